This design comes from an exercise in tuning for small area, a short achievable clock period and few clock cycles per item on the open sky130 flow, not from production work. At most, simulation tests tie the RTL to the original design; equivalence was not proved. The runs stand in the order in which they began. Some may have run side by side, so a run need not build on the results above it, and the first need not be the original design. Some runs may be left out. An edit can pass the tests and still lose a function that they never use. The RTL of run 1 was laid out without a check of its function. The flow treats the clock pin as an ideal source, which a real chip does not have. Power figures rest on the tool's default switching activity, not on a simulated workload.

## constraint.sdc

```tcl
create_clock -name core_clock -period 8.0 [get_ports {clk_i}]
set_input_delay 1.6000 -clock core_clock [delete_from_list [all_inputs] [get_ports {clk_i}]]
set_output_delay 1.6000 -clock core_clock [all_outputs]
set_load 0.01 [all_outputs]
```

## config.mk

```make
export PLATFORM = sky130hd
export DESIGN_NAME = tga_byte_stream_decoder_unit
export DESIGN_NICKNAME = tga_byte_stream_decoder_unit
export VERILOG_FILES = /design/flow/design.v
export SDC_FILE = /design/flow/constraint.sdc
export NUM_CORES = 4
export LEC_CHECK = 0
export CAP_MARGIN = 20
export CORE_MARGIN = 2
export CORE_UTILIZATION = 30
export PLACE_DENSITY = 0.45
export SLEW_MARGIN = 20
export SYNTH_MEMORY_MAX_BITS = 16384
```

## run.sh

```bash
#!/bin/bash
# synth_recipe.tcl (not shown) runs the flow's synth.tcl, then flattens the netlist and writes it again
# the make line also repeats each setting of config.mk as NAME=value (left out here)
make -C /OpenROAD-flow-scripts/flow DESIGN_CONFIG=/design/flow/config.mk WORK_HOME=/design/flow/orfs CLKGATE_MAP_FILE= SYNTH_SCRIPT=/design/flow/synth_recipe.tcl finish
```

## design.v

```verilog
package tgadec_pkg;
  localparam int unsigned PaletteEntriesDef = 256;
  localparam int unsigned LenW = 9;
  localparam logic [31:0] OpaqueBlack = 32'hFF00_0000;
  typedef enum logic [1:0] {
    KIND_PIXEL   = 2'd0,
    KIND_PALETTE = 2'd1,
    KIND_ERROR   = 2'd2,
    KIND_INFO    = 2'd3
  } kind_e;
  typedef enum logic [2:0] {
    ERR_IMG_TYPE    = 3'd0,
    ERR_MAP_ORIGIN  = 3'd1,
    ERR_MAP_DEPTH   = 3'd2,
    ERR_PIXEL_DEPTH = 3'd3,
    ERR_MAP_LENGTH  = 3'd4
  } err_e;
  typedef struct packed {
    kind_e       kind;
    logic [15:0] column;
    logic [15:0] row;
    logic [31:0] value;
    logic [15:0] width;
    logic [15:0] height;
    logic [5:0]  bpp;
    err_e        err;
    logic        last;
    logic        pal_read;
    logic        pal_hit;
  } result_t;
endpackage
module tgadec_ram #(
  parameter int unsigned Width = 32,
  parameter int unsigned Depth = 256
) (
  input  logic                     clk_i,
  input  logic                     we_i,
  input  logic [$clog2(Depth)-1:0] waddr_i,
  input  logic [Width-1:0]         wdata_i,
  input  logic                     re_i,
  input  logic [$clog2(Depth)-1:0] raddr_i,
  output logic [Width-1:0]         rdata_o
);
  logic [Width-1:0] mem_q [Depth];
  logic [Width-1:0] rdata_q;
  always_ff @(posedge clk_i) begin
    if (we_i) begin
      mem_q[waddr_i] <= wdata_i;
    end
    if (re_i) begin
      rdata_q <= mem_q[raddr_i];
    end
  end
  assign rdata_o = rdata_q;
endmodule
module tgadec_out (
  input  logic                clk_i,
  input  logic                rst_ni,
  input  logic                accept_i,
  input  logic                res_valid_i,
  input  tgadec_pkg::result_t res_i,
  input  logic [31:0]         rdata_i,
  input  logic                out_ready_i,
  output logic                in_ready_o,
  output logic                out_valid_o,
  output tgadec_pkg::result_t out_res_o
);
  logic                s1_valid_q, s1_valid_d;
  tgadec_pkg::result_t s1_q, s1_d;
  logic                s2_valid_q, s2_valid_d;
  tgadec_pkg::result_t s2_q, s2_d;
  logic                adv;
  logic                load;
  assign adv        = s1_valid_q && (!s2_valid_q || out_ready_i);
  assign in_ready_o = !s1_valid_q || adv;
  assign load       = accept_i && res_valid_i;
  always_comb begin
    s1_valid_d = s1_valid_q;
    s1_d       = s1_q;
    s2_valid_d = s2_valid_q;
    s2_d       = s2_q;
    if (adv) begin
      s1_valid_d = 1'b0;
      s2_valid_d = 1'b1;
      s2_d       = s1_q;
      if (s1_q.pal_read) begin
        s2_d.value = s1_q.pal_hit ? rdata_i : tgadec_pkg::OpaqueBlack;
      end
    end else if (out_ready_i) begin
      s2_valid_d = 1'b0;
    end
    if (load) begin
      s1_valid_d = 1'b1;
      s1_d       = res_i;
    end
  end
  always_ff @(posedge clk_i or negedge rst_ni) begin
    if (!rst_ni) begin
      s1_valid_q <= 1'b0;
      s2_valid_q <= 1'b0;
    end else begin
      s1_valid_q <= s1_valid_d;
      s2_valid_q <= s2_valid_d;
    end
  end
  always_ff @(posedge clk_i) begin
    s1_q <= s1_d;
    s2_q <= s2_d;
  end
  assign out_valid_o = s2_valid_q;
  assign out_res_o   = s2_q;
endmodule
module tgadec_parser #(
  parameter int unsigned PALETTE_ENTRIES = tgadec_pkg::PaletteEntriesDef,
  localparam int unsigned AW = $clog2(PALETTE_ENTRIES)
) (
  input  logic                clk_i,
  input  logic                rst_ni,
  input  logic                accept_i,
  input  logic                func_i,
  input  logic [7:0]          data_byte_i,
  input  logic                first_byte_i,
  input  logic [7:0]          palette_index_i,
  output logic                res_valid_o,
  output tgadec_pkg::result_t res_o,
  output logic                ram_we_o,
  output logic [AW-1:0]       ram_waddr_o,
  output logic [31:0]         ram_wdata_o
);
  localparam int unsigned LenW = tgadec_pkg::LenW;
  localparam logic [LenW-1:0] PalLimit = LenW'(PALETTE_ENTRIES);
  localparam logic [4:0] HdrIdLen    = 5'd0;
  localparam logic [4:0] HdrMapType  = 5'd1;
  localparam logic [4:0] HdrImgType  = 5'd2;
  localparam logic [4:0] HdrOrgLo    = 5'd3;
  localparam logic [4:0] HdrOrgHi    = 5'd4;
  localparam logic [4:0] HdrLenLo    = 5'd5;
  localparam logic [4:0] HdrLenHi    = 5'd6;
  localparam logic [4:0] HdrMapDepth = 5'd7;
  localparam logic [4:0] HdrWidthLo  = 5'd12;
  localparam logic [4:0] HdrWidthHi  = 5'd13;
  localparam logic [4:0] HdrHeightLo = 5'd14;
  localparam logic [4:0] HdrHeightHi = 5'd15;
  localparam logic [4:0] HdrPxDepth  = 5'd16;
  localparam logic [4:0] HdrDesc     = 5'd17;
  localparam logic [7:0] ImgTypeMapped = 8'd1;
  localparam logic [7:0] ImgTypeTrue   = 8'd2;
  localparam logic [7:0] Depth24       = 8'd24;
  localparam logic [7:0] Depth32       = 8'd32;
  localparam logic [15:0] SmallMap     = 16'd16;
  typedef enum logic [5:0] {
    PH_IDLE    = 6'b000001,
    PH_HEADER  = 6'b000010,
    PH_IDSKIP  = 6'b000100,
    PH_PALETTE = 6'b001000,
    PH_PIXELS  = 6'b010000,
    PH_DONE    = 6'b100000
  } phase_e;
  function automatic phase_e start_phase(logic [15:0] w, logic [15:0] h);
    if ((w == '0) || (h == '0)) begin
      start_phase = PH_DONE;
    end else begin
      start_phase = PH_PIXELS;
    end
  endfunction
  function automatic phase_e after_id_phase(logic has, logic [LenW-1:0] len,
                                            logic [15:0] w, logic [15:0] h);
    if (has && (len != '0)) begin
      after_id_phase = PH_PALETTE;
    end else begin
      after_id_phase = start_phase(w, h);
    end
  endfunction
  phase_e            phase_q, phase_d;
  logic [4:0]        header_count_q, header_count_d;
  logic [7:0]        id_skip_q, id_skip_d;
  logic              has_palette_q, has_palette_d;
  logic [LenW-1:0]   palette_length_q, palette_length_d;
  logic              pal_alpha_q, pal_alpha_d;
  logic              tc_alpha_q, tc_alpha_d;
  logic [63:0]       scratch_q, scratch_d;
  logic [15:0]       width_q, width_d;
  logic [15:0]       height_q, height_d;
  logic              top_down_q, top_down_d;
  logic [LenW-1:0]   entry_index_q, entry_index_d;
  logic [1:0]        bie_q, bie_d;
  logic [23:0]       partial_q, partial_d;
  logic [15:0]       column_q, column_d;
  logic [15:0]       row_q, row_d;
  logic [LenW-1:0]   loaded;
  logic [23:0]       partial_new;
  logic              alpha_sel;
  logic              complete;
  logic [7:0]        alpha_byte;
  logic              do_put;
  logic [31:0]       pix_val;
  logic              info_ok;
  logic [5:0]        info_bpp;
  logic [7:0]  hdr_map_type;
  logic [7:0]  hdr_img_type;
  logic [15:0] hdr_origin;
  logic [15:0] hdr_length;
  logic [7:0]  hdr_map_depth;
  logic [7:0]  hdr_px_depth;
  assign hdr_map_type  = scratch_q[7:0];
  assign hdr_img_type  = scratch_q[15:8];
  assign hdr_origin    = scratch_q[31:16];
  assign hdr_length    = scratch_q[47:32];
  assign hdr_map_depth = scratch_q[55:48];
  assign hdr_px_depth  = scratch_q[63:56];
  always_comb begin
    case (phase_q)
      PH_PALETTE: loaded = entry_index_q;
      PH_PIXELS,
      PH_DONE:    loaded = palette_length_q;
      default:    loaded = '0;
    endcase
  end
  always_comb begin
    phase_d          = phase_q;
    header_count_d   = header_count_q;
    id_skip_d        = id_skip_q;
    has_palette_d    = has_palette_q;
    palette_length_d = palette_length_q;
    pal_alpha_d      = pal_alpha_q;
    tc_alpha_d       = tc_alpha_q;
    scratch_d        = scratch_q;
    width_d          = width_q;
    height_d         = height_q;
    top_down_d       = top_down_q;
    entry_index_d    = entry_index_q;
    bie_d            = bie_q;
    partial_d        = partial_q;
    column_d         = column_q;
    row_d            = row_q;
    res_valid_o = 1'b0;
    res_o       = '0;
    ram_we_o    = 1'b0;
    ram_waddr_o = '0;
    ram_wdata_o = '0;
    partial_new = '0;
    alpha_sel   = 1'b0;
    complete    = 1'b0;
    alpha_byte  = 8'hFF;
    do_put      = 1'b0;
    pix_val     = '0;
    info_ok     = 1'b0;
    info_bpp    = '0;
    if (accept_i && func_i) begin
      res_valid_o    = 1'b1;
      res_o.kind     = tgadec_pkg::KIND_PALETTE;
      res_o.pal_read = 1'b1;
      res_o.pal_hit  = ({1'b0, palette_index_i} < loaded) &&
                       ({1'b0, palette_index_i} < PalLimit);
    end else if (accept_i) begin
      if (first_byte_i) begin
        phase_d          = PH_HEADER;
        header_count_d   = '0;
        id_skip_d        = '0;
        has_palette_d    = 1'b0;
        palette_length_d = '0;
        pal_alpha_d      = 1'b0;
        tc_alpha_d       = 1'b0;
        scratch_d        = '0;
        width_d          = '0;
        height_d         = '0;
        top_down_d       = 1'b0;
        entry_index_d    = '0;
        bie_d            = '0;
        partial_d        = '0;
        column_d         = '0;
        row_d            = '0;
      end
      alpha_sel   = (phase_d == PH_PALETTE) ? pal_alpha_d : tc_alpha_d;
      partial_new = partial_d;
      case (bie_d)
        2'd0:    partial_new[23:16] = data_byte_i;
        2'd1:    partial_new[15:8]  = data_byte_i;
        2'd2:    partial_new[7:0]   = data_byte_i;
        default: partial_new        = partial_d;
      endcase
      complete   = alpha_sel ? (bie_d == 2'd3) : (bie_d == 2'd2);
      alpha_byte = alpha_sel ? data_byte_i : 8'hFF;
      case (phase_d)
        PH_HEADER: begin
          header_count_d = header_count_d + 5'd1;
          case (header_count_q & {5{~first_byte_i}})
            HdrIdLen:    id_skip_d          = data_byte_i;
            HdrMapType:  scratch_d[7:0]     = data_byte_i;
            HdrImgType:  scratch_d[15:8]    = data_byte_i;
            HdrOrgLo:    scratch_d[23:16]   = data_byte_i;
            HdrOrgHi:    scratch_d[31:24]   = data_byte_i;
            HdrLenLo:    scratch_d[39:32]   = data_byte_i;
            HdrLenHi:    scratch_d[47:40]   = data_byte_i;
            HdrMapDepth: scratch_d[55:48]   = data_byte_i;
            HdrWidthLo:  width_d[7:0]       = data_byte_i;
            HdrWidthHi:  width_d[15:8]      = data_byte_i;
            HdrHeightLo: height_d[7:0]      = data_byte_i;
            HdrHeightHi: height_d[15:8]     = data_byte_i;
            HdrPxDepth:  scratch_d[63:56]   = data_byte_i;
            HdrDesc: begin
              top_down_d  = data_byte_i[5];
              phase_d     = PH_DONE;
              res_valid_o = 1'b1;
              res_o.kind  = tgadec_pkg::KIND_ERROR;
              if ((hdr_img_type != ImgTypeMapped) && (hdr_img_type != ImgTypeTrue)) begin
                res_o.err = tgadec_pkg::ERR_IMG_TYPE;
              end else if (hdr_map_type != '0) begin
                if (hdr_origin != '0) begin
                  res_o.err = tgadec_pkg::ERR_MAP_ORIGIN;
                end else if ((hdr_map_depth != Depth24) && (hdr_map_depth != Depth32)) begin
                  res_o.err = tgadec_pkg::ERR_MAP_DEPTH;
                end else if (hdr_length > 16'(PALETTE_ENTRIES)) begin
                  res_o.err = tgadec_pkg::ERR_MAP_LENGTH;
                end else begin
                  has_palette_d    = 1'b1;
                  palette_length_d = hdr_length[LenW-1:0];
                  pal_alpha_d      = (hdr_map_depth == Depth32);
                  info_bpp         = (hdr_length <= SmallMap) ? 6'd4 : 6'd8;
                  info_ok          = 1'b1;
                end
              end else if ((hdr_px_depth != Depth24) && (hdr_px_depth != Depth32)) begin
                res_o.err = tgadec_pkg::ERR_PIXEL_DEPTH;
              end else begin
                tc_alpha_d = (hdr_px_depth == Depth32);
                info_bpp   = 6'd32;
                info_ok    = 1'b1;
              end
              if (info_ok) begin
                res_o.kind   = tgadec_pkg::KIND_INFO;
                res_o.width  = width_d;
                res_o.height = height_d;
                res_o.bpp    = info_bpp;
                if (id_skip_d != '0) begin
                  phase_d = PH_IDSKIP;
                end else begin
                  phase_d = after_id_phase(has_palette_d, palette_length_d, width_d,
                                           height_d);
                end
              end
            end
            default: scratch_d = scratch_d;
          endcase
        end
        PH_IDSKIP: begin
          if (id_skip_d != '0) begin
            id_skip_d = id_skip_d - 8'd1;
          end
          if (id_skip_d == '0) begin
            phase_d = after_id_phase(has_palette_d, palette_length_d, width_d, height_d);
          end
        end
        PH_PALETTE: begin
          if (complete) begin
            ram_we_o      = (entry_index_d < PalLimit);
            ram_waddr_o   = entry_index_d[AW-1:0];
            ram_wdata_o   = {alpha_byte, partial_new};
            entry_index_d = entry_index_d + LenW'(1);
            bie_d         = '0;
            partial_d     = '0;
            if (entry_index_d >= palette_length_d) begin
              phase_d = start_phase(width_d, height_d);
            end
          end else begin
            bie_d     = bie_d + 2'd1;
            partial_d = partial_new;
          end
        end
        PH_PIXELS: begin
          if (has_palette_d) begin
            do_put  = 1'b1;
            pix_val = {24'd0, data_byte_i};
          end else if (complete) begin
            do_put    = 1'b1;
            pix_val   = {alpha_byte, partial_new};
            bie_d     = '0;
            partial_d = '0;
          end else begin
            bie_d     = bie_d + 2'd1;
            partial_d = partial_new;
          end
        end
        default: phase_d = phase_d;
      endcase
      if (do_put) begin
        res_valid_o  = 1'b1;
        res_o.kind   = tgadec_pkg::KIND_PIXEL;
        res_o.column = column_d;
        res_o.row    = top_down_d ? row_d : (height_d - 16'd1 - row_d);
        res_o.value  = pix_val;
        if (({1'b0, column_d} + 17'd1) >= {1'b0, width_d}) begin
          column_d = '0;
          if (({1'b0, row_d} + 17'd1) >= {1'b0, height_d}) begin
            res_o.last = 1'b1;
            phase_d    = PH_DONE;
          end else begin
            row_d = row_d + 16'd1;
          end
        end else begin
          column_d = column_d + 16'd1;
        end
      end
    end
  end
  always_ff @(posedge clk_i or negedge rst_ni) begin
    if (!rst_ni) begin
      phase_q          <= PH_IDLE;
      header_count_q   <= '0;
      id_skip_q        <= '0;
      has_palette_q    <= 1'b0;
      palette_length_q <= '0;
      pal_alpha_q      <= 1'b0;
      tc_alpha_q       <= 1'b0;
      scratch_q        <= '0;
      width_q          <= '0;
      height_q         <= '0;
      top_down_q       <= 1'b0;
      entry_index_q    <= '0;
      bie_q            <= '0;
      partial_q        <= '0;
      column_q         <= '0;
      row_q            <= '0;
    end else begin
      phase_q          <= phase_d;
      header_count_q   <= header_count_d;
      id_skip_q        <= id_skip_d;
      has_palette_q    <= has_palette_d;
      palette_length_q <= palette_length_d;
      pal_alpha_q      <= pal_alpha_d;
      tc_alpha_q       <= tc_alpha_d;
      scratch_q        <= scratch_d;
      width_q          <= width_d;
      height_q         <= height_d;
      top_down_q       <= top_down_d;
      entry_index_q    <= entry_index_d;
      bie_q            <= bie_d;
      partial_q        <= partial_d;
      column_q         <= column_d;
      row_q            <= row_d;
    end
  end
endmodule
module tga_byte_stream_decoder_unit #(
  parameter int unsigned PALETTE_ENTRIES = tgadec_pkg::PaletteEntriesDef
) (
  input  logic        clk_i,
  input  logic        rst_ni,
  input  logic        in_valid_i,
  output logic        in_ready_o,
  input  logic        func_i,
  input  logic [7:0]  data_byte_i,
  input  logic        first_byte_i,
  input  logic [7:0]  palette_index_i,
  output logic        out_valid_o,
  input  logic        out_ready_i,
  output logic [1:0]  kind_o,
  output logic [15:0] column_o,
  output logic [15:0] row_o,
  output logic [31:0] pixel_value_o,
  output logic [15:0] image_width_o,
  output logic [15:0] image_height_o,
  output logic [5:0]  bits_per_pixel_o,
  output logic [2:0]  error_code_o,
  output logic        last_pixel_o
);
  localparam int unsigned AW = $clog2(PALETTE_ENTRIES);
  logic                accept;
  logic                res_valid;
  tgadec_pkg::result_t res;
  tgadec_pkg::result_t out_res;
  logic                ram_we;
  logic [AW-1:0]       ram_waddr;
  logic [31:0]         ram_wdata;
  logic [31:0]         ram_rdata;
  assign accept = in_valid_i && in_ready_o;
  tgadec_parser #(
    .PALETTE_ENTRIES(PALETTE_ENTRIES)
  ) u_parser (
    .clk_i          (clk_i),
    .rst_ni         (rst_ni),
    .accept_i       (accept),
    .func_i         (func_i),
    .data_byte_i    (data_byte_i),
    .first_byte_i   (first_byte_i),
    .palette_index_i(palette_index_i),
    .res_valid_o    (res_valid),
    .res_o          (res),
    .ram_we_o       (ram_we),
    .ram_waddr_o    (ram_waddr),
    .ram_wdata_o    (ram_wdata)
  );
  tgadec_ram #(
    .Width(32),
    .Depth(PALETTE_ENTRIES)
  ) u_palette_ram (
    .clk_i  (clk_i),
    .we_i   (ram_we),
    .waddr_i(ram_waddr),
    .wdata_i(ram_wdata),
    .re_i   (accept && func_i),
    .raddr_i(palette_index_i[AW-1:0]),
    .rdata_o(ram_rdata)
  );
  tgadec_out u_out (
    .clk_i      (clk_i),
    .rst_ni     (rst_ni),
    .accept_i   (accept),
    .res_valid_i(res_valid),
    .res_i      (res),
    .rdata_i    (ram_rdata),
    .out_ready_i(out_ready_i),
    .in_ready_o (in_ready_o),
    .out_valid_o(out_valid_o),
    .out_res_o  (out_res)
  );
  assign kind_o           = out_res.kind;
  assign column_o         = out_res.column;
  assign row_o            = out_res.row;
  assign pixel_value_o    = out_res.value;
  assign image_width_o    = out_res.width;
  assign image_height_o   = out_res.height;
  assign bits_per_pixel_o = out_res.bpp;
  assign error_code_o     = out_res.err;
  assign last_pixel_o     = out_res.last;
endmodule
```

==> run summary, run 1 <==
Synth
The synthesized design contains around 8400 enable-type register cells. The proportion of synthesized chip area in sequential cells is around 78%. Among all flip-flop cells after synthesis, the most frequent one is sky130_fd_sc_hd__edfxtp_1. The cell area after synthesis is approximately 330000 sq um.

The average footprint of a synthesized cell is roughly 24 sq um. By area the synthesized netlist is led by sky130_fd_sc_hd__edfxtp_1 76%, sky130_fd_sc_hd__mux4_2 18%, sky130_fd_sc_hd__dfrtp_1 1.5%. The post-synthesis cell type with the largest combined area is sky130_fd_sc_hd__edfxtp_1. For this run, the number of Yosys warnings is 3. Yosys mapped the design onto 75 distinct sky130hd cell types. Of all flip-flops after synthesis, the portion carrying an async set or reset was about 2.3%. The cell count after synthesis is 13800. Of the post-synthesis cell area, the dominant cell type holds between 70% and 80%. In this run, synthesis produced a sequential element count of approximately 8600.

Setup path
The worst path arrival time is around 7.4 ns. The required time of the critical path is between 8 and 9 ns. In this run the worst path has a maximum fanout of 24. The number of cells on the worst reg-to-reg path is 10.

The critical path crosses 14 cells after its start point. On the worst path, the slowest cell contributes a delay of around 1.2 ns. The number of buffer and inverter instances along the worst setup path is 5. The critical path's slowest cell is sky130_fd_sc_hd__nor2_4. The cell family contributing the most delay on the critical path is simple AND/OR/NAND/NOR gates. Across all register-to-register paths, the minimum setup slack is between 2 and 2.5 ns. The worst setup path is of the in -> reg kind. The critical path launch point type is a primary input. The kind of end point of the critical path is a flip-flop. The critical path goes through buf_4 -> inv_2 -> nand2_1 -> inv_1 -> ha_1 -> mux2i_1 -> nor3_2 -> and2_1 -> nand2_1 -> nor3_1 -> buf_4 -> nand3_2 -> nor2_4 -> buf_4. The cell repeated most along the worst path is sky130_fd_sc_hd__buf_4.

Power and ir drop
In this run the static leakage power is 130 nW. IR analysis of the VDD net gives a maximum drop of between 0.0002 and 0.00025 V. Power spread over the standard cell area amounts to 240 nW/um^2. Per report_power, the sequential group accounts for between 50 and 60% of the total. The fraction of power spent switching nets is between 20% and 30%.

The part of the power in combinational logic is under 10%. Summed over all nets, the switching power comes to 19.3 mW. The cell internal power dissipation is ~74 mW. The part of the power in the clock network is 44.8%.

Floorplanning
From bottom edge to top edge, the die measures approximately 1100 microns. The width of the chip is ~1100 microns. The region available for standard cell placement spans about 1100000 sq um. The number of core rows is between 300 and 400. The initial utilization of the core area, before any placement, comes to ~30%. The floorplan step defined a die boundary enclosing between 1000000 and 1500000 sq um. The count of pins on the block boundary is around 130.

Timing
The post-route clock period utilization is between 80% and 90%. For the pin with the worst max-slew slack, the measured transition is ~1.2 ns. Static timing analysis puts the maximum clock frequency at 151 MHz. Final hold analysis gives a worst-case slack of slightly above 0.4 ns. Setup repair after global routing left no endpoint under its margin. The final hold violation count is 0. The tightest slew margin relative to the limit is about 18%.

The clock tree skew after final layout is 0.111 ns. Setup violations remaining at the end of the flow were counted as 0. Adding up every negative setup slack in the final design gives 0 ns. The worst path in the final design needs a cycle of 6.64 ns, including I/O delays and setup. The number of max-slew violations in the final report is 0.

Layout
The layout overhead on the synthesized area is 16.7%. The number of nets in the final layout is ~15000. In the final layout, the share of cells above drive strength 1 is between 30 and 40%. The finished layout holds ~30000 standard cells, fillers aside.

Place
Detailed placement finished with a half-perimeter wire length of approximately 630000 microns. Once placement completed, the tool counted placed cells totaling approximately 29000. The number of buffers added on ports is approximately 130. The routability-driven placement congestion ratio is 0.808.

Clock tree
The number of buffers inserted by post-CTS setup repair is 0. The clock net in this run drives a total of about 8600 sinks. For the worst-skew pair, the clock arrives at the later sink with an insertion delay of 1.15 ns.

The CTS tree is done. Counting the buffers created by CTS gives slightly above 900. The longest clock path from root to sink contains 5 buffers. The H-tree was split into 6 levels. In this run, post-CTS repair resized a total of 0 instances. The clock root buffer master is sky130_fd_sc_hd__clkbuf_16. The number of hold buffers added after CTS was 0.

The clock transition at the registers of the reported paths is about 0.060 ns.

Global routing
Entering global routing, the biggest net connects roughly 160 pins. After global routing the overflow that remains totals 0. The total global-route track usage is between 15 and 20%. The first global-routing pass estimated about 1400000 microns of wire. The number of global-route vias before repair came to 158000.

The initial antenna violation count is 127.

Drt
The detail-routed via count per cell is ~5.1. The detailed router placed approximately 150k vias in this run. The iteration-0 DRC count of the detailed router is about 20000. Before antenna repair, the detailed router went through 6 iterations. After detailed routing, the number of remaining DRC violations is 0. The detailed-route wire length per cell is about 34 microns.

The aggregate routed wire length is ~1000000 microns. In this run the remaining antenna-violating nets after routing total 0.

Run status
The flow ran to the end and the layout has no timing, DRC or antenna violations.

Worst hold path
The count of cells along the worst hold path is 0. The classification of the worst-slack hold path is reg -> reg.

Job
The tool flagged a number of max-cap violations equal to 0.
[cells in the final DEF, fill, tap and decap left out, types with 17 or more instances in the layout]
master                            instances
sky130_fd_sc_hd__clkbuf_1               179
sky130_fd_sc_hd__xor2_1                  17
sky130_fd_sc_hd__nand2_1                190
sky130_fd_sc_hd__buf_12                 170
sky130_fd_sc_hd__nor2_1                 179
sky130_fd_sc_hd__edfxtp_1              8436
sky130_fd_sc_hd__clkinv_2               172
sky130_fd_sc_hd__bufinv_16               86
sky130_fd_sc_hd__dfrtp_1                196
sky130_fd_sc_hd__xnor2_1                 39
sky130_fd_sc_hd__inv_1                   80
sky130_fd_sc_hd__inv_6                   19
sky130_fd_sc_hd__a22oi_1                 44
sky130_fd_sc_hd__nor3_1                  39
sky130_fd_sc_hd__nor2b_1                 30
sky130_fd_sc_hd__and3_1                  70
sky130_fd_sc_hd__ha_1                    78
sky130_fd_sc_hd__diode_2                 97
sky130_fd_sc_hd__clkinv_1               217
sky130_fd_sc_hd__nor2_4                 290
sky130_fd_sc_hd__buf_4                  547
sky130_fd_sc_hd__o21ai_0                119
sky130_fd_sc_hd__nand3_1                 46
sky130_fd_sc_hd__nor4_1                  23
sky130_fd_sc_hd__clkdlybuf4s50_1        118
sky130_fd_sc_hd__a22o_1                 114
sky130_fd_sc_hd__clkinvlp_4              19
sky130_fd_sc_hd__clkbuf_16              920
sky130_fd_sc_hd__a21oi_1                 66
sky130_fd_sc_hd__a31oi_1                 32
sky130_fd_sc_hd__mux4_2                2720
[cell families after synthesis]
| logic type | share of synthesized area [%] |
|---|---|
| flip-flops | 77.7 |
| multiplexers | 18.5 |
| AND/OR/NAND/NOR | 1.36 |
| buffers and inverters | 1.05 |
| AO/OA/AOI/OAI | 0.986 |
| adder cells (fa/ha/maj) | 0.300 |
| XOR/XNOR | 0.148 |
| other | 0.00113 |
[routing by layer]
layer / up-vias / GRT usage, % / share of wire (%)
met5: - / 0 / 0.0066
met4: 10 / 3.97 / 2.1
met2: 5422 / 29.4 / 48
met3: 1046 / 3.04 / 6.4
li1: 61800 / - / -
met1: 86700 / 25.3 / 43
[sequential cells by signal, summed over array words and instances (netlist names), 2 cells and up]
name	count
u_parser.palette_length_q	9
u_parser.phase_q	6
u_parser.scratch_q	64
u_out.s2_q	105
u_parser.entry_index_q	9
u_parser.column_q	16
u_palette_ram.rdata_q	32
u_parser.partial_q	24
u_parser.bie_q	2
u_parser.header_count_q	5
u_out.s1_q	107
u_palette_ram.mem_q	8192
u_parser.width_q	16
u_parser.id_skip_q	8
u_parser.row_q	16
u_parser.height_q	16
[final timing paths]
kind | startpoint | end
max | first_byte_i | u_palette_ram.mem_q[127][20]
min | u_out.s1_q[79] | u_out.s2_q[79]
max reg2reg | u_parser.phase_q[2] | u_palette_ram.mem_q[127][20]
min reg2reg | u_out.s1_q[79] | u_out.s2_q[79]
max in group asynchronous | rst_ni | u_parser.entry_index_q[7]
min in group asynchronous | rst_ni | u_parser.width_q[10]
[area by class of cell]
cell class	count	area (sq um)
clock inverters	542	5030
diodes	97	243
repair buffers	847	8910
inverters	82	308
well taps	14700	18400
multi-input cells	4349	73100
clock buffers	1103	23700
flip-flops and latches	8633	258000
fillers	101000	717000
[through the flow]
step | setup slack [ns] | util, % | power, mW | cell area [sq um]
after floorplan | -1.28 | - | 51.5 | 333000
after global placement | 0.408 | 32.5 | 52.3 | 359000
after detailed placement | 0.369 | 32.5 | 52.3 | 359000
after CTS | 1.57 | 35.1 | 93.9 | 388000
after global routing | 1.31 | 35.1 | 95.6 | 388000
final | 1.36 | 35.1 | 92.9 | 388000
[power groups by stage]
stage	Sequential [mW]	Combinational [mW]	Clock [mW]
final	49.1	2.17	41.7
after detailed placement	50.1	2.22	0
after global routing	49.1	2.32	44.2
after global placement	50.1	2.22	0
after CTS	49.1	2.22	42.6
after floorplan	50.0	1.43	0
[cells in the mapped netlist, types with 67 or more instances]
cell                       number
sky130_fd_sc_hd__a21oi_1       67
sky130_fd_sc_hd__a22o_1       114
sky130_fd_sc_hd__and3_1        70
sky130_fd_sc_hd__buf_1        111
sky130_fd_sc_hd__buf_2        174
sky130_fd_sc_hd__clkbuf_1     443
sky130_fd_sc_hd__dfrtp_1      196
sky130_fd_sc_hd__edfxtp_1    8436
sky130_fd_sc_hd__ha_1          78
sky130_fd_sc_hd__inv_1         82
sky130_fd_sc_hd__mux4_2      2720
sky130_fd_sc_hd__nand2_1      198
sky130_fd_sc_hd__nor2_1       470
sky130_fd_sc_hd__o21ai_0      121
==> run 2: changes to the inputs <==
==> design.v (replaced) <==
package tgadec_pkg;
  localparam int unsigned PaletteEntriesDef = 256;
  localparam logic [31:0] OpaqueBlack = 32'hFF00_0000;
  typedef enum logic [1:0] {
    KIND_PIXEL   = 2'd0,
    KIND_PALETTE = 2'd1,
    KIND_ERROR   = 2'd2,
    KIND_INFO    = 2'd3
  } kind_e;
  typedef enum logic [2:0] {
    ERR_IMG_TYPE    = 3'd0,
    ERR_MAP_ORIGIN  = 3'd1,
    ERR_MAP_DEPTH   = 3'd2,
    ERR_PIXEL_DEPTH = 3'd3,
    ERR_MAP_LENGTH  = 3'd4
  } err_e;
  typedef struct packed {
    logic [1:0]  kind;
    logic [15:0] column;
    logic [15:0] row;
    logic [31:0] value;
    logic [15:0] width;
    logic [15:0] height;
    logic [5:0]  bpp;
    logic [2:0]  err;
    logic        last;
  } result_t;
endpackage
module tgadec_ram (
  input  logic        clk_i,
  input  logic        we_i,
  input  logic [7:0]  waddr_i,
  input  logic [31:0] wdata_i,
  input  logic [7:0]  raddr_i,
  input  logic        rhit_i,
  output logic [31:0] rdata_o
);
  logic [255:0][31:0] mem_q;
  logic [15:0]        rsel_hi, rsel_lo;
  logic [15:0]        wsel_hi, wsel_lo;
  logic [255:0][31:0] terms;
  always_comb begin
    rsel_hi = '0;
    rsel_lo = '0;
    wsel_hi = '0;
    wsel_lo = '0;
    rsel_hi[raddr_i[7:4]] = rhit_i;
    rsel_lo[raddr_i[3:0]] = 1'b1;
    wsel_hi[waddr_i[7:4]] = we_i;
    wsel_lo[waddr_i[3:0]] = 1'b1;
  end
  for (genvar i = 0; i < 256; i++) begin : g_word
    always_ff @(posedge clk_i) begin
      if (wsel_hi[i / 16] && wsel_lo[i % 16]) begin
        mem_q[i] <= wdata_i;
      end
    end
    assign terms[i] = {32{rsel_hi[i / 16] & rsel_lo[i % 16]}} & mem_q[i];
  end
  logic [127:0][31:0] l1;
  logic [63:0][31:0]  l2;
  logic [31:0][31:0]  l3;
  logic [15:0][31:0]  l4;
  logic [7:0][31:0]   l5;
  logic [3:0][31:0]   l6;
  logic [1:0][31:0]   l7;
  for (genvar i = 0; i < 128; i++) begin : g_l1
    assign l1[i] = terms[2*i] | terms[2*i+1];
  end
  for (genvar i = 0; i < 64; i++) begin : g_l2
    assign l2[i] = l1[2*i] | l1[2*i+1];
  end
  for (genvar i = 0; i < 32; i++) begin : g_l3
    assign l3[i] = l2[2*i] | l2[2*i+1];
  end
  for (genvar i = 0; i < 16; i++) begin : g_l4
    assign l4[i] = l3[2*i] | l3[2*i+1];
  end
  for (genvar i = 0; i < 8; i++) begin : g_l5
    assign l5[i] = l4[2*i] | l4[2*i+1];
  end
  for (genvar i = 0; i < 4; i++) begin : g_l6
    assign l6[i] = l5[2*i] | l5[2*i+1];
  end
  for (genvar i = 0; i < 2; i++) begin : g_l7
    assign l7[i] = l6[2*i] | l6[2*i+1];
  end
  assign rdata_o = l7[0] | l7[1];
endmodule
module tgadec_out (
  input  logic                clk_i,
  input  logic                rst_ni,
  input  logic                res_i,
  input  tgadec_pkg::result_t r_i,
  input  logic                out_ready_i,
  output logic                out_valid_o,
  output logic                skid_valid_o,
  output tgadec_pkg::result_t out_res_o
);
  logic                o_valid_q, s_valid_q;
  tgadec_pkg::result_t o_q, s_q;
  logic                o_free;
  assign o_free = !o_valid_q || out_ready_i;
  always_ff @(posedge clk_i or negedge rst_ni) begin
    if (!rst_ni) begin
      o_valid_q <= 1'b0;
      s_valid_q <= 1'b0;
    end else begin
      if (o_free) begin
        o_valid_q <= s_valid_q || res_i;
        s_valid_q <= 1'b0;
      end else if (res_i) begin
        s_valid_q <= 1'b1;
      end
    end
  end
  always_ff @(posedge clk_i) begin
    if (o_free) begin
      o_q <= s_valid_q ? s_q : r_i;
    end
    if (!o_free && res_i) begin
      s_q <= r_i;
    end
  end
  assign out_valid_o  = o_valid_q;
  assign skid_valid_o = s_valid_q;
  assign out_res_o    = o_q;
endmodule
module tgadec_parser (
  input  logic                clk_i,
  input  logic                rst_ni,
  input  logic                proc_i,
  input  logic                func_i,
  input  logic [7:0]          data_byte_i,
  input  logic                first_byte_i,
  input  logic [7:0]          palette_index_i,
  input  logic [31:0]         rdata_i,
  output logic                res_o,
  output tgadec_pkg::result_t r_o,
  output logic                rhit_o,
  output logic                ram_we_o,
  output logic [7:0]          ram_waddr_o,
  output logic [31:0]         ram_wdata_o
);
  typedef enum logic [5:0] {
    PH_IDLE    = 6'b000001,
    PH_HEADER  = 6'b000010,
    PH_IDSKIP  = 6'b000100,
    PH_PALETTE = 6'b001000,
    PH_PIXELS  = 6'b010000,
    PH_DONE    = 6'b100000
  } phase_e;
  phase_e      phase_q;
  logic [4:0]  hcnt_q;
  logic [7:0]  idlen_q;
  logic        map_nz_q;      
  logic        img_bad_q;     
  logic        org_nz_q;      
  logic [8:0]  len_q;         
  logic        len_big_q;     
  logic        len_small_q;   
  logic        mdep_bad_q;    
  logic        mdep32_q;
  logic        pdep_bad_q;    
  logic        pdep32_q;
  logic [15:0] wid_q;         
  logic [15:0] hgt_q;         
  logic        tdown_q;
  logic        nopix_q;       
  logic        alpha_q;
  logic        haspal_q;
  logic [8:0]  eidx_q;        
  logic [1:0]  bie_q;
  logic [23:0] part_q;
  logic [15:0] col_q;
  logic [15:0] row_q;         
  logic        is_byte;
  logic        first;
  logic [7:0]  b;
  logic        complete;
  logic [31:0] colour;
  logic        col_last, row_last;
  logic [8:0]  eidx_inc;
  logic [4:0]  hc;
  assign is_byte  = proc_i && !func_i;
  assign first    = first_byte_i;
  assign b        = data_byte_i;
  assign complete = alpha_q ? (bie_q == 2'd3) : (bie_q == 2'd2);
  assign colour   = {alpha_q ? b : 8'hFF, part_q[23:8], alpha_q ? part_q[7:0] : b};
  assign col_last = (col_q == wid_q);
  assign row_last = (row_q == hgt_q);
  assign eidx_inc = eidx_q + 9'd1;
  assign hc       = first ? 5'd0 : hcnt_q;
  assign rhit_o = ({1'b0, palette_index_i} < eidx_q);
  assign ram_we_o    = is_byte && !first && (phase_q == PH_PALETTE) && complete;
  assign ram_waddr_o = eidx_q[7:0];
  assign ram_wdata_o = colour;
  logic       h_err;
  logic [2:0] h_code;
  logic [5:0] h_bpp;
  always_comb begin
    h_err  = 1'b1;
    h_code = tgadec_pkg::ERR_IMG_TYPE;
    h_bpp  = 6'd32;
    if (img_bad_q) begin
      h_code = tgadec_pkg::ERR_IMG_TYPE;
    end else if (map_nz_q) begin
      h_bpp = len_small_q ? 6'd4 : 6'd8;
      if (org_nz_q) begin
        h_code = tgadec_pkg::ERR_MAP_ORIGIN;
      end else if (mdep_bad_q) begin
        h_code = tgadec_pkg::ERR_MAP_DEPTH;
      end else if (len_big_q) begin
        h_code = tgadec_pkg::ERR_MAP_LENGTH;
      end else begin
        h_err = 1'b0;
      end
    end else if (pdep_bad_q) begin
      h_code = tgadec_pkg::ERR_PIXEL_DEPTH;
    end else begin
      h_err = 1'b0;
    end
  end
  logic in_hdr, in_idskip, in_pal, in_pix, hdr_last;
  assign in_hdr    = first || (phase_q == PH_HEADER);
  assign in_idskip = !first && (phase_q == PH_IDSKIP);
  assign in_pal    = !first && (phase_q == PH_PALETTE);
  assign in_pix    = !first && (phase_q == PH_PIXELS);
  assign hdr_last  = in_hdr && (hc == 5'd17);
  logic pix_put;
  assign pix_put = in_pix && (haspal_q || complete);
  phase_e after_pal, after_id;
  assign after_pal = nopix_q ? PH_DONE : PH_PIXELS;
  assign after_id  = (haspal_q && (len_q != '0)) ? PH_PALETTE : after_pal;
  always_comb begin
    res_o = 1'b0;
    r_o   = '0;
    if (proc_i && func_i) begin
      res_o      = 1'b1;
      r_o.kind   = tgadec_pkg::KIND_PALETTE;
      r_o.value  = rdata_i | (rhit_o ? 32'h0 : tgadec_pkg::OpaqueBlack);
    end else if (is_byte && hdr_last) begin
      res_o = 1'b1;
      if (h_err) begin
        r_o.kind = tgadec_pkg::KIND_ERROR;
        r_o.err  = h_code;
      end else begin
        r_o.kind   = tgadec_pkg::KIND_INFO;
        r_o.width  = wid_q;
        r_o.height = hgt_q;
        r_o.bpp    = h_bpp;
      end
    end else if (is_byte && pix_put) begin
      res_o        = 1'b1;
      r_o.kind     = tgadec_pkg::KIND_PIXEL;
      r_o.column   = col_q;
      r_o.row      = row_q;
      r_o.value    = haspal_q ? {24'd0, b} : colour;
      r_o.last     = col_last && row_last;
    end
  end
  logic [15:0] hgt_m1, wid_m1;
  assign hgt_m1 = hgt_q - 16'd1;
  assign wid_m1 = wid_q - 16'd1;
  always_ff @(posedge clk_i or negedge rst_ni) begin
    if (!rst_ni) begin
      phase_q     <= PH_IDLE;
      hcnt_q      <= '0;
      idlen_q     <= '0;
      map_nz_q    <= 1'b0;
      img_bad_q   <= 1'b0;
      org_nz_q    <= 1'b0;
      len_q       <= '0;
      len_big_q   <= 1'b0;
      len_small_q <= 1'b0;
      mdep_bad_q  <= 1'b0;
      mdep32_q    <= 1'b0;
      pdep_bad_q  <= 1'b0;
      pdep32_q    <= 1'b0;
      wid_q       <= '0;
      hgt_q       <= '0;
      tdown_q     <= 1'b0;
      nopix_q     <= 1'b0;
      alpha_q     <= 1'b0;
      haspal_q    <= 1'b0;
      eidx_q      <= '0;
      bie_q       <= '0;
      part_q      <= '0;
      col_q       <= '0;
      row_q       <= '0;
    end else if (is_byte) begin
      if (first) begin
        phase_q <= PH_HEADER;
        eidx_q  <= '0;
        bie_q   <= '0;
        col_q   <= '0;
      end
      if (in_hdr) begin
        hcnt_q <= hc + 5'd1;
        case (hc)
          5'd0: idlen_q <= b;
          5'd1: map_nz_q <= (b != 8'd0);
          5'd2: img_bad_q <= (b != 8'd1) && (b != 8'd2);
          5'd3: org_nz_q <= (b != 8'd0);
          5'd4: org_nz_q <= org_nz_q || (b != 8'd0);
          5'd5: len_q <= {1'b0, b};
          5'd6: begin
            len_q[8]    <= b[0];
            len_big_q   <= (b > 8'd1) || ((b == 8'd1) && (len_q[7:0] != 8'd0));
            len_small_q <= (b == 8'd0) && (len_q[7:0] <= 8'd16);
          end
          5'd7: begin
            mdep_bad_q <= (b != 8'd24) && (b != 8'd32);
            mdep32_q   <= (b == 8'd32);
          end
          5'd12: wid_q[7:0] <= b;
          5'd13: wid_q[15:8] <= b;
          5'd14: hgt_q[7:0] <= b;
          5'd15: hgt_q[15:8] <= b;
          5'd16: begin
            pdep_bad_q <= (b != 8'd24) && (b != 8'd32);
            pdep32_q   <= (b == 8'd32);
          end
          5'd17: begin
            tdown_q  <= b[5];
            nopix_q  <= (wid_q == 16'd0) || (hgt_q == 16'd0);
            haspal_q <= map_nz_q;
            alpha_q  <= map_nz_q ? mdep32_q : pdep32_q;
            wid_q    <= wid_m1;
            hgt_q    <= b[5] ? hgt_m1 : 16'd0;
            row_q    <= b[5] ? 16'd0 : hgt_m1;
            if (h_err) begin
              phase_q <= PH_DONE;
            end else if (idlen_q != 8'd0) begin
              phase_q <= PH_IDSKIP;
            end else if (map_nz_q && (len_q != '0)) begin
              phase_q <= PH_PALETTE;
            end else if ((wid_q == 16'd0) || (hgt_q == 16'd0)) begin
              phase_q <= PH_DONE;
            end else begin
              phase_q <= PH_PIXELS;
            end
          end
          default: ;
        endcase
      end
      if (in_idskip) begin
        idlen_q <= idlen_q - 8'd1;
        if (idlen_q == 8'd1) begin
          phase_q <= after_id;
        end
      end
      if (in_pal || (in_pix && !haspal_q)) begin
        if (complete) begin
          bie_q <= '0;
        end else begin
          bie_q <= bie_q + 2'd1;
          case (bie_q)
            2'd0:    part_q[23:16] <= b;
            2'd1:    part_q[15:8]  <= b;
            default: part_q[7:0]   <= b;
          endcase
        end
      end
      if (in_pal && complete) begin
        eidx_q <= eidx_inc;
        if (eidx_inc == len_q) begin
          phase_q <= after_pal;
        end
      end
      if (pix_put) begin
        if (col_last) begin
          col_q <= '0;
          if (row_last) begin
            phase_q <= PH_DONE;
          end else begin
            row_q <= tdown_q ? row_q + 16'd1 : row_q - 16'd1;
          end
        end else begin
          col_q <= col_q + 16'd1;
        end
      end
    end
  end
endmodule
module tga_byte_stream_decoder_unit #(
  parameter int unsigned PALETTE_ENTRIES = tgadec_pkg::PaletteEntriesDef
) (
  input  logic        clk_i,
  input  logic        rst_ni,
  input  logic        in_valid_i,
  output logic        in_ready_o,
  input  logic        func_i,
  input  logic [7:0]  data_byte_i,
  input  logic        first_byte_i,
  input  logic [7:0]  palette_index_i,
  output logic        out_valid_o,
  input  logic        out_ready_i,
  output logic [1:0]  kind_o,
  output logic [15:0] column_o,
  output logic [15:0] row_o,
  output logic [31:0] pixel_value_o,
  output logic [15:0] image_width_o,
  output logic [15:0] image_height_o,
  output logic [5:0]  bits_per_pixel_o,
  output logic [2:0]  error_code_o,
  output logic        last_pixel_o
);
  logic       in_ready_q;
  logic       v_q;
  logic       func_q;
  logic [7:0] data_q;
  logic       first_q;
  logic [7:0] pidx_q;
  logic                accept;
  logic                proc;
  logic                res;
  tgadec_pkg::result_t r;
  tgadec_pkg::result_t out_res;
  logic                skid_valid;
  logic                rhit;
  logic                ram_we;
  logic [7:0]          ram_waddr;
  logic [31:0]         ram_wdata;
  logic [31:0]         ram_rdata;
  logic                v_d;
  logic                skid_est_d;
  assign accept     = in_valid_i && in_ready_q;
  assign in_ready_o = in_ready_q;
  assign proc       = v_q && !skid_valid;
  assign v_d        = accept || (v_q && !proc);
  assign skid_est_d = out_valid_o && !out_ready_i && (skid_valid || proc);
  always_ff @(posedge clk_i or negedge rst_ni) begin
    if (!rst_ni) begin
      in_ready_q <= 1'b1;
      v_q        <= 1'b0;
    end else begin
      in_ready_q <= !v_d || !skid_est_d;
      v_q        <= v_d;
    end
  end
  always_ff @(posedge clk_i) begin
    if (in_ready_q) begin
      func_q  <= func_i;
      data_q  <= data_byte_i;
      first_q <= first_byte_i;
      pidx_q  <= palette_index_i;
    end
  end
  tgadec_parser u_parser (
    .clk_i          (clk_i),
    .rst_ni         (rst_ni),
    .proc_i         (proc),
    .func_i         (func_q),
    .data_byte_i    (data_q),
    .first_byte_i   (first_q),
    .palette_index_i(pidx_q),
    .rdata_i        (ram_rdata),
    .res_o          (res),
    .r_o            (r),
    .rhit_o         (rhit),
    .ram_we_o       (ram_we),
    .ram_waddr_o    (ram_waddr),
    .ram_wdata_o    (ram_wdata)
  );
  tgadec_ram u_palette_ram (
    .clk_i  (clk_i),
    .we_i   (ram_we),
    .waddr_i(ram_waddr),
    .wdata_i(ram_wdata),
    .raddr_i(pidx_q),
    .rhit_i (rhit),
    .rdata_o(ram_rdata)
  );
  tgadec_out u_out (
    .clk_i       (clk_i),
    .rst_ni      (rst_ni),
    .res_i       (res),
    .r_i         (r),
    .out_ready_i (out_ready_i),
    .out_valid_o (out_valid_o),
    .skid_valid_o(skid_valid),
    .out_res_o   (out_res)
  );
  assign kind_o           = out_res.kind;
  assign column_o         = out_res.column;
  assign row_o            = out_res.row;
  assign pixel_value_o    = out_res.value;
  assign image_width_o    = out_res.width;
  assign image_height_o   = out_res.height;
  assign bits_per_pixel_o = out_res.bpp;
  assign error_code_o     = out_res.err;
  assign last_pixel_o     = out_res.last;
endmodule
--- a/config.mk
+++ b/config.mk
@@ -8,6 +8,7 @@
 export CAP_MARGIN = 20
 export CORE_MARGIN = 2
-export CORE_UTILIZATION = 30
-export PLACE_DENSITY = 0.45
+export CORE_UTILIZATION = 50
+export PLACE_DENSITY = 0.6
+export SETUP_SLACK_MARGIN = 4.6
 export SLEW_MARGIN = 20
 export SYNTH_MEMORY_MAX_BITS = 16384
==> run 2 against run 1 <==
Against the previous run: the flow now stops in global routing; synthesized cell count grew 38%; area after synthesis down 2.8%.
==> run summary, run 2 <==
Run status
The run stopped with a tool error. The run ended at global routing. The first error in the log reads "[ERROR GRT-0116] Global routing finished with congestion. Check the congestion regions in the DRC Viewer".

Synth
The number of enable flip-flop cells after synthesis is 8420 (-0.19%). The synthesis-stage register bit count came to 8564 (-0.80%). The most common cell in the netlist is sky130_fd_sc_hd__edfxtp_1.

The cell count after synthesis came to 19100 (+38%). The warning count from the yosys run came to 4 (+1). The fraction of synthesis flops using an asynchronous set or reset pin was 1.68% (-0.60 points). The cell area after synthesis is 323000 sq um (-2.8%).

The average footprint of a synthesized cell is 16.9 sq um (-30%). The leading register cell type out of synthesis is sky130_fd_sc_hd__edfxtp_1. The top cell type's share of synthesized area is 78.2% (+2.0 points). The proportion of synthesized chip area in sequential cells came to 79.4% (+1.7 points).

The post-synthesis cell type with the largest combined area is sky130_fd_sc_hd__edfxtp_1. The post-synthesis cell type count is 98 (+31%). Ranked by total cell area, the synthesized netlist is headed by sky130_fd_sc_hd__edfxtp_1 78%, sky130_fd_sc_hd__a22oi_1 4.2%, sky130_fd_sc_hd__a22o_1 1.4%. Counting instances in the post-synthesis netlist gives the leading cell types as 8420 x sky130_fd_sc_hd__edfxtp_1, 1824 x sky130_fd_sc_hd__a22oi_1, 812 x sky130_fd_sc_hd__nor2_1, 806 x sky130_fd_sc_hd__nand2_1, 805 x sky130_fd_sc_hd__clkbuf_1.

Floorplanning
The number of core rows is 295 (-24%). The die height came to 808 microns (-24%). The count of pins on the block boundary is 132 (unchanged).

The initial cell density of the core is 50.1% (+20 points). The width of the chip is 808 microns (-24%).

Place
The half-perimeter wire length of the detailed placement result is 1940000 microns (+210%). The routability-driven placement congestion ratio is 1.33 (+64%). The placement-stage worst setup slack came to -0.245 ns (-0.614 ns). The number of buffers added on ports is 128 (unchanged).

Global routing
Entering global routing, the biggest net connects between 100 and 150 pins. The total global-route track usage is around 95%. The first global-routing pass estimated 4050000 microns of wire. The number of global-route vias before repair is roughly 320k. Summed over all layers, the global routing overflow is 9282.

Clock tree
The clock root buffer master is sky130_fd_sc_hd__clkbuf_16. The total clock sinks is 8564 (-0.80%). The number of buffers created by CTS is 857 (-5.6%).

The post-cts hold buffer count was 0 (unchanged). The total number of H-tree levels was 6 (unchanged). The maximum buffer depth of the clock tree is 4 (-1).
run 2: cell types whose count changed after synthesis, sizes merged, moves of 407 or more:
cell / delta
nand2: +608
a21oi: +410
nand3: +653
a22oi: +1781
nand4: +407
mux4: -2720
run 2: worst max path at each step:
stage | slack [ns] | cells past startpoint | end
3_5_place_dp | -0.24 | 19 | u_out.s_q[63]
2_1_floorplan | 2.98 | 2 | u_palette_ram.mem_q[1020]
4_1_cts | 2.04 | 20 | u_out.o_q[45]
3_3_place_gp | -4.90 | 15 | u_out.o_q[52]
run 2: metrics by stage:
step,util [%],area [sq um],std cells
4_1_cts,61.5,397000,31200
3_5_place_dp,56.0,361000,29200
3_3_place_gp,55.7,359000,29100
2_1_floorplan,-,324000,19100
run 2: kinds of logic after synthesis:
group                      after synthesis  share of synthesized area, %
other                                    1                       0.00116
adders and majority gates               48                         0.188
AOI/OAI and AO/OA                     5180                          12.3
DFF                                   8564                          79.4
xor gates and xnor gates                69                         0.187
and+or+nand+nor                       3900                          6.09
muxes                                  101                         0.333
buffers and inverters                 1261                          1.54
run 2: power groups by stage:
stage | logic (mW) | clock network [mW] | registers [mW]
after CTS | 5.73 | 40.1 | 49.2
after detailed placement | 5.10 | 0 | 50.1
after global placement | 5.08 | 0 | 50.1
after floorplan | 1.50 | 0 | 50.0
run 2: timing repair:
item                                    4_1_cts
endpoints found under the hold margin         0
pin swaps                                   193
endpoints found under the setup margin     9349
cloned                                       33
gates resized for setup                     649
setup buffers                               378
run 2: metal layers:
layer | overflow | GRT usage (%)
met1 | 1559 | 95.0
met2 | 3539 | 98.8
met3 | 1689 | 92.8
met4 | 2336 | 92.2
met5 | 159 | 85.1
Testbench counts for the RTL of run 2, summed over its fixed seeds: cycles 48,680, items 48,656.
==> run 3: changes to the inputs <==
--- a/design.v
+++ b/design.v
@@ -32,19 +32,14 @@
   input  logic [7:0]  waddr_i,
   input  logic [31:0] wdata_i,
+  input  logic        cap_i,
   input  logic [7:0]  raddr_i,
-  input  logic        rhit_i,
   output logic [31:0] rdata_o
 );
   logic [255:0][31:0] mem_q;
-  logic [15:0]        rsel_hi, rsel_lo;
   logic [15:0]        wsel_hi, wsel_lo;
-  logic [255:0][31:0] terms;
+  logic [3:0][31:0]   part_d, part_q;
   always_comb begin
-    rsel_hi = '0;
-    rsel_lo = '0;
     wsel_hi = '0;
     wsel_lo = '0;
-    rsel_hi[raddr_i[7:4]] = rhit_i;
-    rsel_lo[raddr_i[3:0]] = 1'b1;
     wsel_hi[waddr_i[7:4]] = we_i;
     wsel_lo[waddr_i[3:0]] = 1'b1;
@@ -56,35 +51,18 @@
       end
     end
-    assign terms[i] = {32{rsel_hi[i / 16] & rsel_lo[i % 16]}} & mem_q[i];
   end
-  logic [127:0][31:0] l1;
-  logic [63:0][31:0]  l2;
-  logic [31:0][31:0]  l3;
-  logic [15:0][31:0]  l4;
-  logic [7:0][31:0]   l5;
-  logic [3:0][31:0]   l6;
-  logic [1:0][31:0]   l7;
-  for (genvar i = 0; i < 128; i++) begin : g_l1
-    assign l1[i] = terms[2*i] | terms[2*i+1];
-  end
-  for (genvar i = 0; i < 64; i++) begin : g_l2
-    assign l2[i] = l1[2*i] | l1[2*i+1];
-  end
-  for (genvar i = 0; i < 32; i++) begin : g_l3
-    assign l3[i] = l2[2*i] | l2[2*i+1];
-  end
-  for (genvar i = 0; i < 16; i++) begin : g_l4
-    assign l4[i] = l3[2*i] | l3[2*i+1];
-  end
-  for (genvar i = 0; i < 8; i++) begin : g_l5
-    assign l5[i] = l4[2*i] | l4[2*i+1];
-  end
-  for (genvar i = 0; i < 4; i++) begin : g_l6
-    assign l6[i] = l5[2*i] | l5[2*i+1];
+  logic [1:0] rhi_q;
+  always_comb begin
+    for (int k = 0; k < 4; k++) begin
+      part_d[k] = mem_q[64*k + int'(raddr_i[5:0])];
+    end
   end
-  for (genvar i = 0; i < 2; i++) begin : g_l7
-    assign l7[i] = l6[2*i] | l6[2*i+1];
+  always_ff @(posedge clk_i) begin
+    if (cap_i) begin
+      part_q <= part_d;
+      rhi_q  <= raddr_i[7:6];
+    end
   end
-  assign rdata_o = l7[0] | l7[1];
+  assign rdata_o = part_q[rhi_q];
 endmodule
 module tgadec_out (
@@ -136,4 +114,5 @@
   input  logic [7:0]          palette_index_i,
   input  logic [31:0]         rdata_i,
+  input  logic                cap_i,
   output logic                res_o,
   output tgadec_pkg::result_t r_o,
@@ -193,4 +172,18 @@
   assign hc       = first ? 5'd0 : hcnt_q;
   assign rhit_o = ({1'b0, palette_index_i} < eidx_q);
+  logic       fwd_we_q;
+  logic [7:0] fwd_b_q;
+  logic       fwd;
+  logic [31:0] fwd_colour;
+  logic [31:0] lk_data;
+  always_ff @(posedge clk_i) begin
+    if (cap_i) begin
+      fwd_we_q <= ram_we_o;
+      fwd_b_q  <= b;
+    end
+  end
+  assign fwd        = fwd_we_q && ({1'b0, palette_index_i} + 9'd1 == eidx_q);
+  assign fwd_colour = {alpha_q ? fwd_b_q : 8'hFF, part_q[23:8], alpha_q ? part_q[7:0] : fwd_b_q};
+  assign lk_data    = fwd ? fwd_colour : rdata_i;
   assign ram_we_o    = is_byte && !first && (phase_q == PH_PALETTE) && complete;
   assign ram_waddr_o = eidx_q[7:0];
@@ -239,5 +232,5 @@
       res_o      = 1'b1;
       r_o.kind   = tgadec_pkg::KIND_PALETTE;
-      r_o.value  = rdata_i | (rhit_o ? 32'h0 : tgadec_pkg::OpaqueBlack);
+      r_o.value  = rhit_o ? lk_data : tgadec_pkg::OpaqueBlack;
     end else if (is_byte && hdr_last) begin
       res_o = 1'b1;
@@ -426,7 +419,9 @@
   logic                v_d;
   logic                skid_est_d;
+  logic                cap;
   assign accept     = in_valid_i && in_ready_q;
   assign in_ready_o = in_ready_q;
   assign proc       = v_q && !skid_valid;
+  assign cap        = !(v_q && skid_valid);
   assign v_d        = accept || (v_q && !proc);
   assign skid_est_d = out_valid_o && !out_ready_i && (skid_valid || proc);
@@ -441,5 +436,5 @@
   end
   always_ff @(posedge clk_i) begin
-    if (in_ready_q) begin
+    if (cap) begin
       func_q  <= func_i;
       data_q  <= data_byte_i;
@@ -457,4 +452,5 @@
     .palette_index_i(pidx_q),
     .rdata_i        (ram_rdata),
+    .cap_i          (cap),
     .res_o          (res),
     .r_o            (r),
@@ -469,6 +465,6 @@
     .waddr_i(ram_waddr),
     .wdata_i(ram_wdata),
-    .raddr_i(pidx_q),
-    .rhit_i (rhit),
+    .cap_i  (cap),
+    .raddr_i(palette_index_i),
     .rdata_o(ram_rdata)
   );
--- a/config.mk
+++ b/config.mk
@@ -8,7 +8,7 @@
 export CAP_MARGIN = 20
 export CORE_MARGIN = 2
-export CORE_UTILIZATION = 50
-export PLACE_DENSITY = 0.6
-export SETUP_SLACK_MARGIN = 4.6
+export CORE_UTILIZATION = 30
+export PLACE_DENSITY = 0.45
+export SETUP_SLACK_MARGIN = 4.5
 export SLEW_MARGIN = 20
 export SYNTH_MEMORY_MAX_BITS = 16384
==> run 3 against run 2 <==
Against the previous run: area after synthesis rose by 3.4%; the run now finishes clean; synthesized cell count is 28% lower.
==> run summary, run 3 <==
Setup path
The cell that appears most often on the critical path is sky130_fd_sc_hd__buf_16. Walking the worst path, the cells encountered are buf_16 -> buf_16 -> buf_16 -> buf_16 -> buf_12 -> buf_16 -> mux4_2 -> mux4_2 -> mux4_2. The largest stage delay on the critical path is about 0.7 ns. For this design, the slowest cell found on the critical path is sky130_fd_sc_hd__mux4_2. Of all nets on the critical path, the largest fanout is 6. The number of buffer and inverter instances along the worst setup path is 6. The worst path arrival time is about 4.5 ns.

STA puts the critical path data required time at 8.79 ns. The worst setup path is captured at a flip-flop. The type of the worst setup path is in -> reg. The family with the most delay on the worst path is multiplexers. The critical path launch point type is a primary input.

Clock tree
The tree is rooted in a sky130_fd_sc_hd__clkbuf_16. TritonCTS built the clock tree. The total clock sinks is 8701 (+1.6%).

The post-cts hold buffer count is 0 (unchanged). The number of buffers created by CTS is 948 (+11%). The clock network latency to the later pin of the worst-skew pair is about 1.2 ns. The clock transition at the registers of the reported paths is about 0.06 ns. The maximum buffer depth of the clock tree was 5 (+1). The total number of H-tree levels is 6 (unchanged).

Synth
The adder and majority cell fraction of the synthesized area is 0.175% (-0.014 points). The average footprint of a synthesized cell was 24.3 sq um (+44%). The share of the synthesized netlist area taken by xor and xnor gates was 0.186% (-0.00086 points).

The compound-cell area share of the yosys netlist came to 0.925% (-11 points). The proportion of synthesized chip area in sequential cells is 78.0% (-1.4 points). The mux contribution to synthesized area is 18.5% (+18 points). The fraction of synthesis flops using an asynchronous set or reset pin is 1.65% (-0.026 points).

The cell area after synthesis is 334000 sq um (+3.4%). The synthesis-stage register bit count is 8701 (+1.6%). Sorting the synthesized cells by area gives the leading types as sky130_fd_sc_hd__edfxtp_1 77%, sky130_fd_sc_hd__mux4_2 18%, sky130_fd_sc_hd__dfrtp_1 1.1%. The most common cell in the netlist is sky130_fd_sc_hd__edfxtp_1.

Summed over all instances, the cell type with the most area after synthesis is sky130_fd_sc_hd__edfxtp_1. The post-synthesis cell type count is 80 (-18%). Sorting the synthesized cells by how often they occur yields 8557 x sky130_fd_sc_hd__edfxtp_1, 2720 x sky130_fd_sc_hd__mux4_2, 422 x sky130_fd_sc_hd__clkbuf_1, 363 x sky130_fd_sc_hd__nor2_1, 207 x sky130_fd_sc_hd__nand2_1.

The top cell type's share of synthesized area is 76.9% (-1.3 points). The leading register cell type out of synthesis is sky130_fd_sc_hd__edfxtp_1. The share of synthesized cell area in and, or, nand and nor gates is 1.17% (-4.9 points). The cell count after synthesis is 13800 (-28%). The warning count from the yosys run is 4 (unchanged). After synthesis, the largest family of logic cells by area is multiplexers. The number of enable flip-flop cells after synthesis was 8557 (+1.6%).

Layout
The commonest non-fill, non-tap cell in the layout is sky130_fd_sc_hd__edfxtp_1. The share of the core filled with cells is between 30% and 40%. The library cells used most frequently in the layout, excluding fill and tap cells, are 8557 x sky130_fd_sc_hd__edfxtp_1, 2720 x sky130_fd_sc_hd__mux4_2, 979 x sky130_fd_sc_hd__clkbuf_16, 573 x sky130_fd_sc_hd__buf_4, 287 x sky130_fd_sc_hd__nor2_4.

Summing all non-filler instances in the final layout gives an area of ~400000 sq um. The largest registers in the layout are u_palette_ram.mem_q (8192), u_palette_ram.part_q (128). The final non-filler cell total is ~31000. Counting flops per register, the top entry is u_palette_ram.mem_q. The layout overhead on the synthesized area is 19.6%.

The share of final-layout standard cells stronger than drive strength 1 is 35.0%. The number of flip-flops in the largest register is 8192. The final layout contains 15300 nets.

Floorplanning
The initial cell density of the core is 30.1% (-20 points). The count of pins on the block boundary came to 132 (unchanged). The die height is 1060 microns (+31%). The number of core rows is 387 (+31%). The width of the chip is 1060 microns (+31%). The die outline area is around 1100000 sq um.

The area of the core is approximately 1100000 sq um.

Global routing
The initial antenna violation count was roughly 170. The total congestion overflow is 0. The met2 usage is ~29%. The total global-route track usage is a little under a fifth.

For met3 alone, demand over resource in global routing was about 3.5%. The maximum number of pins on one net before global-route repair is around 150. The global routing stage identified its most utilized layer as met2. In the global route stage, met1 resource usage came out at a little over a quarter. The first global-routing pass estimated 1440000 microns of wire. The number of global-route vias before repair is 158000.

Place
The routability-driven placement congestion ratio is 0.791 (-40%). The cell area after placement is 360000 sq um (-0.10%). The number of buffers added on ports is 128 (unchanged). The half-perimeter wire length of the detailed placement result was 636000 microns (-67%). The post-placement cell count is 28500 (-2.5%). The placement-stage worst setup slack is 2.24 ns (+2.49 ns).

Power and ir drop
The part of the power in combinational logic is roughly 3.4%. The total leakage power is ~120 nW. The cell internal power dissipation is between 70 and 80 mW. VDD sags by at most 0.000188 V. For this design the total switching power over the nets is ~20 mW.

The sequential share of power is around 52%. The final total power is 95.4 mW. In this run the power density over the cells is around 240 nW/um^2. The fraction of power spent switching nets is 21.3%. The part of the power in the clock network is 44.2%.

Timing
The final worst hold slack is 0.484 ns. Dividing the final minimum period by the clock period gives a little under half. The number of max-slew violations in the final report was 0. At the pin with the least slew margin, the transition time is 1.33 ns. Setup violations remaining at the end of the flow were counted as 0. The tightest slew margin relative to the limit is 11.6%. In the final timing run, aggregate negative setup slack is 0 ns. The fmax is 272 MHz. The final hold violation count is 0. The minimum clock period after layout is about 3.7 ns. Across the routed clock network, the largest skew measured is 0.127 ns. The worst setup slack after layout is between 4 and 5 ns. Setup repair after global routing could not meet its margin everywhere.

Worst hold path
The classification of the worst-slack hold path is reg -> reg.

Run status
The flow ran to the end and the layout has no timing, DRC or antenna violations.

Drt
After detailed routing, the number of vias per cell comes to 5.17. The detailed-route wire length per cell is roughly 35 microns. The via count is about 160k. The count of nets left with antenna violations once routing finished came out at 0.

The iteration-0 DRC count of the detailed router is 20500. The aggregate routed wire length is roughly 1100000 microns. The detailed-router iteration count before antenna repair is 6. For this run, design rule violations remaining after detail routing come to 0.

Job
The tool flagged a number of max-cap violations equal to 0.
run 3: cell count changes after synthesis, moves of 176 or more:
cell                       change
sky130_fd_sc_hd__a21oi_1     -385
sky130_fd_sc_hd__a221oi_1    -255
sky130_fd_sc_hd__a222oi_1    -283
sky130_fd_sc_hd__a22o_1      -506
sky130_fd_sc_hd__a22oi_1    -1805
sky130_fd_sc_hd__a32oi_1     -223
sky130_fd_sc_hd__and3_1      -401
sky130_fd_sc_hd__clkbuf_1    -383
sky130_fd_sc_hd__mux4_2     +2720
sky130_fd_sc_hd__nand2_1     -599
sky130_fd_sc_hd__nand3_1     -651
sky130_fd_sc_hd__nand4_1     -408
sky130_fd_sc_hd__nor2_1      -449
sky130_fd_sc_hd__nor3_1      -176
run 3: final timing paths:
check                              startpoint                        end  slack (ns)  cells past startpoint
max in group asynchronous              rst_ni         u_parser.part_q[8]        5.78                      2
min in group asynchronous              rst_ni         u_parser.row_q[13]        0.58                      1
max                        palette_index_i[0]  u_palette_ram.part_q[120]        4.32                      9
max reg2reg                         pidx_q[7]              u_out.o_q[64]        4.48                      9
min                        u_parser.part_q[7]         u_parser.part_q[7]        0.48                      2
min reg2reg                u_parser.part_q[7]         u_parser.part_q[7]        0.48                      2
run 3: power by group through the flow:
stage               clock [mW]  combinational, mW  sequential (mW)
finish                    42.2               3.23             50.0
global route              44.7               3.40             50.0
CTS                       43.0               3.24             50.0
detailed placement           0               3.05             51.0
global placement             0               3.04             51.0
floorplan                    0               1.78             50.8
run 3: what timing repair did:
| action | 4_1_cts | 5_1_grt |
|---|---|---|
| pin swaps | 206 | 4 |
| gates resized for setup | 657 | 110 |
| gates cloned | 84 | 26 |
| setup endpoints to repair | 8706 | 5294 |
| setup buffers | 457 | 42 |
run 3: layer usage:
layer,up-vias,wire length (microns)
li1,62800,-
met1,90000,465000
met2,5849,505000
met3,1226,76100
met4,26,27900
met5,-,163
run 3: cells by family (layout without fill, tap and decap cells):
| group | after synthesis | after routing |
|---|---|---|
| xor gates and xnor gates | 71 | 71 |
| DFF | 8701 | 8701 |
| AOI/OAI and AO/OA | 500 | 500 |
| adders and majority gates | 46 | 46 |
| muxes | 2778 | 2778 |
| buffers and inverters | 805 | 3033 |
| and+or+nand+nor | 857 | 887 |
| other | 1 | 99 |
run 3: cell type report:
cell class / instances / area, sq um
clock inverter: 514 / 4440
timing repair buffer: 1263 / 17300
inverter: 71 / 279
clock buffer: 1185 / 24800
multi-input combinational: 4285 / 73200
fill: 101000 / 711000
sequential: 8701 / 261000
tap: 14800 / 18500
antenna: 96 / 240
run 3: tightest hold or removal path: cells and delay by family (launching register included):
family           cells  cell delay [ns]
AND/OR/NAND/NOR      1             0.05
flip-flops           1             0.34
AO/OA/AOI/OAI        1             0.06
Testbench counts for the RTL of run 3, summed over its fixed seeds: cycles 48,680, items 48,656.
==> run 4: changes to the inputs <==
--- a/config.mk
+++ b/config.mk
@@ -8,6 +8,8 @@
 export CAP_MARGIN = 20
 export CORE_MARGIN = 2
-export CORE_UTILIZATION = 30
-export PLACE_DENSITY = 0.45
+export CORE_UTILIZATION = 45
+export CTS_CLUSTER_DIAMETER = 80
+export CTS_CLUSTER_SIZE = 30
+export PLACE_DENSITY = 0.6
 export SETUP_SLACK_MARGIN = 4.5
 export SLEW_MARGIN = 20
==> run 4 against run 3 <==
Against the previous run: clock power fell by 37%; critical endpoint is now u_palette_ram.part_q[38]; sequential power about the same; largest cell class unchanged; worst setup slack gained 0.13 ns; combinational power decreased by 6%; global-route usage increased by 5.7 points; wire length fell by 14%.
==> run summary, run 4 <==
Timing
The final hold violation count is 0 (unchanged). The total negative slack for setup checks is 0 ns (unchanged). The number of max-slew violations in the final report is 0 (unchanged). The minimum clock period after layout is 3.55 ns (-0.127 ns). The final setup violation count was 0 (unchanged). Setup repair after global routing could not meet its margin everywhere.

The fmax is 282 MHz (+3.6%). The post-route clock period utilization is 44.4% (-1.6 points). The clock tree skew after final layout is 0.104 ns (-0.0236 ns).

The worst-margin pin slew is 1.43 ns (+0.106 ns). The tightest slew margin relative to the limit is 4.53% (-7.0 points).

Synth
The mux contribution to synthesized area is 18.5% (unchanged). The most common cell in the netlist is sky130_fd_sc_hd__edfxtp_1. By area the synthesized netlist is led by sky130_fd_sc_hd__edfxtp_1 77%, sky130_fd_sc_hd__mux4_2 18%, sky130_fd_sc_hd__dfrtp_1 1.1%. The post-synthesis cell type count is 80 (unchanged). The number of enable flip-flop cells after synthesis is 8557 (unchanged). The adder and majority cell fraction of the synthesized area is 0.175% (unchanged). The synthesis-stage register bit count came to 8701 (unchanged). The top cell type's share of synthesized area was 76.9% (unchanged). The dominant combinational cell family by area after synthesis is multiplexers.

The cell area after synthesis is 334000 sq um (unchanged). The warning count from the yosys run was 4 (unchanged). The biggest area contributor in the post-synthesis netlist is sky130_fd_sc_hd__edfxtp_1. The compound-cell area share of the yosys netlist was 0.925% (unchanged).

The average footprint of a synthesized cell is 24.3 sq um (unchanged). The share of synthesized cell area in and, or, nand and nor gates was 1.17% (unchanged). The fraction of synthesis flops using an asynchronous set or reset pin is 1.65% (unchanged). The cell count after synthesis was 13800 (unchanged). Sorting the synthesized cells by how often they occur yields 8557 x sky130_fd_sc_hd__edfxtp_1, 2720 x sky130_fd_sc_hd__mux4_2, 422 x sky130_fd_sc_hd__clkbuf_1, 363 x sky130_fd_sc_hd__nor2_1, 207 x sky130_fd_sc_hd__nand2_1. For this run, the leading register cell type out of synthesis is sky130_fd_sc_hd__edfxtp_1.

The proportion of synthesized chip area in sequential cells came to 78.0% (unchanged). The share of the synthesized netlist area taken by xor and xnor gates is 0.186% (unchanged).

Floorplanning
The area of the core is 740000 sq um (-33%). The number of core rows was 316 (-18%). The width of the chip came to 866 microns (-18%). The count of pins on the block boundary is 132 (unchanged).

The initial cell density of the core is 45.1% (+15 points). The die height is 866 microns (-18%). The die outline area is 749000 sq um (-33%).

Global routing
The initial antenna violation count is 77 (-53%). The total global-route track usage is 24.3% (+5.7 points). The maximum number of pins on one net before global-route repair was 177 (+16%). The number of global-route vias before repair is 151000 (-4.5%). The total congestion overflow came to 0 (unchanged). The wire length of the first global-routing pass came to 1270000 microns (-11%).

Place
The number of buffers added on ports came to 128 (unchanged). The routability-driven placement congestion ratio is 0.828 (+4.7%). The half-perimeter wire length of the detailed placement result came to 542000 microns (-15%).

Drt
The detailed-router iteration count before antenna repair is 8 (+2). The post-detailed-route count of antenna-violating nets is 0 (unchanged). The detailed-route wire length per cell is 37.2 microns (+7.0%).

The via count is 157000 (-1.6%). The detail-routed via count per cell came to 6.31 (+22%). The aggregate routed wire length is 928000 microns (-14%). The iteration-0 DRC count of the detailed router is 24800 (+21%). The remaining design rule violation count was 0 (unchanged).

Clock tree
The clock root buffer master is sky130_fd_sc_hd__clkbuf_16. The total clock sinks is 8701 (unchanged). The clock transition at the registers of the reported paths was 0.11 ns (+0.05 ns). The post-cts hold buffer count is 0 (unchanged). The number of buffers created by CTS is 411 (-57%). The total number of H-tree levels is 5 (-1). The clock network latency to the later pin of the worst-skew pair came to 1.13 ns (-0.04 ns). The maximum buffer depth of the clock tree is 4 (-1).

The CTS tree is done.

Layout
The largest register by flop count is u_palette_ram.mem_q. The share of final-layout standard cells stronger than drive strength 1 came to 33.2% (-1.8 points). The share of the core filled with cells is 51.0% (+15 points). The largest registers in the layout are u_palette_ram.mem_q (8192), u_palette_ram.part_q (128). Relative to the synthesized area, the layout overhead comes to 13.0%.

The number of flip-flops in the largest register is 8192 (unchanged). Leaving out fill and tap cells, the most frequent cell in the layout is sky130_fd_sc_hd__edfxtp_1. The number of nets in the final layout is 14800 (-3.8%). In the layout the commonest cells are 8557 x sky130_fd_sc_hd__edfxtp_1, 2720 x sky130_fd_sc_hd__mux4_2, 506 x sky130_fd_sc_hd__buf_4, 421 x sky130_fd_sc_hd__clkbuf_16, 320 x sky130_fd_sc_hd__nor2_4. The count of filler cells inserted in the layout is 56800 (-44%).

Setup path
The end of the worst register-to-register path is u_palette_ram.mem_q[8184]. The worst path arrival time is 4.40 ns (-0.06 ns). The number of cells on the worst reg-to-reg path is 12 (+3). The required time of the critical path is 8.85 ns (+0.06 ns). The maximum fanout along the worst path came to 27 (+21). The launch point of the worst path is palette_index_i[0].

The worst register-to-register path begins at u_parser.eidx_q[1]. The worst setup path is captured at a flip-flop. The reg2reg setup slack came to 4.50 ns (+0.02 ns).

The type of the worst setup path is in -> reg. The worst setup path is launched from a primary input.

Worst hold path
The count of cells along the worst hold path was 2 (unchanged). The classification of the worst-slack hold path is reg -> reg. For hold timing, the worst endpoint is u_parser.part_q[6].

The launch instance of the worst min-delay path is u_parser.part_q[6].

Job
The reported max-cap violation count came to 0 (unchanged).

Power and ir drop
The maximum ir drop on the vdd rail is 0.000202 V (+7.6%). The total leakage power is 111 nW (-6.6%). The power density over cell area was 211 nW/um^2 (-12%).

Run status
The run finished with no timing, DRC or antenna violations.
==> run 4: changes by cell type in the layout (fill, tap and decap cells not counted), sizes merged, moves of 38 or more <==
cell           change
clkbuf           -772
clkinv           -294
inv              +132
buf              -109
dlygate4sd2       +68
bufinv            -50
clkdlybuf4s15     -50
nor2              +38
==> run 4: how the worst max path moves through the flow <==
stage	end
2_1_floorplan	u_out.s_q[0]
3_5_place_dp	u_palette_ram.mem_q[7527]
5_1_grt	u_palette_ram.mem_q[4093]
4_1_cts	u_palette_ram.mem_q[6098]
6_report	u_palette_ram.part_q[38]
3_3_place_gp	u_palette_ram.mem_q[7476]
==> run 4: critical path, stage by stage <==
cell	delay, ns
sky130_fd_sc_hd__bufbuf_16	0.48
sky130_fd_sc_hd__buf_4	0.38
sky130_fd_sc_hd__mux4_2	0.62
sky130_fd_sc_hd__mux4_2	0.63
sky130_fd_sc_hd__mux4_2	0.64
==> run 4: kinds of logic (layout without fill, tap and decap cells) <==
| kind of cell | Yosys count | after routing |
|---|---|---|
| fa+ha+maj | 46 | 46 |
| buf+inv | 805 | 1978 |
| flops | 8701 | 8701 |
| mux | 2778 | 2778 |
| other cells | 1 | 73 |
| simple gates | 857 | 935 |
| compound gates | 500 | 500 |
| xor+xnor | 71 | 71 |
==> run 4: metal layers <==
metal  routed length (microns)  GRT usage [%]  vias up  share of wire (%)
met5                       204              0        -              0.022
met4                     30500           6.89       28                3.3
met3                     85100           4.04      986                9.2
met2                    440000           38.2     7883                 47
met1                    373000           35.8    87200                 40
li1                          -              -    61200                  -
==> run 4: report_power, final <==
group	switching (mW)	total, mW	internal (mW)
sequential	0.219	49.9	49.7
combinational	1.85	3.03	1.19
clock	15.5	26.6	11.0
total	17.6	79.5	61.9
==> run 4: repair_timing <==
action                     in CTS  in global routing
gates cloned                  120                  4
setup buffers                 467                 17
resized for setup             542                 66
setup endpoints to repair    8675               2983
pin swaps                     268                  7
==> run 4: final cells by class <==
cell class	instances	area, sq um	area share (%)
Sequential cell	8701	261000	69.1
Multi-Input combinational cell	4333	73800	19.5
Timing Repair Buffer	1164	15800	4.19
Tap cell	9858	12300	3.27
Clock buffer	437	10500	2.78
Clock inverter	306	3870	1.03
Inverter	71	279	0.0739
Antenna cell	70	175	0.0464
==> run 4: per-stage QoR <==
stage | power, mW | area (sq um) | setup WS, ns | hold slack [ns] | cells
5_1_grt | 81.5 | 377000 | 4.47 | 0.514 | 24900
2_1_floorplan | 52.6 | 334000 | 2.43 | 0.425 | 13800
3_5_place_dp | 53.8 | 353000 | 1.83 | 0.471 | 23500
3_3_place_gp | 53.8 | 351000 | 1.75 | 0.462 | 23400
4_1_cts | 79.9 | 377000 | 4.47 | 0.463 | 24800
6_report | 79.5 | 377000 | 4.45 | 0.499 | 24900
==> run 5: changes to the inputs <==
--- a/design.v
+++ b/design.v
@@ -38,5 +38,5 @@
   logic [255:0][31:0] mem_q;
   logic [15:0]        wsel_hi, wsel_lo;
-  logic [3:0][31:0]   part_d, part_q;
+  logic [7:0][31:0]   part_d, part_q;
   always_comb begin
     wsel_hi = '0;
@@ -52,8 +52,8 @@
     end
   end
-  logic [1:0] rhi_q;
+  logic [2:0] rhi_q;
   always_comb begin
-    for (int k = 0; k < 4; k++) begin
-      part_d[k] = mem_q[64*k + int'(raddr_i[5:0])];
+    for (int k = 0; k < 8; k++) begin
+      part_d[k] = mem_q[32*k + int'(raddr_i[4:0])];
     end
   end
@@ -61,5 +61,5 @@
     if (cap_i) begin
       part_q <= part_d;
-      rhi_q  <= raddr_i[7:6];
+      rhi_q  <= raddr_i[7:5];
     end
   end
@@ -112,10 +112,9 @@
   input  logic [7:0]          data_byte_i,
   input  logic                first_byte_i,
-  input  logic [7:0]          palette_index_i,
   input  logic [31:0]         rdata_i,
   input  logic                cap_i,
+  input  logic [7:0]          lk_idx_i,
   output logic                res_o,
   output tgadec_pkg::result_t r_o,
-  output logic                rhit_o,
   output logic                ram_we_o,
   output logic [7:0]          ram_waddr_o,
@@ -171,19 +170,21 @@
   assign eidx_inc = eidx_q + 9'd1;
   assign hc       = first ? 5'd0 : hcnt_q;
-  assign rhit_o = ({1'b0, palette_index_i} < eidx_q);
-  logic       fwd_we_q;
-  logic [7:0] fwd_b_q;
-  logic       fwd;
+  logic        hit_q;
+  logic        fwd_q;
+  logic [7:0]  fwd_b_q;
   logic [31:0] fwd_colour;
   logic [31:0] lk_data;
+  logic        lk_lt, lk_eq;
+  assign lk_lt = ({1'b0, lk_idx_i} < eidx_q);
+  assign lk_eq = ({1'b0, lk_idx_i} == eidx_q);
   always_ff @(posedge clk_i) begin
     if (cap_i) begin
-      fwd_we_q <= ram_we_o;
-      fwd_b_q  <= b;
+      hit_q   <= !(is_byte && first) && (lk_lt || (ram_we_o && lk_eq));
+      fwd_q   <= ram_we_o && lk_eq;
+      fwd_b_q <= b;
     end
   end
-  assign fwd        = fwd_we_q && ({1'b0, palette_index_i} + 9'd1 == eidx_q);
   assign fwd_colour = {alpha_q ? fwd_b_q : 8'hFF, part_q[23:8], alpha_q ? part_q[7:0] : fwd_b_q};
-  assign lk_data    = fwd ? fwd_colour : rdata_i;
+  assign lk_data    = fwd_q ? fwd_colour : rdata_i;
   assign ram_we_o    = is_byte && !first && (phase_q == PH_PALETTE) && complete;
   assign ram_waddr_o = eidx_q[7:0];
@@ -232,5 +233,5 @@
       res_o      = 1'b1;
       r_o.kind   = tgadec_pkg::KIND_PALETTE;
-      r_o.value  = rhit_o ? lk_data : tgadec_pkg::OpaqueBlack;
+      r_o.value  = hit_q ? lk_data : tgadec_pkg::OpaqueBlack;
     end else if (is_byte && hdr_last) begin
       res_o = 1'b1;
@@ -405,5 +406,4 @@
   logic [7:0] data_q;
   logic       first_q;
-  logic [7:0] pidx_q;
   logic                accept;
   logic                proc;
@@ -412,5 +412,4 @@
   tgadec_pkg::result_t out_res;
   logic                skid_valid;
-  logic                rhit;
   logic                ram_we;
   logic [7:0]          ram_waddr;
@@ -428,5 +427,5 @@
   always_ff @(posedge clk_i or negedge rst_ni) begin
     if (!rst_ni) begin
-      in_ready_q <= 1'b1;
+      in_ready_q <= 1'b0;
       v_q        <= 1'b0;
     end else begin
@@ -440,5 +439,4 @@
       data_q  <= data_byte_i;
       first_q <= first_byte_i;
-      pidx_q  <= palette_index_i;
     end
   end
@@ -450,10 +448,9 @@
     .data_byte_i    (data_q),
     .first_byte_i   (first_q),
-    .palette_index_i(pidx_q),
     .rdata_i        (ram_rdata),
     .cap_i          (cap),
+    .lk_idx_i       (palette_index_i),
     .res_o          (res),
     .r_o            (r),
-    .rhit_o         (rhit),
     .ram_we_o       (ram_we),
     .ram_waddr_o    (ram_waddr),
--- a/config.mk
+++ b/config.mk
@@ -10,7 +10,7 @@
 export CORE_UTILIZATION = 45
 export CTS_CLUSTER_DIAMETER = 80
-export CTS_CLUSTER_SIZE = 30
+export CTS_CLUSTER_SIZE = 26
 export PLACE_DENSITY = 0.6
-export SETUP_SLACK_MARGIN = 4.5
+export SETUP_SLACK_MARGIN = 4.6
 export SLEW_MARGIN = 20
 export SYNTH_MEMORY_MAX_BITS = 16384
==> run 5 against run 4 <==
Against the previous run: core utilization decreased by 0.68 points; fmax decreased by 0.65%; clock-buffer cell count increased by 40; clock skew decreased by 0.029 ns; still clean on timing, DRC and antenna.
==> run summary, run 5 <==
Run status
The flow ran to the end and the layout has no timing, DRC or antenna violations.

Layout
The largest registers in the layout are u_palette_ram.mem_q (8192), u_palette_ram.part_q (256). The number of nets in the final layout is 14700 (-0.43%). The share of final-layout standard cells stronger than drive strength 1 is 33.5% (+0.34 points). The number of flip-flops in the largest register came to 8192 (unchanged). The top cell types in the final layout, fill and taps aside, are 8681 x sky130_fd_sc_hd__edfxtp_1, 2624 x sky130_fd_sc_hd__mux4_2, 461 x sky130_fd_sc_hd__clkbuf_16, 428 x sky130_fd_sc_hd__buf_4, 338 x sky130_fd_sc_hd__mux2_2. The commonest non-fill, non-tap cell in the layout is sky130_fd_sc_hd__edfxtp_1.

The layout overhead on the synthesized area is 11.4%. The largest register by flop count is u_palette_ram.mem_q. The post-route cell area came to 377000 sq um (about the same).

Synth
The average footprint of a synthesized cell is 24.3 sq um (about the same). The warning count from the yosys run is 4 (unchanged). The leading register cell type out of synthesis is sky130_fd_sc_hd__edfxtp_1. The synthesis-stage register bit count is 8825 (+1.4%). The fraction of synthesis flops using an asynchronous set or reset pin is 1.63% (-0.023 points). The number of enable flip-flop cells after synthesis is 8681 (+1.4%). In the post-synthesis netlist, the biggest area contributors are sky130_fd_sc_hd__edfxtp_1 77%, sky130_fd_sc_hd__mux4_2 17%, sky130_fd_sc_hd__mux2_2 1.1%. The proportion of synthesized chip area in sequential cells came to 78.0% (about the same). The most common cell in the netlist is sky130_fd_sc_hd__edfxtp_1. The post-synthesis cell type count is 87 (+8.8%). The top cell type's share of synthesized area is 77.0% (about the same). The cell count after synthesis came to 13900 (+1.4%). The commonest cells after synthesis are 8681 x sky130_fd_sc_hd__edfxtp_1, 2624 x sky130_fd_sc_hd__mux4_2, 501 x sky130_fd_sc_hd__clkbuf_1, 345 x sky130_fd_sc_hd__mux2_2, 345 x sky130_fd_sc_hd__nor2_1. Of all cell types, the one taking the most synthesized area is sky130_fd_sc_hd__edfxtp_1.

The cell area after synthesis is 339000 sq um (+1.4%).

Drt
The via count was 157000 (-0.034%). The remaining design rule violation count is 0 (unchanged). The detail-routed via count per cell is 6.29 (-0.21%). The post-detailed-route count of antenna-violating nets came to 0 (unchanged). The detailed-route wire length per cell is 37.0 microns (-0.54%). The detailed-router iteration count before antenna repair is 6 (-2). The aggregate routed wire length was 925000 microns (-0.37%). The iteration-0 DRC count of the detailed router is 23000 (-7.1%).

Timing
The worst setup slack after layout is 4.43 ns (-0.0234 ns). The number of max-slew violations in the final report is 0 (unchanged). The final setup violation count is 0 (unchanged). The post-route clock period utilization was 44.7% (+0.29 points).

The fmax is 280 MHz (-0.65%). Setup repair after global routing could not meet its margin everywhere. The minimum clock period after layout is 3.57 ns (+0.0234 ns). The tightest slew margin relative to the limit is 15.2% (+11 points). The worst-margin pin slew was 1.27 ns (-0.161 ns).

The clock tree skew after final layout came to 0.0747 ns (-0.0290 ns). The final hold violation count is 0 (unchanged). The total negative slack for setup checks is 0 ns (unchanged).

Clock tree
The maximum buffer depth of the clock tree came to 4 (unchanged). The clock transition at the registers of the reported paths is 0.09 ns (-0.02 ns). The total clock sinks is 8825 (+1.4%). The total number of H-tree levels came to 5 (unchanged). The clock network latency to the later pin of the worst-skew pair is 1.14 ns (about the same). CTS placed an instance of sky130_fd_sc_hd__clkbuf_16 at the clock tree root. The post-cts hold buffer count was 0 (unchanged). TritonCTS built the clock tree. The number of buffers created by CTS is 439 (+6.8%).

Place
The number of buffers added on ports came to 128 (unchanged). The cell area after placement came to 357000 sq um (+0.93%). The routability-driven placement congestion ratio is 0.851 (+2.8%). The placement-stage worst setup slack came to 2.44 ns (+0.616 ns). The half-perimeter wire length of the detailed placement result is 510000 microns (-5.9%).

Setup path
The critical path launch point type is a primary input. STA classifies the critical path endpoint as a flip-flop. The end of the worst register-to-register path is u_palette_ram.mem_q[94]. The number of cells on the worst reg-to-reg path is 7 (-5). The family with the most delay on the worst path is multiplexers. The worst path arrival time is 4.43 ns (+0.03 ns). The largest individual stage delay along the critical path comes from the cell sky130_fd_sc_hd__mux4_2. The required time of the critical path is 8.86 ns (about the same).

The startpoint of the most critical register-to-register path is u_parser.eidx_q[1]. By instance count, the cell type seen most on the critical path is sky130_fd_sc_hd__mux4_2. The number of buffer and inverter instances along the worst setup path came to 3 (+1). The reg2reg setup slack is 4.57 ns (+0.07 ns). The largest stage delay on the critical path is 0.61 ns (-0.03 ns). The critical path goes through buf_16 -> buf_4 -> buf_12 -> mux4_2 -> mux4_2 -> mux2_2. The type of the worst setup path is in -> reg. The maximum fanout along the worst path is 58 (+110%).

Power and ir drop
The cell internal power dissipation is 63.5 mW (+2.6%). The final total power is 80.8 mW (+1.7%). The maximum ir drop on the vdd rail is 0.000215 V (+6.2%). The fraction of power spent switching nets is 21.4% (-0.73 points). The part of the power in the clock network is 33.7% (+0.3 points). The power density over cell area is 214 nW/um^2 (+1.7%). The part of the power in combinational logic is 3.6% (-0.2 points). The sequential share of power was 62.7% (about the same). The net switching power of the design is 17.3 mW (-1.7%). The total leakage power is 111 nW (about the same).

Worst hold path
The launch instance of the worst min-delay path is u_parser.idlen_q[6]. The min-delay analysis places its worst path in the category reg -> reg. The worst-case hold path end point is u_parser.idlen_q[6]. The count of cells along the worst hold path came to 2 (unchanged).

Global routing
The initial antenna violation count is 100 (+30%). The wire length of the first global-routing pass is 1270000 microns (-0.40%). The total global-route track usage is 23.8% (-0.51 points). The number of global-route vias before repair is 154000 (+1.9%). The total congestion overflow is 0 (unchanged). The maximum number of pins on one net before global-route repair is 193 (+9.0%).

Floorplanning
The die outline area is 759000 sq um (+1.4%). The area of the core is 750000 sq um (+1.3%). The count of pins on the block boundary is 132 (unchanged). The width of the chip is 871 microns (+0.68%).

The number of core rows is 318 (+0.63%). The die height is 871 microns (+0.68%). The initial cell density of the core is 45.1% (about the same).

Job
The reported max-cap violation count was 0 (unchanged).
-- run 5: cell count changes after synthesis, moves of 52 or more --
cell / previous run / this run
sky130_fd_sc_hd__mux2_2: 38 / 345
sky130_fd_sc_hd__edfxtp_1: 8557 / 8681
sky130_fd_sc_hd__mux4_2: 2720 / 2624
sky130_fd_sc_hd__clkbuf_1: 422 / 501
sky130_fd_sc_hd__nand2_1: 207 / 147
sky130_fd_sc_hd__and3_1: 14 / 71
sky130_fd_sc_hd__and2_1: 61 / 9
-- run 5: metal layers --
metal  share of wire, %  global-route usage [%]
met5              0.022                       0
met4                3.8                    7.60
met3                9.2                    4.76
met2                 48                    37.6
met1                 40                    33.9
-- run 5: cell type report --
cell class / instances / area (sq um)
sequential: 8825 / 264000
clock buffer: 477 / 11400
fill: 58000 / 373000
timing repair buffer: 954 / 11200
clock inverter: 280 / 3360
tap: 9920 / 12400
inverter: 31 / 124
antenna: 127 / 318
multi-input combinational: 4369 / 74200
-- run 5: worst max path at each step --
stage,from,endpoint,depth (start not counted)
after detailed placement,u_out.s_valid_q,u_palette_ram.mem_q[5020],7
final,palette_index_i[1],u_palette_ram.part_q[245],6
after global placement,u_parser.phase_q[2],u_palette_ram.mem_q[5016],8
after CTS,u_out.o_q[85],row_o[11],1
after global routing,palette_index_i[1],u_palette_ram.part_q[245],6
after floorplan,data_q[6],u_palette_ram.mem_q[1022],2
-- run 5: repair_timing --
| item | in CTS | in global routing |
|---|---|---|
| cloned | 35 | 11 |
| setup buffers | 242 | 27 |
| pin swaps | 151 | 14 |
| endpoints found under the setup margin | 9205 | 6625 |
| endpoints found under the hold margin | 0 | 0 |
| gates resized for setup | 775 | 164 |
-- run 5: cells by family after synthesis --
logic type / after synthesis / synth area share, %
buf+inv: 777 / 0.934
fa+ha+maj: 45 / 0.168
xor+xnor: 71 / 0.184
flops: 8825 / 78.0
other cells: 1 / 0.00111
compound gates: 452 / 0.889
mux: 3002 / 18.7
simple gates: 772 / 1.08
-- run 5: power by group through the flow --
stage                     registers, mW  logic [mW]  clock network, mW
after floorplan                    51.6        1.80                  0
after global placement             51.7        2.89                  0
after detailed placement           51.7        2.91                  0
after CTS                          50.7        2.92               27.7
after global routing               50.7        3.08               29.1
final                              50.7        2.92               27.2
-- run 5: through the flow --
| stage | utilization [%] | hold WS, ns | instances |
|---|---|---|---|
| detailed placement | 47.6 | 0.499 | 23800 |
| global placement | 47.5 | 0.491 | 23800 |
| floorplan | - | 0.421 | 13900 |
| CTS | 50.1 | 0.504 | 24800 |
| finish | 50.3 | 0.521 | 25000 |
| global route | 50.3 | 0.542 | 24900 |
-- run 5: worst min-delay path: cells and delay by family, from the launching register on --
family             cells  cell delay, ns
AOI/OAI and AO/OA      2            0.14
DFF                    1            0.34
Testbench counts for the RTL of run 5, summed over its fixed seeds: cycles 48,680, items 48,656.
==> run 6: changes to the inputs <==
==> flow/run.sh (new file) <==
#!/bin/bash
set -o pipefail
export CTS_ARGS="-sink_clustering_enable -repair_clock_nets -sink_clustering_size 26 -sink_clustering_max_diameter 80 -dont_use_dummy_load"
cp standard.sh standard_sh_copy.txt
bash standard.sh 2>&1 | tee standard.log
==> standard.sh (new file) <==
#!/bin/bash
# synth_recipe.tcl (not shown) runs the flow's synth.tcl, then flattens the netlist and writes it again
# the make line also repeats each setting of config.mk as NAME=value (left out here)
make -C /OpenROAD-flow-scripts/flow DESIGN_CONFIG=/design/flow/config.mk WORK_HOME=/design/flow/orfs CLKGATE_MAP_FILE= SYNTH_SCRIPT=/design/flow/synth_recipe.tcl "${@:-finish}"
--- a/config.mk
+++ b/config.mk
@@ -8,8 +8,8 @@
 export CAP_MARGIN = 20
 export CORE_MARGIN = 2
-export CORE_UTILIZATION = 45
+export CORE_UTILIZATION = 55
 export CTS_CLUSTER_DIAMETER = 80
 export CTS_CLUSTER_SIZE = 26
-export PLACE_DENSITY = 0.6
+export PLACE_DENSITY = 0.7
 export SETUP_SLACK_MARGIN = 4.6
 export SLEW_MARGIN = 20
removed: run.sh
==> run 6 against run 5 <==
Against the previous run: final cell count shrank 8.4%; largest power group unchanged; clock power shrank 17%; still clean on timing, DRC and antenna; sequential power is essentially flat.
==> run summary, run 6 <==
Run status
The flow ran to the end and the layout has no timing, DRC or antenna violations.

Power and ir drop
The power density over cell area is 205 nW/um^2 (-4.1%). The maximum ir drop on the vdd rail is 0.000224 V (+4.1%). The total leakage power is 110 nW (-1.4%).

Timing
The final hold violation count is 0 (unchanged). The clock tree skew after final layout is 0.127 ns (+0.0527 ns). The total negative slack for setup checks is 0 ns (unchanged). The worst-margin pin slew is 1.30 ns (+0.0258 ns). The minimum clock period after layout is 3.47 ns (-0.103 ns). The number of max-slew violations in the final report is 0 (unchanged). The final setup violation count is 0 (unchanged). The final worst hold slack came to 0.510 ns (-0.0108 ns).

The tightest slew margin relative to the limit is 13.5% (-1.7 points). The fmax is 288 MHz (+3.0%). Setup repair after global routing could not meet its margin everywhere.

The post-route clock period utilization is 43.4% (-1.3 points).

Layout
The post-route cell area is 371000 sq um (-1.6%). The number of nets in the final layout is 14700 (+0.10%). The final non-filler cell total is 22900 (-8.4%). The number of flip-flops in the largest register is 8192 (unchanged). The count of filler cells inserted in the layout came to 40800 (-30%). The register with the most flip-flops in the final layout is u_palette_ram.mem_q. In the layout the commonest cells are 8681 x sky130_fd_sc_hd__edfxtp_1, 2624 x sky130_fd_sc_hd__mux4_2, 440 x sky130_fd_sc_hd__buf_4, 424 x sky130_fd_sc_hd__clkbuf_16, 338 x sky130_fd_sc_hd__mux2_2.

The commonest non-fill, non-tap cell in the layout is sky130_fd_sc_hd__edfxtp_1. The layout overhead on the synthesized area is 9.70%. The share of final-layout standard cells stronger than drive strength 1 was 31.9% (-1.6 points). The largest registers in the layout are u_palette_ram.mem_q (8192), u_palette_ram.part_q (256).

Place
The cell area after placement is 354000 sq um (-0.69%). The post-placement cell count is 21900 (-7.8%). The number of buffers added on ports is 128 (unchanged).

The routability-driven placement congestion ratio is 0.871 (+2.3%). The half-perimeter wire length of the detailed placement result was 491000 microns (-3.7%).

Clock tree
The maximum buffer depth of the clock tree is 4 (unchanged). The post-cts hold buffer count is 0 (unchanged). The root buffer cell chosen for the clock tree is sky130_fd_sc_hd__clkbuf_16. The clock transition at the registers of the reported paths is 0.09 ns (about the same). The clock network latency to the later pin of the worst-skew pair is 1.07 ns (-0.07 ns). The number of buffers created by CTS is 417 (-5.0%). The total clock sinks was 8825 (unchanged). The total number of H-tree levels is 5 (unchanged). The CTS tree is done.

Drt
The iteration-0 DRC count of the detailed router is 24600 (+6.6%). The via count is 158000 (+0.52%). The post-detailed-route count of antenna-violating nets was 0 (unchanged). The detail-routed via count per cell is 6.91 (+9.8%).

The detailed-router iteration count before antenna repair was 8 (+2). The remaining design rule violation count is 0 (unchanged). The aggregate routed wire length is 876000 microns (-5.3%). The detailed-route wire length per cell is 38.3 microns (+3.4%).

Synth
The synthesis-stage register bit count was 8825 (unchanged). The cell area after synthesis is 339000 sq um (unchanged). Summed over all instances, the cell type with the most area after synthesis is sky130_fd_sc_hd__edfxtp_1. Among all flip-flop cells after synthesis, the most frequent one is sky130_fd_sc_hd__edfxtp_1. The cell count after synthesis is 13900 (unchanged). The most common cell in the netlist is sky130_fd_sc_hd__edfxtp_1. After synthesis, the most frequently instantiated cells are 8681 x sky130_fd_sc_hd__edfxtp_1, 2624 x sky130_fd_sc_hd__mux4_2, 501 x sky130_fd_sc_hd__clkbuf_1, 345 x sky130_fd_sc_hd__mux2_2, 345 x sky130_fd_sc_hd__nor2_1. The top cell type's share of synthesized area came to 77.0% (unchanged). The proportion of synthesized chip area in sequential cells was 78.0% (unchanged). The post-synthesis cell type count is 87 (unchanged).

The average footprint of a synthesized cell is 24.3 sq um (unchanged). By area the synthesized netlist is led by sky130_fd_sc_hd__edfxtp_1 77%, sky130_fd_sc_hd__mux4_2 17%, sky130_fd_sc_hd__mux2_2 1.1%. The warning count from the yosys run is 4 (unchanged). The fraction of synthesis flops using an asynchronous set or reset pin is 1.63% (unchanged). The number of enable flip-flop cells after synthesis is 8681 (unchanged).

Global routing
The initial antenna violation count is 97 (-3.0%). The wire length of the first global-routing pass came to 1210000 microns (-4.6%). The total global-route track usage is 27.8% (+4.0 points). The number of global-route vias before repair came to 152000 (-0.81%). The maximum number of pins on one net before global-route repair is 194 (+0.52%). The total congestion overflow is 0 (unchanged).

Floorplanning
The number of core rows is 288 (-9.4%). The area of the core is 614000 sq um (-18%). The die height is 789 microns (-9.5%). The count of pins on the block boundary is 132 (unchanged).

The die outline area is 622000 sq um (-18%). The initial cell density of the core is 55.1% (+10 points). The width of the chip is 789 microns (-9.5%).

Setup path
The maximum fanout along the worst path came to 32 (-45%). On the critical path, the stage with the largest delay is an instance of sky130_fd_sc_hd__edfxtp_1. The number of buffer and inverter instances along the worst setup path is 1 (-2). The cell repeated most along the worst path is sky130_fd_sc_hd__mux2_2.

The critical path in this run is classified as reg -> reg. The required time of the critical path is 8.81 ns (-0.05 ns). The largest stage delay on the critical path is 0.69 ns (+0.08 ns). The critical path launch point type is a flip-flop. The worst path arrival time is 4.28 ns (-0.15 ns). In this design, the largest share of critical-path delay is due to multiplexers. The critical path goes through buf_6 -> mux4_2 -> mux2_2 -> o22ai_1 -> a21oi_1 -> a21o_1 -> mux2_2. The kind of end point of the critical path is a flip-flop.

Job
The reported max-cap violation count came to 0 (unchanged).

Worst hold path
The classification of the worst-slack hold path is reg -> reg.
-- run 6: cell counts after synthesis --
No cell type changed its count.
-- run 6: final timing paths --
kind                                        start                  end  slack (ns)  cells after the start
min reg2reg                         u_out.s_q[31]        u_out.o_q[31]        0.51                      1
max in group asynchronous                  rst_ni  u_parser.part_q[14]        6.26                      2
max reg2reg                u_palette_ram.rhi_q[2]        u_out.o_q[71]        4.53                      7
min                                 u_out.s_q[31]        u_out.o_q[31]        0.51                      1
min in group asynchronous                  rst_ni   u_parser.len_big_q        0.55                      1
max                        u_palette_ram.rhi_q[2]        u_out.o_q[71]        4.53                      7
-- run 6: power by group --
| part | internal, mW | switching (mW) |
|---|---|---|
| logic | 1.14 | 1.80 |
| clock network | 9.28 | 13.3 |
| registers | 50.4 | 0.260 |
-- run 6: cell type report --
cell class	count	area, sq um	share of cell area (%)
Timing Repair Buffer	978	11800	3.17
Tap cell	8120	10200	2.74
Inverter	31	120	0.0323
Sequential cell	8825	264000	71.2
Clock buffer	417	10400	2.81
Multi-Input combinational cell	4382	74300	20.0
Antenna cell	123	308	0.0829
-- run 6: layer usage --
metal | global-route usage (%) | part of all wire (%)
met2 | 42.5 | 47
met4 | 9.81 | 4.2
met5 | 0 | 0.029
met3 | 6.32 | 12
met1 | 40.2 | 37
-- run 6: timing repair --
action,CTS,global route
gates resized for setup,520,74
setup endpoints to repair,8815,3743
cloned,54,8
pin swaps,183,4
setup buffers,323,13
-- run 6: kinds of logic (layout without fill, tap and decap cells) --
kind of cell / Yosys count / in the layout / share of synthesized area (%)
AO/OA/AOI/OAI: 452 / 452 / 0.889
XOR/XNOR: 71 / 71 / 0.184
adder cells (fa/ha/maj): 45 / 45 / 0.168
buffers and inverters: 777 / 1426 / 0.934
flip-flops: 8825 / 8825 / 78.0
multiplexers: 3002 / 3002 / 18.7
other: 1 / 126 / 0.00111
AND/OR/NAND/NOR: 772 / 809 / 1.08
-- run 6: through the flow --
| step | power, mW | utilization, % | worst slack, ns |
|---|---|---|---|
| 6_report | 76.2 | 60.5 | 4.53 |
| 5_1_grt | 78.1 | 60.4 | 4.55 |
| 3_3_place_gp | 54.5 | 57.6 | 2.34 |
| 2_1_floorplan | 53.4 | - | 3.01 |
| 3_5_place_dp | 54.6 | 57.7 | 2.39 |
| 4_1_cts | 76.5 | 60.3 | 4.52 |
==> run 7: changes to the inputs <==
--- a/design.v
+++ b/design.v
@@ -259,34 +259,43 @@
   always_ff @(posedge clk_i or negedge rst_ni) begin
     if (!rst_ni) begin
-      phase_q     <= PH_IDLE;
-      hcnt_q      <= '0;
-      idlen_q     <= '0;
-      map_nz_q    <= 1'b0;
-      img_bad_q   <= 1'b0;
-      org_nz_q    <= 1'b0;
-      len_q       <= '0;
-      len_big_q   <= 1'b0;
-      len_small_q <= 1'b0;
-      mdep_bad_q  <= 1'b0;
-      mdep32_q    <= 1'b0;
-      pdep_bad_q  <= 1'b0;
-      pdep32_q    <= 1'b0;
-      wid_q       <= '0;
-      hgt_q       <= '0;
-      tdown_q     <= 1'b0;
-      nopix_q     <= 1'b0;
-      alpha_q     <= 1'b0;
-      haspal_q    <= 1'b0;
-      eidx_q      <= '0;
-      bie_q       <= '0;
-      part_q      <= '0;
-      col_q       <= '0;
-      row_q       <= '0;
+      phase_q <= PH_IDLE;
+      eidx_q  <= '0;
     end else if (is_byte) begin
       if (first) begin
         phase_q <= PH_HEADER;
         eidx_q  <= '0;
-        bie_q   <= '0;
-        col_q   <= '0;
+      end
+      if (hdr_last) begin
+        if (h_err) begin
+          phase_q <= PH_DONE;
+        end else if (idlen_q != 8'd0) begin
+          phase_q <= PH_IDSKIP;
+        end else if (map_nz_q && (len_q != '0)) begin
+          phase_q <= PH_PALETTE;
+        end else if ((wid_q == 16'd0) || (hgt_q == 16'd0)) begin
+          phase_q <= PH_DONE;
+        end else begin
+          phase_q <= PH_PIXELS;
+        end
+      end
+      if (in_idskip && (idlen_q == 8'd1)) begin
+        phase_q <= after_id;
+      end
+      if (in_pal && complete) begin
+        eidx_q <= eidx_inc;
+        if (eidx_inc == len_q) begin
+          phase_q <= after_pal;
+        end
+      end
+      if (pix_put && col_last && row_last) begin
+        phase_q <= PH_DONE;
+      end
+    end
+  end
+  always_ff @(posedge clk_i) begin
+    if (is_byte) begin
+      if (first) begin
+        bie_q <= '0;
+        col_q <= '0;
       end
       if (in_hdr) begin
@@ -324,15 +333,4 @@
             hgt_q    <= b[5] ? hgt_m1 : 16'd0;
             row_q    <= b[5] ? 16'd0 : hgt_m1;
-            if (h_err) begin
-              phase_q <= PH_DONE;
-            end else if (idlen_q != 8'd0) begin
-              phase_q <= PH_IDSKIP;
-            end else if (map_nz_q && (len_q != '0)) begin
-              phase_q <= PH_PALETTE;
-            end else if ((wid_q == 16'd0) || (hgt_q == 16'd0)) begin
-              phase_q <= PH_DONE;
-            end else begin
-              phase_q <= PH_PIXELS;
-            end
           end
           default: ;
@@ -341,7 +339,4 @@
       if (in_idskip) begin
         idlen_q <= idlen_q - 8'd1;
-        if (idlen_q == 8'd1) begin
-          phase_q <= after_id;
-        end
       end
       if (in_pal || (in_pix && !haspal_q)) begin
@@ -357,16 +352,8 @@
         end
       end
-      if (in_pal && complete) begin
-        eidx_q <= eidx_inc;
-        if (eidx_inc == len_q) begin
-          phase_q <= after_pal;
-        end
-      end
       if (pix_put) begin
         if (col_last) begin
           col_q <= '0;
-          if (row_last) begin
-            phase_q <= PH_DONE;
-          end else begin
+          if (!row_last) begin
             row_q <= tdown_q ? row_q + 16'd1 : row_q - 16'd1;
           end
==> run.sh (new file) <==
#!/bin/bash
# synth_recipe.tcl (not shown) runs the flow's synth.tcl, then flattens the netlist and writes it again
# the make line also repeats each setting of config.mk as NAME=value (left out here)
make -C /OpenROAD-flow-scripts/flow DESIGN_CONFIG=/design/flow/config.mk WORK_HOME=/design/flow/orfs CLKGATE_MAP_FILE= SYNTH_SCRIPT=/design/flow/synth_recipe.tcl finish
--- a/config.mk
+++ b/config.mk
@@ -12,5 +12,5 @@
 export CTS_CLUSTER_SIZE = 26
 export PLACE_DENSITY = 0.7
-export SETUP_SLACK_MARGIN = 4.6
+export SETUP_SLACK_MARGIN = 4.7
 export SLEW_MARGIN = 20
 export SYNTH_MEMORY_MAX_BITS = 16384
removed: flow/run.sh
removed: standard.sh
==> run 7 against run 6 <==
Against the previous run: register-to-register slack better by 0.11 ns; sequential share of layout area is 0.43 points lower; highest routed layer unchanged; die area fell by 0.16%; still clean on timing, DRC and antenna; critical endpoint is now u_palette_ram.part_q[172]; clock-buffer cell count rose by 25; clock power is 9.7% higher; clock skew is 0.031 ns lower.
==> run summary, run 7 <==
Run status
The run finished with no timing, DRC or antenna violations.

Timing
The final hold violation count came to 0 (unchanged). Setup repair after global routing could not meet its margin everywhere. The minimum clock period after layout is 3.40 ns (-0.0675 ns).

The worst setup slack after layout is 4.60 ns (+0.0675 ns). The worst-margin pin slew came to 1.28 ns (-0.0220 ns). The fmax is 294 MHz (+2.0%).

The tightest slew margin relative to the limit is 15.0% (+1.5 points). The post-route clock period utilization is 42.5% (-0.84 points). The clock tree skew after final layout is 0.0967 ns (-0.0307 ns). The final setup violation count came to 0 (unchanged). The number of max-slew violations in the final report is 0 (unchanged). The total negative slack for setup checks is 0 ns (unchanged).

Layout
The commonest non-fill, non-tap cell in the layout is sky130_fd_sc_hd__edfxtp_1. The share of final-layout standard cells stronger than drive strength 1 is 33.6% (+1.6 points). The number of flip-flops in the largest register is 8192 (unchanged).

From synthesis to final layout, the design area changed by 10.8%. u_palette_ram.mem_q holds more flip-flops than any other register. The count of filler cells inserted in the layout is 40100 (-1.7%). The share of the core filled with cells came to 61.2% (+0.78 points). The top cell types in the final layout, fill and taps aside, are 8806 x sky130_fd_sc_hd__edfxtp_1, 2624 x sky130_fd_sc_hd__mux4_2, 474 x sky130_fd_sc_hd__buf_4, 432 x sky130_fd_sc_hd__clkbuf_16, 306 x sky130_fd_sc_hd__mux2_2. The number of nets in the final layout is 14700 (-0.35%). The final non-filler cell total is 23000 (+0.34%). The largest registers in the layout are u_palette_ram.mem_q (8192), u_palette_ram.part_q (256).

Worst hold path
The worst hold path begins at u_parser.phase_q[0]. The worst-case hold path end point is u_parser.phase_q[0]. The count of cells along the worst hold path is 1 (unchanged). The classification of the worst-slack hold path is reg -> reg.

Power and ir drop
The total leakage power is 115 nW (+4.8%). The sequential share of power is 63.8% (-2.7 points). The power density over cell area came to 215 nW/um^2 (+4.7%). The part of the power in combinational logic was 5.4% (+1.5 points). The fraction of power spent switching nets came to 21.5% (+1.3 points). The cell internal power dissipation was 63.1 mW (+3.8%). The final total power is 80.4 mW (+5.5%). The net switching power of the design was 17.3 mW (+12%). The part of the power in the clock network is 30.8% (+1.1 points). The maximum ir drop on the vdd rail is 0.000205 V (-8.3%).

Drt
The detailed-route wire length per cell is 37.8 microns (-1.2%). The remaining design rule violation count is 0 (unchanged). The detail-routed via count per cell is 6.83 (-1.1%). The via count is 157000 (-0.74%).

The iteration-0 DRC count of the detailed router is 26100 (+6.2%). The post-detailed-route count of antenna-violating nets came to 0 (unchanged). The aggregate routed wire length is 868000 microns (-0.90%). The detailed-router iteration count before antenna repair is 6 (-2).

Synth
Ranked by total cell area, the synthesized netlist is headed by sky130_fd_sc_hd__edfxtp_1 78%, sky130_fd_sc_hd__mux4_2 17%, sky130_fd_sc_hd__mux2_2 1.0%. The cell count after synthesis is 13800 (-1.3%). sky130_fd_sc_hd__edfxtp_1 takes more of the synthesized area than any other cell. The post-synthesis cell type count is 71 (-18%). The leading register cell type out of synthesis is sky130_fd_sc_hd__edfxtp_1. The top cell type's share of synthesized area was 78.2% (+1.2 points). The commonest cells after synthesis are 8806 x sky130_fd_sc_hd__edfxtp_1, 2624 x sky130_fd_sc_hd__mux4_2, 417 x sky130_fd_sc_hd__clkbuf_1, 362 x sky130_fd_sc_hd__nor2_1, 314 x sky130_fd_sc_hd__mux2_2. The synthesis-stage register bit count is 8825 (unchanged). The fraction of synthesis flops using an asynchronous set or reset pin is 0.215% (-1.4 points).

The cell area after synthesis is 338000 sq um (-0.17%). The proportion of synthesized chip area in sequential cells is 78.4% (+0.31 points). The number of enable flip-flop cells after synthesis is 8806 (+1.4%). The warning count from the yosys run is 4 (unchanged). The average footprint of a synthesized cell was 24.6 sq um (+1.1%). The most common cell in the netlist is sky130_fd_sc_hd__edfxtp_1.

Setup path
The setup path with the least slack is of type in -> reg. The worst path arrival time is 4.22 ns (-0.06 ns). The startpoint of the most critical register-to-register path is u_palette_ram.rhi_q[0]. The required time of the critical path came to 8.81 ns (about the same).

The number of stages on the worst setup path came to 5 (-2). The family with the most delay on the worst path is multiplexers. The slowest stage of the critical path is the sky130_fd_sc_hd__mux4_2 cell.

The end of the worst register-to-register path is u_out.o_q[68]. The largest stage delay on the critical path is 0.62 ns (-0.07 ns). The worst setup path is launched from a primary input. The critical path goes through buf_16 -> buf_12 -> mux4_2 -> mux4_2 -> mux2_2. The kind of end point of the critical path is a flip-flop. The number of buffer and inverter instances along the worst setup path is 2 (+1).

The number of cells on the worst reg-to-reg path is 7 (unchanged). The reg2reg setup slack was 4.64 ns (+0.11 ns). The maximum fanout along the worst path is 67 (+110%). The cell repeated most along the worst path is sky130_fd_sc_hd__mux4_2.

Place
The number of buffers added on ports came to 128 (unchanged). The placement-stage worst setup slack was 2.46 ns (+0.0721 ns). The routability-driven placement congestion ratio is 0.832 (-4.6%). The post-placement cell count is 21800 (-0.72%). The half-perimeter wire length of the detailed placement result is 483000 microns (-1.6%).

Floorplanning
The die height is 788 microns (about the same). The area of the core is 612000 sq um (-0.46%). The initial cell density of the core is 55.3% (+0.17 points). The count of pins on the block boundary was 132 (unchanged).

The width of the chip is 788 microns (about the same). The die outline area is 621000 sq um (-0.16%). The number of core rows is 287 (-0.35%).

Global routing
The total congestion overflow is 0 (unchanged). The total global-route track usage is 27.5% (-0.32 points). The initial antenna violation count was 78 (-20%). The number of global-route vias before repair came to 151000 (-1.2%). The wire length of the first global-routing pass was 1200000 microns (-1.1%). The maximum number of pins on one net before global-route repair is 191 (-1.5%).

Clock tree
The total number of H-tree levels is 5 (unchanged). The number of buffers created by CTS came to 410 (-1.7%). The clock network latency to the later pin of the worst-skew pair was 1.10 ns (+0.03 ns). The maximum buffer depth of the clock tree was 4 (unchanged).

The clock transition at the registers of the reported paths is 0.09 ns (about the same). The total clock sinks is 8825 (unchanged). The root buffer cell chosen for the clock tree is sky130_fd_sc_hd__clkbuf_16.

The post-cts hold buffer count is 0 (unchanged). TritonCTS built the clock tree.

Job
The reported max-cap violation count is 0 (unchanged).
==> run 7: area by class of cell <==
class / count / area [sq um] / share of cell area (%)
timing repair buffer: 1072 / 13300 / 3.56
antenna: 80 / 200 / 0.0535
clock inverter: 166 / 2160 / 0.577
tap: 8092 / 10100 / 2.70
clock buffer: 442 / 10500 / 2.80
multi-input combinational: 4239 / 73100 / 19.5
inverter: 37 / 145 / 0.0388
sequential: 8825 / 265000 / 70.7
==> run 7: cell families (layout without fill, tap and decap cells) <==
family | Yosys count | count (layout) | share of synthesized area, %
buffers and inverters | 758 | 1717 | 0.972
multiplexers | 2965 | 2965 | 18.6
other | 1 | 83 | 0.00111
adder cells (fa/ha/maj) | 44 | 44 | 0.165
XOR/XNOR | 108 | 108 | 0.280
flip-flops | 8825 | 8825 | 78.4
AO/OA/AOI/OAI | 307 | 307 | 0.578
AND/OR/NAND/NOR | 761 | 812 | 1.03
==> run 7: power by group through the flow <==
stage	combinational, mW	clock (mW)	sequential, mW
4_1_cts	4.29	25.1	51.3
2_1_floorplan	2.63	0	52.0
3_5_place_dp	4.24	0	52.4
5_1_grt	4.48	26.5	51.3
3_3_place_gp	4.20	0	52.4
6_report	4.32	24.8	51.3
==> run 7: worst max path at each step <==
stage | startpoint | endpoint
2_1_floorplan | u_parser.alpha_q | u_palette_ram.mem_q[1019]
6_report | palette_index_i[0] | u_palette_ram.part_q[172]
4_1_cts | u_out.o_q[99] | column_o[9]
3_5_place_dp | u_parser.alpha_q | u_palette_ram.mem_q[7222]
3_3_place_gp | u_parser.alpha_q | u_palette_ram.mem_q[7265]
5_1_grt | palette_index_i[0] | u_palette_ram.part_q[172]
==> run 7: worst register-to-register path, delay by kind of cell, from the launching register on <==
kind,cells,cell delay [ns]
multiplexers,3,1.59
AO/OA/AOI/OAI,3,0.72
flip-flops,1,0.47
buffers and inverters,1,0.32
==> run 7: per-stage QoR <==
stage	hold WS, ns	area, sq um
floorplan	0.467	338000
global placement	0.480	353000
detailed placement	0.477	354000
CTS	0.490	373000
global route	0.501	374000
finish	0.491	375000
==> run 7: timing repair <==
| action | in CTS | in global routing |
|---|---|---|
| setup buffers | 371 | 28 |
| gates cloned | 69 | 20 |
| hold endpoints to repair | 0 | 0 |
| resized for setup | 814 | 160 |
| endpoints found under the setup margin | 9112 | 6222 |
| pin swaps | 240 | 22 |
==> run 7: per-layer routing <==
layer,up-vias,share of wire [%],track usage [%]
li1,60600,-,-
met1,85000,37,39.7
met2,10000,47,42.3
met3,1236,12,5.64
met4,8,4.4,10.3
met5,-,0.0053,0
Testbench counts for the RTL of run 7, summed over its fixed seeds: cycles 48,680, items 48,656.
==> run 8: changes to the inputs <==
==> flow/run.sh (new file) <==
#!/bin/bash
set -o pipefail
export CTS_ARGS="-sink_clustering_enable -repair_clock_nets -sink_clustering_size 26 -sink_clustering_max_diameter 80 -dont_use_dummy_load"
cp standard.sh standard_sh_copy.txt
bash standard.sh 2>&1 | tee standard.log
==> standard.sh (new file) <==
#!/bin/bash
# synth_recipe.tcl (not shown) runs the flow's synth.tcl, then flattens the netlist and writes it again
# the make line also repeats each setting of config.mk as NAME=value (left out here)
make -C /OpenROAD-flow-scripts/flow DESIGN_CONFIG=/design/flow/config.mk WORK_HOME=/design/flow/orfs CLKGATE_MAP_FILE= SYNTH_SCRIPT=/design/flow/synth_recipe.tcl "${@:-finish}"
removed: run.sh
==> run 8 against run 7 <==
Against the previous run: still clean; final cell count decreased by 0.81%; clock power decreased by 9.3%; synthesized cell count unchanged; wire length increased by 0.28%; sequential share of layout area increased by 0.35 points.
==> run summary, run 8 <==
Power and ir drop
The cell internal power dissipation is 61.8 mW (-2.1%). The sequential share of power is 65.7% (+1.9 points). The maximum ir drop on the vdd rail is 0.000190 V (-7.5%). The power density over cell area is 210 nW/um^2 (-2.4%).

The net switching power of the design was 16.4 mW (-5.6%). The final total power was 78.1 mW (-2.8%). The part of the power in combinational logic is 5.6% (+0.2 points). The fraction of power spent switching nets is 20.9% (-0.61 points). The part of the power in the clock network is 28.7% (-2.1 points). The total leakage power is 114 nW (-0.93%).

Global routing
The number of global-route vias before repair came to 150000 (-0.27%). The initial antenna violation count is 84 (+7.7%). The maximum number of pins on one net before global-route repair is 191 (unchanged). The total congestion overflow is 0 (unchanged). The total global-route track usage is 27.5% (about the same).

The wire length of the first global-routing pass was 1200000 microns (about the same).

Clock tree
The clock network latency to the later pin of the worst-skew pair is 1.05 ns (-0.05 ns). The clock transition at the registers of the reported paths is 0.09 ns (about the same). The total clock sinks is 8825 (unchanged). The number of buffers created by CTS was 410 (unchanged). The root buffer cell chosen for the clock tree is sky130_fd_sc_hd__clkbuf_16.

The post-cts hold buffer count is 0 (unchanged). The CTS tree is done. The total number of H-tree levels is 5 (unchanged). The maximum buffer depth of the clock tree was 4 (unchanged).

Setup path
The number of stages on the worst setup path is 5 (unchanged). The number of buffer and inverter instances along the worst setup path is 2 (unchanged). The largest stage delay on the critical path was 0.71 ns (+0.09 ns). The maximum fanout along the worst path is 50 (-25%). In this design, the critical path's most frequently occurring cell is sky130_fd_sc_hd__mux4_2. The critical path launch point type is a primary input. The kind of end point of the critical path is a flip-flop. The slowest stage of the critical path belongs to the cell sky130_fd_sc_hd__buf_4. The critical path goes through buf_16 -> buf_4 -> mux4_2 -> mux4_2 -> mux2_2. The required time of the critical path is 8.79 ns (-0.02 ns). The worst path arrival time is 4.12 ns (-0.10 ns).

The type of the worst setup path is in -> reg. Broken down by cell family, the worst path's largest delay share belongs to multiplexers. The number of cells on the worst reg-to-reg path came to 7 (unchanged).

Timing
Setup repair after global routing could not meet its margin everywhere. The number of max-slew violations in the final report was 0 (unchanged). The minimum clock period after layout is 3.34 ns (-0.0662 ns). The tightest slew margin relative to the limit came to 13.3% (-1.7 points). The post-route clock period utilization was 41.7% (-0.83 points). The final hold violation count came to 0 (unchanged). The final setup violation count is 0 (unchanged). The fmax is 300 MHz (+2.0%). The worst-margin pin slew came to 1.30 ns (+0.0252 ns). The clock tree skew after final layout is 0.138 ns (+0.0415 ns). The total negative slack for setup checks is 0 ns (unchanged).

Worst hold path
The classification of the worst-slack hold path is reg -> reg. The count of cells along the worst hold path is 1 (unchanged).

Drt
The remaining design rule violation count is 0 (unchanged). The detailed-router iteration count before antenna repair is 6 (unchanged). The detail-routed via count per cell is 6.89 (+0.81%). The via count came to 157000 (-0.0096%). The post-detailed-route count of antenna-violating nets came to 0 (unchanged). The iteration-0 DRC count of the detailed router is 26200 (+0.53%). The detailed-route wire length per cell came to 38.2 microns (+1.1%).

The aggregate routed wire length was 871000 microns (+0.28%).

Synth
The synthesis-stage register bit count is 8825 (unchanged). The most common cell in the netlist is sky130_fd_sc_hd__edfxtp_1. The average footprint of a synthesized cell was 24.6 sq um (unchanged). Sorting the synthesized cells by how often they occur yields 8806 x sky130_fd_sc_hd__edfxtp_1, 2624 x sky130_fd_sc_hd__mux4_2, 417 x sky130_fd_sc_hd__clkbuf_1, 362 x sky130_fd_sc_hd__nor2_1, 314 x sky130_fd_sc_hd__mux2_2. The number of enable flip-flop cells after synthesis is 8806 (unchanged).

The cell count after synthesis is 13800 (unchanged). The fraction of synthesis flops using an asynchronous set or reset pin came to 0.215% (unchanged). The post-synthesis cell type count is 71 (unchanged). Of all cell types, the one taking the most synthesized area is sky130_fd_sc_hd__edfxtp_1. The top cell type's share of synthesized area is 78.2% (unchanged). The cell area after synthesis is 338000 sq um (unchanged). The proportion of synthesized chip area in sequential cells came to 78.4% (unchanged). Ranked by total cell area, the synthesized netlist is headed by sky130_fd_sc_hd__edfxtp_1 78%, sky130_fd_sc_hd__mux4_2 17%, sky130_fd_sc_hd__mux2_2 1.0%.

The warning count from the yosys run was 4 (unchanged). The leading register cell type out of synthesis is sky130_fd_sc_hd__edfxtp_1.

Floorplanning
The width of the chip is 788 microns (unchanged). The count of pins on the block boundary came to 132 (unchanged). The area of the core is 612000 sq um (unchanged). The number of core rows is 287 (unchanged). The die outline area came to 621000 sq um (unchanged). The initial cell density of the core is 55.3% (unchanged). The die height came to 788 microns (unchanged).

Layout
The library cells used most frequently in the layout, excluding fill and tap cells, are 8806 x sky130_fd_sc_hd__edfxtp_1, 2624 x sky130_fd_sc_hd__mux4_2, 472 x sky130_fd_sc_hd__buf_4, 430 x sky130_fd_sc_hd__clkbuf_16, 306 x sky130_fd_sc_hd__mux2_2. The number of flip-flops in the largest register is 8192 (unchanged). The library cell used most frequently in the layout, excluding fill and tap cells, is sky130_fd_sc_hd__edfxtp_1. The largest register by flop count is u_palette_ram.mem_q.

The storage element area is 265000 sq um (unchanged). From synthesis to final layout, the design area changed by 10.2%. The count of filler cells inserted in the layout is 40300 (+0.57%). The number of nets in the final layout is 14700 (+0.14%). The share of final-layout standard cells stronger than drive strength 1 is 33.0% (-0.58 points).

The largest registers in the layout are u_palette_ram.mem_q (8192), u_palette_ram.part_q (256). The multi-input logic area was 73300 sq um (+0.17%). The share of the core filled with cells is 60.9% (-0.30 points).

Place
The half-perimeter wire length of the detailed placement result is 483000 microns (unchanged). The number of buffers added on ports is 128 (unchanged). The routability-driven placement congestion ratio is 0.832 (unchanged).

Job
The reported max-cap violation count is 0 (unchanged).

Run status
The flow ran to the end and the layout has no timing, DRC or antenna violations.
==> run 8: cell count changes in the layout (fill, tap and decap cells not counted), moves of 12 or more <==
cell	previous run	this run
sky130_fd_sc_hd__clkinv_1	15	0
sky130_fd_sc_hd__clkdlybuf4s15_1	0	15
sky130_fd_sc_hd__inv_6	36	0
sky130_fd_sc_hd__buf_2	106	82
sky130_fd_sc_hd__clkinv_2	23	0
sky130_fd_sc_hd__clkinv_4	12	0
sky130_fd_sc_hd__bufinv_16	24	0
sky130_fd_sc_hd__clkinvlp_4	18	2
sky130_fd_sc_hd__clkinv_8	14	0
sky130_fd_sc_hd__clkbuf_1	27	0
==> run 8: worst paths after layout <==
kind                                         from                         to  slack, ns
hold / removal                u_parser.phase_q[0]        u_parser.phase_q[0]       0.49
setup / recovery               palette_index_i[1]  u_palette_ram.part_q[135]       4.66
hold reg to reg               u_parser.phase_q[0]        u_parser.phase_q[0]       0.49
min in group asynchronous                  rst_ni            u_out.o_valid_q       0.52
max in group asynchronous                  rst_ni         u_parser.eidx_q[0]       7.06
setup reg to reg           u_palette_ram.rhi_q[2]              u_out.o_q[68]       4.69
==> run 8: cells by family after synthesis <==
| logic type | synth area share (%) |
|---|---|
| muxes | 18.6 |
| buffers and inverters | 0.972 |
| AOI/OAI and AO/OA | 0.578 |
| adders and majority gates | 0.165 |
| other | 0.00111 |
| and+or+nand+nor | 1.03 |
| xor gates and xnor gates | 0.280 |
| DFF | 78.4 |
==> run 8: layout make-up <==
class / count / share of cell area, %
repair buffers: 1089 / 3.69
multi-input cells: 4241 / 19.7
well taps: 8092 / 2.72
inverters: 37 / 0.0383
repair inverters: 1 / 0.00201
diodes: 71 / 0.0477
flip-flops and latches: 8825 / 71.1
clock buffers: 410 / 2.75
==> run 8: stage by stage <==
step                hold slack [ns]  setup slack, ns  std cells  instance area (sq um)
detailed placement            0.477             2.46      21800                 354000
finish                        0.490             4.66      22800                 373000
global route                  0.500             4.65      22700                 373000
global placement              0.480             2.42      21700                 353000
CTS                           0.489             4.65      22600                 371000
floorplan                     0.467             3.03      13800                 338000
==> run 8: per-layer routing <==
| layer | routed length, microns | share of wire (%) | global-route usage, % | up-vias |
|---|---|---|---|---|
| met5 | 126 | 0.014 | 0 | - |
| met4 | 36900 | 4.2 | 9.44 | 18 |
| met3 | 102000 | 12 | 5.74 | 1247 |
| met2 | 412000 | 47 | 42.8 | 10100 |
| met1 | 320000 | 37 | 39.5 | 85100 |
| li1 | - | - | - | 60400 |
==> run 8: timing repair <==
action	in CTS	in global routing
endpoints found under the setup margin	9096	5222
pin swaps	237	28
gates resized for setup	798	194
cloned	73	23
setup buffers	369	44
==> run 8: power by group through the flow <==
stage                     Clock (mW)  Combinational, mW  Sequential [mW]
after floorplan                    0               2.63             52.0
after global placement             0               4.20             52.4
after detailed placement           0               4.24             52.4
after CTS                       22.7               4.31             51.3
after global routing            24.1               4.52             51.3
final                           22.5               4.36             51.3
==> run 9: changes to the inputs <==
--- a/config.mk
+++ b/config.mk
@@ -12,5 +12,5 @@
 export CTS_CLUSTER_SIZE = 26
 export PLACE_DENSITY = 0.7
-export SETUP_SLACK_MARGIN = 4.7
+export SETUP_SLACK_MARGIN = 4.8
 export SLEW_MARGIN = 20
 export SYNTH_MEMORY_MAX_BITS = 16384
==> run 9 against run 8 <==
Against the previous run: fmax decreased by 3.8%; wire length grew 7.3%; register-to-register slack got worse by 0.16 ns; cell area grew 2.8%; hold slack improved by 0.0013 ns; critical endpoint is now u_palette_ram.mem_q[2454]; largest cell class unchanged.
==> run summary, run 9 <==
Run status
The flow ran to the end and the layout has no timing, DRC or antenna violations.

Synth
The proportion of synthesized chip area in sequential cells is 78.4% (unchanged). The number of enable flip-flop cells after synthesis is 8806 (unchanged). The warning count from the yosys run came to 4 (unchanged).

The top cell type's share of synthesized area is 78.2% (unchanged). Sorting the synthesized cells by area gives the leading types as sky130_fd_sc_hd__edfxtp_1 78%, sky130_fd_sc_hd__mux4_2 17%, sky130_fd_sc_hd__mux2_2 1.0%. The post-synthesis cell type count came to 71 (unchanged). The fraction of synthesis flops using an asynchronous set or reset pin is 0.215% (unchanged). The synthesis-stage register bit count is 8825 (unchanged).

The average footprint of a synthesized cell is 24.6 sq um (unchanged). The most used flip-flop cell after synthesis is sky130_fd_sc_hd__edfxtp_1. The most common cell in the netlist is sky130_fd_sc_hd__edfxtp_1. The cell count after synthesis came to 13800 (unchanged).

The commonest cells after synthesis are 8806 x sky130_fd_sc_hd__edfxtp_1, 2624 x sky130_fd_sc_hd__mux4_2, 417 x sky130_fd_sc_hd__clkbuf_1, 362 x sky130_fd_sc_hd__nor2_1, 314 x sky130_fd_sc_hd__mux2_2. Summed over all instances, the cell type with the most area after synthesis is sky130_fd_sc_hd__edfxtp_1. The cell area after synthesis is 338000 sq um (unchanged).

Layout
The commonest non-fill, non-tap cell in the layout is sky130_fd_sc_hd__edfxtp_1. The number of flip-flops in the largest register came to 8192 (unchanged). The largest registers in the layout are u_palette_ram.mem_q (8192), u_palette_ram.part_q (256). The library cells used most frequently in the layout, excluding fill and tap cells, are 8806 x sky130_fd_sc_hd__edfxtp_1, 2624 x sky130_fd_sc_hd__mux4_2, 541 x sky130_fd_sc_hd__clkbuf_16, 441 x sky130_fd_sc_hd__buf_4, 429 x sky130_fd_sc_hd__buf_12. The largest register by flop count is u_palette_ram.mem_q.

The number of nets in the final layout is 15100 (+3.1%). The post-route cell area came to 383000 sq um (+2.8%). From synthesis to final layout, the design area changed by 13.3%. The share of final-layout standard cells stronger than drive strength 1 is 35.1% (+2.2 points). The count of filler cells inserted in the layout was 38900 (-3.5%).

Place
The routability-driven placement congestion ratio is 0.832 (unchanged). The half-perimeter wire length of the detailed placement result is 483000 microns (unchanged). The number of buffers added on ports is 128 (unchanged).

The placement-stage worst setup slack is 2.46 ns (unchanged). The cell area after placement is 354000 sq um (unchanged).

Clock tree
The total number of H-tree levels came to 5 (unchanged). TritonCTS built the clock tree. The clock transition at the registers of the reported paths is 0.10 ns (about the same).

The total clock sinks came to 8825 (unchanged). The tree is rooted in a sky130_fd_sc_hd__clkbuf_16. The post-cts hold buffer count was 0 (unchanged). The maximum buffer depth of the clock tree was 4 (unchanged).

The number of buffers created by CTS is 410 (unchanged). The clock network latency to the later pin of the worst-skew pair was 1.06 ns (about the same).

Setup path
The worst setup path is launched from a flip-flop. The cell repeated most along the worst path is sky130_fd_sc_hd__buf_12. The startpoint of the most critical register-to-register path is u_parser.eidx_q[4].

Traced cell by cell, the critical path runs through nor2_1 -> nand2_1 -> o32ai_4 -> buf_12 -> nand2_8 -> buf_6 -> nor2_4 -> buf_4 -> buf_12 -> buf_16. The worst path arrival time is 4.22 ns (+0.10 ns). The slowest stage of the critical path is the sky130_fd_sc_hd__o32ai_4 cell. The critical path starts at u_parser.eidx_q[4]. The kind of end point of the critical path is a flip-flop. The number of cells on the worst reg-to-reg path was 10 (+3).

The largest stage delay on the critical path is 0.80 ns (+0.09 ns). The required time of the critical path is 8.76 ns (-0.03 ns). The critical path is of the reg -> reg type. The maximum fanout along the worst path was 9 (-82%).

Floorplanning
The die height is 788 microns (unchanged). The area of the core is 612000 sq um (unchanged). The initial cell density of the core came to 55.3% (unchanged).

The die outline area came to 621000 sq um (unchanged). The number of core rows came to 287 (unchanged). The count of pins on the block boundary came to 132 (unchanged).

The width of the chip came to 788 microns (unchanged).

Timing
The post-route clock period utilization is 43.3% (+1.6 points). The fmax came to 288 MHz (-3.8%). Setup repair after global routing could not meet its margin everywhere.

The worst-margin pin slew is 1.30 ns (-0.00542 ns). The minimum clock period after layout came to 3.47 ns (+0.131 ns). The final setup violation count was 0 (unchanged).

The final hold violation count is 0 (unchanged). The final worst hold slack is 0.491 ns (+0.00128 ns). The worst setup slack after layout is 4.53 ns (-0.131 ns). The number of max-slew violations in the final report was 0 (unchanged).

The tightest slew margin relative to the limit is 13.7% (+0.36 points). The clock tree skew after final layout came to 0.144 ns (+0.00611 ns). The total negative slack for setup checks is 0 ns (unchanged).

Drt
The aggregate routed wire length was 934000 microns (+7.3%). The highest routing layer actually used is met5. The iteration-0 DRC count of the detailed router is 28600 (+8.9%). The detail-routed via count per cell came to 6.99 (+1.4%). The detailed route wirelength on metal3 is 121000 microns (+19%). The detailed-route wire length per cell is 40.2 microns (+5.1%). The remaining design rule violation count is 0 (unchanged). The via count is 162000 (+3.5%). The sum of met2 wire segment lengths after detailed routing came to 437000 microns (+6.1%). The met1 layer wirelength in the final routing came to 329000 microns (+3.0%). The detailed-router iteration count before antenna repair is 8 (+2). The post-detailed-route count of antenna-violating nets is 0 (unchanged).

Worst hold path
The worst hold path belongs to the class reg -> reg. The count of cells along the worst hold path was 1 (unchanged). The launch instance of the worst min-delay path is u_parser.phase_q[0].

Job
The reported max-cap violation count is 0 (unchanged).

Global routing
The total congestion overflow came to 0 (unchanged). The number of global-route vias before repair is 152000 (+1.2%). The wire length of the first global-routing pass was 1230000 microns (+2.5%). The initial antenna violation count came to 92 (+9.5%).

The maximum number of pins on one net before global-route repair came to 191 (unchanged). The total global-route track usage is 28.3% (+0.85 points).

Power and ir drop
The total leakage power came to 118 nW (+3.8%). The maximum ir drop on the vdd rail is 0.000191 V (+0.49%). The power density over cell area was 205 nW/um^2 (-2.4%).
[run 9: metrics by stage]
step / util (%) / cells / power (mW)
after global routing: 62.6 / 23200 / 80.1
after detailed placement: 57.9 / 21800 / 56.6
after CTS: 61.3 / 22800 / 78.4
after global placement: 57.7 / 21700 / 56.6
after floorplan: - / 13800 / 54.6
final: 62.6 / 23200 / 78.4
[run 9: power breakdown]
group	switching, mW	total, mW	leakage [nW]	internal [mW]
Clock	13.4	22.6	5.05	9.14
Sequential	0.593	51.3	79.8	50.7
Combinational	2.51	4.47	33.4	1.96
[run 9: final cells by class]
cell class	instances	area [sq um]	share of cell area, %
flip-flops and latches	8825	265000	69.2
multi-input cells	4248	73500	19.2
repair buffers	1535	23800	6.21
clock buffers	410	10300	2.68
well taps	8092	10100	2.64
diodes	79	198	0.0516
inverters	37	145	0.0379
repair inverters	1	7.51	0.00196
[run 9: what timing repair did]
item	in CTS	in global routing
setup endpoints to repair	9254	8334
setup buffers	455	198
resized for setup	1095	436
cloned	148	161
pin swaps	239	131
[run 9: worst max-delay path: cells and delay by family (launching register included)]
family	cells	cell delay (ns)
simple gates	4	0.83
compound gates	1	0.80
buf+inv	5	0.96
flops	1	0.53
[run 9: routing by layer]
| metal | global-route usage, % | vias up |
|---|---|---|
| met5 | 0 | - |
| met4 | 10.7 | 18 |
| met3 | 6.22 | 1589 |
| met2 | 43.8 | 11900 |
| met1 | 40.4 | 87400 |
| li1 | - | 61400 |
[run 9: path summary, 6_finish.rpt]
kind,to,slack (ns)
hold / removal,u_parser.phase_q[0],0.49
hold reg to reg,u_parser.phase_q[0],0.49
setup / recovery,u_palette_ram.mem_q[2454],4.53
setup reg to reg,u_palette_ram.mem_q[2454],4.53
min in group asynchronous,u_out.o_valid_q,0.51
max in group asynchronous,u_parser.eidx_q[4],7.07
[run 9: kinds of logic (layout without fill, tap and decap cells)]
kind of cell	Yosys count	after routing	synth area share, %
XOR/XNOR	108	108	0.280
AO/OA/AOI/OAI	307	307	0.578
other	1	82	0.00111
multiplexers	2965	2965	18.6
adder cells (fa/ha/maj)	44	44	0.165
AND/OR/NAND/NOR	761	821	1.03
flip-flops	8825	8825	78.4
buffers and inverters	758	1983	0.972
==> run 10: changes to the inputs <==
==> flow/run.sh (replaced) <==
#!/bin/bash
set -o pipefail
export CTS_ARGS="-sink_clustering_enable -repair_clock_nets -sink_clustering_size 30 -sink_clustering_max_diameter 80 -dont_use_dummy_load"
cp standard.sh standard_sh_copy.txt
bash standard.sh 2>&1 | tee standard.log
--- a/config.mk
+++ b/config.mk
@@ -10,7 +10,7 @@
 export CORE_UTILIZATION = 55
 export CTS_CLUSTER_DIAMETER = 80
-export CTS_CLUSTER_SIZE = 26
+export CTS_CLUSTER_SIZE = 30
 export PLACE_DENSITY = 0.7
-export SETUP_SLACK_MARGIN = 4.8
+export SETUP_SLACK_MARGIN = 4.7
 export SLEW_MARGIN = 20
 export SYNTH_MEMORY_MAX_BITS = 16384
==> run 10 against run 9 <==
Against the previous run: combinational power shrank 3%; highest routed layer unchanged; still clean on timing, DRC and antenna; worst setup slack gained 0.14 ns; first-iteration DRC count shrank 5.1%; sequential share of layout area grew 1.9 points.
==> run summary, run 10 <==
Run status
The flow ran to the end and the layout has no timing, DRC or antenna violations.

Synth
The proportion of synthesized chip area in sequential cells is 78.4% (unchanged). The number of enable flip-flop cells after synthesis is 8806 (unchanged). The cell count after synthesis is 13800 (unchanged).

The cell area after synthesis is 338000 sq um (unchanged). Sorting the synthesized cells by how often they occur yields 8806 x sky130_fd_sc_hd__edfxtp_1, 2624 x sky130_fd_sc_hd__mux4_2, 417 x sky130_fd_sc_hd__clkbuf_1, 362 x sky130_fd_sc_hd__nor2_1, 314 x sky130_fd_sc_hd__mux2_2. The fraction of synthesis flops using an asynchronous set or reset pin came to 0.215% (unchanged). By area the synthesized netlist is led by sky130_fd_sc_hd__edfxtp_1 78%, sky130_fd_sc_hd__mux4_2 17%, sky130_fd_sc_hd__mux2_2 1.0%. The top cell type's share of synthesized area is 78.2% (unchanged). Among all cell types in the netlist, the one instantiated most often is sky130_fd_sc_hd__edfxtp_1. The warning count from the yosys run is 4 (unchanged). The post-synthesis cell type with the largest combined area is sky130_fd_sc_hd__edfxtp_1. The synthesis-stage register bit count came to 8825 (unchanged). The post-synthesis cell type count came to 71 (unchanged). The average footprint of a synthesized cell was 24.6 sq um (unchanged). The leading register cell type out of synthesis is sky130_fd_sc_hd__edfxtp_1.

Floorplanning
The die outline area came to 621000 sq um (unchanged). The count of pins on the block boundary came to 132 (unchanged). The number of core rows is 287 (unchanged).

The initial cell density of the core came to 55.3% (unchanged). The area of the core came to 612000 sq um (unchanged). The width of the chip was 788 microns (unchanged). The die height came to 788 microns (unchanged).

Timing
The number of max-slew violations in the final report is 0 (unchanged). The fmax was 300 MHz (+4.2%). The tightest slew margin relative to the limit is 12.1% (-1.6 points). The final hold violation count was 0 (unchanged). The worst setup slack after layout was 4.67 ns (+0.139 ns). The total negative slack for setup checks is 0 ns (unchanged). The post-route clock period utilization is 41.6% (-1.7 points).

The clock tree skew after final layout was 0.144 ns (-0.000531 ns). The minimum clock period after layout is 3.33 ns (-0.139 ns). Setup repair after global routing could not meet its margin everywhere. The worst-margin pin slew is 1.32 ns (+0.0237 ns). The final setup violation count is 0 (unchanged).

Clock tree
The total clock sinks came to 8825 (unchanged). The maximum buffer depth of the clock tree was 4 (unchanged). The clock network latency to the later pin of the worst-skew pair is 1.08 ns (+0.02 ns).

The post-cts hold buffer count is 0 (unchanged). The number of buffers created by CTS was 390 (-4.9%). The clock transition at the registers of the reported paths came to 0.11 ns (about the same).

The total number of H-tree levels was 5 (unchanged). CTS placed an instance of sky130_fd_sc_hd__clkbuf_16 at the clock tree root. TritonCTS built the clock tree.

Power and ir drop
The power density over cell area is 208 nW/um^2 (+1.8%). The maximum ir drop on the vdd rail came to 0.000200 V (+5.0%). The total leakage power is 114 nW (-3.6%).

Drt
The detail-routed via count per cell is 6.88 (-1.6%). The detailed-route wire length per cell was 38.3 microns (-4.7%). The via count is 157000 (-3.5%). The remaining design rule violation count was 0 (unchanged). The detailed-router iteration count before antenna repair came to 6 (-2). The iteration-0 DRC count of the detailed router came to 27100 (-5.1%). The post-detailed-route count of antenna-violating nets is 0 (unchanged).

The aggregate routed wire length is 873000 microns (-6.5%).

Worst hold path
The count of cells along the worst hold path is 1 (unchanged). The min-delay analysis places its worst path in the category reg -> reg.

Layout
The number of nets in the final layout was 14700 (-3.0%). The number of flip-flops in the largest register came to 8192 (unchanged). The area growth from synthesis to layout is 10.2%. The post-route cell area is 373000 sq um (-2.7%). The share of final-layout standard cells stronger than drive strength 1 is 33.0% (-2.1 points). The final non-filler cell total is 22800 (-1.9%). The largest registers in the layout are u_palette_ram.mem_q (8192), u_palette_ram.part_q (256). Leaving out fill and tap cells, the most frequent cells in the layout are 8806 x sky130_fd_sc_hd__edfxtp_1, 2624 x sky130_fd_sc_hd__mux4_2, 448 x sky130_fd_sc_hd__buf_4, 409 x sky130_fd_sc_hd__clkbuf_16, 306 x sky130_fd_sc_hd__mux2_2. Leaving out fill and tap cells, the most frequent cell in the layout is sky130_fd_sc_hd__edfxtp_1. The register with the most flip-flops in the final layout is u_palette_ram.mem_q.

Place
The half-perimeter wire length of the detailed placement result is 483000 microns (unchanged). The routability-driven placement congestion ratio was 0.832 (unchanged). The number of buffers added on ports is 128 (unchanged).

The cell area after placement is 354000 sq um (unchanged). The post-placement cell count is 21800 (unchanged). The placement-stage worst setup slack is 2.46 ns (unchanged).

Global routing
The total congestion overflow was 0 (unchanged). The number of global-route vias before repair is 150000 (-1.2%). The maximum number of pins on one net before global-route repair is 191 (unchanged). The total global-route track usage was 27.5% (-0.80 points).

The initial antenna violation count was 78 (-15%). The wire length of the first global-routing pass is 1200000 microns (-2.3%).

Setup path
The critical path launch point type is a primary input. The worst setup path is captured at a flip-flop. The worst path arrival time is 4.11 ns (-0.11 ns). The required time of the critical path is 8.78 ns (+0.02 ns).

The type of the worst setup path is in -> reg. The number of cells on the worst reg-to-reg path is 14 (+4). The maximum fanout along the worst path is 36 (+27).

Job
The reported max-cap violation count is 0 (unchanged).
==> run 10: logic make-up (layout without fill, tap and decap cells) <==
family	after synthesis	after routing	share of synthesized area [%]
AO/OA/AOI/OAI	307	307	0.578
XOR/XNOR	108	108	0.280
adder cells (fa/ha/maj)	44	44	0.165
buffers and inverters	758	1531	0.972
flip-flops	8825	8825	78.4
multiplexers	2965	2965	18.6
other	1	94	0.00111
AND/OR/NAND/NOR	761	814	1.03
==> run 10: area by class of cell <==
type / instances / area, sq um
repair buffers: 1104 / 14300
multi-input cells: 4241 / 73200
clock buffers: 390 / 9760
flip-flops and latches: 8825 / 265000
well taps: 8092 / 10100
inverters: 37 / 143
fillers: 40300 / 239000
diodes: 91 / 228
==> run 10: routing by layer <==
| metal | vias up | GRT usage [%] | routed length (microns) |
|---|---|---|---|
| met3 | 1205 | 5.82 | 104000 |
| met2 | 10100 | 42.7 | 412000 |
| met1 | 85000 | 39.6 | 319000 |
| met4 | 20 | 9.81 | 37900 |
| met5 | - | 0 | 391 |
| li1 | 60400 | - | - |
==> run 10: final timing paths <==
check	startpoint	to	slack, ns
min reg2reg	u_parser.phase_q[0]	u_parser.phase_q[0]	0.49
min in group asynchronous	rst_ni	u_parser.eidx_q[8]	0.50
max in group asynchronous	rst_ni	u_parser.eidx_q[4]	7.07
min	u_parser.phase_q[0]	u_parser.phase_q[0]	0.49
max reg2reg	u_parser.alpha_q	u_palette_ram.mem_q[2102]	4.70
max	palette_index_i[0]	u_palette_ram.part_q[154]	4.67
==> run 10: power by group <==
group	internal [mW]	switching (mW)	total, mW
sequential	50.7	0.581	51.3
clock	8.72	13.2	22.0
combinational	1.90	2.44	4.34
total	61.4	16.3	77.6
==> run 10: repair_timing <==
action / in CTS / in global routing
gates cloned: 79 / 24
endpoints found under the setup margin: 9142 / 6212
pin swaps: 232 / 42
setup buffers: 360 / 60
hold endpoints to repair: 0 / 0
gates resized for setup: 787 / 300
==> run 10: per-stage QoR <==
stage	power (mW)	utilization [%]	hold slack, ns
2_1_floorplan	54.6	-	0.467
3_3_place_gp	56.6	57.7	0.480
3_5_place_dp	56.6	57.9	0.477
4_1_cts	77.8	60.5	0.489
5_1_grt	79.4	60.9	0.500
6_report	77.6	60.9	0.491
==> run 10: worst max-delay path, stage by stage <==
cell	delay, ns
sky130_fd_sc_hd__bufbuf_16	0.45
sky130_fd_sc_hd__buf_4	0.37
sky130_fd_sc_hd__mux4_2	0.55
sky130_fd_sc_hd__mux4_2	0.61
sky130_fd_sc_hd__mux2_2	0.34

re-timing with driven ports:
No port has a modelled driver above. Below, the same layouts with a new extraction and two added sets of constraints.
Step 1, drivers: a clkbuf_16 drives clk_i and a buf_2 each remaining input, both assumed.
Step 2, shift: input delay + t, output delay - t, t = (earliest + latest rising clock arrival at the registers) / 2. This alone moves slack from input paths to output paths.
a / b / c = ideal / step 1 / step 2; a / b = the first two.
run | shift t [ns] | setup slack, ns | hold WS [ns] | cell pins on the clock port's net
run 1 | 1.266 | 1.357 / 1.462 / 0.195 | 0.415 / 0.415 / 0.415 | 1
run 3 | 1.270 | 4.324 / 4.085 / 2.815 | 0.484 / 0.469 / 0.484 | 1
run 4 | 1.214 | 4.451 / 4.097 / 2.883 | 0.499 / 0.442 / 0.499 | 1
run 5 | 1.247 | 4.427 / 4.310 / 3.063 | 0.521 / 0.448 / 0.521 | 1
run 6 | 1.157 | 4.530 / 4.260 / 3.103 | 0.510 / 0.462 / 0.510 | 1
run 7 | 1.171 | 4.598 / 4.335 / 3.165 | 0.491 / 0.447 / 0.491 | 1
run 8 | 1.149 | 4.664 / 4.478 / 3.330 | 0.490 / 0.420 / 0.490 | 1
run 9 | 1.163 | 4.532 / 4.495 / 3.333 | 0.491 / 0.406 / 0.491 | 1
run 10 | 1.160 | 4.671 / 4.387 / 3.227 | 0.491 / 0.410 / 0.491 | 1
After both steps setup and hold are still met in every run listed. For run 4, which loses most, drivers alone change the setup slack by -0.354 ns; drivers and shift together by -1.568 ns.
